This is an optimization exercise on Yosys and OpenROAD, whose aim is a short achievable clock period and few clock cycles, not a production implementation. Only simulation tests tie the RTL to the original design; equivalence was not proved. Runs are listed by start time; runs that overlapped did not see each other's results, and the first one shown may already differ from the original design. Some runs may be left out. An edit can pass the tests and still lose a function that they never use. The flow treats the clock pin as an ideal source, which a real chip does not have. No activity file was given, so power comes from the tool's default toggle rates.

[design/flow/design.v]
`default_nettype none
package bilateral_pkg;
    localparam int IMG_SIZE    = 16;
    localparam int WIN_RADIUS  = 1;
    localparam int WIN_TAPS    = 9;
    localparam int CENTRE_TAP  = WIN_TAPS / 2;
    localparam int PIX_FIRST   = 1;
    localparam int PIX_LAST    = 14;
    localparam int RANGE_SHIFT = 5;
    localparam int QUOT_BITS   = 8;
    typedef logic [7:0]                  pixel_t;
    typedef logic [$clog2(IMG_SIZE)-1:0] coord_t;
    typedef logic [2*$clog2(IMG_SIZE)-1:0] pixel_addr_t;
    typedef logic [6:0]                  weight_t;
    typedef logic [9:0]                  weight_sum_t;
    localparam int ACC_BITS    = 18;
    typedef logic [ACC_BITS-1:0]         acc_t;
    typedef struct packed {
        pixel_t [WIN_TAPS-1:0] pix;
        pixel_addr_t           addr;
        logic                  last;
    } window_t;
    typedef struct packed {
        pixel_t  [WIN_TAPS-1:0] pix;
        weight_t [WIN_TAPS-1:0] wgt;
        pixel_addr_t            addr;
        logic                   last;
    } weighted_taps_t;
    typedef struct packed {
        acc_t        num;
        weight_sum_t den;
        pixel_addr_t addr;
        logic        last;
    } window_sums_t;
    typedef enum logic [1:0] {
        FETCH_SCAN,
        FETCH_WAIT,
        FETCH_DONE
    } fetch_state_t;
    function automatic weight_t spatial_weight(input int tap);
        if (tap == CENTRE_TAP) begin
            spatial_weight = 7'd4;
        end else if (tap % 2 == 1) begin
            spatial_weight = 7'd2;
        end else begin
            spatial_weight = 7'd1;
        end
    endfunction
    function automatic weight_t range_weight(input logic [2:0] idx);
        case (idx)
            3'd0:    range_weight = 7'd16;
            3'd1:    range_weight = 7'd12;
            3'd2:    range_weight = 7'd8;
            3'd3:    range_weight = 7'd5;
            3'd4:    range_weight = 7'd3;
            3'd5:    range_weight = 7'd2;
            default: range_weight = 7'd1;
        endcase
    endfunction
endpackage
`default_nettype wire
`timescale 1ns/1ps
`default_nettype none
module window_fetch (
    input  logic        clk,
    input  logic        rst,
    input  logic        in_valid_i,
    input  bilateral_pkg::pixel_t      in_data_i,
    output bilateral_pkg::pixel_addr_t in_addr_o,
    output bilateral_pkg::window_t     win_o,
    output logic        win_valid_o
);
    bilateral_pkg::fetch_state_t state_r;
    bilateral_pkg::coord_t       row_r;
    bilateral_pkg::coord_t       col_r;
    logic [3:0]   tap_cnt;
    logic [1:0]   tap_dr;
    logic [1:0]   tap_dc;
    logic         accept;
    logic         tap_last;
    logic         centre_last;
    assign accept      = in_valid_i && (state_r != bilateral_pkg::FETCH_DONE);
    assign tap_last    = (tap_cnt == 4'(bilateral_pkg::WIN_TAPS - 1));
    assign centre_last = (row_r == bilateral_pkg::coord_t'(bilateral_pkg::PIX_LAST)) && (col_r == bilateral_pkg::coord_t'(bilateral_pkg::PIX_LAST));
    assign in_addr_o = {bilateral_pkg::coord_t'(row_r + bilateral_pkg::coord_t'(tap_dr) - bilateral_pkg::coord_t'(bilateral_pkg::WIN_RADIUS)),
                        bilateral_pkg::coord_t'(col_r + bilateral_pkg::coord_t'(tap_dc) - bilateral_pkg::coord_t'(bilateral_pkg::WIN_RADIUS))};
    always_ff @(posedge clk or posedge rst) begin
        if (rst) begin
            state_r     <= bilateral_pkg::FETCH_SCAN;
            row_r       <= bilateral_pkg::coord_t'(bilateral_pkg::PIX_FIRST);
            col_r       <= bilateral_pkg::coord_t'(bilateral_pkg::PIX_FIRST);
            tap_cnt     <= '0;
            tap_dr      <= '0;
            tap_dc      <= '0;
            win_valid_o <= 1'b0;
        end else begin
            win_valid_o <= 1'b0;
            case (state_r)
                bilateral_pkg::FETCH_SCAN, bilateral_pkg::FETCH_WAIT: begin
                    if (accept) begin
                        state_r <= bilateral_pkg::FETCH_SCAN;
                        if (tap_last) begin
                            tap_cnt     <= '0;
                            tap_dr      <= '0;
                            tap_dc      <= '0;
                            win_valid_o <= 1'b1;
                            if (centre_last) begin
                                state_r <= bilateral_pkg::FETCH_DONE;
                            end else if (col_r == bilateral_pkg::coord_t'(bilateral_pkg::PIX_LAST)) begin
                                col_r <= bilateral_pkg::coord_t'(bilateral_pkg::PIX_FIRST);
                                row_r <= row_r + 1'b1;
                            end else begin
                                col_r <= col_r + 1'b1;
                            end
                        end else begin
                            tap_cnt <= tap_cnt + 1'b1;
                            if (tap_dc == 2'(2 * bilateral_pkg::WIN_RADIUS)) begin
                                tap_dc <= '0;
                                tap_dr <= tap_dr + 1'b1;
                            end else begin
                                tap_dc <= tap_dc + 1'b1;
                            end
                        end
                    end else begin
                        state_r <= bilateral_pkg::FETCH_WAIT;
                    end
                end
                default: begin
                    state_r <= bilateral_pkg::FETCH_DONE;
                end
            endcase
        end
    end
    always_ff @(posedge clk) begin
        if (accept) begin
            win_o.pix[tap_cnt] <= in_data_i;
            if (tap_last) begin
                win_o.addr <= {row_r, col_r};
                win_o.last <= centre_last;
            end
        end
    end
endmodule
`default_nettype wire
`timescale 1ns/1ps
`default_nettype none
module tap_weighting (
    input  logic           clk,
    input  logic           rst,
    input  bilateral_pkg::window_t        win_i,
    input  logic           win_valid_i,
    output bilateral_pkg::weighted_taps_t taps_o,
    output logic           taps_valid_o
);
    bilateral_pkg::pixel_t  [bilateral_pkg::WIN_TAPS-1:0] diff_c;
    bilateral_pkg::weight_t [bilateral_pkg::WIN_TAPS-1:0] wgt_c;
    always_comb begin
        for (int i = 0; i < bilateral_pkg::WIN_TAPS; i++) begin
            if (win_i.pix[i] > win_i.pix[bilateral_pkg::CENTRE_TAP]) begin
                diff_c[i] = win_i.pix[i] - win_i.pix[bilateral_pkg::CENTRE_TAP];
            end else begin
                diff_c[i] = win_i.pix[bilateral_pkg::CENTRE_TAP] - win_i.pix[i];
            end
            wgt_c[i] = bilateral_pkg::spatial_weight(i) * bilateral_pkg::range_weight(3'(diff_c[i] >> bilateral_pkg::RANGE_SHIFT));
        end
    end
    always_ff @(posedge clk or posedge rst) begin
        if (rst) begin
            taps_valid_o <= 1'b0;
        end else begin
            taps_valid_o <= win_valid_i;
        end
    end
    always_ff @(posedge clk) begin
        if (win_valid_i) begin
            taps_o.pix  <= win_i.pix;
            taps_o.wgt  <= wgt_c;
            taps_o.addr <= win_i.addr;
            taps_o.last <= win_i.last;
        end
    end
endmodule
`default_nettype wire
`timescale 1ns/1ps
`default_nettype none
module weighted_sum (
    input  logic           clk,
    input  logic           rst,
    input  bilateral_pkg::weighted_taps_t taps_i,
    input  logic           taps_valid_i,
    output bilateral_pkg::window_sums_t   sums_o,
    output logic           sums_valid_o
);
    bilateral_pkg::acc_t        num_c;
    bilateral_pkg::weight_sum_t den_c;
    always_comb begin
        num_c = '0;
        den_c = '0;
        for (int i = 0; i < bilateral_pkg::WIN_TAPS; i++) begin
            num_c = num_c + bilateral_pkg::acc_t'(taps_i.wgt[i]) * bilateral_pkg::acc_t'(taps_i.pix[i]);
            den_c = den_c + bilateral_pkg::weight_sum_t'(taps_i.wgt[i]);
        end
    end
    always_ff @(posedge clk or posedge rst) begin
        if (rst) begin
            sums_valid_o <= 1'b0;
        end else begin
            sums_valid_o <= taps_valid_i;
        end
    end
    always_ff @(posedge clk) begin
        if (taps_valid_i) begin
            sums_o.num  <= num_c;
            sums_o.den  <= den_c;
            sums_o.addr <= taps_i.addr;
            sums_o.last <= taps_i.last;
        end
    end
endmodule
`default_nettype wire
`timescale 1ns/1ps
`default_nettype none
module weight_divider (
    input  logic         clk,
    input  logic         rst,
    input  bilateral_pkg::window_sums_t sums_i,
    input  logic         sums_valid_i,
    output logic         out_valid_o,
    output bilateral_pkg::pixel_addr_t  out_addr_o,
    output bilateral_pkg::pixel_t       out_data_o,
    output logic         finish_o
);
    logic [$clog2(bilateral_pkg::QUOT_BITS)-1:0] iter_cnt;
    logic                         busy_r;
    bilateral_pkg::acc_t                         rem_r;
    bilateral_pkg::acc_t                         dsr_r;
    bilateral_pkg::pixel_t                       quot_r;
    bilateral_pkg::pixel_addr_t                  addr_r;
    logic                         last_r;
    logic [bilateral_pkg::ACC_BITS:0]        trial;
    logic                         q_bit;
    assign trial = {1'b0, rem_r} - {1'b0, dsr_r};
    assign q_bit = ~trial[bilateral_pkg::ACC_BITS];
    always_ff @(posedge clk or posedge rst) begin
        if (rst) begin
            busy_r      <= 1'b0;
            iter_cnt    <= '0;
            out_valid_o <= 1'b0;
            out_addr_o  <= '0;
            out_data_o  <= '0;
            finish_o    <= 1'b0;
        end else begin
            out_valid_o <= 1'b0;
            if (sums_valid_i) begin
                busy_r   <= 1'b1;
                iter_cnt <= '0;
            end else if (busy_r) begin
                iter_cnt <= iter_cnt + 1'b1;
                if (int'(iter_cnt) == bilateral_pkg::QUOT_BITS - 1) begin
                    busy_r      <= 1'b0;
                    out_valid_o <= 1'b1;
                    out_addr_o  <= addr_r;
                    out_data_o  <= {quot_r[bilateral_pkg::QUOT_BITS-2:0], q_bit};
                end
            end
            if (out_valid_o && last_r) begin
                finish_o <= 1'b1;
            end
        end
    end
    always_ff @(posedge clk) begin
        if (sums_valid_i) begin
            rem_r  <= sums_i.num;
            dsr_r  <= bilateral_pkg::acc_t'(sums_i.den) << (bilateral_pkg::QUOT_BITS - 1);
            quot_r <= '0;
            addr_r <= sums_i.addr;
            last_r <= sums_i.last;
        end else if (busy_r) begin
            if (q_bit) begin
                rem_r <= trial[bilateral_pkg::ACC_BITS-1:0];
            end
            dsr_r  <= dsr_r >> 1;
            quot_r <= {quot_r[bilateral_pkg::QUOT_BITS-2:0], q_bit};
        end
    end
endmodule
`default_nettype wire
`timescale 1ns/1ps
`default_nettype none
module bilateral_filter (
    input  logic        clk,
    input  logic        rst,
    input  logic        in_valid_i,
    input  bilateral_pkg::pixel_t      in_data_i,
    output bilateral_pkg::pixel_addr_t in_addr_o,
    output logic        out_valid_o,
    output bilateral_pkg::pixel_addr_t out_addr_o,
    output bilateral_pkg::pixel_t      out_data_o,
    output logic        finish_o
);
    bilateral_pkg::window_t        win;
    logic           win_valid;
    bilateral_pkg::weighted_taps_t taps;
    logic           taps_valid;
    bilateral_pkg::window_sums_t   sums;
    logic           sums_valid;
    window_fetch window_fetch_inst (
        .clk         (clk),
        .rst         (rst),
        .in_valid_i  (in_valid_i),
        .in_data_i   (in_data_i),
        .in_addr_o   (in_addr_o),
        .win_o       (win),
        .win_valid_o (win_valid)
    );
    tap_weighting tap_weighting_inst (
        .clk          (clk),
        .rst          (rst),
        .win_i        (win),
        .win_valid_i  (win_valid),
        .taps_o       (taps),
        .taps_valid_o (taps_valid)
    );
    weighted_sum weighted_sum_inst (
        .clk          (clk),
        .rst          (rst),
        .taps_i       (taps),
        .taps_valid_i (taps_valid),
        .sums_o       (sums),
        .sums_valid_o (sums_valid)
    );
    weight_divider weight_divider_inst (
        .clk          (clk),
        .rst          (rst),
        .sums_i       (sums),
        .sums_valid_i (sums_valid),
        .out_valid_o  (out_valid_o),
        .out_addr_o   (out_addr_o),
        .out_data_o   (out_data_o),
        .finish_o     (finish_o)
    );
endmodule
`default_nettype wire
[design/flow/run.sh]
#!/bin/bash
# synth_recipe.tcl (not shown) runs the flow's synth.tcl, then flattens the netlist and writes it again
# the make line also repeats each setting of config.mk as NAME=value (left out here)
make -C /OpenROAD-flow-scripts/flow DESIGN_CONFIG=/design/flow/config.mk WORK_HOME=/design/flow/orfs CLKGATE_MAP_FILE= SYNTH_SCRIPT=/design/flow/synth_recipe.tcl finish
[design/flow/config.mk]
export PLATFORM = sky130hd
export DESIGN_NAME = bilateral_filter
export DESIGN_NICKNAME = bilateral_filter
export VERILOG_FILES = /design/flow/design.v
export SDC_FILE = /design/flow/constraint.sdc
export NUM_CORES = 4
export LEC_CHECK = 0
export CAP_MARGIN = 20
export CORE_MARGIN = 2
export CORE_UTILIZATION = 40
export PLACE_DENSITY = 0.6
export SLEW_MARGIN = 20
[design/flow/constraint.sdc]
create_clock -name core_clock -period 8.5 [get_ports {clk}]
set_input_delay 1.7000 -clock core_clock [delete_from_list [all_inputs] [get_ports {clk}]]
set_output_delay 1.7000 -clock core_clock [all_outputs]
set_load 0.01 [all_outputs]
==> summary.txt, run 1 <==
Routing:
- For this run, design rule violations remaining after detail routing come to 0.
- Detailed routing inserted a total of 20,879 vias.
- The detailed-routed wire length on met2 is 33,320 um.
- The detailed-router iteration count before antenna repair is 5.
- The number of vias per cell is 4.909.
- The average wire per standard cell is 17.61 um.
- The amount of wire on met3 after detailed routing is 3232 um.
- The detail route stage leaves a number of antenna-violating nets equal to 0.
- Signal routing reaches up to met4.
- The wire length reported by the detailed router is 74,880 um.
- The routed metal-1 wirelength is 35,760 um.
- After the first detailed-routing iteration, the DRC count stood at 1,382.

Die:
- The area enclosed by the die boundary is 81,690 sq um.
- The horizontal die dimension is 285.8 um.
- The placement row count is 103.
- The vertical die dimension is 285.8 um.
- Once the floorplan was initialized, standard cells occupied 40.34% of the core.
- The standard cell core area is 78,740 sq um.
- 37 I/O pins were placed.

Synthesis:
- Counting flops with an async set or reset pin after synthesis yields a share of 12.91%.
- The biggest area contributor in the post-synthesis netlist is sky130_fd_sc_hd__edfxtp_1.
- The commonest register cell after synthesis is sky130_fd_sc_hd__edfxtp_1.
- The count of flip-flops with a built-in enable after synthesis is 276.
- The mean instance size in the synthesized netlist is 10.28 sq um.
- The mapped netlist covers 31,770 sq um.
- The post-synthesis cell type count is 78.
- The sequential share of the synthesized area is 30.37%.
- The cell count after synthesis is 3,090.
- The share of Yosys cell area claimed by the top area cell type is 26.09%.
- Sorting the synthesized cells by area gives the leading types as sky130_fd_sc_hd__edfxtp_1 26%, sky130_fd_sc_hd__ha_1 18%, sky130_fd_sc_hd__fa_1 17%, sky130_fd_sc_hd__inv_1 6.6%, sky130_fd_sc_hd__and2_1 4.9%.
- The number of register bits inferred by synthesis is 333.
- The count of yosys warnings during synthesis is 4.

STA:
- The share of the clock period used by the worst path is 93.83%.
- The slew of the pin with the lowest slew margin is 1.057 ns.
- The fmax is 0.1254 GHz.
- The final count of negative-setup-slack endpoints is 0.
- The worst slew margin relative to its limit is 29.56%.
- The routed design could run at a clock period as short as 7.975 ns.
- The final hold violation count is 0.
- The final max-slew violation count is 0.
- The clock skew after layout is 0.02800 ns.
- The final hold slack is 0.4143 ns.
- The post-route setup TNS is 0 ns.
- Setup repair after global routing left no endpoint under its margin.

CTS:
- The total clock buffers created by CTS is 41.
- The total clock sinks is 333.
- The insertion delay to the later sink of the worst-skew pair is 0.57 ns.
- TritonCTS built the clock tree.
- The count of H-tree levels built during CTS is 2.
- The longest clock path from root to sink contains 3 buffers.
- The number of buffers added to fix hold violations after cts is 0.
- After clock tree synthesis, the clock-pin slew on the worst setup and hold paths is 0.06 ns.
- The count of cells resized by post-cts repair is 0.
- The setup fix buffers added after clock tree synthesis is 0.
- The cell at the root of the clock tree is sky130_fd_sc_hd__clkbuf_16.

Worst setup path:
- The worst path required time is 8.79 ns.
- By instance count, the cell type seen most on the critical path is sky130_fd_sc_hd__fa_1.
- The largest stage delay on the critical path is 0.54 ns.
- The kind of capture point of the worst setup path is a register.
- The classification of the worst setup path is register to register.
- The slowest cell on the critical path is sky130_fd_sc_hd__fa_1.
- The largest fanout on the critical path is 9.
- The number of cells traversed by the worst register-to-register path is 26.
- The reg-to-reg critical path startpoint is tap_weighting_inst.taps_o[54]$_DFFE_PP_.
- The critical path startpoint category is a register.
- The critical path starts at tap_weighting_inst.taps_o[54]$_DFFE_PP_.
- For the worst setup path, the data arrival time is 8.27 ns.

Finish:
- The non-filler instance count after layout is 4,253.
- The area growth from synthesis to layout is 10.04%.
- The ratio of cells with drive above 1 in the final layout is 4.964%.
- The number of antenna diodes in the final layout is 0.
- After filler insertion, the fill cell instance count of the layout stands at 7,463.
- The layout net count is 3,901.
- The multi-input combinational cell area is 19,960 sq um.
- Registers take 9652 sq um.

Placement:
- In this run, placement finished with an instance count of 4,177.
- The congestion estimate from routability-driven global placement came to 0.9084.
- Port buffering added 36 buffers.
- Detailed placement ended at an HPWL of 59,780 um.

Min path:
- The tightest min-delay check is of the register to register type.
- The worst hold path begins at window_fetch_inst.win_o[4]$_DFFE_PP_.
- The hold-critical path depth is 0.

Global routing:
- The first global-routing pass estimated 117,700 um of wire.
- The initial antenna violation count is 0.
- The via count of the first global-routing pass came to 20,893.
- The overall global routing resource usage is 18.59%.
- The total global routing overflow is 0.
- Entering global routing, the biggest net connects 83 pins.

Flow run:
- Max-cap violations in this run came to 0.

Outcome:
- The flow ran to the end and the layout has no timing, DRC or antenna violations.
## synth_stat cells, types with 7 or more instances
library cell               count
sky130_fd_sc_hd__a211oi_1     12
sky130_fd_sc_hd__a21o_1       48
sky130_fd_sc_hd__a21oi_1     122
sky130_fd_sc_hd__a31oi_1      11
sky130_fd_sc_hd__and2_1      249
sky130_fd_sc_hd__buf_1         7
sky130_fd_sc_hd__clkbuf_1     24
sky130_fd_sc_hd__dfrtp_1      41
sky130_fd_sc_hd__dfxtp_1      14
sky130_fd_sc_hd__edfxtp_1    276
sky130_fd_sc_hd__fa_1        271
sky130_fd_sc_hd__ha_1        449
sky130_fd_sc_hd__inv_1       562
sky130_fd_sc_hd__mux2_2       50
sky130_fd_sc_hd__mux2i_1      31
sky130_fd_sc_hd__nand2_1     208
sky130_fd_sc_hd__nand2b_1     34
sky130_fd_sc_hd__nand3_1      24
sky130_fd_sc_hd__nand4_1      13
sky130_fd_sc_hd__nor2_1      136
sky130_fd_sc_hd__nor2b_1      25
sky130_fd_sc_hd__nor3_1       38
sky130_fd_sc_hd__nor3b_1       7
sky130_fd_sc_hd__o21a_1       24
sky130_fd_sc_hd__o21ai_0     131
sky130_fd_sc_hd__o21bai_1     22
sky130_fd_sc_hd__o31ai_1      19
sky130_fd_sc_hd__or3_1        17
sky130_fd_sc_hd__xnor2_1      72
sky130_fd_sc_hd__xor2_1       60
## logic make-up after synthesis
family	count (synthesis)	share of synthesized area [%]
and+or+nand+nor	771	12.38
adders and majority gates	720	34.76
buffers and inverters	596	7.058
AOI/OAI and AO/OA	454	8.988
DFF	333	30.37
xor gates and xnor gates	132	3.639
muxes	82	2.785
other	2	0.02364
## area by class of cell
type / count / area share [%]
multi-input cells: 2177 / 57.10
flip-flops and latches: 333 / 27.61
inverters: 563 / 6.045
well taps: 1050 / 3.758
clock buffers: 51 / 3.128
repair buffers: 54 / 1.417
clock inverters: 25 / 0.9413
## cell usage in the layout, fill, tap and decap left out, types with 7 or more instances in the layout
cell	n
sky130_fd_sc_hd__clkinv_1	7
sky130_fd_sc_hd__clkbuf_1	7
sky130_fd_sc_hd__a21o_1	48
sky130_fd_sc_hd__nor3_1	37
sky130_fd_sc_hd__clkbuf_16	41
sky130_fd_sc_hd__a31oi_1	10
sky130_fd_sc_hd__xnor2_1	72
sky130_fd_sc_hd__or3_1	17
sky130_fd_sc_hd__conb_1	18
sky130_fd_sc_hd__nand2_1	208
sky130_fd_sc_hd__nand4_1	13
sky130_fd_sc_hd__o21ai_0	131
sky130_fd_sc_hd__fa_1	271
sky130_fd_sc_hd__nor2_1	136
sky130_fd_sc_hd__dfxtp_1	14
sky130_fd_sc_hd__and2_1	249
sky130_fd_sc_hd__o21a_1	24
sky130_fd_sc_hd__nand3_1	24
sky130_fd_sc_hd__o21bai_1	22
sky130_fd_sc_hd__a211oi_1	12
sky130_fd_sc_hd__nor2b_1	25
sky130_fd_sc_hd__edfxtp_1	276
sky130_fd_sc_hd__xor2_1	60
sky130_fd_sc_hd__dfrtp_1	39
sky130_fd_sc_hd__inv_1	561
sky130_fd_sc_hd__mux2i_1	31
sky130_fd_sc_hd__nor3b_1	7
sky130_fd_sc_hd__buf_4	18
sky130_fd_sc_hd__nand2b_1	34
sky130_fd_sc_hd__ha_1	449
sky130_fd_sc_hd__mux2_2	50
sky130_fd_sc_hd__clkdlybuf4s50_1	36
sky130_fd_sc_hd__a21oi_1	122
sky130_fd_sc_hd__bufinv_16	7
sky130_fd_sc_hd__o31ai_1	19
## critical path: cells and delay by family (launching register included)
kind	cells	cell delay, ns
xor+xnor	2	0.32
simple gates	4	0.62
fa+ha+maj	10	4.52
buf+inv	3	0.14
compound gates	7	1.58
flops	1	0.52
## flip-flops by register name, summed over array words and instances, names as in the netlist, 7 cells and up
register and cells:
tap_weighting_inst.taps_o 121, window_fetch_inst.win_o 81, weighted_sum_inst.sums_o 37, weight_divider_inst.rem_r 18
weight_divider_inst.dsr_r 17, weight_divider_inst.addr_r 8, weight_divider_inst.out_addr_o 8, weight_divider_inst.out_data_o 8
weight_divider_inst.quot_r 7
## layer usage
layer  global-route usage, %  up-vias
met2                   29.42      364
met4                   5.982        0
met5                       0        -
met3                   2.656      106
li1                        -    10375
met1                   26.29    10034
## stage by stage
step                      utilization, %  area (sq um)  setup WS (ns)
after floorplan                        -         31830         0.4194
after global placement             42.59         33530         0.6393
after detailed placement           42.59         33530         0.5283
after CTS                          44.39         34960         0.5157
after global routing               44.39         34960        0.09065
final                              44.39         34960         0.5246
## worst paths after layout
kind / slack, ns / to
min in group asynchronous: 1.61 / weight_divider_inst.out_addr_o[5]$_DFFE_PP0P_
min: 0.41 / tap_weighting_inst.taps_o[4]$_DFFE_PP_
max in group asynchronous: 6.42 / window_fetch_inst.win_valid_o$_DFF_PP0_
min reg2reg: 0.41 / tap_weighting_inst.taps_o[4]$_DFFE_PP_
max reg2reg: 0.52 / weighted_sum_inst.sums_o[35]$_DFFE_PP_
max: 0.52 / weighted_sum_inst.sums_o[35]$_DFFE_PP_
Testbench counts, summed over its fixed seeds: cycles 42,624.
Power of run 1 is not shown: default switching activity piles up to over one toggle a cycle in this logic, so the estimate is an artifact.
==> inputs of run 2 (changes only) <==
==> design/flow/design.v (replaced) <==
`default_nettype none
package bilateral_pkg;
    localparam int IMG_SIZE    = 16;
    localparam int WIN_TAPS    = 9;
    localparam int RANGE_SHIFT = 5;
    localparam int QUOT_BITS   = 8;
    localparam int SR_LEN      = 2 * IMG_SIZE + 3;
    localparam int NUM_BITS    = 16;
    localparam int DEN_BITS    = 9;
    function automatic logic [4:0] range_weight(input logic [2:0] idx);
        case (idx)
            3'd0:    range_weight = 5'd16;
            3'd1:    range_weight = 5'd12;
            3'd2:    range_weight = 5'd8;
            3'd3:    range_weight = 5'd5;
            3'd4:    range_weight = 5'd3;
            3'd5:    range_weight = 5'd2;
            default: range_weight = 5'd1;
        endcase
    endfunction
endpackage
`default_nettype wire
`timescale 1ns/1ps
`default_nettype none
module window_fetch (
    input  logic        clk,
    input  logic        rst,
    input  logic        in_valid_i,
    input  logic [7:0]  in_data_i,
    output logic [7:0]  in_addr_o,
    output logic [71:0] win_o,
    output logic        win_valid_o,
    output logic [7:0]  win_addr_o,
    output logic        win_last_o
);
    localparam int SR_LEN = bilateral_pkg::SR_LEN;
    logic        rd_active;
    logic [7:0]  rd_addr;
    logic        cap_valid;
    logic [7:0]  cap_data;
    logic [7:0]  cap_addr;
    logic [7:0]  sr [SR_LEN];
    assign in_addr_o = rd_addr;
    always_ff @(posedge clk or posedge rst) begin
        if (rst) begin
            rd_active <= 1'b1;
            rd_addr   <= '0;
            cap_valid <= 1'b0;
        end else begin
            cap_valid <= in_valid_i && rd_active;
            if (in_valid_i && rd_active) begin
                rd_addr <= rd_addr + 1'b1;
                if (rd_addr == 8'hff) begin
                    rd_active <= 1'b0;
                end
            end
        end
    end
    always_ff @(posedge clk) begin
        cap_data <= in_data_i;
        cap_addr <= rd_addr;
    end
    always_ff @(posedge clk or posedge rst) begin
        if (rst) begin
            win_valid_o <= 1'b0;
        end else begin
            win_valid_o <= cap_valid && (cap_addr[7:4] >= 4'd2) && (cap_addr[3:0] >= 4'd2);
        end
    end
    always_ff @(posedge clk) begin
        if (cap_valid) begin
            sr[0] <= cap_data;
            for (int i = 1; i < SR_LEN; i++) begin
                sr[i] <= sr[i-1];
            end
            win_addr_o <= {cap_addr[7:4] - 4'd1, cap_addr[3:0] - 4'd1};
            win_last_o <= (cap_addr == 8'hff);
        end
    end
    assign win_o = {sr[0],  sr[1],  sr[2],
                    sr[16], sr[17], sr[18],
                    sr[32], sr[33], sr[34]};
endmodule
`default_nettype wire
`timescale 1ns/1ps
`default_nettype none
module tap_weighting (
    input  logic         clk,
    input  logic         rst,
    input  logic [71:0]  win_i,
    input  logic         win_valid_i,
    input  logic [7:0]   win_addr_i,
    input  logic         win_last_i,
    output logic [143:0] prod_o,
    output logic [62:0]  wgt_o,
    output logic         prod_valid_o,
    output logic [7:0]   prod_addr_o,
    output logic         prod_last_o
);
    logic [7:0]  pix_c [9];
    logic [2:0]  idx_c [9];
    logic [7:0]  pix_r [9];
    logic [2:0]  idx_r [9];
    logic [4:0]  rw_c  [9];
    logic [15:0] prod_c [9];
    logic [6:0]  wgt_c [9];
    logic        s1_valid;
    logic [7:0]  s1_addr;
    logic        s1_last;
    function automatic int sshift(input int tap);
        if (tap == 4) sshift = 2;
        else if (tap % 2 == 1) sshift = 1;
        else sshift = 0;
    endfunction
    always_comb begin
        for (int i = 0; i < 9; i++) begin
            pix_c[i] = win_i[8*(8-i) +: 8];
        end
        for (int i = 0; i < 9; i++) begin
            if (pix_c[i] > pix_c[4]) begin
                idx_c[i] = 3'((pix_c[i] - pix_c[4]) >> bilateral_pkg::RANGE_SHIFT);
            end else begin
                idx_c[i] = 3'((pix_c[4] - pix_c[i]) >> bilateral_pkg::RANGE_SHIFT);
            end
        end
    end
    always_comb begin
        for (int i = 0; i < 9; i++) begin
            rw_c[i]   = bilateral_pkg::range_weight(idx_r[i]);
            prod_c[i] = ({11'd0, rw_c[i]} * {8'd0, pix_r[i]}) << sshift(i);
            wgt_c[i]  = {2'd0, rw_c[i]} << sshift(i);
        end
    end
    always_ff @(posedge clk or posedge rst) begin
        if (rst) begin
            s1_valid     <= 1'b0;
            prod_valid_o <= 1'b0;
        end else begin
            s1_valid     <= win_valid_i;
            prod_valid_o <= s1_valid;
        end
    end
    always_ff @(posedge clk) begin
        if (win_valid_i) begin
            for (int i = 0; i < 9; i++) begin
                pix_r[i] <= pix_c[i];
                idx_r[i] <= idx_c[i];
            end
            s1_addr <= win_addr_i;
            s1_last <= win_last_i;
        end
    end
    always_ff @(posedge clk) begin
        if (s1_valid) begin
            for (int i = 0; i < 9; i++) begin
                prod_o[16*i +: 16] <= prod_c[i];
                wgt_o[7*i +: 7]    <= wgt_c[i];
            end
            prod_addr_o <= s1_addr;
            prod_last_o <= s1_last;
        end
    end
endmodule
`default_nettype wire
`timescale 1ns/1ps
`default_nettype none
module weighted_sum (
    input  logic         clk,
    input  logic         rst,
    input  logic [143:0] prod_i,
    input  logic [62:0]  wgt_i,
    input  logic         prod_valid_i,
    input  logic [7:0]   prod_addr_i,
    input  logic         prod_last_i,
    output logic [15:0]  num_o,
    output logic [8:0]   den_o,
    output logic         sums_valid_o,
    output logic [7:0]   sums_addr_o,
    output logic         sums_last_o
);
    logic [15:0] pnum [3];
    logic [8:0]  pden [3];
    logic        p_valid;
    logic [7:0]  p_addr;
    logic        p_last;
    always_ff @(posedge clk or posedge rst) begin
        if (rst) begin
            p_valid      <= 1'b0;
            sums_valid_o <= 1'b0;
        end else begin
            p_valid      <= prod_valid_i;
            sums_valid_o <= p_valid;
        end
    end
    always_ff @(posedge clk) begin
        if (prod_valid_i) begin
            for (int g = 0; g < 3; g++) begin
                pnum[g] <= prod_i[16*(3*g) +: 16] + prod_i[16*(3*g+1) +: 16] + prod_i[16*(3*g+2) +: 16];
                pden[g] <= 9'(wgt_i[7*(3*g) +: 7]) + 9'(wgt_i[7*(3*g+1) +: 7]) + 9'(wgt_i[7*(3*g+2) +: 7]);
            end
            p_addr <= prod_addr_i;
            p_last <= prod_last_i;
        end
    end
    always_ff @(posedge clk) begin
        if (p_valid) begin
            num_o       <= pnum[0] + pnum[1] + pnum[2];
            den_o       <= pden[0] + pden[1] + pden[2];
            sums_addr_o <= p_addr;
            sums_last_o <= p_last;
        end
    end
endmodule
`default_nettype wire
`timescale 1ns/1ps
`default_nettype none
module weight_divider (
    input  logic         clk,
    input  logic         rst,
    input  logic [15:0]  num_i,
    input  logic [8:0]   den_i,
    input  logic         sums_valid_i,
    input  logic [7:0]   sums_addr_i,
    input  logic         sums_last_i,
    output logic         out_valid_o,
    output logic [7:0]   out_addr_o,
    output logic [7:0]   out_data_o,
    output logic         finish_o
);
    localparam int QB = bilateral_pkg::QUOT_BITS;
    logic [QB-1:0][16:0] rem_r;
    logic [QB-1:0][8:0]  den_r;
    logic [QB-1:0][7:0]  quot_r;
    logic [QB-1:0][7:0]  addr_r;
    logic [QB-1:0]       last_r;
    logic [QB-1:0]       vld_r;
    logic [16:0] rem_in  [QB];
    logic [8:0]  den_in  [QB];
    logic [7:0]  quot_in [QB];
    logic [16:0] rem_n   [QB];
    logic [7:0]  quot_n  [QB];
    logic [16:0] rem_sh;
    logic [10:0] trial;
    logic        q_bit;
    always_comb begin
        for (int s = 0; s < QB; s++) begin
            if (s == 0) begin
                rem_in[s]  = {1'b0, num_i};
                den_in[s]  = den_i;
                quot_in[s] = '0;
            end else begin
                rem_in[s]  = rem_r[s-1];
                den_in[s]  = den_r[s-1];
                quot_in[s] = quot_r[s-1];
            end
            rem_sh = rem_in[s] >> (QB - 1 - s);
            trial  = {1'b0, rem_sh[9:0]} - {2'b00, den_in[s]};
            q_bit  = ~trial[10];
            rem_n[s]  = rem_in[s];
            quot_n[s] = quot_in[s];
            if (q_bit) begin
                rem_n[s] = (rem_in[s] & ~(17'h3ff << (QB - 1 - s))) | ({7'd0, trial[9:0]} << (QB - 1 - s));
            end
            quot_n[s][QB - 1 - s] = q_bit;
        end
    end
    always_ff @(posedge clk or posedge rst) begin
        if (rst) begin
            for (int s = 0; s < QB; s++) begin
                vld_r[s] <= 1'b0;
            end
        end else begin
            vld_r[0] <= sums_valid_i;
            for (int s = 1; s < QB; s++) begin
                vld_r[s] <= vld_r[s-1];
            end
        end
    end
    always_ff @(posedge clk) begin
        if (sums_valid_i) begin
            rem_r[0]  <= rem_n[0];
            den_r[0]  <= den_in[0];
            quot_r[0] <= quot_n[0];
            addr_r[0] <= sums_addr_i;
            last_r[0] <= sums_last_i;
        end
        for (int s = 1; s < QB; s++) begin
            if (vld_r[s-1]) begin
                rem_r[s]  <= rem_n[s];
                den_r[s]  <= den_in[s];
                quot_r[s] <= quot_n[s];
                addr_r[s] <= addr_r[s-1];
                last_r[s] <= last_r[s-1];
            end
        end
    end
    assign out_valid_o = vld_r[QB-1];
    assign out_addr_o  = addr_r[QB-1];
    assign out_data_o  = quot_r[QB-1];
    always_ff @(posedge clk or posedge rst) begin
        if (rst) begin
            finish_o <= 1'b0;
        end else if (vld_r[QB-1] && last_r[QB-1]) begin
            finish_o <= 1'b1;
        end
    end
endmodule
`default_nettype wire
`timescale 1ns/1ps
`default_nettype none
module bilateral_filter (
    input  logic        clk,
    input  logic        rst,
    input  logic        in_valid_i,
    input  logic [7:0]  in_data_i,
    output logic [7:0]  in_addr_o,
    output logic        out_valid_o,
    output logic [7:0]  out_addr_o,
    output logic [7:0]  out_data_o,
    output logic        finish_o
);
    logic [71:0]  win;
    logic         win_valid;
    logic [7:0]   win_addr;
    logic         win_last;
    logic [143:0] prod;
    logic [62:0]  wgt;
    logic         prod_valid;
    logic [7:0]   prod_addr;
    logic         prod_last;
    logic [15:0]  num;
    logic [8:0]   den;
    logic         sums_valid;
    logic [7:0]   sums_addr;
    logic         sums_last;
    window_fetch window_fetch_inst (
        .clk         (clk),
        .rst         (rst),
        .in_valid_i  (in_valid_i),
        .in_data_i   (in_data_i),
        .in_addr_o   (in_addr_o),
        .win_o       (win),
        .win_valid_o (win_valid),
        .win_addr_o  (win_addr),
        .win_last_o  (win_last)
    );
    tap_weighting tap_weighting_inst (
        .clk          (clk),
        .rst          (rst),
        .win_i        (win),
        .win_valid_i  (win_valid),
        .win_addr_i   (win_addr),
        .win_last_i   (win_last),
        .prod_o       (prod),
        .wgt_o        (wgt),
        .prod_valid_o (prod_valid),
        .prod_addr_o  (prod_addr),
        .prod_last_o  (prod_last)
    );
    weighted_sum weighted_sum_inst (
        .clk          (clk),
        .rst          (rst),
        .prod_i       (prod),
        .wgt_i        (wgt),
        .prod_valid_i (prod_valid),
        .prod_addr_i  (prod_addr),
        .prod_last_i  (prod_last),
        .num_o        (num),
        .den_o        (den),
        .sums_valid_o (sums_valid),
        .sums_addr_o  (sums_addr),
        .sums_last_o  (sums_last)
    );
    weight_divider weight_divider_inst (
        .clk          (clk),
        .rst          (rst),
        .num_i        (num),
        .den_i        (den),
        .sums_valid_i (sums_valid),
        .sums_addr_i  (sums_addr),
        .sums_last_i  (sums_last),
        .out_valid_o  (out_valid_o),
        .out_addr_o   (out_addr_o),
        .out_data_o   (out_data_o),
        .finish_o     (finish_o)
    );
endmodule
`default_nettype wire
==> summary.txt, run 2 <==
CTS:
- The cell at the root of the clock tree is sky130_fd_sc_hd__clkbuf_16.
- The clock net in this run drives a total of 978 sinks.
- The maximum root-to-sink buffer count is 3.
- The later pin in the worst-skew pair is clocked with a latency of 0.72 ns.
- Hold repair after CTS inserted 0 buffers.
- Clock tree synthesis inserted a total of 103 buffers.
- The count of H-tree levels built during CTS is 3.
- TritonCTS built the clock tree.
- After clock tree synthesis, the clock-pin slew on the worst setup and hold paths is 0.06 ns.
- The number of gates resized after CTS was 0.
- The setup fix buffers added after clock tree synthesis is 0.

Synthesis:
- The share of Yosys cell area claimed by the top area cell type is 53.99%.
- The post-synthesis cell type count is 75.
- The synthesized design contains 938 enable-type register cells.
- Sorting the synthesized cells by area gives the leading types as sky130_fd_sc_hd__edfxtp_1 54%, sky130_fd_sc_hd__ha_1 12%, sky130_fd_sc_hd__fa_1 9.0%, sky130_fd_sc_hd__inv_1 3.2%, sky130_fd_sc_hd__and2_1 2.7%.
- After synthesis, the most frequently instantiated cells are 938 x sky130_fd_sc_hd__edfxtp_1, 480 x sky130_fd_sc_hd__ha_1, 449 x sky130_fd_sc_hd__inv_1, 234 x sky130_fd_sc_hd__fa_1, 223 x sky130_fd_sc_hd__and2_1.
- The cell with the most instances after synthesis is sky130_fd_sc_hd__edfxtp_1.
- The mean instance size in the synthesized netlist is 13.72 sq um.
- The async set-or-reset flop fraction in the synthesized netlist is 2.454%.
- For this run, the register share of the synthesized area comes to 55.76%.
- Synthesis handed over a netlist of 3,802 instances.
- The count of yosys warnings during synthesis is 19.
- The number of register bits inferred by synthesis is 978.
- The commonest register cell after synthesis is sky130_fd_sc_hd__edfxtp_1.
- In this run the cell area of the synthesized design comes to 52,170 sq um.
- The library cell occupying the most area in the post-synthesis netlist is sky130_fd_sc_hd__edfxtp_1.

STA:
- Setup repair after global routing left no endpoint under its margin.
- The final max-slew violation count is 0.
- The post-route setup TNS is 0 ns.
- Of the available clock period, the critical path in the final layout requires 55.98%.
- The final count of negative-setup-slack endpoints is 0.
- The final hold violation count came to 0.
- The clock skew after layout is 0.04390 ns.
- The slew of the pin with the lowest slew margin is 1.025 ns.
- The worst slew margin relative to its limit is 31.69%.
- The worst path needs 4.758 ns of the cycle, external delays included.
- Static timing analysis puts the maximum clock frequency at 0.2102 GHz.

Worst setup path:
- STA classifies the critical path startpoint as a register.
- The worst path required time is 8.98 ns.
- The cell type with the highest occurrence count on the critical path is sky130_fd_sc_hd__fa_1.
- The critical path contains buffers and inverters numbering 2 combined.
- The largest single stage delay on the critical path is 0.77 ns.
- The largest fanout on the critical path is 9.
- The cell type group with the largest total delay on the critical path is adder cells.
- The worst setup path is captured at a register.
- The critical path is of the register to register type.
- The data arrival time of the worst path is 5.24 ns.
- The signal on the critical path passes through nor3_1 -> and2_1 -> fa_1 -> fa_1 -> inv_1 -> fa_1 -> inv_1 -> ha_1 -> o21a_1 -> a2111oi_0 -> o21bai_1 -> a21oi_1 -> xnor2_1.
- The slowest cell on the critical path is sky130_fd_sc_hd__nor3_1.

Global routing:
- The via count of the first global-routing pass is 28,141.
- The total global routing overflow is 0.
- The first global-routing pass estimated 150,500 um of wire.
- In the global route stage, overall resource usage came out at 14.38%.
- The maximum number of pins on one net before global-route repair is 170.
- The initial antenna violation count is 1.

Routing:
- The highest metal layer carrying signal wires in the routed design is met4.
- In this run, the number of DRC markers left after iteration 0 of detailed routing was 1,450.
- The wire length reported by the detailed router is 93,630 um.
- After detailed routing, the wire length on met1 is 42,050 um.
- The DRC violation count after routing is 0.
- After detailed routing, the number of vias per cell comes to 4.819.
- The average wire per standard cell is 16.17 um.
- The first detailed-routing pass ran for 5 iterations.
- Wire segments on met2 add up to 45,600 um in the final route.
- The number of vias in the routed layout is 27,903.
- Wire segments on met3 add up to 2876 um in the final route.
- The detail route stage leaves a number of antenna-violating nets equal to 0.

Die:
- The floorplan has 132 rows.
- The standard cell core area is 129,500 sq um.
- Once the floorplan was initialized, standard cells occupied 40.29% of the core.
- The die is 365.2 um tall.
- The horizontal die dimension is 365.2 um.
- 37 I/O pins were placed.
- The area enclosed by the die boundary is 133,300 sq um.

Finish:
- The register with the most flip-flops in the layout has 280 of them.
- In the layout the commonest cells are 938 x sky130_fd_sc_hd__edfxtp_1, 480 x sky130_fd_sc_hd__ha_1, 449 x sky130_fd_sc_hd__inv_1, 234 x sky130_fd_sc_hd__fa_1, 223 x sky130_fd_sc_hd__and2_1.
- Of the cells placed in the final design, the portion with a size suffix greater than 1 is 6.622%.
- In the final layout, the registers with the most flip-flops are window_fetch_inst.sr: 280 flops, tap_weighting_inst.prod_o: 117 flops, weight_divider_inst.rem_r: 91 flops.
- Leaving out fill and tap cells, the most frequent cell in the layout is sky130_fd_sc_hd__edfxtp_1.
- The layout net count is 4,686.
- The fill cell total of the finished layout is 11,539.
- The area growth from synthesis to layout is 11.68%.
- The top register by number of flip-flops is window_fetch_inst.sr.

Placement:
- Input and output buffers added on the ports amount to 36.
- Routability-driven placement finished with a final weighted congestion of 0.8447.
- The HPWL after detailed placement is 69,620 um.

Flow run:
- The number of max-capacitance violations reported is 0.

Min path:
- The class of the tightest hold or removal check is register to register.

Outcome:
- The run finished with no timing, DRC or antenna violations.
## run 2: changes by cell type in the layout (fill, tap and decap cells not counted), moves of 31 or more
cell	change
sky130_fd_sc_hd__clkbuf_16	+63
sky130_fd_sc_hd__inv_1	-112
sky130_fd_sc_hd__edfxtp_1	+662
sky130_fd_sc_hd__o21ai_0	-42
sky130_fd_sc_hd__ha_1	+31
sky130_fd_sc_hd__a21oi_1	+37
sky130_fd_sc_hd__fa_1	-37
sky130_fd_sc_hd__xnor2_1	+71
## run 2: final timing paths
check,to,depth (start not counted),slack (ns),start
hold / removal,window_fetch_inst.sr[0][6]$_DFFE_PP_,0,0.36,window_fetch_inst.cap_data[6]$_DFF_P_
hold reg to reg,window_fetch_inst.sr[0][6]$_DFFE_PP_,0,0.36,window_fetch_inst.cap_data[6]$_DFF_P_
max in group asynchronous,window_fetch_inst.rd_active$_DFFE_PP1P_,3,6.83,rst
setup / recovery,tap_weighting_inst.prod_o[28]$_DFFE_PP_,13,3.74,tap_weighting_inst.idx_r[1][2]$_DFFE_PP_
setup reg to reg,tap_weighting_inst.prod_o[28]$_DFFE_PP_,13,3.74,tap_weighting_inst.idx_r[1][2]$_DFFE_PP_
min in group asynchronous,weight_divider_inst.vld_r[6]$_DFF_PP0_,3,1.34,rst
## run 2: cell type report
class	instances	area, sq um	area share, %
Timing Repair Buffer	58	550.5	0.9448
Clock inverter	54	650.6	1.117
Inverter	449	1685	2.892
Multi-Input combinational cell	2371	21310	36.57
Sequential cell	978	29100	49.95
Tap cell	1742	2180	3.741
Clock buffer	137	2786	4.782
Antenna cell	1	2.502	0.004295
## run 2: cells by family after synthesis
family	synth area share [%]
compound gates	7.058
xor+xnor	3.643
fa+ha+maj	20.51
buf+inv	3.633
flops	55.76
mux	1.892
other cells	0.01439
simple gates	7.492
## run 2: per-layer routing
layer  vias up  global-route usage, %
met5         -                      0
met4         0                  5.164
met3       163                  2.322
met2       383                  24.47
met1     13601                  18.54
li1      13756                      -
## run 2: worst register-to-register path, delay by kind of cell (launching register included)
kind | cells | cell delay (ns)
buffers and inverters | 2 | 0.10
adder cells (fa/ha/maj) | 4 | 1.82
XOR/XNOR | 1 | 0.07
flip-flops | 1 | 0.43
AND/OR/NAND/NOR | 2 | 1.04
AO/OA/AOI/OAI | 4 | 1.05
## run 2: stage by stage
step | setup WS (ns) | hold slack [ns] | cell area [sq um] | instances | utilization (%)
3_3_place_gp | 3.853 | 0.3899 | 54830 | 5598 | 42.34
3_5_place_dp | 3.751 | 0.3897 | 54830 | 5598 | 42.34
2_1_floorplan | 1.478 | 0.3855 | 52300 | 3835 | -
4_1_cts | 3.725 | 0.3619 | 58260 | 5789 | 45.00
5_1_grt | 3.288 | 0.3731 | 58270 | 5790 | 45.00
6_report | 3.742 | 0.3578 | 58270 | 5790 | 45.00
Testbench counts for the RTL of run 2, summed over its fixed seeds: cycles 6,480.
Power of run 2 is not shown: the default activity estimate is doubtful for this run.
==> inputs of run 3 (changes only) <==
==> design/flow/design.v (replaced) <==
`default_nettype none
package bilateral_pkg;
    localparam int IMG_SIZE    = 16;
    localparam int RANGE_SHIFT = 5;
    localparam int SR_LEN      = 2 * IMG_SIZE + 2;
    function automatic logic [11:0] range_product(input logic [2:0] idx, input logic [7:0] p,
                                                   input logic [9:0] p3, input logic [10:0] p5);
        case (idx)
            3'd0:    range_product = {p, 4'd0};
            3'd1:    range_product = {p3, 2'd0};
            3'd2:    range_product = {1'b0, p, 3'd0};
            3'd3:    range_product = {1'b0, p5};
            3'd4:    range_product = {2'd0, p3};
            3'd5:    range_product = {3'd0, p, 1'b0};
            default: range_product = {4'd0, p};
        endcase
    endfunction
    function automatic logic [4:0] range_weight(input logic [2:0] idx);
        case (idx)
            3'd0:    range_weight = 5'd16;
            3'd1:    range_weight = 5'd12;
            3'd2:    range_weight = 5'd8;
            3'd3:    range_weight = 5'd5;
            3'd4:    range_weight = 5'd3;
            3'd5:    range_weight = 5'd2;
            default: range_weight = 5'd1;
        endcase
    endfunction
    function automatic logic [2:0] range_index(input logic [7:0] p, input logic [7:0] c);
        logic [8:0] d_pc;
        logic [7:0] d_cp;
        d_pc = {1'b0, p} - {1'b0, c};
        d_cp = c - p;
        if (d_pc[8]) begin
            range_index = d_cp[7:5];
        end else begin
            range_index = d_pc[7:5];
        end
    endfunction
endpackage
`default_nettype wire
`timescale 1ns/1ps
`default_nettype none
module window_fetch (
    input  logic        clk,
    input  logic        rst,
    input  logic        in_valid_i,
    input  logic [7:0]  in_data_i,
    output logic [7:0]  in_addr_o,
    output logic [71:0] win_o,
    output logic        win_valid_o,
    output logic [7:0]  win_addr_o,
    output logic        win_last_o
);
    localparam int SR_LEN = bilateral_pkg::SR_LEN;
    logic        rd_active;
    logic [7:0]  rd_addr;
    logic        accept;
    logic [7:0]  sr [SR_LEN];
    assign in_addr_o = rd_addr;
    assign accept    = in_valid_i && rd_active;
    always_ff @(posedge clk or posedge rst) begin
        if (rst) begin
            rd_active <= 1'b1;
            rd_addr   <= '0;
        end else if (accept) begin
            rd_addr <= rd_addr + 1'b1;
            if (rd_addr == 8'hff) begin
                rd_active <= 1'b0;
            end
        end
    end
    always_ff @(posedge clk) begin
        if (accept) begin
            sr[0] <= in_data_i;
            for (int i = 1; i < SR_LEN; i++) begin
                sr[i] <= sr[i-1];
            end
        end
    end
    assign win_valid_o = accept && (rd_addr[7:4] >= 4'd2) && (rd_addr[3:0] >= 4'd2);
    assign win_addr_o  = rd_addr - 8'h11;
    assign win_last_o  = (rd_addr == 8'hff);
    assign win_o = {sr[33], sr[32], sr[31],
                    sr[17], sr[16], sr[15],
                    sr[1],  sr[0],  in_data_i};
endmodule
`default_nettype wire
`timescale 1ns/1ps
`default_nettype none
module tap_weighting (
    input  logic         clk,
    input  logic         rst,
    input  logic [71:0]  win_i,
    input  logic         win_valid_i,
    input  logic [7:0]   win_addr_i,
    input  logic         win_last_i,
    output logic [103:0] prod_o,
    output logic [47:0]  wgt_o,
    output logic [7:0]   centre_o,
    output logic         prod_valid_o,
    output logic [7:0]   prod_addr_o,
    output logic         prod_last_o
);
    logic [7:0]  pix_c  [9];
    logic [2:0]  idx_c  [9];
    logic [9:0]  p3_c   [9];
    logic [10:0] p5_c   [9];
    logic [11:0] rp_c   [9];
    logic [4:0]  rw_c   [9];
    logic [12:0] prod_c [8];
    logic [5:0]  wgt_c  [8];
    always_comb begin
        for (int i = 0; i < 9; i++) begin
            pix_c[i] = win_i[8*(8-i) +: 8];
        end
        for (int i = 0; i < 9; i++) begin
            idx_c[i] = bilateral_pkg::range_index(pix_c[i], pix_c[4]);
            p3_c[i]  = {2'd0, pix_c[i]} + {1'b0, pix_c[i], 1'b0};
            p5_c[i]  = {3'd0, pix_c[i]} + {1'b0, pix_c[i], 2'd0};
            rp_c[i]  = bilateral_pkg::range_product(idx_c[i], pix_c[i], p3_c[i], p5_c[i]);
            rw_c[i]  = bilateral_pkg::range_weight(idx_c[i]);
        end
        for (int j = 0; j < 8; j++) begin
            if (((j < 4) ? j : j + 1) % 2 == 1) begin
                prod_c[j] = {rp_c[(j < 4) ? j : j + 1], 1'b0};
                wgt_c[j]  = {rw_c[(j < 4) ? j : j + 1], 1'b0};
            end else begin
                prod_c[j] = {1'b0, rp_c[(j < 4) ? j : j + 1]};
                wgt_c[j]  = {1'b0, rw_c[(j < 4) ? j : j + 1]};
            end
        end
    end
    always_ff @(posedge clk or posedge rst) begin
        if (rst) begin
            prod_valid_o <= 1'b0;
        end else begin
            prod_valid_o <= win_valid_i;
        end
    end
    always_ff @(posedge clk) begin
        for (int j = 0; j < 8; j++) begin
            prod_o[13*j +: 13] <= prod_c[j];
            wgt_o[6*j +: 6]    <= wgt_c[j];
        end
        centre_o    <= pix_c[4];
        prod_addr_o <= win_addr_i;
        prod_last_o <= win_last_i;
    end
endmodule
`default_nettype wire
`timescale 1ns/1ps
`default_nettype none
module weighted_sum (
    input  logic         clk,
    input  logic         rst,
    input  logic [103:0] prod_i,
    input  logic [47:0]  wgt_i,
    input  logic [7:0]   centre_i,
    input  logic         prod_valid_i,
    input  logic [7:0]   prod_addr_i,
    input  logic         prod_last_i,
    output logic [15:0]  num_o,
    output logic [8:0]   den_o,
    output logic [9:0]   den3_o,
    output logic         sums_valid_o,
    output logic [7:0]   sums_addr_o,
    output logic         sums_last_o
);
    logic [12:0] t [8];
    logic [5:0]  w [8];
    logic [15:0] row_r [3];
    logic [8:0]  den_r;
    logic        p_valid;
    logic [7:0]  p_addr;
    logic        p_last;
    always_comb begin
        for (int j = 0; j < 8; j++) begin
            t[j] = prod_i[13*j +: 13];
            w[j] = wgt_i[6*j +: 6];
        end
    end
    always_ff @(posedge clk or posedge rst) begin
        if (rst) begin
            p_valid      <= 1'b0;
            sums_valid_o <= 1'b0;
        end else begin
            p_valid      <= prod_valid_i;
            sums_valid_o <= p_valid;
        end
    end
    always_ff @(posedge clk) begin
        row_r[0] <= 16'(t[0]) + 16'(t[1]) + 16'(t[2]);
        row_r[1] <= 16'(t[3]) + {2'd0, centre_i, 6'd0} + 16'(t[4]);
        row_r[2] <= 16'(t[5]) + 16'(t[6]) + 16'(t[7]);
        den_r    <= 9'd64 + ((9'(w[0]) + 9'(w[1])) + (9'(w[2]) + 9'(w[3])))
                          + ((9'(w[4]) + 9'(w[5])) + (9'(w[6]) + 9'(w[7])));
        p_addr   <= prod_addr_i;
        p_last   <= prod_last_i;
    end
    always_ff @(posedge clk) begin
        num_o       <= row_r[0] + row_r[1] + row_r[2];
        den_o       <= den_r;
        den3_o      <= {1'b0, den_r} + {den_r, 1'b0};
        sums_addr_o <= p_addr;
        sums_last_o <= p_last;
    end
endmodule
`default_nettype wire
`timescale 1ns/1ps
`default_nettype none
module weight_divider (
    input  logic         clk,
    input  logic         rst,
    input  logic [15:0]  num_i,
    input  logic [8:0]   den_i,
    input  logic [9:0]   den3_i,
    input  logic         sums_valid_i,
    input  logic [7:0]   sums_addr_i,
    input  logic         sums_last_i,
    output logic         out_valid_o,
    output logic [7:0]   out_addr_o,
    output logic [7:0]   out_data_o,
    output logic         finish_o
);
    localparam int NST = 4;
    logic [NST-1:0][15:0] rem_r;
    logic [NST-1:0][8:0]  den_r;
    logic [NST-1:0][9:0]  den3_r;
    logic [NST-1:0][7:0]  quot_r;
    logic [NST-1:0][7:0]  addr_r;
    logic [NST-1:0]       last_r;
    logic [NST-1:0]       vld_r;
    logic [15:0] rem_in  [NST];
    logic [8:0]  den_in  [NST];
    logic [9:0]  den3_in [NST];
    logic [7:0]  quot_in [NST];
    logic [15:0] rem_n   [NST];
    logic [7:0]  quot_n  [NST];
    logic [15:0] rem_sh;
    logic [9:0]  r;
    logic [10:0] t1;
    logic [10:0] t2;
    logic [10:0] t3;
    logic [9:0]  r_n;
    logic [1:0]  q2;
    logic [15:0] keep_mask;
    logic [15:0] live_mask;
    always_comb begin
        for (int s = 0; s < NST; s++) begin
            if (s == 0) begin
                rem_in[s]  = num_i;
                den_in[s]  = den_i;
                den3_in[s] = den3_i;
                quot_in[s] = '0;
            end else begin
                rem_in[s]  = rem_r[s-1];
                den_in[s]  = den_r[s-1];
                den3_in[s] = den3_r[s-1];
                quot_in[s] = quot_r[s-1];
            end
            rem_sh = rem_in[s] >> (6 - 2*s);
            r  = rem_sh[9:0];
            t1 = {1'b0, r} - {2'd0, den_in[s]};
            t2 = {1'b0, r} - {1'b0, den_in[s], 1'b0};
            t3 = {1'b0, r} - {1'b0, den3_in[s]};
            if (!t3[10]) begin
                q2  = 2'd3;
                r_n = t3[9:0];
            end else if (!t2[10]) begin
                q2  = 2'd2;
                r_n = t2[9:0];
            end else if (!t1[10]) begin
                q2  = 2'd1;
                r_n = t1[9:0];
            end else begin
                q2  = 2'd0;
                r_n = r;
            end
            keep_mask = ~(16'h3ff << (6 - 2*s));
            live_mask = ~(16'hffff << (6 - 2*s + 8));
            rem_n[s]  = ((rem_in[s] & keep_mask) | ({6'd0, r_n} << (6 - 2*s))) & live_mask;
            quot_n[s] = quot_in[s] | ({6'd0, q2} << (6 - 2*s));
        end
    end
    always_ff @(posedge clk or posedge rst) begin
        if (rst) begin
            vld_r <= '0;
        end else begin
            vld_r <= {vld_r[NST-2:0], sums_valid_i};
        end
    end
    always_ff @(posedge clk) begin
        rem_r[0]  <= rem_n[0];
        den_r[0]  <= den_in[0];
        den3_r[0] <= den3_in[0];
        quot_r[0] <= quot_n[0];
        addr_r[0] <= sums_addr_i;
        last_r[0] <= sums_last_i;
        for (int s = 1; s < NST; s++) begin
            rem_r[s]  <= rem_n[s];
            den_r[s]  <= den_in[s];
            den3_r[s] <= den3_in[s];
            quot_r[s] <= quot_n[s];
            addr_r[s] <= addr_r[s-1];
            last_r[s] <= last_r[s-1];
        end
    end
    assign out_valid_o = vld_r[NST-1];
    assign out_addr_o  = addr_r[NST-1];
    assign out_data_o  = quot_r[NST-1];
    always_ff @(posedge clk or posedge rst) begin
        if (rst) begin
            finish_o <= 1'b0;
        end else if (vld_r[NST-1] && last_r[NST-1]) begin
            finish_o <= 1'b1;
        end
    end
endmodule
`default_nettype wire
`timescale 1ns/1ps
`default_nettype none
module bilateral_filter (
    input  logic        clk,
    input  logic        rst,
    input  logic        in_valid_i,
    input  logic [7:0]  in_data_i,
    output logic [7:0]  in_addr_o,
    output logic        out_valid_o,
    output logic [7:0]  out_addr_o,
    output logic [7:0]  out_data_o,
    output logic        finish_o
);
    logic [71:0]  win;
    logic         win_valid;
    logic [7:0]   win_addr;
    logic         win_last;
    logic [103:0] prod;
    logic [47:0]  wgt;
    logic [7:0]   centre;
    logic         prod_valid;
    logic [7:0]   prod_addr;
    logic         prod_last;
    logic [15:0]  num;
    logic [8:0]   den;
    logic [9:0]   den3;
    logic         sums_valid;
    logic [7:0]   sums_addr;
    logic         sums_last;
    window_fetch window_fetch_inst (
        .clk         (clk),
        .rst         (rst),
        .in_valid_i  (in_valid_i),
        .in_data_i   (in_data_i),
        .in_addr_o   (in_addr_o),
        .win_o       (win),
        .win_valid_o (win_valid),
        .win_addr_o  (win_addr),
        .win_last_o  (win_last)
    );
    tap_weighting tap_weighting_inst (
        .clk          (clk),
        .rst          (rst),
        .win_i        (win),
        .win_valid_i  (win_valid),
        .win_addr_i   (win_addr),
        .win_last_i   (win_last),
        .prod_o       (prod),
        .wgt_o        (wgt),
        .centre_o     (centre),
        .prod_valid_o (prod_valid),
        .prod_addr_o  (prod_addr),
        .prod_last_o  (prod_last)
    );
    weighted_sum weighted_sum_inst (
        .clk          (clk),
        .rst          (rst),
        .prod_i       (prod),
        .wgt_i        (wgt),
        .centre_i     (centre),
        .prod_valid_i (prod_valid),
        .prod_addr_i  (prod_addr),
        .prod_last_i  (prod_last),
        .num_o        (num),
        .den_o        (den),
        .den3_o       (den3),
        .sums_valid_o (sums_valid),
        .sums_addr_o  (sums_addr),
        .sums_last_o  (sums_last)
    );
    weight_divider weight_divider_inst (
        .clk          (clk),
        .rst          (rst),
        .num_i        (num),
        .den_i        (den),
        .den3_i       (den3),
        .sums_valid_i (sums_valid),
        .sums_addr_i  (sums_addr),
        .sums_last_i  (sums_last),
        .out_valid_o  (out_valid_o),
        .out_addr_o   (out_addr_o),
        .out_data_o   (out_data_o),
        .finish_o     (finish_o)
    );
endmodule
`default_nettype wire
--- a/design/flow/config.mk
+++ b/design/flow/config.mk
@@ -7,2 +7,3 @@
 export LEC_CHECK = 0
+export ABC_CLOCK_PERIOD_IN_PS = 2500
 export CAP_MARGIN = 20
@@ -11,2 +12,3 @@
 export PLACE_DENSITY = 0.6
+export SETUP_SLACK_MARGIN = 5
 export SLEW_MARGIN = 20
==> summary.txt, run 3 <==
Outcome:
- The run finished with no timing, DRC or antenna violations.

Finish:
- The layout net count is 4,306.
- In the final layout, the registers with the most flip-flops are window_fetch_inst.sr: 272 flops, tap_weighting_inst.prod_o: 96 flops, weighted_sum_inst.row_r: 45 flops.
- The library cells used most frequently in the layout, excluding fill and tap cells, are 427 x sky130_fd_sc_hd__ha_1, 398 x sky130_fd_sc_hd__dfxtp_1, 272 x sky130_fd_sc_hd__edfxtp_1, 264 x sky130_fd_sc_hd__inv_1, 233 x sky130_fd_sc_hd__a21oi_1.
- More flip-flops sit in one register than any other, and that register is window_fetch_inst.sr.
- The flip-flop count of the largest register, all copies and words added is 272.
- The diode insertion count for antenna repair is 0.
- The final core area utilization is 47.46%.
- The most common cell after layout, fill and taps aside is sky130_fd_sc_hd__ha_1.
- From synthesis to final layout, the design area changed by 17.70%.
- The ratio of cells with drive above 1 in the final layout is 14.53%.
- The fill cell total of the finished layout is 8,776.

Global routing:
- For this run the aggregate overflow at the end of global routing stands at 0.
- The via count of the first global-routing pass came to 25,824.
- Global routing used 18.02% of the available tracks across all layers.
- The initial antenna violation count is 1.
- The global-route wire length before repair is 140,800 um.
- Entering global routing, the biggest net connects 176 pins.

Synthesis:
- The cell with the most instances after synthesis is sky130_fd_sc_hd__ha_1.
- Sorting the synthesized cells by area gives the leading types as sky130_fd_sc_hd__edfxtp_1 21%, sky130_fd_sc_hd__dfxtp_1 21%, sky130_fd_sc_hd__ha_1 15%, sky130_fd_sc_hd__xnor2_1 3.7%, sky130_fd_sc_hd__fa_1 3.4%.
- The most used flip-flop cell after synthesis is sky130_fd_sc_hd__dfxtp_1.
- The cell area that synthesis handed to floorplanning was 38,310 sq um.
- After synthesis, the share of flip-flops with an asynchronous set or reset is 2.450%.
- The share of Yosys cell area claimed by the top area cell type is 21.32%.
- The number of different library cells used by synthesis comes to 96.
- The cell count after synthesis is 3,580.
- sky130_fd_sc_hd__edfxtp_1 takes more of the synthesized area than any other cell.
- The number of register bits inferred by synthesis is 694.
- The synthesized design contains 272 enable-type register cells.
- During synthesis, Yosys emitted a total of 22 warnings.
- The sequential share of the synthesized area is 43.59%.
- The mean instance size in the synthesized netlist is 10.70 sq um.
- In the synthesized netlist, the cells that appear most often are 451 x sky130_fd_sc_hd__ha_1, 405 x sky130_fd_sc_hd__dfxtp_1, 283 x sky130_fd_sc_hd__inv_1, 272 x sky130_fd_sc_hd__edfxtp_1, 253 x sky130_fd_sc_hd__a21oi_1.

CTS:
- The clock edge transition at the registers on the reported setup and hold paths is 0.06 ns.
- The count of H-tree levels built during CTS is 3.
- TritonCTS built the clock tree.
- The number of buffers added to fix hold violations after cts is 0.
- Counting the buffers created by CTS gives 77.
- The cell at the root of the clock tree is sky130_fd_sc_hd__clkbuf_16.
- Counting along the longest clock path gives a buffer depth of 3.
- The insertion delay to the later sink of the worst-skew pair is 0.65 ns.
- The total clock sinks is 694.

Placement:
- The post-detailed-placement half-perimeter wirelength is 62,630 um.
- The post-placement setup slack is 3.054 ns.
- The congestion estimate from routability-driven global placement came to 0.8375.
- Input and output buffers added on the ports amount to 36.

STA:
- The worst path in the final design needs a cycle of 3.817 ns, including I/O delays and setup.
- The setup slack of the critical path after layout is 4.683 ns.
- The share of the clock period used by the worst path is 44.91%.
- The worst slew margin relative to its limit is 29.53%.
- The clock skew after layout is 0.03110 ns.
- Setup repair after global routing could not meet its margin everywhere.
- Setup violations remaining at the end of the flow were counted as 0.
- The final hold violation count is 0.
- Adding up every negative setup slack in the final design gives 0 ns.
- The fmax is 0.2620 GHz.
- The final max-slew violation count is 0.
- The slew of the pin with the lowest slew margin is 1.057 ns.

Routing:
- In the routed design, unresolved DRC markers number 0.
- The number of vias in the routed layout is 26,573.
- The average wire per standard cell is 17.63 um.
- The number of vias per cell is 5.205.
- The count of nets left with antenna violations after detail routing is 0.
- The number of DRC markers in iteration 0 is 1,607.
- The detailed-router iteration count before antenna repair is 5.
- The wire length reported by the detailed router is 90,000 um.

Pwr:
- The peak supply drop is 168.2 uV.
- The total power density per cell area is 238.1 nW/um^2.
- The analysis attributes to cell leakage a power of 19.47 nW.
- The design draws 10.74 mW.

Die:
- During I/O placement, the number of pins put on the boundary was 37.
- The die is 313.5 um tall.
- Measured along the x axis, the die boundary spans 313.5 um.
- The standard cell core area is 95,010 sq um.
- The floorplan step defined a die boundary enclosing 98,280 sq um.
- In this run the core area contains 113 standard-cell rows.
- The effective utilization at floorplan is 40.33%.

Worst setup path:
- STA classifies the critical path startpoint as a register.
- The worst path required time is 9.04 ns.
- The kind of capture point of the worst setup path is a register.
- The largest fanout on the critical path is 3.
- The critical path in this run is classified as register to register.
- The data arrival time of the worst path is 4.35 ns.

Flow run:
- Max-cap violations in this run came to 0.

Min path:
- The class of the tightest hold or removal check is register to register.
run 3: changes by cell type after synthesis, moves of 63 or more:
cell / previous run / this run
sky130_fd_sc_hd__dfxtp_1: 16 / 405
sky130_fd_sc_hd__a21o_1: 69 / 132
sky130_fd_sc_hd__inv_1: 449 / 283
sky130_fd_sc_hd__and2_1: 223 / 22
sky130_fd_sc_hd__fa_1: 234 / 65
sky130_fd_sc_hd__a21oi_1: 159 / 253
sky130_fd_sc_hd__edfxtp_1: 938 / 272
run 3: final cells by class:
class,instances,area [sq um],area share (%)
inverter,284,1106,2.453
timing repair buffer,214,2079,4.611
multi-input combinational,2508,21040,46.65
clock inverter,46,437.9,0.9711
sequential,694,16710,37.07
tap,1265,1583,3.510
clock buffer,94,2136,4.736
run 3: kinds of logic (layout without fill, tap and decap cells):
logic type / Yosys count / after routing / synth area share [%]
flip-flops: 694 / 694 / 43.59
adder cells (fa/ha/maj): 516 / 516 / 18.12
XOR/XNOR: 246 / 246 / 5.741
AND/OR/NAND/NOR: 692 / 693 / 8.631
multiplexers: 127 / 127 / 3.631
buffers and inverters: 380 / 638 / 3.991
AO/OA/AOI/OAI: 925 / 926 / 16.29
run 3: what timing repair did:
action / in CTS / in global routing
endpoints found under the setup margin: 128 / 100
pin swaps: 31 / 62
setup buffers: 68 / 71
gates resized for setup: 152 / 134
cloned: 5 / 5
run 3: stage by stage:
stage          cell area [sq um]  hold WS [ns]  std cells
3_3_place_gp               40190        0.3099       4816
5_1_grt                    45090        0.3280       5105
4_1_cts                    43880        0.3252       5029
6_report                   45090        0.3227       5105
3_5_place_dp               40190        0.3121       4816
2_1_floorplan              38500        0.3096       3580
run 3: final timing paths:
| kind | startpoint | end | slack, ns | cells past startpoint |
|---|---|---|---|---|
| min | tap_weighting_inst.prod_addr_o[0]$_DFF_P_ | weighted_sum_inst.p_addr[0]$_DFF_P_ | 0.32 | 0 |
| min in group asynchronous | rst | window_fetch_inst.rd_addr[5]$_DFFE_PP0P_ | 1.45 | 2 |
| max in group asynchronous | rst | window_fetch_inst.rd_addr[1]$_DFFE_PP0P_ | 6.58 | 2 |
| max reg2reg | tap_weighting_inst.wgt_o[13]$_DFF_P_ | weighted_sum_inst.den_r[8]$_DFF_P_ | 4.68 | 17 |
| min reg2reg | tap_weighting_inst.prod_addr_o[0]$_DFF_P_ | weighted_sum_inst.p_addr[0]$_DFF_P_ | 0.32 | 0 |
| max | tap_weighting_inst.wgt_o[13]$_DFF_P_ | weighted_sum_inst.den_r[8]$_DFF_P_ | 4.68 | 17 |
run 3: metal layers:
metal,track usage [%],wire length (um),vias to the layer above
met5,0,0,-
met4,6.361,2975,0
met1,23.38,40160,12578
met3,2.672,3929,151
met2,30.59,42940,530
li1,-,-,13314
run 3: critical path, stage by stage, from the launching register on:
cell and delay [ns]:
sky130_fd_sc_hd__dfxtp_2 0.35, sky130_fd_sc_hd__ha_4 0.14, sky130_fd_sc_hd__inv_2 0.04, sky130_fd_sc_hd__fa_2 0.36
sky130_fd_sc_hd__inv_2 0.05, sky130_fd_sc_hd__a21o_1 0.11, sky130_fd_sc_hd__a21oi_2 0.07, sky130_fd_sc_hd__xnor2_2 0.15
sky130_fd_sc_hd__fa_1 0.56, sky130_fd_sc_hd__inv_2 0.04, sky130_fd_sc_hd__fa_2 0.35, sky130_fd_sc_hd__fa_1 0.56
sky130_fd_sc_hd__inv_2 0.05, sky130_fd_sc_hd__ha_4 0.28, sky130_fd_sc_hd__inv_2 0.03, sky130_fd_sc_hd__o21bai_1 0.17
sky130_fd_sc_hd__a21oi_2 0.10, sky130_fd_sc_hd__xnor2_2 0.27
run 3: power by group:
part	internal, mW	switching (mW)	total, mW
clock	1.88	1.42	3.30
combinational	1.60	1.73	3.34
sequential	3.83	0.274	4.10
Testbench counts for the RTL of run 3, summed over its fixed seeds: cycles 6,312.
==> inputs of run 4 (changes only) <==
--- a/design/flow/config.mk
+++ b/design/flow/config.mk
@@ -10,3 +10,5 @@
 export CORE_MARGIN = 2
-export CORE_UTILIZATION = 40
+export CORE_UTILIZATION = 50
+export CTS_CLUSTER_DIAMETER = 100
+export CTS_CLUSTER_SIZE = 30
 export PLACE_DENSITY = 0.6
==> summary.txt, run 4 <==
Die:
- The placement row count is 101.
- The total area inside the core boundary comes to 75,950 sq um.
- The vertical die dimension is 280.8 um.
- The area enclosed by the die boundary is 78,860 sq um.
- The die is 280.8 um wide.
- For this configuration, the core starts out at a cell density of 50.45%.
- The number of top-level pins is 37.

CTS:
- The total clock sinks is 694.
- Clock-pin slew was measured on the worst setup and hold paths at 0.11 ns.
- The maximum root-to-sink buffer count is 3.
- The TritonCTS clock tree is done.
- The insertion delay to the later sink of the worst-skew pair is 0.61 ns.
- The number of buffers added to fix hold violations after cts is 0.
- The cell at the root of the clock tree is sky130_fd_sc_hd__clkbuf_16.
- The total clock buffers created by CTS is 36.
- The H-tree was split into 2 levels.

Worst setup path:
- The worst register-to-register path has a setup slack of 4.84 ns.
- STA classifies the critical path startpoint as an input port.
- Measured in cells, the most critical reg-to-reg path has a length of 16.
- The origin of the worst setup path is in_data_i[1].
- The largest fanout on the critical path is 7.
- Data on the critical path arrives at its endpoint at 4.23 ns.
- The worst setup path is captured at a register.
- Following the worst setup path forward leads to its endpoint at tap_weighting_inst.prod_o[97]$_DFF_P_.
- The worst path required time is 8.98 ns.
- The classification of the worst setup path is input port to register.
- The endpoint of the worst register-to-register path is weighted_sum_inst.den_r[8]$_DFF_P_.
- The worst register-to-register path begins at tap_weighting_inst.wgt_o[7]$_DFF_P_.

STA:
- The slew of the pin with the lowest slew margin is 1.110 ns.
- Setup repair after global routing could not meet its margin everywhere.
- The worst slew margin relative to its limit is 25.97%.
- The share of the clock period used by the worst path is 44.08%.
- The final max-slew violation count was 0.
- Clock skew on the completed layout was measured at 0.03486 ns.
- The minimum period implied by the final worst setup slack is 3.747 ns.
- For this run, the top clock speed supported by timing is 0.2669 GHz.
- Summed over all failing endpoints, the final setup total negative slack is 0 ns.
- The setup slack of the critical path after layout is 4.753 ns.
- Setup violations remaining at the end of the flow were counted as 0.
- The final hold violation count was 0.

Synthesis:
- The count of flip-flops with a built-in enable after synthesis is 272.
- The synthesized netlist devotes 18.12% of its cell area to adder and majority cells.
- The Yosys step of the flow raised 22 warnings.
- Yosys instantiated no cell more often than sky130_fd_sc_hd__ha_1.
- The cell count after synthesis is 3,580.
- The share of synthesized cell area in and, or, nand and nor gates is 8.631%.
- The commonest register cell after synthesis is sky130_fd_sc_hd__dfxtp_1.
- The post-synthesis cell type count is 96.
- Dividing the synthesized area by the synthesized cell count gives 10.70 sq um.
- The library cell occupying the most area in the post-synthesis netlist is sky130_fd_sc_hd__edfxtp_1.
- Multiplexer cells account for 3.631% of the synthesized area.
- The share of the synthesized netlist area taken by xor and xnor gates is 5.741%.
- The share of Yosys cell area claimed by the top area cell type is 21.32%.
- Summing the areas of all compound-gate instances in the mapped netlist gives 16.29% of the synthesized area.
- By area the synthesized netlist is led by sky130_fd_sc_hd__edfxtp_1 21%, sky130_fd_sc_hd__dfxtp_1 21%, sky130_fd_sc_hd__ha_1 15%, sky130_fd_sc_hd__xnor2_1 3.7%, sky130_fd_sc_hd__fa_1 3.4%.
- Sequential elements use 43.59% of the synthesized area.
- The async set-or-reset flop fraction in the synthesized netlist is 2.450%.
- The mapped netlist covers 38,310 sq um.
- The combinational family with the most area after synthesis is adder cells.
- In this run, synthesis produced a sequential element count of 694.
- By count the netlist is led by 451 x sky130_fd_sc_hd__ha_1, 405 x sky130_fd_sc_hd__dfxtp_1, 283 x sky130_fd_sc_hd__inv_1, 272 x sky130_fd_sc_hd__edfxtp_1, 253 x sky130_fd_sc_hd__a21oi_1.

Placement:
- Once detailed placement completed, the half-perimeter wirelength came to 67,220 um.
- Prior to clock tree synthesis, the placed netlist has a worst setup slack of 3.026 ns.
- Buffers placed on the I/O ports in this run total 36.
- The weighted congestion reported at the end of routability-driven placement is 0.8843.

Routing:
- After detailed routing, the average wire length per cell comes to 19.81 um.
- The routed metal-1 wirelength is 41,710 um.
- After detailed routing, no signal wire sits above met4.
- The number of vias per cell is 5.656.
- The final layout contains routed wiring with a total length of 95,710 um.
- For this block, the via count after detailed routing is 27,332.
- For this run, the detailed router's first-pass iteration total came to 5.
- The DRC violation count after routing is 0.
- The count of nets left with antenna violations after detail routing is 0.
- The detailed-routed wire length on met2 is 46,390 um.
- In this run, the number of DRC markers left after iteration 0 of detailed routing was 1,863.
- The amount of wire on met3 after detailed routing is 4165 um.

Finish:
- The register with the most flip-flops in the layout has 272 of them.
- The area growth from synthesis to layout is 14.88%.
- Leaving out fill and tap cells, the most frequent cell in the layout is sky130_fd_sc_hd__ha_1.
- window_fetch_inst.sr holds more flip-flops than any other register.
- The fill cell total of the finished layout is 6,396.
- The ratio of cells with drive above 1 in the final layout is 14.32%.
- For this run, the post-layout net count is 4,300.
- In the final layout, the registers with the most flip-flops are window_fetch_inst.sr: 272 flops, tap_weighting_inst.prod_o: 96 flops, weighted_sum_inst.row_r: 45 flops.
- In the layout the commonest cells are 423 x sky130_fd_sc_hd__ha_1, 397 x sky130_fd_sc_hd__dfxtp_1, 272 x sky130_fd_sc_hd__edfxtp_1, 263 x sky130_fd_sc_hd__inv_1, 228 x sky130_fd_sc_hd__a21oi_1.

Flow run:
- Max-cap violations in this run came to 0.

Global routing:
- Entering global routing, the biggest net connects 195 pins.
- Summed over all layers, the global routing overflow is 0.
- The initial antenna violation count came to 2.
- For this run, the total global-route usage over all layers was measured as 23.77%.
- The via count of the first global-routing pass came to 26,869.
- The first global-routing pass estimated 147,500 um of wire.

Outcome:
- The flow ran to the end and the layout has no timing, DRC or antenna violations.

Pwr:
- In this run the static leakage power is 19.04 nW.
- The peak supply drop is 164.1 uV.
- Power spread over the standard cell area amounts to 218.4 nW/um^2.

Min path:
- The class of the tightest hold or removal check is register to register.
-- run 4: cell count changes in the layout (fill, tap and decap cells not counted), moves of 5 or more --
cell / delta
sky130_fd_sc_hd__clkbuf_16: -44
sky130_fd_sc_hd__buf_4: +20
sky130_fd_sc_hd__clkinv_2: -17
sky130_fd_sc_hd__buf_6: +8
sky130_fd_sc_hd__clkbuf_8: -8
sky130_fd_sc_hd__buf_12: +7
sky130_fd_sc_hd__clkinv_1: -7
sky130_fd_sc_hd__a21oi_1: -5
sky130_fd_sc_hd__clkinvlp_4: -5
-- run 4: power by group --
part / internal, mW / leakage, nW / switching (mW)
clock network: 0.865 / 0.592 / 1.18
logic: 1.62 / 12.4 / 1.83
registers: 3.82 / 6.05 / 0.296
total: 6.30 / 19.0 / 3.31
-- run 4: logic make-up (layout without fill, tap and decap cells) --
group	count (synthesis)	count (layout)
AO/OA/AOI/OAI	925	925
flip-flops	694	694
AND/OR/NAND/NOR	692	693
adder cells (fa/ha/maj)	516	516
buffers and inverters	380	599
XOR/XNOR	246	246
multiplexers	127	127
other	0	2
-- run 4: stage by stage --
step                      cells  area [sq um]  hold slack (ns)  power, mW  util (%)
after floorplan            3580         38500           0.3096      6.628         -
after global placement     4579         39880           0.3101      7.393     52.51
after detailed placement   4579         39880           0.3121      7.500     52.51
after CTS                  4749         42640           0.3274      9.651     56.14
after global routing       4830         44010           0.3369      10.28     57.95
final                      4832         44020           0.3275      9.612     57.96
-- run 4: worst min path at each step --
stage / end / depth (start not counted) / slack [ns] / from
final: weighted_sum_inst.p_addr[3]$_DFF_P_ / 0 / 0.33 / tap_weighting_inst.prod_addr_o[3]$_DFF_P_
after global routing: weight_divider_inst.addr_r[8]$_DFF_P_ / 0 / 0.34 / weight_divider_inst.addr_r[0]$_DFF_P_
after floorplan: weight_divider_inst.addr_r[0]$_DFF_P_ / 0 / 0.31 / weighted_sum_inst.sums_addr_o[0]$_DFF_P_
after global placement: weight_divider_inst.quot_r[21]$_DFF_P_ / 0 / 0.31 / weight_divider_inst.quot_r[13]$_SDFF_PN1_
after detailed placement: weight_divider_inst.addr_r[4]$_DFF_P_ / 0 / 0.31 / weighted_sum_inst.sums_addr_o[4]$_DFF_P_
after CTS: weighted_sum_inst.p_addr[3]$_DFF_P_ / 0 / 0.33 / tap_weighting_inst.prod_addr_o[3]$_DFF_P_
-- run 4: layout make-up --
class,instances,area (sq um),area share (%)
clock buffers,45,934.6,2.123
clock inverters,20,295.3,0.6708
multi-input cells,2507,21240,48.26
flip-flops and latches,694,16710,37.97
well taps,1030,1289,2.928
inverters,284,1109,2.518
diodes,2,5.005,0.01137
repair buffers,250,2430,5.520
-- run 4: layer usage --
layer	global-route usage, %	vias to the layer above
met3	2.403	172
met2	41.37	667
met4	8.200	0
li1	-	13245
met1	30.82	13248
met5	0	-
-- run 4: worst max-delay path: stages --
cell                       delay (ns)
sky130_fd_sc_hd__buf_12          0.11
sky130_fd_sc_hd__inv_8           0.05
sky130_fd_sc_hd__ha_4            0.19
sky130_fd_sc_hd__a2111o_1        0.43
sky130_fd_sc_hd__nand4_1         0.21
sky130_fd_sc_hd__buf_4           0.15
sky130_fd_sc_hd__a211oi_2        0.05
sky130_fd_sc_hd__or4_4           0.55
sky130_fd_sc_hd__buf_12          0.17
sky130_fd_sc_hd__buf_12          0.14
sky130_fd_sc_hd__mux2_2          0.27
sky130_fd_sc_hd__o21ai_1         0.11
sky130_fd_sc_hd__mux2i_1         0.09
-- run 4: timing repair --
item	4_1_cts	5_1_grt
setup buffers	98	76
gates cloned	7	5
gates resized for setup	194	139
pin swaps	47	72
endpoints found under the setup margin	129	112
==> inputs of run 5 (changes only) <==
--- a/design/flow/design.v
+++ b/design/flow/design.v
@@ -39,2 +39,10 @@
     endfunction
+    function automatic logic [31:0] csa_sum(input logic [31:0] a, input logic [31:0] b,
+                                            input logic [31:0] c);
+        csa_sum = a ^ b ^ c;
+    endfunction
+    function automatic logic [31:0] csa_carry(input logic [31:0] a, input logic [31:0] b,
+                                              input logic [31:0] c);
+        csa_carry = ((a & b) | (a & c) | (b & c)) << 1;
+    endfunction
 endpackage
@@ -98,3 +106,3 @@
     output logic [103:0] prod_o,
-    output logic [47:0]  wgt_o,
+    output logic [27:0]  wpair_o,
     output logic [7:0]   centre_o,
@@ -105,3 +113,7 @@
     logic [7:0]  pix_c  [9];
-    logic [2:0]  idx_c  [9];
+    logic [7:0]  pix_r  [9];
+    logic [2:0]  idx_r  [9];
+    logic        s1_valid;
+    logic [7:0]  s1_addr;
+    logic        s1_last;
     logic [9:0]  p3_c   [9];
@@ -116,8 +128,26 @@
         end
+    end
+    always_ff @(posedge clk or posedge rst) begin
+        if (rst) begin
+            s1_valid     <= 1'b0;
+            prod_valid_o <= 1'b0;
+        end else begin
+            s1_valid     <= win_valid_i;
+            prod_valid_o <= s1_valid;
+        end
+    end
+    always_ff @(posedge clk) begin
         for (int i = 0; i < 9; i++) begin
-            idx_c[i] = bilateral_pkg::range_index(pix_c[i], pix_c[4]);
-            p3_c[i]  = {2'd0, pix_c[i]} + {1'b0, pix_c[i], 1'b0};
-            p5_c[i]  = {3'd0, pix_c[i]} + {1'b0, pix_c[i], 2'd0};
-            rp_c[i]  = bilateral_pkg::range_product(idx_c[i], pix_c[i], p3_c[i], p5_c[i]);
-            rw_c[i]  = bilateral_pkg::range_weight(idx_c[i]);
+            pix_r[i] <= pix_c[i];
+            idx_r[i] <= bilateral_pkg::range_index(pix_c[i], pix_c[4]);
+        end
+        s1_addr <= win_addr_i;
+        s1_last <= win_last_i;
+    end
+    always_comb begin
+        for (int i = 0; i < 9; i++) begin
+            p3_c[i]  = {2'd0, pix_r[i]} + {1'b0, pix_r[i], 1'b0};
+            p5_c[i]  = {3'd0, pix_r[i]} + {1'b0, pix_r[i], 2'd0};
+            rp_c[i]  = bilateral_pkg::range_product(idx_r[i], pix_r[i], p3_c[i], p5_c[i]);
+            rw_c[i]  = bilateral_pkg::range_weight(idx_r[i]);
         end
@@ -133,9 +163,2 @@
     end
-    always_ff @(posedge clk or posedge rst) begin
-        if (rst) begin
-            prod_valid_o <= 1'b0;
-        end else begin
-            prod_valid_o <= win_valid_i;
-        end
-    end
     always_ff @(posedge clk) begin
@@ -143,7 +166,9 @@
             prod_o[13*j +: 13] <= prod_c[j];
-            wgt_o[6*j +: 6]    <= wgt_c[j];
         end
-        centre_o    <= pix_c[4];
-        prod_addr_o <= win_addr_i;
-        prod_last_o <= win_last_i;
+        for (int k = 0; k < 4; k++) begin
+            wpair_o[7*k +: 7] <= {1'b0, wgt_c[2*k]} + {1'b0, wgt_c[2*k+1]};
+        end
+        centre_o    <= pix_r[4];
+        prod_addr_o <= s1_addr;
+        prod_last_o <= s1_last;
     end
@@ -157,3 +182,3 @@
     input  logic [103:0] prod_i,
-    input  logic [47:0]  wgt_i,
+    input  logic [27:0]  wpair_i,
     input  logic [7:0]   centre_i,
@@ -169,4 +194,3 @@
 );
-    logic [12:0] t [8];
-    logic [5:0]  w [8];
+    logic [31:0] t [9];
     logic [15:0] row_r [3];
@@ -176,7 +200,18 @@
     logic        p_last;
+    logic [31:0] rs [3];
+    logic [31:0] rc [3];
+    logic [31:0] ns;
+    logic [31:0] nc;
     always_comb begin
-        for (int j = 0; j < 8; j++) begin
-            t[j] = prod_i[13*j +: 13];
-            w[j] = wgt_i[6*j +: 6];
+        for (int j = 0; j < 4; j++) begin
+            t[j]   = 32'(prod_i[13*j +: 13]);
+            t[j+5] = 32'(prod_i[13*(j+4) +: 13]);
+        end
+        t[4] = 32'({centre_i, 6'd0});
+        for (int g = 0; g < 3; g++) begin
+            rs[g] = bilateral_pkg::csa_sum(t[3*g], t[3*g+1], t[3*g+2]);
+            rc[g] = bilateral_pkg::csa_carry(t[3*g], t[3*g+1], t[3*g+2]);
         end
+        ns = bilateral_pkg::csa_sum(32'(row_r[0]), 32'(row_r[1]), 32'(row_r[2]));
+        nc = bilateral_pkg::csa_carry(32'(row_r[0]), 32'(row_r[1]), 32'(row_r[2]));
     end
@@ -192,12 +227,12 @@
     always_ff @(posedge clk) begin
-        row_r[0] <= 16'(t[0]) + 16'(t[1]) + 16'(t[2]);
-        row_r[1] <= 16'(t[3]) + {2'd0, centre_i, 6'd0} + 16'(t[4]);
-        row_r[2] <= 16'(t[5]) + 16'(t[6]) + 16'(t[7]);
-        den_r    <= 9'd64 + ((9'(w[0]) + 9'(w[1])) + (9'(w[2]) + 9'(w[3])))
-                          + ((9'(w[4]) + 9'(w[5])) + (9'(w[6]) + 9'(w[7])));
-        p_addr   <= prod_addr_i;
-        p_last   <= prod_last_i;
+        for (int g = 0; g < 3; g++) begin
+            row_r[g] <= rs[g][15:0] + rc[g][15:0];
+        end
+        den_r  <= 9'd64 + (9'(wpair_i[0 +: 7]) + 9'(wpair_i[7 +: 7]))
+                        + (9'(wpair_i[14 +: 7]) + 9'(wpair_i[21 +: 7]));
+        p_addr <= prod_addr_i;
+        p_last <= prod_last_i;
     end
     always_ff @(posedge clk) begin
-        num_o       <= row_r[0] + row_r[1] + row_r[2];
+        num_o       <= ns[15:0] + nc[15:0];
         den_o       <= den_r;
@@ -338,3 +373,3 @@
     logic [103:0] prod;
-    logic [47:0]  wgt;
+    logic [27:0]  wpair;
     logic [7:0]   centre;
@@ -368,3 +403,3 @@
         .prod_o       (prod),
-        .wgt_o        (wgt),
+        .wpair_o      (wpair),
         .centre_o     (centre),
@@ -378,3 +413,3 @@
         .prod_i       (prod),
-        .wgt_i        (wgt),
+        .wpair_i      (wpair),
         .centre_i     (centre),
==> design/flow/flow/run.sh (new file) <==
#!/bin/bash
set -euo pipefail
bash standard.sh SETUP_SLACK_MARGIN=5.8 ABC_CLOCK_PERIOD_IN_PS=2000 finish > standard_make.log 2>&1
==> design/flow/standard.sh (new file) <==
#!/bin/bash
# synth_recipe.tcl (not shown) runs the flow's synth.tcl, then flattens the netlist and writes it again
# the make line also repeats each setting of config.mk as NAME=value (left out here)
make -C /OpenROAD-flow-scripts/flow DESIGN_CONFIG=/design/flow/config.mk WORK_HOME=/design/flow/orfs CLKGATE_MAP_FILE= SYNTH_SCRIPT=/design/flow/synth_recipe.tcl "${@:-finish}"
--- a/design/flow/config.mk
+++ b/design/flow/config.mk
@@ -7,3 +7,2 @@
 export LEC_CHECK = 0
-export ABC_CLOCK_PERIOD_IN_PS = 2500
 export CAP_MARGIN = 20
@@ -14,3 +13,2 @@
 export PLACE_DENSITY = 0.6
-export SETUP_SLACK_MARGIN = 5
 export SLEW_MARGIN = 20
removed: design/flow/run.sh
==> summary.txt, run 5 <==
Placement:
- The weighted congestion reported at the end of routability-driven placement is 0.8740.
- The number of placed instances, taps included is 4,660.
- The post-placement setup slack is 4.344 ns.
- The post-detailed-placement half-perimeter wirelength is 65,290 um.
- Once placement finished, the instance area stood at 41,120 sq um.
- Input and output buffers added on the ports amount to 36.

Finish:
- The number of antenna diodes in the final layout is 0.
- The ratio of cells with drive above 1 in the final layout is 9.354%.
- Compared with the post-synthesis result, the final layout area differs by 9.590%.
- The non-filler instance count after layout is 4,781.
- The layout net count is 4,238.
- The most common cell after layout, fill and taps aside is sky130_fd_sc_hd__dfxtp_1.
- The largest registers in the layout are window_fetch_inst.sr: 272 flops, tap_weighting_inst.prod_o: 96 flops, tap_weighting_inst.pix_r: 72 flops.
- Cells fill 55.10% of the core in the end.
- The fill cell total of the finished layout is 6,693.
- After routing the design area is 43,380 sq um.
- The sequential cell area is 18,580 sq um.
- The flip-flop count of the largest register, all copies and words added is 272.
- Leaving out fill and tap cells, the most frequent cells in the layout are 465 x sky130_fd_sc_hd__dfxtp_1, 425 x sky130_fd_sc_hd__ha_1, 272 x sky130_fd_sc_hd__edfxtp_1, 264 x sky130_fd_sc_hd__inv_1, 249 x sky130_fd_sc_hd__a21oi_1.
- The top register by number of flip-flops is window_fetch_inst.sr.
- In the final layout, the multi-input gates occupy 20,260 sq um.

STA:
- The minimum period implied by the final worst setup slack is 2.882 ns.
- The final hold violation count is 0.
- The worst slew margin relative to its limit is 36.28%.
- For the pin with the worst max-slew slack, the measured transition is 0.9544 ns.
- The share of the clock period used by the worst path is 33.91%.
- After routing, the total negative slack on setup checks comes to 0 ns.
- Setup repair after global routing could not meet its margin everywhere.
- For the final database, setup skew stands at 0.03888 ns.
- The setup slack of the critical path after layout is 5.618 ns.
- Setup violations remaining at the end of the flow were counted as 0.
- For this run, the top clock speed supported by timing is 0.3469 GHz.
- Hold is met by 0.3212 ns.
- The final max-slew violation count is 0.

Synthesis:
- After synthesis, the largest area contributor takes up 25.03% of total cell area.
- Ranked by instance count, the synthesized netlist is headed by 495 x sky130_fd_sc_hd__dfxtp_1, 444 x sky130_fd_sc_hd__ha_1, 277 x sky130_fd_sc_hd__a21oi_1, 273 x sky130_fd_sc_hd__inv_1, 272 x sky130_fd_sc_hd__edfxtp_1.
- The mean instance size in the synthesized netlist is 10.84 sq um.
- Sorting the synthesized cells by area gives the leading types as sky130_fd_sc_hd__dfxtp_1 25%, sky130_fd_sc_hd__edfxtp_1 21%, sky130_fd_sc_hd__ha_1 14%, sky130_fd_sc_hd__fa_1 4.0%, sky130_fd_sc_hd__a21oi_1 3.5%.
- Synthesis produced a netlist whose cell count is 3,652.
- The number of different library cells used by synthesis comes to 86.
- The cell area that synthesis handed to floorplanning was 39,590 sq um.
- The most used flip-flop cell after synthesis is sky130_fd_sc_hd__dfxtp_1.
- In the post-synthesis netlist, the cell with the most instances is sky130_fd_sc_hd__dfxtp_1.
- Counting flops and latches in the post-synthesis netlist gives 785.
- The library cell occupying the most area in the post-synthesis netlist is sky130_fd_sc_hd__dfxtp_1.
- The async set-or-reset flop fraction in the synthesized netlist is 2.293%.
- The count of yosys warnings during synthesis is 24.
- The count of flip-flops with a built-in enable after synthesis is 272.
- Of the synthesized area, sequential elements account for 46.81%.

Global routing:
- The overall global routing resource usage is 21.72%.
- The total global routing overflow is 0.
- The via count of the first global-routing pass is 26,945.
- The global-route wire length before repair is 143,100 um.
- The maximum number of pins on one net before global-route repair is 97.
- The initial antenna violation count is 3.

Worst setup path:
- The cell type group with the largest total delay on the critical path is flip-flops.
- The slowest cell on the critical path is sky130_fd_sc_hd__dfrtp_2.
- Together, buffers and inverters on the worst path number 1.
- The critical path goes through buf_6.
- In this run the number of cells on the critical path is 1.
- For this run, the slowest stage of the critical path takes 0.45 ns.
- Setup slack on the worst reg-to-reg path comes out at 5.67 ns.
- The largest fanout on the critical path is 2.
- The critical path startpoint category is a register.
- The worst register-to-register path has a depth of 14.
- STA puts the critical path data required time at 6.80 ns.
- STA classifies the critical path endpoint as an output port.
- For the worst setup path, the data arrival time is 1.18 ns.
- The classification of the worst setup path is register to output port.

CTS:
- The number of buffers added to fix hold violations after cts is 0.
- The clock edge transition at the registers on the reported setup and hold paths is 0.12 ns.
- The TritonCTS clock tree is done.
- The cell at the root of the clock tree is sky130_fd_sc_hd__clkbuf_16.
- The maximum root-to-sink buffer count is 3.
- The clock reaches the later pin of the worst-skew pair after 0.62 ns.
- The total clock sinks is 785.
- The clock tree synthesis step divided the H-tree into 2 levels.
- Clock tree synthesis inserted a total of 36 buffers.

Min path:
- The class of the tightest hold or removal check is register to register.
- The worst hold path passes through 0 cells.

Pwr:
- The leakage power summed over all cells is 18.21 nW.
- The peak supply drop is 174.5 uV.
- Summing internal, switching and leakage power gives 10.43 mW.
- In this run the power density over the cells is 240.3 nW/um^2.

Die:
- The floorplan step defined a core boundary enclosing 78,740 sq um.
- The horizontal die dimension is 285.4 um.
- The floorplan has 103 rows.
- Measured along the y axis, the die boundary spans 285.4 um.
- The number of top-level pins is 37.
- The die covers 81,440 sq um.
- For this configuration, the core starts out at a cell density of 50.27%.

Routing:
- The number of vias in the routed layout is 26,723.
- The detail route stage leaves a number of antenna-violating nets equal to 0.
- The number of vias per cell is 5.589.
- The average wire per standard cell is 18.61 um.
- The number of DRC markers in iteration 0 is 1,654.
- After detailed routing, the total wire length is 88,960 um.
- The first detailed-routing pass ran for 8 iterations.
- The DRC violation count after routing is 0.

Flow run:
- The tool flagged a number of max-cap violations equal to 0.

Outcome:
- The run finished with no timing, DRC or antenna violations.
[run 5: cell count changes after synthesis, moves of 25 or more]
cell and delta:
sky130_fd_sc_hd__dfxtp_1 +90, sky130_fd_sc_hd__nand2b_1 +25, sky130_fd_sc_hd__a21o_1 -48, sky130_fd_sc_hd__mux2i_1 -25, sky130_fd_sc_hd__nor2_1 +34, sky130_fd_sc_hd__o21ai_0 +46
sky130_fd_sc_hd__nand2_1 -26
[run 5: what timing repair did]
item,in CTS,in global routing
resized for setup,205,101
setup buffers,35,17
endpoints found under the setup margin,307,91
cloned,4,0
pin swaps,33,51
[run 5: layout make-up]
| type | count | area share [%] |
|---|---|---|
| clock inverter | 13 | 0.4384 |
| inverter | 276 | 2.451 |
| tap | 1050 | 3.028 |
| timing repair buffer | 107 | 2.238 |
| clock buffer | 52 | 2.313 |
| sequential | 785 | 42.83 |
| multi-input combinational | 2498 | 46.70 |
[run 5: layer usage]
metal	routed length (um)	GRT usage, %
met2	42690	36.88
met1	39800	29.12
met5	13	0
met4	2937	7.173
met3	3515	2.184
[run 5: worst paths after layout]
check                                                               from                                        to
min in group asynchronous                                            rst  weight_divider_inst.finish_o$_DFFE_PP0P_
worst max register to register    tap_weighting_inst.wpair_o[21]$_DFF_P_        weighted_sum_inst.den_r[8]$_DFF_P_
worst min register to register     weight_divider_inst.addr_r[4]$_DFF_P_    weight_divider_inst.addr_r[12]$_DFF_P_
worst max-delay path            window_fetch_inst.rd_addr[4]$_DFFE_PP0P_                              in_addr_o[4]
worst min-delay path               weight_divider_inst.addr_r[4]$_DFF_P_    weight_divider_inst.addr_r[12]$_DFF_P_
max in group asynchronous                                            rst  window_fetch_inst.rd_addr[1]$_DFFE_PP0P_
[run 5: logic make-up after synthesis]
group	count (synthesis)	synth area share [%]
AO/OA/AOI/OAI	941	15.33
XOR/XNOR	227	5.022
adder cells (fa/ha/maj)	523	18.03
buffers and inverters	371	3.613
flip-flops	785	46.81
multiplexers	88	2.506
AND/OR/NAND/NOR	717	8.695
[run 5: worst register-to-register path, delay by kind of cell, from the launching register on]
| family | cells | cell delay [ns] |
|---|---|---|
| XOR/XNOR | 2 | 0.37 |
| adder cells (fa/ha/maj) | 4 | 0.96 |
| AND/OR/NAND/NOR | 1 | 0.30 |
| buffers and inverters | 1 | 0.07 |
| flip-flops | 1 | 0.34 |
| AO/OA/AOI/OAI | 6 | 0.70 |
[run 5: power breakdown]
group / leakage, nW / internal, mW / switching [mW]
clock network: 0.574 / 0.886 / 1.25
logic: 10.8 / 1.70 / 2.01
registers: 6.81 / 4.27 / 0.316
Testbench counts for the RTL of run 5, summed over its fixed seeds: cycles 6,336.
==> inputs of run 6 (changes only) <==
--- a/design/flow/design.v
+++ b/design/flow/design.v
@@ -28,3 +28,3 @@
     endfunction
-    function automatic logic [2:0] range_index(input logic [7:0] p, input logic [7:0] c);
+    function automatic logic [6:0] range_diffs(input logic [7:0] p, input logic [7:0] c);
         logic [8:0] d_pc;
@@ -33,6 +33,9 @@
         d_cp = c - p;
-        if (d_pc[8]) begin
-            range_index = d_cp[7:5];
+        range_diffs = {d_pc[8], d_pc[7:5], d_cp[7:5]};
+    endfunction
+    function automatic logic [2:0] range_index(input logic [6:0] diffs);
+        if (diffs[6]) begin
+            range_index = diffs[2:0];
         end else begin
-            range_index = d_pc[7:5];
+            range_index = diffs[5:3];
         end
@@ -67,3 +70,4 @@
     logic [7:0]  sr [SR_LEN];
-    assign in_addr_o = rd_addr;
+    logic [7:0]  rd_addr_n;
+    assign rd_addr_n = accept ? rd_addr + 1'b1 : rd_addr;
     assign accept    = in_valid_i && rd_active;
@@ -73,5 +77,5 @@
             rd_addr   <= '0;
-        end else if (accept) begin
-            rd_addr <= rd_addr + 1'b1;
-            if (rd_addr == 8'hff) begin
+        end else begin
+            rd_addr <= rd_addr_n;
+            if (accept && rd_addr == 8'hff) begin
                 rd_active <= 1'b0;
@@ -81,2 +85,9 @@
     always_ff @(posedge clk) begin
+        if (rst) begin
+            in_addr_o <= '0;
+        end else begin
+            in_addr_o <= rd_addr_n;
+        end
+    end
+    always_ff @(posedge clk) begin
         if (accept) begin
@@ -114,3 +125,4 @@
     logic [7:0]  pix_r  [9];
-    logic [2:0]  idx_r  [9];
+    logic [6:0]  dif_r  [9];
+    logic [2:0]  idx_c  [9];
     logic        s1_valid;
@@ -141,3 +153,3 @@
             pix_r[i] <= pix_c[i];
-            idx_r[i] <= bilateral_pkg::range_index(pix_c[i], pix_c[4]);
+            dif_r[i] <= bilateral_pkg::range_diffs(pix_c[i], pix_c[4]);
         end
@@ -148,6 +160,7 @@
         for (int i = 0; i < 9; i++) begin
+            idx_c[i] = bilateral_pkg::range_index(dif_r[i]);
             p3_c[i]  = {2'd0, pix_r[i]} + {1'b0, pix_r[i], 1'b0};
             p5_c[i]  = {3'd0, pix_r[i]} + {1'b0, pix_r[i], 2'd0};
-            rp_c[i]  = bilateral_pkg::range_product(idx_r[i], pix_r[i], p3_c[i], p5_c[i]);
-            rw_c[i]  = bilateral_pkg::range_weight(idx_r[i]);
+            rp_c[i]  = bilateral_pkg::range_product(idx_c[i], pix_r[i], p3_c[i], p5_c[i]);
+            rw_c[i]  = bilateral_pkg::range_weight(idx_c[i]);
         end
@@ -343,10 +356,13 @@
     end
-    assign out_valid_o = vld_r[NST-1];
     assign out_addr_o  = addr_r[NST-1];
     assign out_data_o  = quot_r[NST-1];
-    always_ff @(posedge clk or posedge rst) begin
+    logic out_last;
+    always_ff @(posedge clk) begin
+        out_last <= last_r[NST-2];
         if (rst) begin
-            finish_o <= 1'b0;
-        end else if (vld_r[NST-1] && last_r[NST-1]) begin
-            finish_o <= 1'b1;
+            out_valid_o <= 1'b0;
+            finish_o    <= 1'b0;
+        end else begin
+            out_valid_o <= vld_r[NST-2];
+            finish_o    <= finish_o || (out_valid_o && out_last);
         end
==> summary.txt, run 6 <==
Synthesis:
- The mean instance size in the synthesized netlist is 10.91 sq um.
- The synthesized design spends more area on one cell type than any other, namely sky130_fd_sc_hd__dfxtp_1.
- For this run, the number of Yosys warnings is 25.
- The count of flip-flops with a built-in enable after synthesis is 272.
- By instance count, the leading cell after synthesis is sky130_fd_sc_hd__dfxtp_1.
- The most used flip-flop cell after synthesis is sky130_fd_sc_hd__dfxtp_1.
- The share of Yosys cell area claimed by the top area cell type is 26.60%.
- The synthesized netlist occupies a cell area of 40,410 sq um.
- For this run, asynchronously set or reset flops after synthesis account for 1.939%.
- The post-synthesis cell type count is 87.
- In the post-synthesis netlist, the biggest area contributors are sky130_fd_sc_hd__dfxtp_1 27%, sky130_fd_sc_hd__edfxtp_1 20%, sky130_fd_sc_hd__ha_1 14%, sky130_fd_sc_hd__a21oi_1 4.2%, sky130_fd_sc_hd__fa_1 3.9%.
- The number of register bits inferred by synthesis is 825.
- In the synthesized netlist, the cells that appear most often are 537 x sky130_fd_sc_hd__dfxtp_1, 444 x sky130_fd_sc_hd__ha_1, 336 x sky130_fd_sc_hd__a21oi_1, 272 x sky130_fd_sc_hd__edfxtp_1, 267 x sky130_fd_sc_hd__inv_1.
- The cell count after synthesis is 3,705.
- Summing the sequential cell areas from Yosys gives 47.81% of the chip area.

Global routing:
- The via count of the first global-routing pass is 25,047.
- The initial antenna violation count is 2.
- Entering global routing, the biggest net connects 95 pins.
- In the global route stage, overall resource usage came out at 20.72%.
- The global-route wire length before repair is 136,700 um.
- The total overflow left after global routing is 0.

STA:
- The final max-slew violation count is 0.
- The final hold violation count is 0.
- Static timing analysis puts the maximum clock frequency at 0.3585 GHz.
- Setup repair after global routing could not meet its margin everywhere.
- After routing, the total negative slack on setup checks comes to 0 ns.
- The final count of negative-setup-slack endpoints is 0.
- The worst pin sits at a relative slew slack of 32.32%.
- The slew of the pin with the lowest slew margin is 0.9869 ns.
- The clock skew after layout is 0.06388 ns.
- After layout, the minimum clock period comes to 2.789 ns.
- The share of the clock period used by the worst path is 32.82%.

Pwr:
- For this design the total switching power over the nets is 3.644 mW.
- IR analysis of the VDD net gives a maximum drop of 198.9 uV.
- Net switching is 33.58% of the power.
- For this design the ratio of total power to cell area is 247.6 nW/um^2.
- Combinational cells account for 36.5% of the total power.
- The internal portion of the total power is 7.209 mW.
- In this run, flip-flops and latches consume 44.1% of the power.
- In this run the static leakage power is 18.68 nW.
- The clock network burns 19.4% of the power.

Finish:
- The top register by number of flip-flops is window_fetch_inst.sr.
- The layout net count is 4,272.
- In the final layout, the registers with the most flip-flops are window_fetch_inst.sr: 272 flops, tap_weighting_inst.prod_o: 96 flops, tap_weighting_inst.pix_r: 72 flops.
- The most common cell after layout, fill and taps aside is sky130_fd_sc_hd__dfxtp_1.
- The register with the most flip-flops in the layout has 272 of them.
- The area growth from synthesis to layout is 8.452%.
- In the final layout, the share of cells above drive strength 1 is 7.974%.
- The library cells used most frequently in the layout, excluding fill and tap cells, are 494 x sky130_fd_sc_hd__dfxtp_1, 429 x sky130_fd_sc_hd__ha_1, 316 x sky130_fd_sc_hd__a21oi_1, 272 x sky130_fd_sc_hd__edfxtp_1, 262 x sky130_fd_sc_hd__inv_1.
- The number of antenna diodes in the final layout is 0.
- The non-filler instance count after layout is 4,822.

Worst setup path:
- The number of buffers and inverters on the critical path is 1.
- The slowest cell on the critical path is sky130_fd_sc_hd__dfxtp_2.
- The critical path goes through clkbuf_2.
- STA classifies the critical path endpoint as an output port.
- The data arrival time of the worst path is 1.09 ns.
- On the worst path, the slowest cell contributes a delay of 0.35 ns.
- The largest fanout on the critical path is 1.
- The critical path startpoint category is a register.
- The critical path is of the register to output port type.
- Grouping stages by cell kind, the critical path spends the most delay in flip-flops.
- STA puts the critical path data required time at 6.80 ns.

Routing:
- After the first detailed-routing iteration, the DRC count stood at 1,930.
- The pre-antenna-repair detailed-routing pass consisted of 6 iterations.
- The average wire per standard cell is 17.84 um.
- Dividing the detail-routed via count by the number of cells gives 5.439.
- The DRC violation count after routing is 0.
- Summing over every cut layer, the via total after detailed routing is 26,228.
- The count of nets left with antenna violations after detail routing is 0.
- Summed over all layers, the routed wires come to 86,040 um.

CTS:
- No sink is reached through more buffers than the 3 on the longest clock path.
- In this run, CTS created clock tree buffers numbering 37.
- In this run, post-CTS hold repair placed 0 buffers.
- The count of H-tree levels built during CTS is 2.
- CTS placed an instance of sky130_fd_sc_hd__clkbuf_16 at the clock tree root.
- The TritonCTS clock tree is done.
- For the worst-skew pair, the clock arrives at the later sink with an insertion delay of 0.62 ns.
- The total clock sinks is 825.
- The clock edge transition at the registers on the reported setup and hold paths is 0.10 ns.

Die:
- The standard cell core area is 80,290 sq um.
- The area enclosed by the die boundary is 83,110 sq um.
- The effective utilization at floorplan is 50.34%.
- The horizontal die dimension is 288.3 um.
- The placement row count is 104.
- The vertical die dimension is 288.3 um.
- For this design the top-level I/O count stands at 37.

Min path:
- The class of the tightest hold or removal check is register to register.

Placement:
- The post-detailed-placement half-perimeter wirelength is 62,950 um.
- The number of placed instances, taps included is 4,732.
- The weighted congestion reported at the end of routability-driven placement is 0.8865.
- The quantity of I/O buffers inserted on ports is 36.

Flow run:
- Across the run, the number of max-cap violations was 0.

Outcome:
- The flow ran to the end and the layout has no timing, DRC or antenna violations.
[run 6: cell types whose count changed after synthesis, moves of 31 or more]
cell                      previous run  this run
sky130_fd_sc_hd__nand2_1           156       250
sky130_fd_sc_hd__a21oi_1           277       336
sky130_fd_sc_hd__o21ai_0           187       136
sky130_fd_sc_hd__dfxtp_1           495       537
sky130_fd_sc_hd__nor2_1            222       191
sky130_fd_sc_hd__nor2b_1            68        37
[run 6: worst paths after layout]
| kind | startpoint | end | slack, ns | cells after the start |
|---|---|---|---|---|
| min reg2reg | weight_divider_inst.quot_r[23]$_DFF_P_ | weight_divider_inst.quot_r[31]$_DFF_P_ | 0.32 | 0 |
| max reg2reg | tap_weighting_inst.pix_r[5][1]$_DFF_P_ | tap_weighting_inst.prod_o[62]$_DFF_P_ | 5.86 | 9 |
| max | weight_divider_inst.addr_r[25]$_DFF_P_ | out_addr_o[1] | 5.71 | 1 |
| min in group asynchronous | rst | window_fetch_inst.rd_addr[2]$_DFF_PP0_ | 1.58 | 2 |
| min | weight_divider_inst.quot_r[23]$_DFF_P_ | weight_divider_inst.quot_r[31]$_DFF_P_ | 0.32 | 0 |
| max in group asynchronous | rst | weight_divider_inst.vld_r[2]$_DFF_PP0_ | 6.43 | 2 |
[run 6: power by group through the flow]
| stage | Sequential [mW] | Combinational, mW | Clock (mW) |
|---|---|---|---|
| detailed placement | 4.89 | 3.74 | 0 |
| floorplan | 4.74 | 3.05 | 0 |
| finish | 4.79 | 3.96 | 2.11 |
| global placement | 4.89 | 3.70 | 0 |
| global route | 4.84 | 4.48 | 2.33 |
| CTS | 4.80 | 3.84 | 2.20 |
[run 6: repair_timing]
item                                   CTS  global route
setup buffers                           15             9
setup endpoints to repair              202           108
endpoints found under the hold margin    0             0
resized for setup                      194            94
gates cloned                             3             0
pin swaps                               36            50
[run 6: worst register-to-register path, stage by stage, from the launching register on]
cell and delay [ns]:
sky130_fd_sc_hd__dfxtp_2 0.39, sky130_fd_sc_hd__ha_1 0.26, sky130_fd_sc_hd__fa_1 0.41, sky130_fd_sc_hd__a21o_1 0.19, sky130_fd_sc_hd__a21oi_1 0.22, sky130_fd_sc_hd__o21bai_1 0.10
sky130_fd_sc_hd__a21o_1 0.20, sky130_fd_sc_hd__a21o_1 0.20, sky130_fd_sc_hd__a222oi_1 0.37, sky130_fd_sc_hd__o21ai_0 0.14
[run 6: through the flow]
stage	utilization [%]	area [sq um]	worst slack, ns	total power [mW]	hold slack (ns)
after global placement	52.16	41880	4.652	8.595	0.3096
after detailed placement	52.16	41880	4.627	8.626	0.3121
after floorplan	-	40490	5.423	7.783	0.3096
after CTS	54.08	43420	5.509	10.84	0.3273
after global routing	54.59	43830	5.635	11.65	0.3326
final	54.59	43830	5.711	10.85	0.3229
[run 6: per-layer routing]
metal	part of all wire, %	vias up	track usage [%]
li1	-	13279	-
met1	48	12382	29.13
met2	46	457	34.07
met3	3.0	110	1.935
met4	2.8	0	6.062
met5	0	-	0
[run 6: final cells by class]
cell class	count	area (sq um)
timing repair inverter	3	48.80
tap	1060	1326
timing repair buffer	74	683.2
clock inverter	11	153.9
inverter	268	1044
fill	6944	36460
multi-input combinational	2529	20200
sequential	825	19380
clock buffer	52	992.2
[run 6: cells by family after synthesis]
group	after synthesis	synth area share (%)
AND/OR/NAND/NOR	696	7.768
flip-flops	825	47.81
AO/OA/AOI/OAI	997	16.16
multiplexers	67	1.793
adder cells (fa/ha/maj)	523	17.66
XOR/XNOR	246	5.331
buffers and inverters	351	3.483
Testbench counts for the RTL of run 6, summed over its fixed seeds: cycles 6,336.
==> inputs of run 7 (changes only) <==
--- a/design/flow/design.v
+++ b/design/flow/design.v
@@ -117,3 +117,3 @@
     output logic [103:0] prod_o,
-    output logic [27:0]  wpair_o,
+    output logic [47:0]  wgt_o,
     output logic [7:0]   centre_o,
@@ -180,4 +180,4 @@
         end
-        for (int k = 0; k < 4; k++) begin
-            wpair_o[7*k +: 7] <= {1'b0, wgt_c[2*k]} + {1'b0, wgt_c[2*k+1]};
+        for (int j = 0; j < 8; j++) begin
+            wgt_o[6*j +: 6] <= wgt_c[j];
         end
@@ -195,3 +195,3 @@
     input  logic [103:0] prod_i,
-    input  logic [27:0]  wpair_i,
+    input  logic [47:0]  wgt_i,
     input  logic [7:0]   centre_i,
@@ -208,11 +208,15 @@
     logic [31:0] t [9];
+    logic [5:0]  w [8];
     logic [15:0] row_r [3];
-    logic [8:0]  den_r;
-    logic        p_valid;
-    logic [7:0]  p_addr;
-    logic        p_last;
-    logic [31:0] rs [3];
-    logic [31:0] rc [3];
+    logic [7:0]  wq_r  [2];
+    logic [2:0]  vld_r;
+    logic [7:0]  addr_r [2];
+    logic        last_r [2];
+    logic [31:0] rs [6];
+    logic [31:0] rc [6];
     logic [31:0] ns;
     logic [31:0] nc;
+    logic [15:0] ns_r;
+    logic [15:0] nc_r;
+    logic [8:0]  den_r;
     always_comb begin
@@ -223,2 +227,5 @@
         t[4] = 32'({centre_i, 6'd0});
+        for (int j = 0; j < 8; j++) begin
+            w[j] = wgt_i[6*j +: 6];
+        end
         for (int g = 0; g < 3; g++) begin
@@ -227,2 +234,8 @@
         end
+        rs[3] = bilateral_pkg::csa_sum(rs[0], rc[0], rs[1]);
+        rc[3] = bilateral_pkg::csa_carry(rs[0], rc[0], rs[1]);
+        rs[4] = bilateral_pkg::csa_sum(rc[1], rs[2], rc[2]);
+        rc[4] = bilateral_pkg::csa_carry(rc[1], rs[2], rc[2]);
+        rs[5] = bilateral_pkg::csa_sum(rs[3], rc[3], rs[4]);
+        rc[5] = bilateral_pkg::csa_carry(rs[3], rc[3], rs[4]);
         ns = bilateral_pkg::csa_sum(32'(row_r[0]), 32'(row_r[1]), 32'(row_r[2]));
@@ -232,24 +245,26 @@
         if (rst) begin
-            p_valid      <= 1'b0;
-            sums_valid_o <= 1'b0;
+            vld_r <= '0;
         end else begin
-            p_valid      <= prod_valid_i;
-            sums_valid_o <= p_valid;
-        end
-    end
-    always_ff @(posedge clk) begin
-        for (int g = 0; g < 3; g++) begin
-            row_r[g] <= rs[g][15:0] + rc[g][15:0];
+            vld_r <= {vld_r[1:0], prod_valid_i};
         end
-        den_r  <= 9'd64 + (9'(wpair_i[0 +: 7]) + 9'(wpair_i[7 +: 7]))
-                        + (9'(wpair_i[14 +: 7]) + 9'(wpair_i[21 +: 7]));
-        p_addr <= prod_addr_i;
-        p_last <= prod_last_i;
     end
+    assign sums_valid_o = vld_r[2];
     always_ff @(posedge clk) begin
-        num_o       <= ns[15:0] + nc[15:0];
+        row_r[0] <= rs[5][15:0];
+        row_r[1] <= rc[5][15:0];
+        row_r[2] <= rc[4][15:0];
+        wq_r[0]   <= (8'(w[0]) + 8'(w[1])) + (8'(w[2]) + 8'(w[3]));
+        wq_r[1]   <= (8'(w[4]) + 8'(w[5])) + (8'(w[6]) + 8'(w[7]));
+        addr_r[0] <= prod_addr_i;
+        last_r[0] <= prod_last_i;
+        ns_r      <= ns[15:0];
+        nc_r      <= nc[15:0];
+        den_r     <= 9'd64 + 9'(wq_r[0]) + 9'(wq_r[1]);
+        addr_r[1] <= addr_r[0];
+        last_r[1] <= last_r[0];
+        num_o       <= ns_r + nc_r;
         den_o       <= den_r;
         den3_o      <= {1'b0, den_r} + {den_r, 1'b0};
-        sums_addr_o <= p_addr;
-        sums_last_o <= p_last;
+        sums_addr_o <= addr_r[1];
+        sums_last_o <= last_r[1];
     end
@@ -389,3 +404,3 @@
     logic [103:0] prod;
-    logic [27:0]  wpair;
+    logic [47:0]  wgt;
     logic [7:0]   centre;
@@ -419,3 +434,3 @@
         .prod_o       (prod),
-        .wpair_o      (wpair),
+        .wgt_o        (wgt),
         .centre_o     (centre),
@@ -429,3 +444,3 @@
         .prod_i       (prod),
-        .wpair_i      (wpair),
+        .wgt_i        (wgt),
         .centre_i     (centre),
==> design/flow/flow/run.sh (replaced) <==
#!/bin/bash
set -euo pipefail
KNOBS=(SETUP_SLACK_MARGIN=6.0 ABC_CLOCK_PERIOD_IN_PS=2000)
bash standard.sh "${KNOBS[@]}" cts > standard_to_cts.log 2>&1
RESULTS="$PWD/orfs/results/$FLOW_PLATFORM/bilateral_filter/base" \
  openroad -no_init -exit flow/clock_root.tcl > clock_root.log 2>&1
bash standard.sh "${KNOBS[@]}" finish > standard_finish.log 2>&1
==> design/flow/flow/clock_root.tcl (new file) <==
set results $::env(RESULTS)
read_db $results/4_cts.odb
set blk [ord::get_db_block]
set root [$blk findInst clkbuf_0_clk]
if {$root == "NULL"} { puts "no root buffer clkbuf_0_clk"; exit 1 }
set in_net [[$root findITerm A] getNet]
set out_net [[$root findITerm X] getNet]
set loads {}
foreach it [$out_net getITerms] {
  if {[$it getInst] != $root} { lappend loads $it }
}
if {[llength $loads] > 4 || [llength [$in_net getITerms]] != 1} {
  puts "root buffer drives [llength $loads] pins; left as it is"
  exit 0
}
foreach it $loads {
  puts "moving [[$it getInst] getName]/[[$it getMTerm] getName] to [$in_net getName]"
  $it disconnect
  $it connect $in_net
}
odb::dbInst_destroy $root
odb::dbNet_destroy $out_net
write_db $results/4_cts.odb
puts "root buffer removed"
==> summary.txt, run 7 <==
Min path:
- The hold-critical path depth is 0.
- The startpoint of the most critical hold path is weight_divider_inst.addr_r[22]$_DFF_P_.
- The hold path endpoint is weight_divider_inst.addr_r[30]$_DFF_P_.
- In this run the worst hold path is classified as register to register.

STA:
- The worst slew margin relative to its limit is 25.74%.
- The final max-slew violation count is 0.
- The minimum period implied by the final worst setup slack is 2.586 ns.
- Setup violations remaining at the end of the flow were counted as 0.
- Setup repair after global routing could not meet its margin everywhere.
- Derived from the worst setup path, the maximum achievable clock frequency is 0.3866 GHz.
- Summed over all failing endpoints, the final setup total negative slack is 0 ns.
- Clock skew on the completed layout was measured at 0.03764 ns.
- After layout, the worst path uses 30.43% of the clock period.
- The tightest hold path in the finished design has a slack of 0.3328 ns.
- The final hold violation count was 0.
- At the pin with the least slew margin, the transition time is 1.083 ns.

Synthesis:
- Averaged over all synthesized cells, the footprint is 11.15 sq um.
- The synthesized design contains 272 enable-type register cells.
- For this run, the leading register cell type out of synthesis is sky130_fd_sc_hd__dfxtp_1.
- The number of register bits inferred by synthesis is 889.
- The cell with the most instances after synthesis is sky130_fd_sc_hd__dfxtp_1.
- The cell count after synthesis is 3,705.
- The share of Yosys cell area claimed by the top area cell type is 29.08%.
- The sequential share of the synthesized area is 49.89%.
- For this run, asynchronously set or reset flops after synthesis account for 1.912%.
- The commonest cells after synthesis are 600 x sky130_fd_sc_hd__dfxtp_1, 410 x sky130_fd_sc_hd__ha_1, 318 x sky130_fd_sc_hd__inv_1, 272 x sky130_fd_sc_hd__edfxtp_1, 270 x sky130_fd_sc_hd__a21oi_1.
- The count of yosys warnings during synthesis is 29.
- The post-synthesis cell type count is 82.
- By area the synthesized netlist is led by sky130_fd_sc_hd__dfxtp_1 29%, sky130_fd_sc_hd__edfxtp_1 20%, sky130_fd_sc_hd__ha_1 12%, sky130_fd_sc_hd__fa_1 5.3%, sky130_fd_sc_hd__a21oi_1 3.3%.
- The synthesized netlist occupies a cell area of 41,300 sq um.
- The library cell occupying the most area in the post-synthesis netlist is sky130_fd_sc_hd__dfxtp_1.

Finish:
- The final layout contains 4,297 nets.
- The register with the most flip-flops in the layout has 272 of them.
- Relative to the synthesized area, the layout overhead comes to 9.143%.
- The most common cell after layout, fill and taps aside is sky130_fd_sc_hd__dfxtp_1.
- Cells with a size suffix above 1 make up 9.098% of the layout.
- The diode insertion count for antenna repair is 0.
- Fill cells in the final layout number 7,149.
- In the layout the commonest cells are 548 x sky130_fd_sc_hd__dfxtp_1, 394 x sky130_fd_sc_hd__ha_1, 310 x sky130_fd_sc_hd__inv_1, 272 x sky130_fd_sc_hd__edfxtp_1, 253 x sky130_fd_sc_hd__a21oi_1.
- The largest registers in the layout are window_fetch_inst.sr: 272 flops, tap_weighting_inst.prod_o: 96 flops, tap_weighting_inst.pix_r: 72 flops.
- The top register by number of flip-flops is window_fetch_inst.sr.

Die:
- For this configuration, the core starts out at a cell density of 50.38%.
- The placement row count is 105.
- Pin placement for this block handled 37 I/O pins.
- The floorplan step set the die width to 291.4 um.
- The die covers 84,910 sq um.
- The standard cell core area is 81,980 sq um.
- The vertical die dimension is 291.4 um.

Routing:
- The average wire per standard cell is 18.21 um.
- The wire length reported by the detailed router is 88,530 um.
- The number of DRC markers in iteration 0 is 2,015.
- The number of vias per cell is 5.411.
- Before antenna repair, the detailed router went through 5 iterations.
- For this run, design rule violations remaining after detail routing come to 0.
- In this run the remaining antenna-violating nets after routing total 0.
- Summing over every cut layer, the via total after detailed routing is 26,306.

Global routing:
- The total global routing overflow is 0.
- The via count of the first global-routing pass came to 25,045.
- The initial antenna violation count is 2.
- The global-route wire length before repair is 139,800 um.
- For this run, the total global-route usage over all layers was measured as 20.59%.
- Entering global routing, the biggest net connects 74 pins.

Pwr:
- The leakage power summed over all cells is 18.89 nW.
- IR analysis of the VDD net gives a maximum drop of 189.8 uV.
- Power spread over the standard cell area amounts to 250.0 nW/um^2.

Worst setup path:
- The worst setup path is captured at an output port.
- The number of buffers and inverters on the critical path is 1.
- Along the worst path, the maximum fanout reaches 1.
- The worst path required time is 6.80 ns.
- The number of cells on the worst reg-to-reg path is 10.
- The data arrival time of the worst path is 0.89 ns.
- The largest single stage delay on the critical path is 0.34 ns.
- The setup check on the worst reg-to-reg path leaves a slack of 6.08 ns.
- The largest individual stage delay along the critical path comes from the cell sky130_fd_sc_hd__dfxtp_2.
- The reg-to-reg critical path startpoint is tap_weighting_inst.pix_r[7][2]$_DFF_P_.
- The kind of cell with the highest combined delay along the critical path is flip-flops.
- The critical path is of the register to output port type.
- The signal on the critical path passes through buf_6.
- The worst setup path is launched from a register.
- The endpoint of the worst register-to-register path is tap_weighting_inst.prod_o[85]$_DFF_P_.

CTS:
- The tree is rooted in a sky130_fd_sc_hd__clkbuf_16.
- The H-tree was split into 2 levels.
- The TritonCTS clock tree is done.
- The clock passes through at most 3 buffers.
- The total clock buffers created by CTS is 38.
- The clock edge transition at the registers on the reported setup and hold paths is 0.11 ns.
- CTS saw 889 sinks.
- The later pin in the worst-skew pair is clocked with a latency of 0.44 ns.

Outcome:
- The flow ran to the end and the layout has no timing, DRC or antenna violations.

Placement:
- The weighted congestion reported at the end of routability-driven placement is 0.8586.
- The quantity of I/O buffers inserted on ports is 36.
- The wire-length estimate of the detail-placed layout is 64,370 um.

Flow run:
- Across the run, the number of max-cap violations was 0.
[run 7: cell types whose count changed in the layout (fill, tap and decap cells not counted), sizes merged, moves of 34 or more]
cell | previous run | this run
nor2 | 191 | 249
dfxtp | 537 | 600
ha | 444 | 410
a21oi | 337 | 271
a21o | 103 | 57
a211oi | 37 | 85
xnor2 | 163 | 109
inv | 275 | 323
nand2 | 250 | 183
o21ai | 149 | 184
[run 7: worst register-to-register path, stage by stage (launching register included)]
cell and delay [ns]:
sky130_fd_sc_hd__dfxtp_4 0.45, sky130_fd_sc_hd__ha_1 0.23, sky130_fd_sc_hd__inv_1 0.07, sky130_fd_sc_hd__fa_1 0.40, sky130_fd_sc_hd__nand2b_1 0.18, sky130_fd_sc_hd__a21oi_1 0.23, sky130_fd_sc_hd__a211oi_1 0.10, sky130_fd_sc_hd__o21ai_0 0.23
sky130_fd_sc_hd__o221ai_1 0.17, sky130_fd_sc_hd__a31oi_1 0.17, sky130_fd_sc_hd__a31oi_1 0.08
[run 7: area by class of cell]
type | instances | area [sq um] | share of cell area, %
sequential | 889 | 20720 | 45.98
multi-input combinational | 2415 | 19570 | 43.41
tap | 1070 | 1339 | 2.970
inverter | 321 | 1255 | 2.784
clock buffer | 52 | 1035 | 2.296
timing repair buffer | 98 | 935.9 | 2.076
clock inverter | 13 | 176.4 | 0.3914
timing repair inverter | 4 | 42.54 | 0.09438
[run 7: worst max path at each step]
stage | from | endpoint | cells after the start
2_1_floorplan | in_valid_i | window_fetch_inst.in_addr_o[5]$_SDFF_PP0_ | 6
5_1_grt | weight_divider_inst.addr_r[27]$_DFF_P_ | out_addr_o[3] | 1
3_3_place_gp | in_valid_i | window_fetch_inst.in_addr_o[1]$_SDFF_PP0_ | 6
6_report | window_fetch_inst.in_addr_o[0]$_SDFF_PP0_ | in_addr_o[0] | 1
3_5_place_dp | in_valid_i | window_fetch_inst.in_addr_o[1]$_SDFF_PP0_ | 6
4_1_cts | weight_divider_inst.addr_r[30]$_DFF_P_ | out_addr_o[6] | 1
[run 7: cell families after synthesis]
group | Yosys count | share of synthesized area [%]
compound gates | 932 | 14.59
flops | 889 | 49.89
simple gates | 691 | 7.695
fa+ha+maj | 520 | 17.75
buf+inv | 401 | 3.790
xor+xnor | 189 | 4.008
mux | 83 | 2.266
[run 7: where the power goes]
group          switching, mW  total (mW)  internal (mW)  leakage (nW)
logic                   2.06        3.93           1.87          10.6
registers              0.313        5.13           4.82          7.68
clock network           1.31        2.21          0.904         0.580
total                   3.68        11.3           7.59          18.9
[run 7: routing by layer]
metal  routed length [um]  global-route usage [%]  vias to the layer above
li1                     -                       -                    13226
met1                42740                   29.79                    12500
met2                40780                   33.82                      484
met3                 3399                   2.046                       96
met4                 1604                   3.935                        0
met5                    0                       0                        -
[run 7: repair_timing]
action,in CTS,in global routing
pin swaps,12,28
hold endpoints to repair,0,0
setup buffers,23,26
resized for setup,198,130
cloned,4,2
hold buffers,0,0
setup endpoints to repair,292,246
[run 7: metrics by stage]
stage	setup WS [ns]	power (mW)	util (%)	cells	cell area [sq um]
after floorplan	5.435	7.925	-	3705	41400
final	5.914	11.27	54.98	4862	45080
after global routing	5.865	12.08	54.98	4862	45080
after global placement	4.359	8.728	52.24	4742	42830
after CTS	5.668	11.27	54.28	4835	44500
after detailed placement	4.346	8.773	52.24	4742	42830
Testbench counts for the RTL of run 7, summed over its fixed seeds: cycles 6,360.
==> inputs of run 8 (changes only) <==
--- a/design/flow/design.v
+++ b/design/flow/design.v
@@ -71,2 +71,5 @@
     logic [7:0]  rd_addr_n;
+    logic        cap_valid;
+    logic [7:0]  cap_data;
+    logic [7:0]  cap_addr;
     assign rd_addr_n = accept ? rd_addr + 1'b1 : rd_addr;
@@ -77,3 +80,5 @@
             rd_addr   <= '0;
+            cap_valid <= 1'b0;
         end else begin
+            cap_valid <= accept;
             rd_addr <= rd_addr_n;
@@ -92,4 +97,8 @@
     always_ff @(posedge clk) begin
-        if (accept) begin
-            sr[0] <= in_data_i;
+        cap_data <= in_data_i;
+        cap_addr <= rd_addr;
+    end
+    always_ff @(posedge clk) begin
+        if (cap_valid) begin
+            sr[0] <= cap_data;
             for (int i = 1; i < SR_LEN; i++) begin
@@ -99,8 +108,8 @@
     end
-    assign win_valid_o = accept && (rd_addr[7:4] >= 4'd2) && (rd_addr[3:0] >= 4'd2);
-    assign win_addr_o  = rd_addr - 8'h11;
-    assign win_last_o  = (rd_addr == 8'hff);
+    assign win_valid_o = cap_valid && (cap_addr[7:4] >= 4'd2) && (cap_addr[3:0] >= 4'd2);
+    assign win_addr_o  = cap_addr - 8'h11;
+    assign win_last_o  = (cap_addr == 8'hff);
     assign win_o = {sr[33], sr[32], sr[31],
                     sr[17], sr[16], sr[15],
-                    sr[1],  sr[0],  in_data_i};
+                    sr[1],  sr[0],  cap_data};
 endmodule
==> summary.txt, run 8 <==
Die:
- The floorplan step set the die height to 291.9 um.
- The area enclosed by the die boundary is 85,210 sq um.
- The number of top-level pins is 37.
- The horizontal die dimension is 291.9 um.
- The effective utilization at floorplan is 50.47%.
- The placement row count is 105.
- The standard cell core area is 82,110 sq um.

STA:
- The worst slew margin relative to its limit is 39.20%.
- The minimum period implied by the final worst setup slack is 2.564 ns.
- Setup repair after global routing could not meet its margin everywhere.
- The fmax is 0.3900 GHz.
- The final max-slew violation count is 0.
- The clock skew after layout is 0.02858 ns.
- Hold is met by 0.3271 ns.
- The share of the clock period used by the worst path is 30.17%.
- Setup violations remaining at the end of the flow were counted as 0.
- The final hold violation count is 0.
- The setup slack of the critical path after layout is 5.936 ns.
- The slew of the pin with the lowest slew margin is 0.9120 ns.
- Adding up every negative setup slack in the final design gives 0 ns.

Finish:
- After the last flow step, the layout net total stands at 4,264.
- The area growth from synthesis to layout is 8.921%.
- In the final layout, the multi-input gates occupy 19,360 sq um.
- Summing all flip-flop and latch instances after layout gives 21,070 sq um.
- The ratio of cells with drive above 1 in the final layout is 8.679%.
- The largest registers in the layout are window_fetch_inst.sr: 272 flops, tap_weighting_inst.prod_o: 96 flops, tap_weighting_inst.pix_r: 72 flops.
- After filler insertion, the fill cell instance count of the layout stands at 6,957.
- The most common cell after layout, fill and taps aside is sky130_fd_sc_hd__dfxtp_1.
- The register with the most flip-flops in the layout has 272 of them.
- In the layout the commonest cells are 555 x sky130_fd_sc_hd__dfxtp_1, 400 x sky130_fd_sc_hd__ha_1, 316 x sky130_fd_sc_hd__inv_1, 272 x sky130_fd_sc_hd__edfxtp_1, 246 x sky130_fd_sc_hd__a21oi_1.
- The diode insertion count for antenna repair is 0.
- Counting flops per register, the top entry is window_fetch_inst.sr.

Global routing:
- The total global routing overflow is 0.
- The via count of the first global-routing pass was 26,187.
- The overall global routing resource usage is 21.60%.
- The initial antenna violation count is 4.
- The first global-routing pass estimated 146,300 um of wire.
- The maximum number of pins on one net before global-route repair is 171.

Synthesis:
- Summing every instance area after synthesis gives 41,440 sq um.
- The count of yosys warnings during synthesis is 29.
- Yosys mapped a number of flops with a built-in enable equal to 272.
- The mean instance size in the synthesized netlist is 11.32 sq um.
- The commonest register cell after synthesis is sky130_fd_sc_hd__dfxtp_1.
- sky130_fd_sc_hd__dfxtp_1 takes more of the synthesized area than any other cell.
- In the post-synthesis netlist, the cell with the most instances is sky130_fd_sc_hd__dfxtp_1.
- Of all flip-flops after synthesis, the portion carrying an async set or reset was 1.987%.
- The sequential share of the synthesized area is 50.55%.
- The cell count after synthesis is 3,662.
- The number of register bits inferred by synthesis is 906.
- The synthesized netlist contains 76 unique library cells.
- After synthesis, the cell types taking the most area are sky130_fd_sc_hd__dfxtp_1 30%, sky130_fd_sc_hd__edfxtp_1 20%, sky130_fd_sc_hd__ha_1 12%, sky130_fd_sc_hd__fa_1 5.3%, sky130_fd_sc_hd__xnor2_1 3.2%.
- The synthesized design devotes to its leading area cell type 29.75% of total area.
- In the synthesized netlist, the cells that appear most often are 616 x sky130_fd_sc_hd__dfxtp_1, 411 x sky130_fd_sc_hd__ha_1, 324 x sky130_fd_sc_hd__inv_1, 272 x sky130_fd_sc_hd__edfxtp_1, 261 x sky130_fd_sc_hd__a21oi_1.

CTS:
- The H-tree generated during clock tree synthesis spans 2 levels.
- The number of buffers added to fix hold violations after cts is 0.
- The insertion delay to the later sink of the worst-skew pair is 0.43 ns.
- The total clock sinks is 906.
- The TritonCTS clock tree is done.
- Clock-pin slew was measured on the worst setup and hold paths at 0.11 ns.
- No sink is reached through more buffers than the 3 on the longest clock path.
- The number of clock buffers added by TritonCTS is 38.
- Clock tree synthesis selected as its root buffer the cell sky130_fd_sc_hd__clkbuf_16.

Pwr:
- The leakage power summed over all cells is 19.14 nW.
- The part of the power in registers is 45.3%.
- In this run switching power makes up 32.40% of total power.
- Per report_power, the combinational group accounts for 35.9% of the total.
- The cell internal power dissipation is 7.854 mW.
- IR analysis of the VDD net gives a maximum drop of 218.4 uV.
- The clock network accounts for 18.8% of the total power.
- The total power density per cell area is 257.4 nW/um^2.
- The analysis attributes to net switching a power of 3.764 mW.

Flow run:
- The number of max-capacitance violations reported is 0.

Routing:
- The first detailed-routing pass took 6 iterations.
- The final layout contains routed wiring with a total length of 93,460 um.
- The routed layout has 26,595 vias.
- The number of DRC markers in iteration 0 is 2,000.
- For this run, design rule violations remaining after detail routing come to 0.
- Once detail routing completed, the nets flagged for antenna violations numbered 0.
- The detailed router put a total of 43,840 um of wire on met1.
- The detailed-routed wire length on met2 is 43,940 um.
- The top metal layer carrying routed signals is met4.
- The number of vias per cell is 5.511.
- The average wire per standard cell is 19.37 um.
- After detailed routing, the met3 layer carries 3409 um of wire.

Worst setup path:
- The critical path goes through buf_6.
- The flop-to-flop setup slack is 6.03 ns.
- STA puts the critical path data required time at 6.80 ns.
- The classification of the worst setup path is register to output port.
- The cell type group with the largest total delay on the critical path is flip-flops.
- STA puts the critical path data arrival time at 0.86 ns.
- The endpoint of the worst register-to-register path is weight_divider_inst.rem_r[20]$_DFF_P_.
- Measured in cells, the most critical reg-to-reg path has a length of 10.
- The number of buffers and inverters on the critical path is 1.
- The reg-to-reg critical path startpoint is weight_divider_inst.den3_r[0]$_DFF_P_.
- Of all nets on the critical path, the largest fanout is 1.
- The kind of capture point of the worst setup path is an output port.
- The slowest cell on the critical path is sky130_fd_sc_hd__dfxtp_2.
- The worst setup path is launched from a register.
- For this run, the slowest stage of the critical path takes 0.34 ns.

Outcome:
- The run finished with no timing, DRC or antenna violations.

Placement:
- OpenSTA, run right after detailed placement, puts the worst setup slack at 5.243 ns.
- The quantity of I/O buffers inserted on ports is 36.
- The post-detailed-placement half-perimeter wirelength is 68,090 um.
- The weighted congestion reported at the end of routability-driven placement is 0.8816.

Min path:
- The startpoint of the most critical hold path is weight_divider_inst.addr_r[8]$_DFF_P_.
- The hold path endpoint is weight_divider_inst.addr_r[16]$_DFF_P_.
- The class of the tightest hold or removal check is register to register.
- Counting instances, the worst hold path has a depth of 0.
-- run 8: kinds of logic after synthesis --
family                     share of synthesized area (%)
buffers and inverters                              3.774
and+or+nand+nor                                    7.409
DFF                                                50.55
AOI/OAI and AO/OA                                  13.82
xor gates and xnor gates                           4.459
muxes                                              2.264
adders and majority gates                          17.72
-- run 8: worst max path at each step --
| stage | startpoint | end | slack (ns) | cells past startpoint |
|---|---|---|---|---|
| 2_1_floorplan | window_fetch_inst.cap_valid$_DFF_PP0_ | tap_weighting_inst.s1_valid$_DFF_PP0_ | 5.88 | 2 |
| 3_3_place_gp | weighted_sum_inst.num_o[6]$_DFF_P_ | weight_divider_inst.rem_r[6]$_DFF_P_ | 5.20 | 11 |
| 3_5_place_dp | weighted_sum_inst.num_o[6]$_DFF_P_ | weight_divider_inst.rem_r[6]$_DFF_P_ | 5.24 | 11 |
| 4_1_cts | weight_divider_inst.quot_r[30]$_DFF_P_ | out_data_o[6] | 5.70 | 1 |
| 5_1_grt | weight_divider_inst.quot_r[24]$_SDFF_PP1_ | out_data_o[0] | 5.89 | 1 |
| 6_report | window_fetch_inst.in_addr_o[1]$_SDFF_PP0_ | in_addr_o[1] | 5.94 | 1 |
-- run 8: metal layers --
metal / global-route usage (%) / vias up
met3: 1.819 / 123
met2: 36.17 / 578
li1: - / 13044
met5: 0 / -
met4: 4.878 / 0
met1: 30.55 / 12850
-- run 8: cell type report --
type / instances / area share (%)
flip-flops and latches: 906 / 46.68
multi-input cells: 2353 / 42.89
well taps: 1070 / 2.966
inverters: 327 / 2.744
clock buffers: 54 / 2.287
repair buffers: 105 / 2.162
clock inverters: 9 / 0.2467
repair inverters: 2 / 0.02217
-- run 8: stage by stage --
| step | area (sq um) | power (mW) | std cells | utilization (%) |
|---|---|---|---|---|
| floorplan | 41460 | 8.102 | 3662 | - |
| global placement | 42970 | 8.888 | 4708 | 52.33 |
| detailed placement | 42970 | 8.989 | 4708 | 52.33 |
| CTS | 44370 | 11.43 | 4791 | 54.04 |
| global route | 45140 | 12.42 | 4826 | 54.98 |
| finish | 45140 | 11.62 | 4826 | 54.98 |
-- run 8: repair_timing --
action                                  4_1_cts  5_1_grt
endpoints found under the setup margin      249      300
setup buffers                                17       33
cloned                                        2        3
pin swaps                                     9       44
resized for setup                           165      142
-- run 8: power groups by stage --
stage               logic (mW)  registers, mW  clock network, mW
finish                    4.17           5.26               2.18
global route              4.68           5.32               2.42
CTS                       3.83           5.27               2.33
detailed placement        3.62           5.37                  0
global placement          3.52           5.37                  0
floorplan                 2.90           5.20                  0
Testbench counts for the RTL of run 8, summed over its fixed seeds: cycles 6,384.
==> inputs of run 9 (changes only) <==
--- a/design/flow/design.v
+++ b/design/flow/design.v
@@ -35,2 +35,13 @@
     endfunction
+    function automatic logic [5:0] range_weight3(input logic [2:0] idx);
+        case (idx)
+            3'd0:    range_weight3 = 6'd48;
+            3'd1:    range_weight3 = 6'd36;
+            3'd2:    range_weight3 = 6'd24;
+            3'd3:    range_weight3 = 6'd15;
+            3'd4:    range_weight3 = 6'd9;
+            3'd5:    range_weight3 = 6'd6;
+            default: range_weight3 = 6'd3;
+        endcase
+    endfunction
     function automatic logic [2:0] range_index(input logic [6:0] diffs);
@@ -125,5 +136,5 @@
     input  logic         win_last_i,
-    output logic [103:0] prod_o,
+    output logic [95:0]  part_o,
     output logic [47:0]  wgt_o,
-    output logic [7:0]   centre_o,
+    output logic [55:0]  wgt3_o,
     output logic         prod_valid_o,
@@ -139,4 +150,4 @@
     logic        s1_last;
-    logic [9:0]  p3_c   [9];
-    logic [10:0] p5_c   [9];
+    logic [9:0]  p3_r   [9];
+    logic [10:0] p5_r   [9];
     logic [11:0] rp_c   [9];
@@ -144,3 +155,8 @@
     logic [12:0] prod_c [8];
+    logic [31:0] t      [9];
+    logic [31:0] ps     [3];
+    logic [31:0] pc     [3];
     logic [5:0]  wgt_c  [8];
+    logic [5:0]  rw3_c  [9];
+    logic [6:0]  wgt3_c [8];
     always_comb begin
@@ -163,2 +179,4 @@
             dif_r[i] <= bilateral_pkg::range_diffs(pix_c[i], pix_c[4]);
+            p3_r[i]  <= {2'd0, pix_c[i]} + {1'b0, pix_c[i], 1'b0};
+            p5_r[i]  <= {3'd0, pix_c[i]} + {1'b0, pix_c[i], 2'd0};
         end
@@ -170,6 +188,5 @@
             idx_c[i] = bilateral_pkg::range_index(dif_r[i]);
-            p3_c[i]  = {2'd0, pix_r[i]} + {1'b0, pix_r[i], 1'b0};
-            p5_c[i]  = {3'd0, pix_r[i]} + {1'b0, pix_r[i], 2'd0};
-            rp_c[i]  = bilateral_pkg::range_product(idx_c[i], pix_r[i], p3_c[i], p5_c[i]);
+            rp_c[i]  = bilateral_pkg::range_product(idx_c[i], pix_r[i], p3_r[i], p5_r[i]);
             rw_c[i]  = bilateral_pkg::range_weight(idx_c[i]);
+            rw3_c[i] = bilateral_pkg::range_weight3(idx_c[i]);
         end
@@ -179,2 +196,3 @@
                 wgt_c[j]  = {rw_c[(j < 4) ? j : j + 1], 1'b0};
+                wgt3_c[j] = {rw3_c[(j < 4) ? j : j + 1], 1'b0};
             end else begin
@@ -182,2 +200,3 @@
                 wgt_c[j]  = {1'b0, rw_c[(j < 4) ? j : j + 1]};
+                wgt3_c[j] = {1'b0, rw3_c[(j < 4) ? j : j + 1]};
             end
@@ -185,10 +204,24 @@
     end
+    always_comb begin
+        for (int j = 0; j < 4; j++) begin
+            t[j]   = 32'(prod_c[j]);
+            t[j+5] = 32'(prod_c[j+4]);
+        end
+        t[4] = 32'({pix_r[4], 6'd0});
+        for (int g = 0; g < 3; g++) begin
+            ps[g] = bilateral_pkg::csa_sum(t[3*g], t[3*g+1], t[3*g+2]);
+            pc[g] = bilateral_pkg::csa_carry(t[3*g], t[3*g+1], t[3*g+2]);
+        end
+    end
     always_ff @(posedge clk) begin
+        for (int g = 0; g < 3; g++) begin
+            part_o[32*g +: 16]      <= ps[g][15:0];
+            part_o[32*g + 16 +: 16] <= pc[g][15:0];
+        end
         for (int j = 0; j < 8; j++) begin
-            prod_o[13*j +: 13] <= prod_c[j];
         end
         for (int j = 0; j < 8; j++) begin
-            wgt_o[6*j +: 6] <= wgt_c[j];
+            wgt_o[6*j +: 6]  <= wgt_c[j];
+            wgt3_o[7*j +: 7] <= wgt3_c[j];
         end
-        centre_o    <= pix_r[4];
         prod_addr_o <= s1_addr;
@@ -203,5 +236,5 @@
     input  logic         rst,
-    input  logic [103:0] prod_i,
+    input  logic [95:0]  part_i,
     input  logic [47:0]  wgt_i,
-    input  logic [7:0]   centre_i,
+    input  logic [55:0]  wgt3_i,
     input  logic         prod_valid_i,
@@ -216,37 +249,30 @@
 );
-    logic [31:0] t [9];
-    logic [5:0]  w [8];
-    logic [15:0] row_r [3];
+    logic [31:0] t [6];
+    logic [5:0]  w  [8];
+    logic [6:0]  w3 [8];
     logic [7:0]  wq_r  [2];
-    logic [2:0]  vld_r;
-    logic [7:0]  addr_r [2];
-    logic        last_r [2];
-    logic [31:0] rs [6];
-    logic [31:0] rc [6];
-    logic [31:0] ns;
-    logic [31:0] nc;
+    logic [8:0]  wq3_r [2];
+    logic [1:0]  vld_r;
+    logic [7:0]  addr_r;
+    logic        last_r;
+    logic [31:0] rs [4];
+    logic [31:0] rc [4];
     logic [15:0] ns_r;
     logic [15:0] nc_r;
-    logic [8:0]  den_r;
     always_comb begin
-        for (int j = 0; j < 4; j++) begin
-            t[j]   = 32'(prod_i[13*j +: 13]);
-            t[j+5] = 32'(prod_i[13*(j+4) +: 13]);
-        end
-        t[4] = 32'({centre_i, 6'd0});
         for (int j = 0; j < 8; j++) begin
-            w[j] = wgt_i[6*j +: 6];
+            w[j]  = wgt_i[6*j +: 6];
+            w3[j] = wgt3_i[7*j +: 7];
         end
-        for (int g = 0; g < 3; g++) begin
-            rs[g] = bilateral_pkg::csa_sum(t[3*g], t[3*g+1], t[3*g+2]);
-            rc[g] = bilateral_pkg::csa_carry(t[3*g], t[3*g+1], t[3*g+2]);
+        for (int g = 0; g < 6; g++) begin
+            t[g] = 32'(part_i[16*g +: 16]);
         end
-        rs[3] = bilateral_pkg::csa_sum(rs[0], rc[0], rs[1]);
-        rc[3] = bilateral_pkg::csa_carry(rs[0], rc[0], rs[1]);
-        rs[4] = bilateral_pkg::csa_sum(rc[1], rs[2], rc[2]);
-        rc[4] = bilateral_pkg::csa_carry(rc[1], rs[2], rc[2]);
-        rs[5] = bilateral_pkg::csa_sum(rs[3], rc[3], rs[4]);
-        rc[5] = bilateral_pkg::csa_carry(rs[3], rc[3], rs[4]);
-        ns = bilateral_pkg::csa_sum(32'(row_r[0]), 32'(row_r[1]), 32'(row_r[2]));
-        nc = bilateral_pkg::csa_carry(32'(row_r[0]), 32'(row_r[1]), 32'(row_r[2]));
+        rs[0] = bilateral_pkg::csa_sum(t[0], t[1], t[2]);
+        rc[0] = bilateral_pkg::csa_carry(t[0], t[1], t[2]);
+        rs[1] = bilateral_pkg::csa_sum(t[3], t[4], t[5]);
+        rc[1] = bilateral_pkg::csa_carry(t[3], t[4], t[5]);
+        rs[2] = bilateral_pkg::csa_sum(rs[0], rc[0], rs[1]);
+        rc[2] = bilateral_pkg::csa_carry(rs[0], rc[0], rs[1]);
+        rs[3] = bilateral_pkg::csa_sum(rs[2], rc[2], rc[1]);
+        rc[3] = bilateral_pkg::csa_carry(rs[2], rc[2], rc[1]);
     end
@@ -256,24 +282,20 @@
         end else begin
-            vld_r <= {vld_r[1:0], prod_valid_i};
+            vld_r <= {vld_r[0], prod_valid_i};
         end
     end
-    assign sums_valid_o = vld_r[2];
+    assign sums_valid_o = vld_r[1];
     always_ff @(posedge clk) begin
-        row_r[0] <= rs[5][15:0];
-        row_r[1] <= rc[5][15:0];
-        row_r[2] <= rc[4][15:0];
-        wq_r[0]   <= (8'(w[0]) + 8'(w[1])) + (8'(w[2]) + 8'(w[3]));
-        wq_r[1]   <= (8'(w[4]) + 8'(w[5])) + (8'(w[6]) + 8'(w[7]));
-        addr_r[0] <= prod_addr_i;
-        last_r[0] <= prod_last_i;
-        ns_r      <= ns[15:0];
-        nc_r      <= nc[15:0];
-        den_r     <= 9'd64 + 9'(wq_r[0]) + 9'(wq_r[1]);
-        addr_r[1] <= addr_r[0];
-        last_r[1] <= last_r[0];
+        ns_r     <= rs[3][15:0];
+        nc_r     <= rc[3][15:0];
+        wq_r[0]  <= (8'(w[0]) + 8'(w[1])) + (8'(w[2]) + 8'(w[3]));
+        wq_r[1]  <= (8'(w[4]) + 8'(w[5])) + (8'(w[6]) + 8'(w[7]));
+        wq3_r[0] <= (9'(w3[0]) + 9'(w3[1])) + (9'(w3[2]) + 9'(w3[3]));
+        wq3_r[1] <= (9'(w3[4]) + 9'(w3[5])) + (9'(w3[6]) + 9'(w3[7]));
+        addr_r   <= prod_addr_i;
+        last_r   <= prod_last_i;
         num_o       <= ns_r + nc_r;
-        den_o       <= den_r;
-        den3_o      <= {1'b0, den_r} + {den_r, 1'b0};
-        sums_addr_o <= addr_r[1];
-        sums_last_o <= last_r[1];
+        den_o       <= 9'd64 + 9'(wq_r[0]) + 9'(wq_r[1]);
+        den3_o      <= 10'd192 + 10'(wq3_r[0]) + 10'(wq3_r[1]);
+        sums_addr_o <= addr_r;
+        sums_last_o <= last_r;
     end
@@ -412,5 +434,5 @@
     logic         win_last;
-    logic [103:0] prod;
+    logic [95:0]  part;
     logic [47:0]  wgt;
-    logic [7:0]   centre;
+    logic [55:0]  wgt3;
     logic         prod_valid;
@@ -442,5 +464,5 @@
         .win_last_i   (win_last),
-        .prod_o       (prod),
+        .part_o       (part),
         .wgt_o        (wgt),
-        .centre_o     (centre),
+        .wgt3_o       (wgt3),
         .prod_valid_o (prod_valid),
@@ -452,5 +474,5 @@
         .rst          (rst),
-        .prod_i       (prod),
+        .part_i       (part),
         .wgt_i        (wgt),
-        .centre_i     (centre),
+        .wgt3_i       (wgt3),
         .prod_valid_i (prod_valid),
==> summary.txt, run 9 <==
Outcome:
- The flow ran to the end and the layout has no timing, DRC or antenna violations.

CTS:
- At the later pin of the worst-skew pair, clock insertion delay measures 0.45 ns.
- The count of H-tree levels built during CTS is 2.
- The TritonCTS clock tree is done.
- The total clock buffers created by CTS is 41.
- After clock tree synthesis, the clock-pin slew on the worst setup and hold paths is 0.11 ns.
- The number of buffers added to fix hold violations after cts is 0.
- In this run the deepest clock path goes through 3 buffers.
- The cell at the root of the clock tree is sky130_fd_sc_hd__clkbuf_16.
- The total clock sinks is 1,018.

Synthesis:
- The count of flip-flops with a built-in enable after synthesis is 272.
- Yosys attributes the largest share of cell area to sky130_fd_sc_hd__dfxtp_1 32%, sky130_fd_sc_hd__edfxtp_1 18%, sky130_fd_sc_hd__ha_1 12%, sky130_fd_sc_hd__fa_1 5.2%, sky130_fd_sc_hd__a21oi_1 3.5%.
- The number of register bits inferred by synthesis is 1,018.
- The sequential share of the synthesized area is 51.53%.
- The share of Yosys cell area claimed by the top area cell type is 32.43%.
- In this run the cell area of the synthesized design comes to 45,000 sq um.
- After synthesis, the share of flip-flops with an asynchronous set or reset is 1.670%.
- The commonest cells after synthesis are 729 x sky130_fd_sc_hd__dfxtp_1, 449 x sky130_fd_sc_hd__ha_1, 317 x sky130_fd_sc_hd__a21oi_1, 306 x sky130_fd_sc_hd__inv_1, 272 x sky130_fd_sc_hd__edfxtp_1.
- Among all flip-flop cells after synthesis, the most frequent one is sky130_fd_sc_hd__dfxtp_1.
- The library cell occupying the most area in the post-synthesis netlist is sky130_fd_sc_hd__dfxtp_1.
- The cell with the most instances after synthesis is sky130_fd_sc_hd__dfxtp_1.
- The count of yosys warnings during synthesis is 33.
- The synthesized netlist contains 80 unique library cells.
- In this run the mean area of a mapped cell was 11.40 sq um.
- The cell count after synthesis is 3,946.

Placement:
- Detailed placement ended at an HPWL of 72,960 um.
- The congestion estimate from routability-driven global placement came to 0.8852.
- In this run the tool buffered the top-level ports with 36 buffer cells.
- In this run the cell area measured after placement is 46,700 sq um.

STA:
- The fmax is 0.3848 GHz.
- The minimum period implied by the final worst setup slack is 2.599 ns.
- Setup repair after global routing could not meet its margin everywhere.
- The slew of the pin with the lowest slew margin is 1.089 ns.
- The final max-slew violation count is 0.
- After routing, the total negative slack on setup checks comes to 0 ns.
- The final hold slack is 0.3266 ns.
- The worst slew margin relative to its limit is 27.38%.
- The final hold violation count was 0.
- The final count of negative-setup-slack endpoints is 0.
- The share of the clock period used by the worst path is 30.58%.
- Between clock sinks in the finished design, the worst skew comes to 0.02018 ns.

Worst setup path:
- Traced cell by cell, the critical path runs through buf_6.
- STA classifies the critical path startpoint as a register.
- The critical path is of the register to output port type.
- For this run, the slowest stage of the critical path takes 0.34 ns.
- The number of cells traversed by the worst register-to-register path is 11.
- In this run the worst path has a maximum fanout of 2.
- For flop-to-flop paths, the worst setup slack is 6.01 ns.
- The endpoint of the worst register-to-register path is weight_divider_inst.rem_r[35]$_DFF_P_.
- At the worst endpoint, the arrival time is 0.90 ns.
- The number of buffers and inverters on the critical path is 1.
- The worst path required time is 6.80 ns.
- The slowest cell on the critical path is sky130_fd_sc_hd__dfxtp_2.
- STA classifies the critical path endpoint as an output port.
- The cell type group with the largest total delay on the critical path is flip-flops.
- The startpoint identified for the worst register-to-register timing path is weight_divider_inst.den3_r[10]$_DFF_P_.

Finish:
- The filler cells instantiated in the layout total 7,699.
- The number of antenna diodes in the final layout is 0.
- The largest registers in the layout are window_fetch_inst.sr: 272 flops, tap_weighting_inst.part_o: 75 flops, tap_weighting_inst.p5_r: 74 flops.
- In the final layout, the share of cells above drive strength 1 is 9.495%.
- In the final layout, the multi-input gates occupy 20,950 sq um.
- Compared with the post-synthesis result, the final layout area differs by 9.551%.
- The top register by number of flip-flops is window_fetch_inst.sr.
- The library cells used most frequently in the layout, excluding fill and tap cells, are 690 x sky130_fd_sc_hd__dfxtp_1, 439 x sky130_fd_sc_hd__ha_1, 298 x sky130_fd_sc_hd__inv_1, 295 x sky130_fd_sc_hd__a21oi_1, 272 x sky130_fd_sc_hd__edfxtp_1.
- Leaving out fill and tap cells, the most frequent cell in the layout is sky130_fd_sc_hd__dfxtp_1.
- After routing the design area is 49,300 sq um.
- The sequential cell area is 23,250 sq um.
- For this run, the post-layout net count is 4,623.
- The register with the most flip-flops in the layout has 272 of them.

Global routing:
- After global routing the overflow that remains totals 0.
- The global-route wire length before repair is 154,500 um.
- Across every metal layer, demand over resource in global routing totals 21.18%.
- The via count of the first global-routing pass is 27,088.
- The initial antenna violation count came to 4.
- The maximum number of pins on one net before global-route repair is 185.

Routing:
- After detailed routing, the average wire length per cell comes to 19.09 um.
- The DRC violation count after routing is 0.
- Once detail routing completed, the nets flagged for antenna violations numbered 0.
- The number of DRC markers in iteration 0 is 2,125.
- The detailed-router iteration count before antenna repair is 6.
- The number of vias in the routed layout is 28,002.
- The wire length reported by the detailed router is 100,300 um.
- The number of vias per cell is 5.332.

Die:
- The placement row count is 110.
- The floorplan step set the die height to 304 um.
- The horizontal die dimension is 304 um.
- Pin placement for this block handled 37 I/O pins.
- In this run the standard cell core region covers 89,600 sq um.
- The effective utilization at floorplan is 50.22%.
- The area enclosed by the die boundary is 92,420 sq um.

Pwr:
- Summing internal, switching and leakage power gives 12.42 mW.
- The total power density per cell area is 251.9 nW/um^2.
- The leakage power summed over all cells is 21.22 nW.
- VDD sags by at most 187.5 uV.

Min path:
- In this run the most critical hold path is launched from weight_divider_inst.addr_r[4]$_DFF_P_.
- The hold-critical path depth is 0.
- The path with the worst hold slack has its endpoint at weight_divider_inst.addr_r[12]$_DFF_P_.
- The path class of the tightest hold or removal check is register to register.

Flow run:
- The number of max-capacitance violations reported is 0.
-- run 9: worst max path at each step --
stage / from / endpoint / slack [ns] / cells after the start
after floorplan: in_valid_i / window_fetch_inst.in_addr_o[7]$_SDFF_PP0_ / 5.86 / 7
after global placement: in_valid_i / window_fetch_inst.in_addr_o[7]$_SDFF_PP0_ / 5.41 / 7
after detailed placement: in_valid_i / window_fetch_inst.in_addr_o[6]$_SDFF_PP0_ / 5.39 / 7
after CTS: window_fetch_inst.in_addr_o[7]$_SDFF_PP0_ / in_addr_o[7] / 5.48 / 1
after global routing: window_fetch_inst.in_addr_o[7]$_SDFF_PP0_ / in_addr_o[7] / 5.86 / 1
final: weight_divider_inst.finish_o$_SDFF_PP0_ / finish_o / 5.90 / 1
-- run 9: final cells by class --
cell class	instances	area share, %
repair buffers	132	2.373
inverters	306	2.363
clock inverters	12	0.3223
well taps	1176	2.985
clock buffers	59	2.282
repair inverters	2	0.02030
multi-input cells	2547	42.50
flip-flops and latches	1018	47.16
-- run 9: cell families after synthesis --
group	after synthesis	synth area share, %
simple gates	719	7.235
xor+xnor	244	4.749
compound gates	932	13.28
fa+ha+maj	565	17.64
flops	1018	51.53
buf+inv	383	3.325
mux	85	2.241
-- run 9: what timing repair did --
item                                   CTS  global route
setup buffers                           26            45
gates resized for setup                195           136
setup endpoints to repair              126           110
gates cloned                             1             4
endpoints found under the hold margin    0             0
pin swaps                               30            52
-- run 9: routing by layer --
layer / track usage, % / routed length, um / vias up / share of wire (%)
met1: 31.03 / 48890 / 13434 / 49
met3: 2.054 / 3434 / 108 / 3.4
met4: 4.431 / 1995 / 2 / 2.0
met5: 0 / 13 / - / 0.013
met2: 34.20 / 45930 / 491 / 46
li1: - / - / 13967 / -
-- run 9: per-stage QoR --
stage               setup WS [ns]  cells  utilization (%)
finish                      5.901   5252            55.02
global route                5.860   5252            55.02
CTS                         5.478   5204            54.07
detailed placement          5.391   5105            52.12
global placement            5.411   5104            52.10
floorplan                   5.856   3946                -
-- run 9: report_power, final --
| part | total [mW] | internal [mW] | leakage (nW) | switching [mW] |
|---|---|---|---|---|
| clock | 2.47 | 0.995 | 0.618 | 1.47 |
| combinational | 4.22 | 2.02 | 11.8 | 2.20 |
| sequential | 5.73 | 5.41 | 8.77 | 0.319 |
Testbench counts for the RTL of run 9, summed over its fixed seeds: cycles 6,360.
==> inputs of run 10 (changes only) <==
==> design/flow/design.v: back to that of run 8 <==
--- a/design/flow/config.mk
+++ b/design/flow/config.mk
@@ -9,6 +9,6 @@
 export CORE_MARGIN = 2
-export CORE_UTILIZATION = 50
+export CORE_UTILIZATION = 62
 export CTS_CLUSTER_DIAMETER = 100
 export CTS_CLUSTER_SIZE = 30
-export PLACE_DENSITY = 0.6
+export PLACE_DENSITY = 0.7
 export SLEW_MARGIN = 20
==> summary.txt, run 10 <==
Outcome:
- The flow ran to the end and the layout has no timing, DRC or antenna violations.

Finish:
- The largest registers in the layout are window_fetch_inst.sr: 272 flops, tap_weighting_inst.prod_o: 96 flops, tap_weighting_inst.pix_r: 72 flops.
- The most common cell after layout, fill and taps aside is sky130_fd_sc_hd__dfxtp_1.
- The flip-flop count of the largest register, all copies and words added is 272.
- The top register by number of flip-flops is window_fetch_inst.sr.
- The area growth from synthesis to layout is 8.245%.
- The library cells used most frequently in the layout, excluding fill and tap cells, are 560 x sky130_fd_sc_hd__dfxtp_1, 400 x sky130_fd_sc_hd__ha_1, 316 x sky130_fd_sc_hd__inv_1, 272 x sky130_fd_sc_hd__edfxtp_1, 250 x sky130_fd_sc_hd__a21oi_1.
- For this run, the post-layout net count is 4,261.
- The ratio of cells with drive above 1 in the final layout is 8.575%.

Worst setup path:
- The slowest stage of the critical path belongs to the cell sky130_fd_sc_hd__dfxtp_1.
- For the worst setup path, the data required time is 6.80 ns.
- On the worst path, the slowest cell contributes a delay of 0.33 ns.
- The classification of the worst setup path is register to output port.
- STA classifies the critical path startpoint as a register.
- The number of buffers and inverters on the critical path is 1.
- For the worst setup path, the data arrival time is 0.86 ns.
- The cell type group with the largest total delay on the critical path is flip-flops.
- The signal on the critical path passes through buf_2.
- The worst setup path is captured at an output port.
- In this run the worst path has a maximum fanout of 1.

Pwr:
- IR analysis of the VDD net gives a maximum drop of 182.9 uV.
- For this design the ratio of total power to cell area is 261.0 nW/um^2.
- The internal portion of the total power is 7.941 mW.
- In this run the static leakage power is 19.13 nW.
- The combinational share of power is 35.7%.
- The clock network fraction of total power is 19.4%.
- The switching power is 3.768 mW.
- Net switching is 32.18% of the power.
- In this run, flip-flops and latches consume 44.9% of the power.

STA:
- The final max-slew violation count is 0.
- The share of the clock period used by the worst path is 30.09%.
- Setup repair after global routing could not meet its margin everywhere.
- The fmax is 0.3910 GHz.
- For the pin with the worst max-slew slack, the measured transition is 1.052 ns.
- Clock skew on the completed layout was measured at 0.02774 ns.
- The final count of negative-setup-slack endpoints is 0.
- The final hold violation count is 0.
- The worst pin sits at a relative slew slack of 29.84%.
- The tightest hold path in the finished design has a slack of 0.3265 ns.
- The post-route setup TNS is 0 ns.
- After layout, the minimum clock period comes to 2.558 ns.

Synthesis:
- In this run the cell area of the synthesized design comes to 41,440 sq um.
- The count of yosys warnings during synthesis is 29.
- Among all flip-flop cells after synthesis, the most frequent one is sky130_fd_sc_hd__dfxtp_1.
- After synthesis, the mean cell area works out to 11.32 sq um.
- Synthesis produced a netlist whose cell count is 3,662.
- Multiplexer cells account for 2.264% of the synthesized area.
- Yosys attributes the largest share of cell area to sky130_fd_sc_hd__dfxtp_1 30%, sky130_fd_sc_hd__edfxtp_1 20%, sky130_fd_sc_hd__ha_1 12%, sky130_fd_sc_hd__fa_1 5.3%, sky130_fd_sc_hd__xnor2_1 3.2%.
- The count of flip-flops with a built-in enable after synthesis is 272.
- The share of synthesized cell area in and, or, nand and nor gates is 7.409%.
- The post-synthesis cell type count is 76.
- Of all cell types, the one taking the most synthesized area is sky130_fd_sc_hd__dfxtp_1.
- The number of register bits inferred by synthesis is 906.
- The async set-or-reset flop fraction in the synthesized netlist is 1.987%.
- The fraction of the mapped netlist area in compound gates is 13.82%.
- The combinational family with the most area after synthesis is adder cells.
- The share of the synthesized netlist area taken by xor and xnor gates is 4.459%.
- sky130_fd_sc_hd__dfxtp_1 is the most common cell in the netlist.
- Sequential cells were found to cover 50.55% of the synthesized design area.
- The commonest cells after synthesis are 616 x sky130_fd_sc_hd__dfxtp_1, 411 x sky130_fd_sc_hd__ha_1, 324 x sky130_fd_sc_hd__inv_1, 272 x sky130_fd_sc_hd__edfxtp_1, 261 x sky130_fd_sc_hd__a21oi_1.
- Summed over its instances, the top area cell type makes up 29.75% of the synthesized netlist area.
- The arithmetic-cell share of the synthesized area counting full adders, half adders and majority gates is 17.72%.

Placement:
- Once detailed placement completed, the half-perimeter wirelength came to 67,000 um.
- Routability-driven placement finished with a final weighted congestion of 0.9001.
- The quantity of I/O buffers inserted on ports is 36.

Die:
- The number of top-level pins is 37.
- The horizontal die dimension is 262.5 um.
- The area enclosed by the die boundary is 68,930 sq um.
- The standard cell core area is 65,980 sq um.
- The effective utilization at floorplan is 62.81%.
- The vertical die dimension is 262.5 um.
- In this run the core area contains 94 standard-cell rows.

Global routing:
- The via count of the first global-routing pass is 26,348.
- Global routing finished with a remaining overflow of 0.
- Entering global routing, the biggest net connects 184 pins.
- The initial antenna violation count was 6.
- The global-route wire length before repair is 142,800 um.
- The overall global routing resource usage is 25.94%.

Routing:
- The number of vias per cell is 5.821.
- The count of nets left with antenna violations after detail routing is 0.
- The number of vias in the routed layout is 26,892.
- The detailed-router iteration count before antenna repair is 6.
- After detailed routing, the total wire length is 91,200 um.
- After the first detailed-routing iteration, the DRC count stood at 2,035.
- The DRC violation count after routing is 0.
- The average wire per standard cell is 19.74 um.

Flow run:
- The number of max-capacitance violations reported is 0.

CTS:
- The clock net in this run drives a total of 906 sinks.
- Clock tree synthesis inserted a total of 39 buffers.
- After clock tree synthesis, the clock-pin slew on the worst setup and hold paths is 0.10 ns.
- After clock tree synthesis, the flow added hold-fix buffers numbering 0.
- TritonCTS built the clock tree.
- The insertion delay to the later sink of the worst-skew pair is 0.42 ns.
- The cell at the root of the clock tree is sky130_fd_sc_hd__clkbuf_16.
- The count of H-tree levels built during CTS is 2.
- The maximum root-to-sink buffer count is 3.

Min path:
- The min-delay analysis places its worst path in the category register to register.
## run 10: changes by cell type after synthesis, sizes merged, moves of 16 or more
cell / before / now
a21oi: 317 / 261
nand2: 259 / 198
dfxtp: 729 / 616
o21bai: 68 / 52
ha: 449 / 411
a21o: 112 / 71
xor2: 90 / 59
o211ai: 2 / 18
o21ai: 157 / 141
inv: 306 / 324
## run 10: cell families after synthesis
logic type,Yosys count
compound gates,872
xor+xnor,211
fa+ha+maj,521
buf+inv,405
flops,906
mux,89
simple gates,658
## run 10: final timing paths
check,slack [ns],depth (start not counted),endpoint,from
worst max-delay path,5.94,1,out_addr_o[5],weight_divider_inst.addr_r[29]$_DFF_P_
worst min-delay path,0.33,0,weight_divider_inst.addr_r[19]$_DFF_P_,weight_divider_inst.addr_r[11]$_DFF_P_
worst max register to register,6.01,10,weight_divider_inst.rem_r[25]$_DFF_P_,weight_divider_inst.rem_r[4]$_DFF_P_
worst min register to register,0.33,0,weight_divider_inst.addr_r[19]$_DFF_P_,weight_divider_inst.addr_r[11]$_DFF_P_
max in group asynchronous,6.35,2,window_fetch_inst.cap_valid$_DFF_PP0_,rst
min in group asynchronous,1.66,2,window_fetch_inst.rd_addr[6]$_DFF_PP0_,rst
## run 10: area by class of cell
| class | count | area [sq um] |
|---|---|---|
| repair inverters | 1 | 5.005 |
| well taps | 864 | 1081 |
| diodes | 1 | 2.502 |
| flip-flops and latches | 906 | 21060 |
| inverters | 327 | 1242 |
| multi-input cells | 2353 | 19320 |
| clock buffers | 53 | 1060 |
| repair buffers | 102 | 890.9 |
| fillers | 4845 | 21120 |
| clock inverters | 13 | 192.7 |
## run 10: metrics by stage
step / power (mW) / setup WS [ns] / area [sq um] / util, % / std cells
4_1_cts: 11.48 / 5.709 / 44190 / 66.98 / 4590
6_report: 11.71 / 5.942 / 44860 / 67.99 / 4620
2_1_floorplan: 8.102 / 5.883 / 41460 / - / 3662
3_5_place_dp: 8.982 / 5.371 / 42700 / 64.72 / 4501
5_1_grt: 12.46 / 5.890 / 44860 / 67.99 / 4619
3_3_place_gp: 8.846 / 5.409 / 42700 / 64.72 / 4501
## run 10: what timing repair did
action | 4_1_cts | 5_1_grt
setup buffers | 20 | 27
setup endpoints to repair | 253 | 250
pin swaps | 7 | 27
cloned | 2 | 3
gates resized for setup | 152 | 143
## run 10: power groups by stage
stage | clock network [mW] | logic [mW] | registers, mW
final | 2.27 | 4.19 | 5.25
after global routing | 2.48 | 4.68 | 5.31
after CTS | 2.38 | 3.84 | 5.26
after detailed placement | 0 | 3.63 | 5.35
after global placement | 0 | 3.50 | 5.35
after floorplan | 0 | 2.90 | 5.20
## run 10: layer usage
metal	global-route usage, %	routed length (um)	vias up	part of all wire [%]
met1	36.21	41180	12961	45
li1	-	-	13004	-
met5	0	0	-	0
met3	3.926	5320	156	5.8
met2	42.04	41910	771	46
met4	7.829	2796	0	3.1
Testbench counts for the RTL of run 10, summed over its fixed seeds: cycles 6,384.
==> inputs of run 11 (changes only) <==
--- a/design/flow/design.v
+++ b/design/flow/design.v
@@ -61,5 +61,3 @@
     output logic [71:0] win_o,
-    output logic        win_valid_o,
-    output logic [7:0]  win_addr_o,
-    output logic        win_last_o
+    output logic        win_valid_o
 );
@@ -109,4 +107,2 @@
     assign win_valid_o = cap_valid && (cap_addr[7:4] >= 4'd2) && (cap_addr[3:0] >= 4'd2);
-    assign win_addr_o  = cap_addr - 8'h11;
-    assign win_last_o  = (cap_addr == 8'hff);
     assign win_o = {sr[33], sr[32], sr[31],
@@ -123,4 +119,2 @@
     input  logic         win_valid_i,
-    input  logic [7:0]   win_addr_i,
-    input  logic         win_last_i,
     output logic [103:0] prod_o,
@@ -128,5 +122,3 @@
     output logic [7:0]   centre_o,
-    output logic         prod_valid_o,
-    output logic [7:0]   prod_addr_o,
-    output logic         prod_last_o
+    output logic         prod_valid_o
 );
@@ -137,4 +129,2 @@
     logic        s1_valid;
-    logic [7:0]  s1_addr;
-    logic        s1_last;
     logic [9:0]  p3_c   [9];
@@ -164,4 +154,2 @@
         end
-        s1_addr <= win_addr_i;
-        s1_last <= win_last_i;
     end
@@ -193,4 +181,2 @@
         centre_o    <= pix_r[4];
-        prod_addr_o <= s1_addr;
-        prod_last_o <= s1_last;
     end
@@ -207,4 +193,2 @@
     input  logic         prod_valid_i,
-    input  logic [7:0]   prod_addr_i,
-    input  logic         prod_last_i,
     output logic [15:0]  num_o,
@@ -212,5 +196,3 @@
     output logic [9:0]   den3_o,
-    output logic         sums_valid_o,
-    output logic [7:0]   sums_addr_o,
-    output logic         sums_last_o
+    output logic         sums_valid_o
 );
@@ -221,4 +203,2 @@
     logic [2:0]  vld_r;
-    logic [7:0]  addr_r [2];
-    logic        last_r [2];
     logic [31:0] rs [6];
@@ -266,4 +246,2 @@
         wq_r[1]   <= (8'(w[4]) + 8'(w[5])) + (8'(w[6]) + 8'(w[7]));
-        addr_r[0] <= prod_addr_i;
-        last_r[0] <= prod_last_i;
         ns_r      <= ns[15:0];
@@ -271,4 +249,2 @@
         den_r     <= 9'd64 + 9'(wq_r[0]) + 9'(wq_r[1]);
-        addr_r[1] <= addr_r[0];
-        last_r[1] <= last_r[0];
         num_o       <= ns_r + nc_r;
@@ -276,4 +252,2 @@
         den3_o      <= {1'b0, den_r} + {den_r, 1'b0};
-        sums_addr_o <= addr_r[1];
-        sums_last_o <= last_r[1];
     end
@@ -290,4 +264,2 @@
     input  logic         sums_valid_i,
-    input  logic [7:0]   sums_addr_i,
-    input  logic         sums_last_i,
     output logic         out_valid_o,
@@ -302,4 +274,2 @@
     logic [NST-1:0][7:0]  quot_r;
-    logic [NST-1:0][7:0]  addr_r;
-    logic [NST-1:0]       last_r;
     logic [NST-1:0]       vld_r;
@@ -369,4 +339,2 @@
         quot_r[0] <= quot_n[0];
-        addr_r[0] <= sums_addr_i;
-        last_r[0] <= sums_last_i;
         for (int s = 1; s < NST; s++) begin
@@ -376,11 +344,19 @@
             quot_r[s] <= quot_n[s];
-            addr_r[s] <= addr_r[s-1];
-            last_r[s] <= last_r[s-1];
         end
     end
-    assign out_addr_o  = addr_r[NST-1];
     assign out_data_o  = quot_r[NST-1];
-    logic out_last;
+    logic [7:0] out_pos;
+    always_ff @(posedge clk or posedge rst) begin
+        if (rst) begin
+            out_pos <= 8'h11;
+        end else if (vld_r[NST-2]) begin
+            if (out_pos[3:0] == 4'd14) begin
+                out_pos <= {out_pos[7:4] + 4'd1, 4'd1};
+            end else begin
+                out_pos <= out_pos + 8'd1;
+            end
+        end
+    end
     always_ff @(posedge clk) begin
-        out_last <= last_r[NST-2];
+        out_addr_o <= out_pos;
         if (rst) begin
@@ -390,3 +366,3 @@
             out_valid_o <= vld_r[NST-2];
-            finish_o    <= finish_o || (out_valid_o && out_last);
+            finish_o    <= finish_o || (out_valid_o && out_addr_o == 8'hee);
         end
@@ -410,4 +386,2 @@
     logic         win_valid;
-    logic [7:0]   win_addr;
-    logic         win_last;
     logic [103:0] prod;
@@ -416,4 +390,2 @@
     logic         prod_valid;
-    logic [7:0]   prod_addr;
-    logic         prod_last;
     logic [15:0]  num;
@@ -422,4 +394,2 @@
     logic         sums_valid;
-    logic [7:0]   sums_addr;
-    logic         sums_last;
     window_fetch window_fetch_inst (
@@ -431,5 +401,3 @@
         .win_o       (win),
-        .win_valid_o (win_valid),
-        .win_addr_o  (win_addr),
-        .win_last_o  (win_last)
+        .win_valid_o (win_valid)
     );
@@ -440,4 +408,2 @@
         .win_valid_i  (win_valid),
-        .win_addr_i   (win_addr),
-        .win_last_i   (win_last),
         .prod_o       (prod),
@@ -445,5 +411,3 @@
         .centre_o     (centre),
-        .prod_valid_o (prod_valid),
-        .prod_addr_o  (prod_addr),
-        .prod_last_o  (prod_last)
+        .prod_valid_o (prod_valid)
     );
@@ -456,4 +420,2 @@
         .prod_valid_i (prod_valid),
-        .prod_addr_i  (prod_addr),
-        .prod_last_i  (prod_last),
         .num_o        (num),
@@ -461,5 +423,3 @@
         .den3_o       (den3),
-        .sums_valid_o (sums_valid),
-        .sums_addr_o  (sums_addr),
-        .sums_last_o  (sums_last)
+        .sums_valid_o (sums_valid)
     );
@@ -472,4 +432,2 @@
         .sums_valid_i (sums_valid),
-        .sums_addr_i  (sums_addr),
-        .sums_last_i  (sums_last),
         .out_valid_o  (out_valid_o),
==> summary.txt, run 11 <==
Outcome:
- The flow ran to the end and the layout has no timing, DRC or antenna violations.

Die:
- The number of top-level pins is 37.
- The initial utilization of the core area, before any placement, comes to 62.56%.
- The area enclosed by the die boundary is 66,870 sq um.
- In this run the horizontal extent of the chip is 258.6 um.
- The die is 258.6 um tall.
- The standard cell core area is 64,230 sq um.
- The placement row count is 93.

CTS:
- The number of hold buffers added after CTS was 0.
- The cell at the root of the clock tree is sky130_fd_sc_hd__clkbuf_16.
- Counting every sink on the clock net gives 839.
- The count of H-tree levels built during CTS is 2.
- After clock tree synthesis, the clock-pin slew on the worst setup and hold paths is 0.10 ns.
- The maximum root-to-sink buffer count is 3.
- The TritonCTS clock tree is done.
- Clock latency on the worst-skew pair, taken at its later pin, is 0.42 ns.
- Clock tree synthesis inserted a total of 37 buffers.

Synthesis:
- The async set-or-reset flop fraction in the synthesized netlist is 3.099%.
- During synthesis, Yosys emitted a total of 27 warnings.
- The synthesized area is 40,180 sq um.
- Dividing the synthesized area by the synthesized cell count gives 11.10 sq um.
- The cell with the most instances after synthesis is sky130_fd_sc_hd__dfxtp_1.
- In the synthesized netlist, the number of instances is 3,621.
- The number of register bits inferred by synthesis is 839.
- The commonest register cell after synthesis is sky130_fd_sc_hd__dfxtp_1.
- Summed over all instances, the cell type with the most area after synthesis is sky130_fd_sc_hd__dfxtp_1.
- The share of Yosys cell area claimed by the top area cell type is 26.95%.
- The synthesized design contains 272 enable-type register cells.
- Ranked by instance count, the synthesized netlist is headed by 541 x sky130_fd_sc_hd__dfxtp_1, 409 x sky130_fd_sc_hd__ha_1, 316 x sky130_fd_sc_hd__inv_1, 272 x sky130_fd_sc_hd__edfxtp_1, 261 x sky130_fd_sc_hd__a21oi_1.
- By area the synthesized netlist is led by sky130_fd_sc_hd__dfxtp_1 27%, sky130_fd_sc_hd__edfxtp_1 20%, sky130_fd_sc_hd__ha_1 13%, sky130_fd_sc_hd__fa_1 5.5%, sky130_fd_sc_hd__a21oi_1 3.3%.
- The synthesized netlist contains 75 unique library cells.
- Of the synthesized area, sequential elements account for 48.91%.

Worst setup path:
- The slowest stage of the critical path belongs to the cell sky130_fd_sc_hd__fa_2.
- By instance count, the cell type seen most on the critical path is sky130_fd_sc_hd__mux2i_1.
- STA puts the critical path data arrival time at 2.91 ns.
- Grouping stages by cell kind, the critical path spends the most delay in compound AO/OA/AOI/OAI gates.
- The largest stage delay on the critical path is 0.34 ns.
- Along the worst path, the maximum fanout reaches 7.
- The critical path crosses 12 cells after its start point.
- The critical path is of the register to register type.
- Measured in cells, the most critical reg-to-reg path has a length of 12.
- The reg-to-reg critical path startpoint is weight_divider_inst.rem_r[4]$_DFF_P_.
- The endpoint of the worst register-to-register path is weight_divider_inst.rem_r[21]$_DFF_P_.
- For the worst setup path, the data required time is 8.80 ns.
- The origin of the worst setup path is weight_divider_inst.rem_r[4]$_DFF_P_.
- STA classifies the critical path endpoint as a register.
- In this run the register-to-register setup slack is 5.88 ns.
- The last element of the critical path is weight_divider_inst.rem_r[21]$_DFF_P_.
- The number of buffers and inverters on the critical path is 3.
- The worst setup path is launched from a register.
- The signal on the critical path passes through inv_2 -> ha_4 -> inv_4 -> fa_2 -> a211o_1 -> a21o_2 -> o21ba_4 -> o32ai_4 -> buf_12 -> mux2i_1 -> mux2i_1 -> mux2_4.

Placement:
- The weighted congestion reported at the end of routability-driven placement is 0.9274.
- The post-placement cell area is 41,520 sq um.
- The wire-length estimate of the detail-placed layout is 66,240 um.
- The count of buffers added on input and output ports is 36.
- The number of placed instances, taps included is 4,462.

Min path:
- The worst hold path belongs to the class register to register.
- Along the worst hold path, the cell count comes to 0.

Global routing:
- The total overflow left after global routing is 0.
- The first global-routing pass estimated 142,800 um of wire.
- For this run, the total global-route usage over all layers was measured as 26.82%.
- The via count of the first global-routing pass is 26,672.
- The initial antenna violation count is 1.
- Entering global routing, the biggest net connects 179 pins.

Routing:
- The detailed router finished its first iteration with 2,258 violations.
- For this run, the detailed router's first-pass iteration total came to 6.
- The number of vias in the routed layout is 27,271.
- The wire length reported by the detailed router is 91,050 um.
- After detailed routing, the average wire length per cell comes to 19.74 um.
- The number of vias per cell is 5.913.
- The DRC violation count after routing is 0.
- The count of nets left with antenna violations after detail routing is 0.

Finish:
- The multi-input combinational cell area is 19,600 sq um.
- The net count of the finished layout is 4,259.
- In the layout the commonest cells are 479 x sky130_fd_sc_hd__dfxtp_1, 396 x sky130_fd_sc_hd__ha_1, 307 x sky130_fd_sc_hd__inv_1, 272 x sky130_fd_sc_hd__edfxtp_1, 246 x sky130_fd_sc_hd__a21oi_1.
- The cell area after layout is 44,090 sq um.
- In the final layout, flip-flops and latches occupy 19,780 sq um.
- The most common cell after layout, fill and taps aside is sky130_fd_sc_hd__dfxtp_1.
- The non-filler instance count after layout is 4,612.
- The layout has 4,703 filler cells.
- The top register by number of flip-flops is window_fetch_inst.sr.
- Cells with a size suffix above 1 make up 10.54% of the layout.
- Compared with the post-synthesis result, the final layout area differs by 9.721%.
- The flip-flop count of the largest register, all copies and words added is 272.
- In the final layout, the registers with the most flip-flops are window_fetch_inst.sr: 272 flops, tap_weighting_inst.prod_o: 96 flops, tap_weighting_inst.pix_r: 72 flops.

Pwr:
- The total power density per cell area is 258.6 nW/um^2.
- The leakage power summed over all cells is 18.73 nW.
- The final total power is 11.40 mW.
- The worst-case IR drop observed on VDD is 205.5 uV.

STA:
- The smallest clock period supported by the final layout is computed as 2.617 ns.
- The share of the clock period used by the worst path is 30.78%.
- The worst slew margin relative to its limit is 24.19%.
- The final hold violation count is 0.
- Based on the critical path, the design can be clocked at up to 0.3822 GHz.
- Setup violations remaining at the end of the flow were counted as 0.
- The final max-slew violation count was 0.
- Setup total negative slack on the finished layout was measured at 0 ns.
- For the pin with the worst max-slew slack, the measured transition is 1.137 ns.
- Setup repair after global routing could not meet its margin everywhere.
- The clock arrives with 0.02605 ns of skew.

Flow run:
- Across the run, the number of max-cap violations was 0.
-- run 11: cell count changes in the layout (fill, tap and decap cells not counted), sizes merged, moves of 13 or more --
cell and change:
o22ai -13, xnor2 -42, o21a +15, buf +29
o31a +13, a211oi +15, o21ai +72, dfxtp -75
-- run 11: area by class of cell --
| class | count | area share [%] |
|---|---|---|
| multi-input combinational | 2402 | 44.46 |
| tap | 855 | 2.426 |
| timing repair buffer | 132 | 2.787 |
| sequential | 839 | 44.87 |
| inverter | 316 | 2.736 |
| antenna | 1 | 0.005676 |
| timing repair inverter | 2 | 0.02270 |
| clock inverter | 13 | 0.3973 |
| clock buffer | 52 | 2.299 |
-- run 11: through the flow --
| stage | setup slack (ns) | hold slack [ns] | utilization (%) |
|---|---|---|---|
| after floorplan | 5.913 | 0.3096 | - |
| after global placement | 5.244 | 0.3096 | 64.64 |
| after detailed placement | 5.162 | 0.3121 | 64.64 |
| after CTS | 5.705 | 0.3325 | 67.40 |
| after global routing | 5.792 | 0.3368 | 68.64 |
| final | 5.884 | 0.3319 | 68.64 |
-- run 11: worst reg2reg max path: stages, from the launching register on --
cell and delay [ns]:
sky130_fd_sc_hd__dfxtp_2 0.33, sky130_fd_sc_hd__inv_2 0.06, sky130_fd_sc_hd__ha_4 0.14, sky130_fd_sc_hd__inv_4 0.04, sky130_fd_sc_hd__fa_2 0.34, sky130_fd_sc_hd__a211o_1 0.30, sky130_fd_sc_hd__a21o_2 0.22, sky130_fd_sc_hd__o21ba_4 0.21
sky130_fd_sc_hd__o32ai_4 0.16, sky130_fd_sc_hd__buf_12 0.17, sky130_fd_sc_hd__mux2i_1 0.20, sky130_fd_sc_hd__mux2i_1 0.09, sky130_fd_sc_hd__mux2_4 0.26
-- run 11: power breakdown --
| part | switching, mW | leakage, nW | internal, mW |
|---|---|---|---|
| combinational | 2.20 | 10.8 | 2.13 |
| sequential | 0.342 | 7.34 | 4.59 |
| clock | 1.23 | 0.580 | 0.914 |
-- run 11: timing repair --
| action | CTS | global route |
|---|---|---|
| gates resized for setup | 221 | 121 |
| setup buffers | 39 | 42 |
| pin swaps | 27 | 39 |
| setup endpoints to repair | 310 | 265 |
| gates cloned | 1 | 2 |
-- run 11: worst min-delay path by stage --
stage / to / startpoint
finish: weight_divider_inst.rem_r[4]$_DFF_P_ / weighted_sum_inst.num_o[4]$_DFF_P_
global route: weight_divider_inst.rem_r[32]$_DFF_P_ / weight_divider_inst.rem_r[16]$_DFF_P_
CTS: weight_divider_inst.rem_r[32]$_DFF_P_ / weight_divider_inst.rem_r[16]$_DFF_P_
detailed placement: tap_weighting_inst.centre_o[0]$_DFF_P_ / tap_weighting_inst.pix_r[4][0]$_DFF_P_
global placement: tap_weighting_inst.centre_o[2]$_DFF_P_ / tap_weighting_inst.pix_r[4][2]$_DFF_P_
floorplan: tap_weighting_inst.centre_o[0]$_DFF_P_ / tap_weighting_inst.pix_r[4][0]$_DFF_P_
-- run 11: metal layers --
metal / track usage [%] / share of wire [%]
met5: 0 / 0
met4: 8.109 / 3.3
met3: 2.993 / 4.5
met2: 44.76 / 47
met1: 37.04 / 45
-- run 11: kinds of logic after synthesis --
logic type / count (synthesis) / synth area share, %
mux: 87 / 2.279
fa+ha+maj: 519 / 18.21
xor+xnor: 181 / 3.945
flops: 839 / 48.91
compound gates: 955 / 15.43
simple gates: 660 / 7.647
buf+inv: 380 / 3.578
Testbench counts for the RTL of run 11, summed over its fixed seeds: cycles 6,384.
==> inputs of run 12 (changes only) <==
--- a/design/flow/design.v
+++ b/design/flow/design.v
@@ -35,2 +35,13 @@
     endfunction
+    function automatic logic [5:0] range_weight3(input logic [2:0] idx);
+        case (idx)
+            3'd0:    range_weight3 = 6'd48;
+            3'd1:    range_weight3 = 6'd36;
+            3'd2:    range_weight3 = 6'd24;
+            3'd3:    range_weight3 = 6'd15;
+            3'd4:    range_weight3 = 6'd9;
+            3'd5:    range_weight3 = 6'd6;
+            default: range_weight3 = 6'd3;
+        endcase
+    endfunction
     function automatic logic [2:0] range_index(input logic [6:0] diffs);
@@ -119,5 +130,5 @@
     input  logic         win_valid_i,
-    output logic [103:0] prod_o,
+    output logic [95:0]  part_o,
     output logic [47:0]  wgt_o,
-    output logic [7:0]   centre_o,
+    output logic [55:0]  wgt3_o,
     output logic         prod_valid_o
@@ -129,4 +140,4 @@
     logic        s1_valid;
-    logic [9:0]  p3_c   [9];
-    logic [10:0] p5_c   [9];
+    logic [9:0]  p3_r   [9];
+    logic [10:0] p5_r   [9];
     logic [11:0] rp_c   [9];
@@ -134,3 +145,8 @@
     logic [12:0] prod_c [8];
+    logic [31:0] t      [9];
+    logic [31:0] ps     [3];
+    logic [31:0] pc     [3];
     logic [5:0]  wgt_c  [8];
+    logic [5:0]  rw3_c  [9];
+    logic [6:0]  wgt3_c [8];
     always_comb begin
@@ -153,2 +169,4 @@
             dif_r[i] <= bilateral_pkg::range_diffs(pix_c[i], pix_c[4]);
+            p3_r[i]  <= {2'd0, pix_c[i]} + {1'b0, pix_c[i], 1'b0};
+            p5_r[i]  <= {3'd0, pix_c[i]} + {1'b0, pix_c[i], 2'd0};
         end
@@ -158,6 +176,5 @@
             idx_c[i] = bilateral_pkg::range_index(dif_r[i]);
-            p3_c[i]  = {2'd0, pix_r[i]} + {1'b0, pix_r[i], 1'b0};
-            p5_c[i]  = {3'd0, pix_r[i]} + {1'b0, pix_r[i], 2'd0};
-            rp_c[i]  = bilateral_pkg::range_product(idx_c[i], pix_r[i], p3_c[i], p5_c[i]);
+            rp_c[i]  = bilateral_pkg::range_product(idx_c[i], pix_r[i], p3_r[i], p5_r[i]);
             rw_c[i]  = bilateral_pkg::range_weight(idx_c[i]);
+            rw3_c[i] = bilateral_pkg::range_weight3(idx_c[i]);
         end
@@ -167,2 +184,3 @@
                 wgt_c[j]  = {rw_c[(j < 4) ? j : j + 1], 1'b0};
+                wgt3_c[j] = {rw3_c[(j < 4) ? j : j + 1], 1'b0};
             end else begin
@@ -170,2 +188,3 @@
                 wgt_c[j]  = {1'b0, rw_c[(j < 4) ? j : j + 1]};
+                wgt3_c[j] = {1'b0, rw3_c[(j < 4) ? j : j + 1]};
             end
@@ -173,10 +192,24 @@
     end
+    always_comb begin
+        for (int j = 0; j < 4; j++) begin
+            t[j]   = 32'(prod_c[j]);
+            t[j+5] = 32'(prod_c[j+4]);
+        end
+        t[4] = 32'({pix_r[4], 6'd0});
+        for (int g = 0; g < 3; g++) begin
+            ps[g] = bilateral_pkg::csa_sum(t[3*g], t[3*g+1], t[3*g+2]);
+            pc[g] = bilateral_pkg::csa_carry(t[3*g], t[3*g+1], t[3*g+2]);
+        end
+    end
     always_ff @(posedge clk) begin
+        for (int g = 0; g < 3; g++) begin
+            part_o[32*g +: 16]      <= ps[g][15:0];
+            part_o[32*g + 16 +: 16] <= pc[g][15:0];
+        end
         for (int j = 0; j < 8; j++) begin
-            prod_o[13*j +: 13] <= prod_c[j];
         end
         for (int j = 0; j < 8; j++) begin
-            wgt_o[6*j +: 6] <= wgt_c[j];
+            wgt_o[6*j +: 6]  <= wgt_c[j];
+            wgt3_o[7*j +: 7] <= wgt3_c[j];
         end
-        centre_o    <= pix_r[4];
     end
@@ -189,5 +222,5 @@
     input  logic         rst,
-    input  logic [103:0] prod_i,
+    input  logic [95:0]  part_i,
     input  logic [47:0]  wgt_i,
-    input  logic [7:0]   centre_i,
+    input  logic [55:0]  wgt3_i,
     input  logic         prod_valid_i,
@@ -198,35 +231,28 @@
 );
-    logic [31:0] t [9];
-    logic [5:0]  w [8];
-    logic [15:0] row_r [3];
+    logic [31:0] t [6];
+    logic [5:0]  w  [8];
+    logic [6:0]  w3 [8];
     logic [7:0]  wq_r  [2];
-    logic [2:0]  vld_r;
-    logic [31:0] rs [6];
-    logic [31:0] rc [6];
-    logic [31:0] ns;
-    logic [31:0] nc;
+    logic [8:0]  wq3_r [2];
+    logic [1:0]  vld_r;
+    logic [31:0] rs [4];
+    logic [31:0] rc [4];
     logic [15:0] ns_r;
     logic [15:0] nc_r;
-    logic [8:0]  den_r;
     always_comb begin
-        for (int j = 0; j < 4; j++) begin
-            t[j]   = 32'(prod_i[13*j +: 13]);
-            t[j+5] = 32'(prod_i[13*(j+4) +: 13]);
-        end
-        t[4] = 32'({centre_i, 6'd0});
         for (int j = 0; j < 8; j++) begin
-            w[j] = wgt_i[6*j +: 6];
+            w[j]  = wgt_i[6*j +: 6];
+            w3[j] = wgt3_i[7*j +: 7];
         end
-        for (int g = 0; g < 3; g++) begin
-            rs[g] = bilateral_pkg::csa_sum(t[3*g], t[3*g+1], t[3*g+2]);
-            rc[g] = bilateral_pkg::csa_carry(t[3*g], t[3*g+1], t[3*g+2]);
+        for (int g = 0; g < 6; g++) begin
+            t[g] = 32'(part_i[16*g +: 16]);
         end
-        rs[3] = bilateral_pkg::csa_sum(rs[0], rc[0], rs[1]);
-        rc[3] = bilateral_pkg::csa_carry(rs[0], rc[0], rs[1]);
-        rs[4] = bilateral_pkg::csa_sum(rc[1], rs[2], rc[2]);
-        rc[4] = bilateral_pkg::csa_carry(rc[1], rs[2], rc[2]);
-        rs[5] = bilateral_pkg::csa_sum(rs[3], rc[3], rs[4]);
-        rc[5] = bilateral_pkg::csa_carry(rs[3], rc[3], rs[4]);
-        ns = bilateral_pkg::csa_sum(32'(row_r[0]), 32'(row_r[1]), 32'(row_r[2]));
-        nc = bilateral_pkg::csa_carry(32'(row_r[0]), 32'(row_r[1]), 32'(row_r[2]));
+        rs[0] = bilateral_pkg::csa_sum(t[0], t[1], t[2]);
+        rc[0] = bilateral_pkg::csa_carry(t[0], t[1], t[2]);
+        rs[1] = bilateral_pkg::csa_sum(t[3], t[4], t[5]);
+        rc[1] = bilateral_pkg::csa_carry(t[3], t[4], t[5]);
+        rs[2] = bilateral_pkg::csa_sum(rs[0], rc[0], rs[1]);
+        rc[2] = bilateral_pkg::csa_carry(rs[0], rc[0], rs[1]);
+        rs[3] = bilateral_pkg::csa_sum(rs[2], rc[2], rc[1]);
+        rc[3] = bilateral_pkg::csa_carry(rs[2], rc[2], rc[1]);
     end
@@ -236,18 +262,16 @@
         end else begin
-            vld_r <= {vld_r[1:0], prod_valid_i};
+            vld_r <= {vld_r[0], prod_valid_i};
         end
     end
-    assign sums_valid_o = vld_r[2];
+    assign sums_valid_o = vld_r[1];
     always_ff @(posedge clk) begin
-        row_r[0] <= rs[5][15:0];
-        row_r[1] <= rc[5][15:0];
-        row_r[2] <= rc[4][15:0];
-        wq_r[0]   <= (8'(w[0]) + 8'(w[1])) + (8'(w[2]) + 8'(w[3]));
-        wq_r[1]   <= (8'(w[4]) + 8'(w[5])) + (8'(w[6]) + 8'(w[7]));
-        ns_r      <= ns[15:0];
-        nc_r      <= nc[15:0];
-        den_r     <= 9'd64 + 9'(wq_r[0]) + 9'(wq_r[1]);
+        ns_r     <= rs[3][15:0];
+        nc_r     <= rc[3][15:0];
+        wq_r[0]  <= (8'(w[0]) + 8'(w[1])) + (8'(w[2]) + 8'(w[3]));
+        wq_r[1]  <= (8'(w[4]) + 8'(w[5])) + (8'(w[6]) + 8'(w[7]));
+        wq3_r[0] <= (9'(w3[0]) + 9'(w3[1])) + (9'(w3[2]) + 9'(w3[3]));
+        wq3_r[1] <= (9'(w3[4]) + 9'(w3[5])) + (9'(w3[6]) + 9'(w3[7]));
         num_o       <= ns_r + nc_r;
-        den_o       <= den_r;
-        den3_o      <= {1'b0, den_r} + {den_r, 1'b0};
+        den_o       <= 9'd64 + 9'(wq_r[0]) + 9'(wq_r[1]);
+        den3_o      <= 10'd192 + 10'(wq3_r[0]) + 10'(wq3_r[1]);
     end
@@ -386,5 +410,5 @@
     logic         win_valid;
-    logic [103:0] prod;
+    logic [95:0]  part;
     logic [47:0]  wgt;
-    logic [7:0]   centre;
+    logic [55:0]  wgt3;
     logic         prod_valid;
@@ -408,5 +432,5 @@
         .win_valid_i  (win_valid),
-        .prod_o       (prod),
+        .part_o       (part),
         .wgt_o        (wgt),
-        .centre_o     (centre),
+        .wgt3_o       (wgt3),
         .prod_valid_o (prod_valid)
@@ -416,5 +440,5 @@
         .rst          (rst),
-        .prod_i       (prod),
+        .part_i       (part),
         .wgt_i        (wgt),
-        .centre_i     (centre),
+        .wgt3_i       (wgt3),
         .prod_valid_i (prod_valid),
==> summary.txt, run 12 <==
Outcome:
- The flow ran to the end and the layout has no timing, DRC or antenna violations.

Routing:
- The number of vias in the routed layout is 28,641.
- Wire segments on met3 add up to 5336 um in the final route.
- The detailed-routed wire length on met2 is 48,190 um.
- The number of DRC markers in iteration 0 is 2,433.
- The routed metal-1 wirelength is 46,850 um.
- For this run, design rule violations remaining after detail routing come to 0.
- The count of nets left with antenna violations after detail routing is 0.
- The detailed-router iteration count before antenna repair is 6.
- Using the TritonRoute via totals, the vias-per-cell ratio works out to 5.792.
- After detailed routing, no signal wire sits above met5.
- Dividing the detail-routed wire length by the instance count gives 20.97 um.
- The final layout contains routed wiring with a total length of 103,700 um.

Finish:
- In the final design database the tool counted 4,550 nets.
- From synthesis to final layout, the design area changed by 9.961%.
- The largest registers in the layout are window_fetch_inst.sr: 272 flops, tap_weighting_inst.part_o: 75 flops, tap_weighting_inst.p5_r: 74 flops.
- In the layout the commonest cells are 626 x sky130_fd_sc_hd__dfxtp_1, 439 x sky130_fd_sc_hd__ha_1, 309 x sky130_fd_sc_hd__inv_1, 298 x sky130_fd_sc_hd__a21oi_1, 272 x sky130_fd_sc_hd__edfxtp_1.
- The repair_antennas step left the layout with diodes totalling 0.
- The most common cell after layout, fill and taps aside is sky130_fd_sc_hd__dfxtp_1.
- The final core area utilization is 68.90%.
- The flip-flop count of the largest register, all copies and words added is 272.
- The post-route netlist has 10.64% of its cells at a drive strength greater than 1.
- The top register by number of flip-flops is window_fetch_inst.sr.

Synthesis:
- The cell count after synthesis is 3,840.
- Summing the areas of all and, or, nand and nor instances in the mapped netlist gives 6.482% of the synthesized area.
- The combinational family with the most area after synthesis is adder cells.
- By area the synthesized netlist is led by sky130_fd_sc_hd__dfxtp_1 30%, sky130_fd_sc_hd__edfxtp_1 19%, sky130_fd_sc_hd__ha_1 13%, sky130_fd_sc_hd__fa_1 5.3%, sky130_fd_sc_hd__xnor2_1 3.7%.
- The synthesized design spends more area on one cell type than any other, namely sky130_fd_sc_hd__dfxtp_1.
- The sequential share of the synthesized area is 50.30%.
- Of the total synthesized cell area, the portion taken by full adders, half adders and majority gates is 18.04%.
- Summing the areas of all compound-gate instances in the mapped netlist gives 13.63% of the synthesized area.
- Yosys mapped a number of flops with a built-in enable equal to 272.
- The number of register bits inferred by synthesis is 960.
- The cell with the most instances after synthesis is sky130_fd_sc_hd__dfxtp_1.
- The mux cell area share after synthesis is 2.855%.
- The count of yosys warnings during synthesis is 33.
- The share of Yosys cell area claimed by the top area cell type is 30.25%.
- The synthesized netlist occupies a cell area of 43,880 sq um.
- The commonest register cell after synthesis is sky130_fd_sc_hd__dfxtp_1.
- The share of the synthesized netlist area taken by xor and xnor gates is 5.170%.
- Yosys mapped the design onto 84 distinct sky130hd cell types.
- After synthesis, the mean cell area works out to 11.43 sq um.
- In the synthesized netlist, the cells that appear most often are 663 x sky130_fd_sc_hd__dfxtp_1, 447 x sky130_fd_sc_hd__ha_1, 320 x sky130_fd_sc_hd__inv_1, 319 x sky130_fd_sc_hd__a21oi_1, 272 x sky130_fd_sc_hd__edfxtp_1.
- The async set-or-reset flop fraction in the synthesized netlist is 2.604%.

Worst setup path:
- Data on the critical path arrives at its endpoint at 0.87 ns.
- The reg-to-reg critical path startpoint is tap_weighting_inst.wgt_o[19]$_DFF_P_.
- In this run the register-to-register setup slack is 5.96 ns.
- The cell type group with the largest total delay on the critical path is flip-flops.
- The endpoint of the worst register-to-register path is weighted_sum_inst.wq3_r[0][7]$_DFF_P_.
- For the worst flop-to-flop path, the logic depth is 9.
- The critical path depth is 1.
- The largest single stage delay on the critical path is 0.35 ns.
- Data on the critical path is required at its endpoint by 6.80 ns.
- The classification of the worst setup path is register to output port.
- STA classifies the critical path endpoint as an output port.
- The number of buffers and inverters on the critical path is 1.
- Of all nets on the critical path, the largest fanout is 1.
- Walking the worst path, the cells encountered are buf_6.
- The critical path starts at window_fetch_inst.in_addr_o[6]$_SDFF_PP0_.
- The worst setup path is launched from a register.
- Following the worst setup path forward leads to its endpoint at in_addr_o[6].
- The slowest stage of the critical path belongs to the cell sky130_fd_sc_hd__dfxtp_2.

STA:
- The worst slew margin relative to its limit is 36.97%.
- Setup repair after global routing could not meet its margin everywhere.
- The final max-slew violation count was 0.
- The final hold violation count is 0.
- The final count of negative-setup-slack endpoints is 0.
- The share of the clock period used by the worst path is 30.28%.
- The post-route setup TNS is 0 ns.
- The clock skew after layout is 0.03311 ns.
- The slew of the pin with the lowest slew margin is 0.9444 ns.
- Static timing analysis puts the maximum clock frequency at 0.3885 GHz.
- The minimum period implied by the final worst setup slack is 2.574 ns.

Placement:
- Once detailed placement completed, the half-perimeter wirelength came to 75,570 um.
- Input and output buffers added on the ports amount to 36.
- The weighted congestion reported at the end of routability-driven placement is 0.9437.

CTS:
- The TritonCTS clock tree is done.
- The count of H-tree levels built during CTS is 2.
- The maximum root-to-sink buffer count is 3.
- The insertion delay to the later sink of the worst-skew pair is 0.43 ns.
- The clock net in this run drives a total of 960 sinks.
- The number of buffers added to fix hold violations after cts is 0.
- The root buffer cell chosen for the clock tree is sky130_fd_sc_hd__clkbuf_16.
- Buffers inserted during clock tree synthesis total 40.
- Clock-pin slew was measured on the worst setup and hold paths at 0.11 ns.

Die:
- The number of top-level pins is 37.
- The total area inside the core boundary comes to 70,030 sq um.
- The floorplan has 97 rows.
- The area enclosed by the die boundary is 72,910 sq um.
- The die is 270.0 um tall.
- The initial utilization of the core area, before any placement, comes to 62.65%.
- The floorplan step set the die width to 270.0 um.

Global routing:
- The maximum number of pins on one net before global-route repair is 165.
- The via count of the first global-routing pass is 28,817.
- The first global-routing pass estimated 160,700 um of wire.
- The overall global routing resource usage is 28.00%.
- The initial antenna violation count came to 4.
- The total global routing overflow is 0.

Pwr:
- The leakage power summed over all cells is 21.14 nW.
- The total power density per cell area is 253.2 nW/um^2.
- The final total power is 12.21 mW.
- VDD sags by at most 313.2 uV.

Flow run:
- The number of max-capacitance violations reported is 0.

Min path:
- The tightest min-delay check is of the register to register type.
## run 12: cell types whose count changed after synthesis, moves of 38 or more
cell and delta:
sky130_fd_sc_hd__ha_1 +38, sky130_fd_sc_hd__dfxtp_1 +122, sky130_fd_sc_hd__a21o_1 +59, sky130_fd_sc_hd__a21oi_1 +58, sky130_fd_sc_hd__o21ai_0 -91, sky130_fd_sc_hd__nand2_1 +78
sky130_fd_sc_hd__xnor2_1 +73
## run 12: timing repair
action / CTS / global route
endpoints found under the setup margin: 213 / 164
pin swaps: 23 / 44
gates resized for setup: 228 / 120
hold endpoints to repair: 0 / 0
setup buffers: 38 / 67
cloned: 1 / 6
## run 12: logic make-up (layout without fill, tap and decap cells)
| logic type | Yosys count | after routing |
|---|---|---|
| flops | 960 | 960 |
| compound gates | 923 | 924 |
| simple gates | 638 | 639 |
| fa+ha+maj | 563 | 563 |
| buf+inv | 394 | 556 |
| xor+xnor | 259 | 259 |
| mux | 103 | 104 |
## run 12: power by group
part	switching (mW)	internal, mW	leakage [nW]	total (mW)
sequential	0.352	5.15	8.35	5.51
combinational	2.25	2.13	12.2	4.38
clock	1.39	0.937	0.591	2.33
total	4.00	8.22	21.1	12.2
## run 12: through the flow
step / instance area (sq um) / setup slack [ns] / hold WS (ns) / std cells
after global placement: 45270 / 5.226 / 0.3115 / 4763
after detailed placement: 45270 / 5.111 / 0.3121 / 4763
final: 48250 / 5.926 / 0.3358 / 4945
after floorplan: 43910 / 5.913 / 0.3096 / 3840
after global routing: 48250 / 5.876 / 0.3425 / 4945
after CTS: 47260 / 5.686 / 0.3342 / 4873
## run 12: routing by layer
metal	up-vias	global-route usage (%)
li1	13669	-
met1	13941	39.96
met2	852	45.45
met3	177	2.703
met4	2	8.567
met5	-	0
## run 12: worst min-delay path by stage
stage / startpoint / to / slack (ns) / depth (start not counted)
after floorplan: tap_weighting_inst.pix_r[4][7]$_DFF_P_ / tap_weighting_inst.part_o[45]$_DFF_P_ / 0.31 / 0
after global placement: weight_divider_inst.quot_r[22]$_DFF_P_ / weight_divider_inst.quot_r[30]$_DFF_P_ / 0.31 / 0
after detailed placement: weighted_sum_inst.ns_r[1]$_DFF_P_ / weighted_sum_inst.num_o[1]$_DFF_P_ / 0.31 / 0
after CTS: weighted_sum_inst.ns_r[1]$_DFF_P_ / weighted_sum_inst.num_o[1]$_DFF_P_ / 0.33 / 0
after global routing: weight_divider_inst.quot_r[18]$_SDFF_PN1_ / weight_divider_inst.quot_r[26]$_DFF_P_ / 0.34 / 0
final: weight_divider_inst.rem_r[3]$_DFF_P_ / weight_divider_inst.rem_r[19]$_DFF_P_ / 0.34 / 0
## run 12: layout make-up
type	instances	area [sq um]
well taps	940	1176
repair buffers	164	1473
inverters	320	1224
clock inverters	12	133.9
clock buffers	58	1090
fillers	5189	21780
flip-flops and latches	960	22140
repair inverters	2	10.01
multi-input cells	2489	21000
Testbench counts for the RTL of run 12, summed over its fixed seeds: cycles 6,360.
==> inputs of run 13 (changes only) <==
--- a/design/flow/design.v
+++ b/design/flow/design.v
@@ -35,13 +35,2 @@
     endfunction
-    function automatic logic [5:0] range_weight3(input logic [2:0] idx);
-        case (idx)
-            3'd0:    range_weight3 = 6'd48;
-            3'd1:    range_weight3 = 6'd36;
-            3'd2:    range_weight3 = 6'd24;
-            3'd3:    range_weight3 = 6'd15;
-            3'd4:    range_weight3 = 6'd9;
-            3'd5:    range_weight3 = 6'd6;
-            default: range_weight3 = 6'd3;
-        endcase
-    endfunction
     function automatic logic [2:0] range_index(input logic [6:0] diffs);
@@ -130,5 +119,5 @@
     input  logic         win_valid_i,
-    output logic [95:0]  part_o,
+    output logic [103:0] prod_o,
     output logic [47:0]  wgt_o,
-    output logic [55:0]  wgt3_o,
+    output logic [7:0]   centre_o,
     output logic         prod_valid_o
@@ -140,4 +129,4 @@
     logic        s1_valid;
-    logic [9:0]  p3_r   [9];
-    logic [10:0] p5_r   [9];
+    logic [9:0]  p3_c   [9];
+    logic [10:0] p5_c   [9];
     logic [11:0] rp_c   [9];
@@ -145,8 +134,3 @@
     logic [12:0] prod_c [8];
-    logic [31:0] t      [9];
-    logic [31:0] ps     [3];
-    logic [31:0] pc     [3];
     logic [5:0]  wgt_c  [8];
-    logic [5:0]  rw3_c  [9];
-    logic [6:0]  wgt3_c [8];
     always_comb begin
@@ -169,4 +153,2 @@
             dif_r[i] <= bilateral_pkg::range_diffs(pix_c[i], pix_c[4]);
-            p3_r[i]  <= {2'd0, pix_c[i]} + {1'b0, pix_c[i], 1'b0};
-            p5_r[i]  <= {3'd0, pix_c[i]} + {1'b0, pix_c[i], 2'd0};
         end
@@ -176,5 +158,6 @@
             idx_c[i] = bilateral_pkg::range_index(dif_r[i]);
-            rp_c[i]  = bilateral_pkg::range_product(idx_c[i], pix_r[i], p3_r[i], p5_r[i]);
+            p3_c[i]  = {2'd0, pix_r[i]} + {1'b0, pix_r[i], 1'b0};
+            p5_c[i]  = {3'd0, pix_r[i]} + {1'b0, pix_r[i], 2'd0};
+            rp_c[i]  = bilateral_pkg::range_product(idx_c[i], pix_r[i], p3_c[i], p5_c[i]);
             rw_c[i]  = bilateral_pkg::range_weight(idx_c[i]);
-            rw3_c[i] = bilateral_pkg::range_weight3(idx_c[i]);
         end
@@ -184,3 +167,2 @@
                 wgt_c[j]  = {rw_c[(j < 4) ? j : j + 1], 1'b0};
-                wgt3_c[j] = {rw3_c[(j < 4) ? j : j + 1], 1'b0};
             end else begin
@@ -188,3 +170,2 @@
                 wgt_c[j]  = {1'b0, rw_c[(j < 4) ? j : j + 1]};
-                wgt3_c[j] = {1'b0, rw3_c[(j < 4) ? j : j + 1]};
             end
@@ -192,24 +173,10 @@
     end
-    always_comb begin
-        for (int j = 0; j < 4; j++) begin
-            t[j]   = 32'(prod_c[j]);
-            t[j+5] = 32'(prod_c[j+4]);
-        end
-        t[4] = 32'({pix_r[4], 6'd0});
-        for (int g = 0; g < 3; g++) begin
-            ps[g] = bilateral_pkg::csa_sum(t[3*g], t[3*g+1], t[3*g+2]);
-            pc[g] = bilateral_pkg::csa_carry(t[3*g], t[3*g+1], t[3*g+2]);
-        end
-    end
     always_ff @(posedge clk) begin
-        for (int g = 0; g < 3; g++) begin
-            part_o[32*g +: 16]      <= ps[g][15:0];
-            part_o[32*g + 16 +: 16] <= pc[g][15:0];
-        end
         for (int j = 0; j < 8; j++) begin
+            prod_o[13*j +: 13] <= prod_c[j];
         end
         for (int j = 0; j < 8; j++) begin
-            wgt_o[6*j +: 6]  <= wgt_c[j];
-            wgt3_o[7*j +: 7] <= wgt3_c[j];
+            wgt_o[6*j +: 6] <= wgt_c[j];
         end
+        centre_o    <= pix_r[4];
     end
@@ -222,5 +189,5 @@
     input  logic         rst,
-    input  logic [95:0]  part_i,
+    input  logic [103:0] prod_i,
     input  logic [47:0]  wgt_i,
-    input  logic [55:0]  wgt3_i,
+    input  logic [7:0]   centre_i,
     input  logic         prod_valid_i,
@@ -231,28 +198,35 @@
 );
-    logic [31:0] t [6];
-    logic [5:0]  w  [8];
-    logic [6:0]  w3 [8];
+    logic [31:0] t [9];
+    logic [5:0]  w [8];
+    logic [15:0] row_r [3];
     logic [7:0]  wq_r  [2];
-    logic [8:0]  wq3_r [2];
-    logic [1:0]  vld_r;
-    logic [31:0] rs [4];
-    logic [31:0] rc [4];
+    logic [2:0]  vld_r;
+    logic [31:0] rs [6];
+    logic [31:0] rc [6];
+    logic [31:0] ns;
+    logic [31:0] nc;
     logic [15:0] ns_r;
     logic [15:0] nc_r;
+    logic [8:0]  den_r;
     always_comb begin
+        for (int j = 0; j < 4; j++) begin
+            t[j]   = 32'(prod_i[13*j +: 13]);
+            t[j+5] = 32'(prod_i[13*(j+4) +: 13]);
+        end
+        t[4] = 32'({centre_i, 6'd0});
         for (int j = 0; j < 8; j++) begin
-            w[j]  = wgt_i[6*j +: 6];
-            w3[j] = wgt3_i[7*j +: 7];
+            w[j] = wgt_i[6*j +: 6];
         end
-        for (int g = 0; g < 6; g++) begin
-            t[g] = 32'(part_i[16*g +: 16]);
+        for (int g = 0; g < 3; g++) begin
+            rs[g] = bilateral_pkg::csa_sum(t[3*g], t[3*g+1], t[3*g+2]);
+            rc[g] = bilateral_pkg::csa_carry(t[3*g], t[3*g+1], t[3*g+2]);
         end
-        rs[0] = bilateral_pkg::csa_sum(t[0], t[1], t[2]);
-        rc[0] = bilateral_pkg::csa_carry(t[0], t[1], t[2]);
-        rs[1] = bilateral_pkg::csa_sum(t[3], t[4], t[5]);
-        rc[1] = bilateral_pkg::csa_carry(t[3], t[4], t[5]);
-        rs[2] = bilateral_pkg::csa_sum(rs[0], rc[0], rs[1]);
-        rc[2] = bilateral_pkg::csa_carry(rs[0], rc[0], rs[1]);
-        rs[3] = bilateral_pkg::csa_sum(rs[2], rc[2], rc[1]);
-        rc[3] = bilateral_pkg::csa_carry(rs[2], rc[2], rc[1]);
+        rs[3] = bilateral_pkg::csa_sum(rs[0], rc[0], rs[1]);
+        rc[3] = bilateral_pkg::csa_carry(rs[0], rc[0], rs[1]);
+        rs[4] = bilateral_pkg::csa_sum(rc[1], rs[2], rc[2]);
+        rc[4] = bilateral_pkg::csa_carry(rc[1], rs[2], rc[2]);
+        rs[5] = bilateral_pkg::csa_sum(rs[3], rc[3], rs[4]);
+        rc[5] = bilateral_pkg::csa_carry(rs[3], rc[3], rs[4]);
+        ns = bilateral_pkg::csa_sum(32'(row_r[0]), 32'(row_r[1]), 32'(row_r[2]));
+        nc = bilateral_pkg::csa_carry(32'(row_r[0]), 32'(row_r[1]), 32'(row_r[2]));
     end
@@ -262,16 +236,18 @@
         end else begin
-            vld_r <= {vld_r[0], prod_valid_i};
+            vld_r <= {vld_r[1:0], prod_valid_i};
         end
     end
-    assign sums_valid_o = vld_r[1];
+    assign sums_valid_o = vld_r[2];
     always_ff @(posedge clk) begin
-        ns_r     <= rs[3][15:0];
-        nc_r     <= rc[3][15:0];
-        wq_r[0]  <= (8'(w[0]) + 8'(w[1])) + (8'(w[2]) + 8'(w[3]));
-        wq_r[1]  <= (8'(w[4]) + 8'(w[5])) + (8'(w[6]) + 8'(w[7]));
-        wq3_r[0] <= (9'(w3[0]) + 9'(w3[1])) + (9'(w3[2]) + 9'(w3[3]));
-        wq3_r[1] <= (9'(w3[4]) + 9'(w3[5])) + (9'(w3[6]) + 9'(w3[7]));
+        row_r[0] <= rs[5][15:0];
+        row_r[1] <= rc[5][15:0];
+        row_r[2] <= rc[4][15:0];
+        wq_r[0]   <= (8'(w[0]) + 8'(w[1])) + (8'(w[2]) + 8'(w[3]));
+        wq_r[1]   <= (8'(w[4]) + 8'(w[5])) + (8'(w[6]) + 8'(w[7]));
+        ns_r      <= ns[15:0];
+        nc_r      <= nc[15:0];
+        den_r     <= 9'd64 + 9'(wq_r[0]) + 9'(wq_r[1]);
         num_o       <= ns_r + nc_r;
-        den_o       <= 9'd64 + 9'(wq_r[0]) + 9'(wq_r[1]);
-        den3_o      <= 10'd192 + 10'(wq3_r[0]) + 10'(wq3_r[1]);
+        den_o       <= den_r;
+        den3_o      <= {1'b0, den_r} + {den_r, 1'b0};
     end
@@ -332,14 +308,8 @@
             t3 = {1'b0, r} - {1'b0, den3_in[s]};
-            if (!t3[10]) begin
-                q2  = 2'd3;
-                r_n = t3[9:0];
-            end else if (!t2[10]) begin
-                q2  = 2'd2;
-                r_n = t2[9:0];
-            end else if (!t1[10]) begin
-                q2  = 2'd1;
-                r_n = t1[9:0];
+            if (!t2[10]) begin
+                q2  = {1'b1, !t3[10]};
+                r_n = !t3[10] ? t3[9:0] : t2[9:0];
             end else begin
-                q2  = 2'd0;
-                r_n = r;
+                q2  = {1'b0, !t1[10]};
+                r_n = !t1[10] ? t1[9:0] : r;
             end
@@ -410,5 +380,5 @@
     logic         win_valid;
-    logic [95:0]  part;
+    logic [103:0] prod;
     logic [47:0]  wgt;
-    logic [55:0]  wgt3;
+    logic [7:0]   centre;
     logic         prod_valid;
@@ -432,5 +402,5 @@
         .win_valid_i  (win_valid),
-        .part_o       (part),
+        .prod_o       (prod),
         .wgt_o        (wgt),
-        .wgt3_o       (wgt3),
+        .centre_o     (centre),
         .prod_valid_o (prod_valid)
@@ -440,5 +410,5 @@
         .rst          (rst),
-        .part_i       (part),
+        .prod_i       (prod),
         .wgt_i        (wgt),
-        .wgt3_i       (wgt3),
+        .centre_i     (centre),
         .prod_valid_i (prod_valid),
==> summary.txt, run 13 <==
Die:
- After floorplanning, the core was sized to cover 64,460 sq um.
- The number of top-level pins is 37.
- The placement row count is 93.
- The vertical die dimension is 259.3 um.
- The area enclosed by the die boundary is 67,260 sq um.
- In this run the horizontal extent of the chip is 259.3 um.
- The initial utilization of the core area, before any placement, comes to 62.71%.

STA:
- The share of the clock period used by the worst path is 30.26%.
- For the final routed database, the setup TNS stands at 0 ns.
- The final hold slack is 0.3315 ns.
- Setup violations remaining at the end of the flow were counted as 0.
- The final max-slew violation count is 0.
- The final hold violation count is 0.
- The fmax is 0.3888 GHz.
- The slew of the pin with the lowest slew margin is 1.054 ns.
- Setup repair after global routing could not meet its margin everywhere.
- The minimum period implied by the final worst setup slack is 2.572 ns.
- Clock skew on the completed layout was measured at 0.03065 ns.
- The worst slew margin relative to its limit is 27.69%.

Synthesis:
- The mean instance size in the synthesized netlist is 11.00 sq um.
- Counting every instance in the synthesized netlist gives 3,674.
- Sorting the synthesized cells by area gives the leading types as sky130_fd_sc_hd__dfxtp_1 27%, sky130_fd_sc_hd__edfxtp_1 20%, sky130_fd_sc_hd__ha_1 13%, sky130_fd_sc_hd__fa_1 5.4%, sky130_fd_sc_hd__a21oi_1 3.1%.
- In the synthesized netlist, the cells that appear most often are 541 x sky130_fd_sc_hd__dfxtp_1, 409 x sky130_fd_sc_hd__ha_1, 300 x sky130_fd_sc_hd__inv_1, 272 x sky130_fd_sc_hd__edfxtp_1, 250 x sky130_fd_sc_hd__a21oi_1.
- The synthesized netlist contains 84 unique library cells.
- The synthesized area is 40,420 sq um.
- The share of the Yosys chip area taken by registers is 48.62%.
- The async set-or-reset flop fraction in the synthesized netlist is 3.099%.
- Of all cell types, the one taking the most synthesized area is sky130_fd_sc_hd__dfxtp_1.
- For this run, the number of Yosys warnings is 27.
- The cell with the most instances after synthesis is sky130_fd_sc_hd__dfxtp_1.
- The count of flip-flops with a built-in enable after synthesis is 272.
- The number of register bits inferred by synthesis is 839.
- The top cell type by area accounts for 26.79% of the synthesized area.
- Among all flip-flop cells after synthesis, the most frequent one is sky130_fd_sc_hd__dfxtp_1.

Worst setup path:
- The worst path required time is 6.80 ns.
- The data arrival time of the worst path is 0.87 ns.
- The largest single stage delay on the critical path is 0.35 ns.
- The number of buffers and inverters on the critical path is 1.
- The kind of capture point of the worst setup path is an output port.
- The signal on the critical path passes through buf_6.
- Counting cells, the worst reg-to-reg path comes to 7.
- The classification of the worst setup path is register to output port.
- The cell type group with the largest total delay on the critical path is flip-flops.
- The slowest stage of the critical path belongs to the cell sky130_fd_sc_hd__dfxtp_2.
- Along the worst path, the maximum fanout reaches 2.
- STA classifies the critical path startpoint as a register.
- In this run the number of cells on the critical path is 1.

CTS:
- The clock reaches the later pin of the worst-skew pair after 0.41 ns.
- The clock edge transition at the registers on the reported setup and hold paths is 0.11 ns.
- CTS placed an instance of sky130_fd_sc_hd__clkbuf_16 at the clock tree root.
- The clock net in this run drives a total of 839 sinks.
- The total clock buffers created by CTS is 36.
- The TritonCTS clock tree is done.
- The H-tree was split into 2 levels.
- In this run, post-CTS hold repair placed 0 buffers.
- The maximum root-to-sink buffer count is 3.

Routing:
- Before antenna repair, the detailed router went through 6 iterations.
- The wire length reported by the detailed router is 92,090 um.
- For this block, the via count after detailed routing is 27,306.
- Using the TritonRoute via totals, the vias-per-cell ratio works out to 5.931.
- The number of DRC markers in iteration 0 is 1,849.
- The average wire per standard cell is 20.00 um.
- The DRC violation count after routing is 0.
- In this run the remaining antenna-violating nets after routing total 0.

Placement:
- The quantity of I/O buffers inserted on ports is 36.
- At the end of routability-driven placement, the weighted congestion stood at 0.9089.
- Once detailed placement completed, the half-perimeter wirelength came to 67,810 um.

Flow run:
- Across the run, the number of max-cap violations was 0.

Pwr:
- The leakage power summed over all cells is 18.45 nW.
- The total power density per cell area is 251.0 nW/um^2.
- The peak supply drop is 208.9 uV.

Finish:
- In the layout the commonest cells are 475 x sky130_fd_sc_hd__dfxtp_1, 393 x sky130_fd_sc_hd__ha_1, 296 x sky130_fd_sc_hd__inv_1, 272 x sky130_fd_sc_hd__edfxtp_1, 235 x sky130_fd_sc_hd__a21oi_1.
- The library cell used most frequently in the layout, excluding fill and tap cells, is sky130_fd_sc_hd__dfxtp_1.
- Ranked by flip-flop count, first place goes to window_fetch_inst.sr.
- The number of antenna diodes in the final layout is 0.
- In the final layout, the registers with the most flip-flops are window_fetch_inst.sr: 272 flops, tap_weighting_inst.prod_o: 96 flops, tap_weighting_inst.pix_r: 72 flops.
- Cells with a size suffix above 1 make up 9.229% of the layout.
- The layout net count is 4,257.
- Relative to the synthesized area, the layout overhead comes to 8.051%.
- The register with the most flip-flops in the layout has 272 of them.

Global routing:
- The initial antenna violation count is 1.
- The via count of the first global-routing pass is 26,934.
- After global routing the overflow that remains totals 0.
- The first global-routing pass estimated 143,700 um of wire.
- Entering global routing, the biggest net connects 195 pins.
- The overall global routing resource usage is 26.81%.

Outcome:
- The run finished with no timing, DRC or antenna violations.

Min path:
- The min-delay analysis places its worst path in the category register to register.
- Counting instances, the worst hold path has a depth of 0.
## run 13: cell types whose count changed after synthesis, sizes merged, moves of 17 or more
cell / previous run / this run
a211oi: 31 / 70
a21o: 125 / 56
a21oi: 319 / 252
clkbuf: 46 / 67
dfxtp: 663 / 541
ha: 447 / 409
inv: 320 / 301
nand2: 270 / 204
nand3: 43 / 60
nor2: 168 / 220
nor3: 17 / 54
o21ai: 126 / 213
o21bai: 86 / 50
xnor2: 183 / 116
## run 13: through the flow
stage	util [%]	cell area [sq um]	setup WS, ns	total power [mW]	instances
floorplan	-	40450	5.845	7.812	3674
finish	67.76	43680	5.928	10.96	4604
global placement	64.67	41690	5.423	8.600	4499
CTS	66.70	43000	5.703	10.86	4575
detailed placement	64.68	41690	5.371	8.740	4500
global route	67.76	43680	5.896	11.66	4604
## run 13: repair_timing
item | 4_1_cts | 5_1_grt
gates resized for setup | 178 | 127
pin swaps | 4 | 24
setup buffers | 15 | 28
setup endpoints to repair | 286 | 137
cloned | 0 | 2
## run 13: layout make-up
cell class / instances / area [sq um]
clock buffers: 49 / 959.7
inverters: 301 / 1134
well taps: 855 / 1070
multi-input cells: 2450 / 19700
fillers: 4808 / 20790
flip-flops and latches: 839 / 19780
clock inverters: 10 / 108.9
repair buffers: 100 / 923.4
## run 13: worst register-to-register path, delay by kind of cell (launching register included)
family           cells  cell delay, ns
AO/OA/AOI/OAI        5            1.09
XOR/XNOR             1            0.16
flip-flops           1            0.80
AND/OR/NAND/NOR      1            0.31
## run 13: worst paths after layout
kind / from / end / slack, ns
setup reg to reg: window_fetch_inst.sr[16][0]$_DFFE_PP_ / tap_weighting_inst.dif_r[7][2]$_DFF_P_ / 6.05
min in group asynchronous: rst / weight_divider_inst.vld_r[1]$_DFF_PP0_ / 1.70
hold / removal: weight_divider_inst.quot_r[18]$_DFF_P_ / weight_divider_inst.quot_r[26]$_DFF_P_ / 0.33
hold reg to reg: weight_divider_inst.quot_r[18]$_DFF_P_ / weight_divider_inst.quot_r[26]$_DFF_P_ / 0.33
max in group asynchronous: rst / window_fetch_inst.rd_active$_DFFE_PP1P_ / 6.52
setup / recovery: weight_divider_inst.out_valid_o$_SDFF_PP0_ / out_valid_o / 5.93
## run 13: cells by family after synthesis
logic type               Yosys count  synth area share [%]
AO/OA/AOI/OAI                    935                 15.08
flip-flops                       839                 48.62
AND/OR/NAND/NOR                  723                 8.270
adder cells (fa/ha/maj)          519                 18.11
buffers and inverters            385                 3.615
XOR/XNOR                         180                 3.900
multiplexers                      93                 2.411
## run 13: layer usage
layer  share of wire (%)  vias up  GRT usage [%]
met5                   0        -              0
met4                 3.1        0          8.142
met3                 4.6      159          2.451
met2                  49      709          46.48
met1                  43    13285          35.77
li1                    -    13153              -
## run 13: power by group
group / total (mW) / internal [mW] / switching [mW]
Sequential: 4.93 / 4.60 / 0.330
Combinational: 4.01 / 1.92 / 2.08
Clock: 2.03 / 0.829 / 1.20
Total: 11.0 / 7.35 / 3.61
Testbench counts for the RTL of run 13, summed over its fixed seeds: cycles 6,384.
==> inputs of run 14 (changes only) <==
--- a/design/flow/design.v
+++ b/design/flow/design.v
@@ -35,2 +35,13 @@
     endfunction
+    function automatic logic [5:0] range_weight3(input logic [2:0] idx);
+        case (idx)
+            3'd0:    range_weight3 = 6'd48;
+            3'd1:    range_weight3 = 6'd36;
+            3'd2:    range_weight3 = 6'd24;
+            3'd3:    range_weight3 = 6'd15;
+            3'd4:    range_weight3 = 6'd9;
+            3'd5:    range_weight3 = 6'd6;
+            default: range_weight3 = 6'd3;
+        endcase
+    endfunction
     function automatic logic [2:0] range_index(input logic [6:0] diffs);
@@ -119,5 +130,5 @@
     input  logic         win_valid_i,
-    output logic [103:0] prod_o,
+    output logic [95:0]  part_o,
     output logic [47:0]  wgt_o,
-    output logic [7:0]   centre_o,
+    output logic [55:0]  wgt3_o,
     output logic         prod_valid_o
@@ -129,4 +140,4 @@
     logic        s1_valid;
-    logic [9:0]  p3_c   [9];
-    logic [10:0] p5_c   [9];
+    logic [9:0]  p3_r   [9];
+    logic [10:0] p5_r   [9];
     logic [11:0] rp_c   [9];
@@ -134,3 +145,8 @@
     logic [12:0] prod_c [8];
+    logic [31:0] t      [9];
+    logic [31:0] ps     [3];
+    logic [31:0] pc     [3];
     logic [5:0]  wgt_c  [8];
+    logic [5:0]  rw3_c  [9];
+    logic [6:0]  wgt3_c [8];
     always_comb begin
@@ -153,2 +169,4 @@
             dif_r[i] <= bilateral_pkg::range_diffs(pix_c[i], pix_c[4]);
+            p3_r[i]  <= {2'd0, pix_c[i]} + {1'b0, pix_c[i], 1'b0};
+            p5_r[i]  <= {3'd0, pix_c[i]} + {1'b0, pix_c[i], 2'd0};
         end
@@ -158,6 +176,5 @@
             idx_c[i] = bilateral_pkg::range_index(dif_r[i]);
-            p3_c[i]  = {2'd0, pix_r[i]} + {1'b0, pix_r[i], 1'b0};
-            p5_c[i]  = {3'd0, pix_r[i]} + {1'b0, pix_r[i], 2'd0};
-            rp_c[i]  = bilateral_pkg::range_product(idx_c[i], pix_r[i], p3_c[i], p5_c[i]);
+            rp_c[i]  = bilateral_pkg::range_product(idx_c[i], pix_r[i], p3_r[i], p5_r[i]);
             rw_c[i]  = bilateral_pkg::range_weight(idx_c[i]);
+            rw3_c[i] = bilateral_pkg::range_weight3(idx_c[i]);
         end
@@ -167,2 +184,3 @@
                 wgt_c[j]  = {rw_c[(j < 4) ? j : j + 1], 1'b0};
+                wgt3_c[j] = {rw3_c[(j < 4) ? j : j + 1], 1'b0};
             end else begin
@@ -170,2 +188,3 @@
                 wgt_c[j]  = {1'b0, rw_c[(j < 4) ? j : j + 1]};
+                wgt3_c[j] = {1'b0, rw3_c[(j < 4) ? j : j + 1]};
             end
@@ -173,10 +192,24 @@
     end
+    always_comb begin
+        for (int j = 0; j < 4; j++) begin
+            t[j]   = 32'(prod_c[j]);
+            t[j+5] = 32'(prod_c[j+4]);
+        end
+        t[4] = 32'({pix_r[4], 6'd0});
+        for (int g = 0; g < 3; g++) begin
+            ps[g] = bilateral_pkg::csa_sum(t[3*g], t[3*g+1], t[3*g+2]);
+            pc[g] = bilateral_pkg::csa_carry(t[3*g], t[3*g+1], t[3*g+2]);
+        end
+    end
     always_ff @(posedge clk) begin
+        for (int g = 0; g < 3; g++) begin
+            part_o[32*g +: 16]      <= ps[g][15:0];
+            part_o[32*g + 16 +: 16] <= pc[g][15:0];
+        end
         for (int j = 0; j < 8; j++) begin
-            prod_o[13*j +: 13] <= prod_c[j];
         end
         for (int j = 0; j < 8; j++) begin
-            wgt_o[6*j +: 6] <= wgt_c[j];
+            wgt_o[6*j +: 6]  <= wgt_c[j];
+            wgt3_o[7*j +: 7] <= wgt3_c[j];
         end
-        centre_o    <= pix_r[4];
     end
@@ -189,5 +222,5 @@
     input  logic         rst,
-    input  logic [103:0] prod_i,
+    input  logic [95:0]  part_i,
     input  logic [47:0]  wgt_i,
-    input  logic [7:0]   centre_i,
+    input  logic [55:0]  wgt3_i,
     input  logic         prod_valid_i,
@@ -198,35 +231,28 @@
 );
-    logic [31:0] t [9];
-    logic [5:0]  w [8];
-    logic [15:0] row_r [3];
+    logic [31:0] t [6];
+    logic [5:0]  w  [8];
+    logic [6:0]  w3 [8];
     logic [7:0]  wq_r  [2];
-    logic [2:0]  vld_r;
-    logic [31:0] rs [6];
-    logic [31:0] rc [6];
-    logic [31:0] ns;
-    logic [31:0] nc;
+    logic [8:0]  wq3_r [2];
+    logic [1:0]  vld_r;
+    logic [31:0] rs [4];
+    logic [31:0] rc [4];
     logic [15:0] ns_r;
     logic [15:0] nc_r;
-    logic [8:0]  den_r;
     always_comb begin
-        for (int j = 0; j < 4; j++) begin
-            t[j]   = 32'(prod_i[13*j +: 13]);
-            t[j+5] = 32'(prod_i[13*(j+4) +: 13]);
-        end
-        t[4] = 32'({centre_i, 6'd0});
         for (int j = 0; j < 8; j++) begin
-            w[j] = wgt_i[6*j +: 6];
+            w[j]  = wgt_i[6*j +: 6];
+            w3[j] = wgt3_i[7*j +: 7];
         end
-        for (int g = 0; g < 3; g++) begin
-            rs[g] = bilateral_pkg::csa_sum(t[3*g], t[3*g+1], t[3*g+2]);
-            rc[g] = bilateral_pkg::csa_carry(t[3*g], t[3*g+1], t[3*g+2]);
+        for (int g = 0; g < 6; g++) begin
+            t[g] = 32'(part_i[16*g +: 16]);
         end
-        rs[3] = bilateral_pkg::csa_sum(rs[0], rc[0], rs[1]);
-        rc[3] = bilateral_pkg::csa_carry(rs[0], rc[0], rs[1]);
-        rs[4] = bilateral_pkg::csa_sum(rc[1], rs[2], rc[2]);
-        rc[4] = bilateral_pkg::csa_carry(rc[1], rs[2], rc[2]);
-        rs[5] = bilateral_pkg::csa_sum(rs[3], rc[3], rs[4]);
-        rc[5] = bilateral_pkg::csa_carry(rs[3], rc[3], rs[4]);
-        ns = bilateral_pkg::csa_sum(32'(row_r[0]), 32'(row_r[1]), 32'(row_r[2]));
-        nc = bilateral_pkg::csa_carry(32'(row_r[0]), 32'(row_r[1]), 32'(row_r[2]));
+        rs[0] = bilateral_pkg::csa_sum(t[0], t[1], t[2]);
+        rc[0] = bilateral_pkg::csa_carry(t[0], t[1], t[2]);
+        rs[1] = bilateral_pkg::csa_sum(t[3], t[4], t[5]);
+        rc[1] = bilateral_pkg::csa_carry(t[3], t[4], t[5]);
+        rs[2] = bilateral_pkg::csa_sum(rs[0], rc[0], rs[1]);
+        rc[2] = bilateral_pkg::csa_carry(rs[0], rc[0], rs[1]);
+        rs[3] = bilateral_pkg::csa_sum(rs[2], rc[2], rc[1]);
+        rc[3] = bilateral_pkg::csa_carry(rs[2], rc[2], rc[1]);
     end
@@ -236,18 +262,16 @@
         end else begin
-            vld_r <= {vld_r[1:0], prod_valid_i};
+            vld_r <= {vld_r[0], prod_valid_i};
         end
     end
-    assign sums_valid_o = vld_r[2];
+    assign sums_valid_o = vld_r[1];
     always_ff @(posedge clk) begin
-        row_r[0] <= rs[5][15:0];
-        row_r[1] <= rc[5][15:0];
-        row_r[2] <= rc[4][15:0];
-        wq_r[0]   <= (8'(w[0]) + 8'(w[1])) + (8'(w[2]) + 8'(w[3]));
-        wq_r[1]   <= (8'(w[4]) + 8'(w[5])) + (8'(w[6]) + 8'(w[7]));
-        ns_r      <= ns[15:0];
-        nc_r      <= nc[15:0];
-        den_r     <= 9'd64 + 9'(wq_r[0]) + 9'(wq_r[1]);
+        ns_r     <= rs[3][15:0];
+        nc_r     <= rc[3][15:0];
+        wq_r[0]  <= (8'(w[0]) + 8'(w[1])) + (8'(w[2]) + 8'(w[3]));
+        wq_r[1]  <= (8'(w[4]) + 8'(w[5])) + (8'(w[6]) + 8'(w[7]));
+        wq3_r[0] <= (9'(w3[0]) + 9'(w3[1])) + (9'(w3[2]) + 9'(w3[3]));
+        wq3_r[1] <= (9'(w3[4]) + 9'(w3[5])) + (9'(w3[6]) + 9'(w3[7]));
         num_o       <= ns_r + nc_r;
-        den_o       <= den_r;
-        den3_o      <= {1'b0, den_r} + {den_r, 1'b0};
+        den_o       <= 9'd64 + 9'(wq_r[0]) + 9'(wq_r[1]);
+        den3_o      <= 10'd192 + 10'(wq3_r[0]) + 10'(wq3_r[1]);
     end
@@ -380,5 +404,5 @@
     logic         win_valid;
-    logic [103:0] prod;
+    logic [95:0]  part;
     logic [47:0]  wgt;
-    logic [7:0]   centre;
+    logic [55:0]  wgt3;
     logic         prod_valid;
@@ -402,5 +426,5 @@
         .win_valid_i  (win_valid),
-        .prod_o       (prod),
+        .part_o       (part),
         .wgt_o        (wgt),
-        .centre_o     (centre),
+        .wgt3_o       (wgt3),
         .prod_valid_o (prod_valid)
@@ -410,5 +434,5 @@
         .rst          (rst),
-        .prod_i       (prod),
+        .part_i       (part),
         .wgt_i        (wgt),
-        .centre_i     (centre),
+        .wgt3_i       (wgt3),
         .prod_valid_i (prod_valid),
==> summary.txt, run 14 <==
Outcome:
- The flow ran to the end and the layout has no timing, DRC or antenna violations.

Synthesis:
- The synthesized area is 44,800 sq um.
- During synthesis, Yosys emitted a total of 33 warnings.
- Synthesis handed over a netlist of 4,010 instances.
- After synthesis the netlist holds a flip-flop and latch count of 960.
- The share of Yosys cell area claimed by the top area cell type is 29.63%.
- The sequential share of the synthesized area is 49.27%.
- The post-synthesis cell type count is 82.
- Counting flops with an async set or reset pin after synthesis yields a share of 2.604%.
- Yosys attributes the largest share of cell area to sky130_fd_sc_hd__dfxtp_1 30%, sky130_fd_sc_hd__edfxtp_1 18%, sky130_fd_sc_hd__ha_1 13%, sky130_fd_sc_hd__fa_1 5.2%, sky130_fd_sc_hd__a21oi_1 3.3%.
- Among all flip-flop cells after synthesis, the most frequent one is sky130_fd_sc_hd__dfxtp_1.
- The mean instance size in the synthesized netlist is 11.17 sq um.
- The cell with the most instances after synthesis is sky130_fd_sc_hd__dfxtp_1.
- The count of flip-flops with a built-in enable after synthesis is 272.
- The library cell occupying the most area in the post-synthesis netlist is sky130_fd_sc_hd__dfxtp_1.
- Ranked by instance count, the synthesized netlist is headed by 663 x sky130_fd_sc_hd__dfxtp_1, 448 x sky130_fd_sc_hd__ha_1, 320 x sky130_fd_sc_hd__inv_1, 291 x sky130_fd_sc_hd__a21oi_1, 273 x sky130_fd_sc_hd__nand2_1.

CTS:
- The clock edge transition at the registers on the reported setup and hold paths is 0.11 ns.
- The TritonCTS clock tree is done.
- The total clock buffers created by CTS is 39.
- The tree is rooted in a sky130_fd_sc_hd__clkbuf_16.
- Clock tree synthesis found a total of 960 sinks.
- The maximum root-to-sink buffer count is 3.
- At the later pin of the worst-skew pair, clock insertion delay measures 0.43 ns.
- The count of H-tree levels built during CTS is 2.

Routing:
- For this run, the detailed router's first-pass iteration total came to 5.
- The average wire per standard cell is 19.71 um.
- For this block, the routed nets add up to 99,270 um of wire.
- In this run, the number of DRC markers left after iteration 0 of detailed routing was 2,018.
- The final route contains 28,889 vias.
- The number of vias per cell is 5.735.
- The DRC violation count after routing is 0.
- The detail route stage leaves a number of antenna-violating nets equal to 0.

Global routing:
- The fraction of met1 tracks used by global routing is 37.34%.
- The overall global routing resource usage is 26.43%.
- The initial antenna violation count is 1.
- The via count of the first global-routing pass is 27,583.
- The global-route wire length before repair is 153,300 um.
- Global routing finished with a remaining overflow of 0.
- The met3 demand-to-capacity share in global routing is 3.181%.
- Entering global routing, the biggest net connects 184 pins.
- The global routing stage identified its most utilized layer as met2.
- The met2 track utilization from global routing is 42.83%.

STA:
- After layout, the worst path uses 30.28% of the clock period.
- Setup repair after global routing could not meet its margin everywhere.
- The slew of the pin with the lowest slew margin is 0.9514 ns.
- The routed design could run at a clock period as short as 2.574 ns.
- The final hold violation count was 0.
- The final hold slack is 0.3353 ns.
- The final max-slew violation count is 0.
- The worst slew margin relative to its limit is 36.57%.
- The clock skew after layout is 0.02686 ns.
- The final count of negative-setup-slack endpoints is 0.
- Adding up every negative setup slack in the final design gives 0 ns.
- The fmax is 0.3885 GHz.

Finish:
- The layout net count is 4,640.
- Compared with the post-synthesis result, the final layout area differs by 7.505%.
- The most common cell after layout, fill and taps aside is sky130_fd_sc_hd__dfxtp_1.
- The largest registers in the layout are window_fetch_inst.sr: 272 flops, tap_weighting_inst.part_o: 75 flops, tap_weighting_inst.p5_r: 74 flops.
- In the final layout, the share of cells above drive strength 1 is 7.342%.
- window_fetch_inst.sr holds more flip-flops than any other register.
- The register with the most flip-flops in the layout has 272 of them.
- The top cell types in the final layout, fill and taps aside, are 636 x sky130_fd_sc_hd__dfxtp_1, 440 x sky130_fd_sc_hd__ha_1, 316 x sky130_fd_sc_hd__inv_1, 280 x sky130_fd_sc_hd__a21oi_1, 273 x sky130_fd_sc_hd__nand2_1.

Worst setup path:
- The flop-to-flop setup slack is 6.02 ns.
- On the critical path, the stage with the largest delay is an instance of sky130_fd_sc_hd__dfxtp_2.
- The cell type group with the largest total delay on the critical path is flip-flops.
- The worst path required time is 6.80 ns.
- The number of buffers and inverters on the critical path is 1.
- For this run, the slowest stage of the critical path takes 0.34 ns.
- The critical path is of the register to output port type.
- The critical path startpoint category is a register.
- At the worst endpoint, the arrival time is 0.87 ns.
- Traced cell by cell, the critical path runs through buf_6.
- The largest fanout on the critical path is 2.
- STA classifies the critical path endpoint as an output port.

Placement:
- The post-detailed-placement half-perimeter wirelength is 74,670 um.
- The weighted congestion reported at the end of routability-driven placement is 0.9210.
- The quantity of I/O buffers inserted on ports is 36.

Die:
- The placement row count is 98.
- The number of top-level pins is 37.
- The area enclosed by the die boundary is 74,420 sq um.
- Once the floorplan was initialized, standard cells occupied 62.66% of the core.
- The horizontal die dimension is 272.8 um.
- The total area inside the core boundary comes to 71,490 sq um.
- The vertical die dimension is 272.8 um.

Pwr:
- The total power density per cell area is 247.9 nW/um^2.
- Total power for the finished layout comes to 11.94 mW.
- The peak supply drop is 295.1 uV.
- For this design the static power due to leakage is 20.83 nW.

Min path:
- The class of the tightest hold or removal check is register to register.

Flow run:
- The tool flagged a number of max-cap violations equal to 0.
-- run 14: cell count changes after synthesis, moves of 36 or more --
cell / delta
sky130_fd_sc_hd__a211oi_1: -36
sky130_fd_sc_hd__a21o_1: +68
sky130_fd_sc_hd__a21oi_1: +41
sky130_fd_sc_hd__dfxtp_1: +122
sky130_fd_sc_hd__ha_1: +39
sky130_fd_sc_hd__nand2_1: +69
sky130_fd_sc_hd__o21a_1: +44
sky130_fd_sc_hd__o21ai_0: -93
sky130_fd_sc_hd__xnor2_1: +38
-- run 14: repair_timing --
item | CTS | global route
resized for setup | 176 | 79
pin swaps | 8 | 25
setup buffers | 9 | 20
hold buffers | 0 | 0
endpoints found under the setup margin | 92 | 99
-- run 14: final timing paths --
kind	cells past startpoint	endpoint	startpoint
worst max-delay path	1	finish_o	weight_divider_inst.finish_o$_SDFF_PP0_
worst min-delay path	0	weight_divider_inst.quot_r[28]$_DFF_P_	weight_divider_inst.quot_r[20]$_DFF_P_
worst max register to register	10	weighted_sum_inst.wq3_r[1][7]$_DFF_P_	tap_weighting_inst.wgt3_o[36]$_DFF_P_
worst min register to register	0	weight_divider_inst.quot_r[28]$_DFF_P_	weight_divider_inst.quot_r[20]$_DFF_P_
max in group asynchronous	3	window_fetch_inst.rd_active$_DFFE_PP1P_	rst
min in group asynchronous	3	weight_divider_inst.out_pos[2]$_DFFE_PP0P_	rst
-- run 14: worst register-to-register path, stage by stage (launching register included) --
cell                      delay [ns]
sky130_fd_sc_hd__dfxtp_2        0.38
sky130_fd_sc_hd__ha_4           0.15
sky130_fd_sc_hd__inv_2          0.04
sky130_fd_sc_hd__fa_2           0.53
sky130_fd_sc_hd__inv_1          0.07
sky130_fd_sc_hd__ha_4           0.26
sky130_fd_sc_hd__a21oi_4        0.15
sky130_fd_sc_hd__nor2b_1        0.06
sky130_fd_sc_hd__o21a_1         0.18
sky130_fd_sc_hd__o41a_1         0.35
sky130_fd_sc_hd__xor2_2         0.20
-- run 14: through the flow --
step	std cells	utilization (%)	worst slack [ns]	cell area [sq um]
floorplan	4010	-	5.846	44820
global placement	4946	64.76	5.406	46290
detailed placement	4946	64.76	5.410	46290
CTS	5017	66.75	5.699	47710
global route	5036	67.36	5.890	48150
finish	5037	67.37	5.926	48160
-- run 14: routing by layer --
metal	vias to the layer above	part of all wire, %
met2	745	46
li1	14202	-
met1	13802	46
met4	0	2.9
met5	-	0
met3	140	5.1
-- run 14: layout make-up --
class	instances	area [sq um]
Antenna cell	1	2.502
Clock buffer	54	1054
Sequential cell	960	22120
Inverter	325	1224
Fill cell	5529	23330
Tap cell	950	1189
Timing Repair Buffer	97	827.0
Clock inverter	7	97.59
Multi-Input combinational cell	2643	21650
-- run 14: kinds of logic after synthesis --
| group | share of synthesized area, % |
|---|---|
| adder cells (fa/ha/maj) | 17.70 |
| AO/OA/AOI/OAI | 13.93 |
| multiplexers | 3.324 |
| flip-flops | 49.27 |
| buffers and inverters | 3.455 |
| AND/OR/NAND/NOR | 8.217 |
| XOR/XNOR | 4.106 |
-- run 14: where the power goes --
group | internal [mW] | switching [mW]
Sequential | 5.15 | 0.337
Combinational | 1.99 | 2.18
Clock | 0.928 | 1.35
Total | 8.07 | 3.87
Testbench counts for the RTL of run 14, summed over its fixed seeds: cycles 6,360.

-- separate check: timing with driven ports --
No port has a modelled driver above. Below, the same layouts with a new extraction and two added sets of constraints. Step 1 assumes that a clkbuf_16 drives the clock port and a buf_2 every other input. Step 2 also shifts input and output timing later by t, the mid clock arrival at the registers, as if the neighbouring blocks saw the same clock. a / b / c = no drivers / after step 1 / after step 2; a / b = the first two.
run	t (ns)	slack for setup (ns)	worst setup path after step 2
run 1	0.625	0.525 / 0.525 / 0.525	register to register
run 2	0.772	3.742 / 3.742 / 3.742	register to register
run 3	0.710	4.683 / 4.683 / 4.220	input to register
run 4	0.651	4.753 / 4.767 / 4.115	input to register
run 5	0.659	5.618 / 5.554 / 5.030	input to register
run 6	0.656	5.711 / 5.651 / 5.204	input to register
run 7	0.547	5.914 / 5.786 / 5.431	input to register
run 8	0.540	5.936 / 5.810 / 5.754	input to register
run 9	0.569	5.901 / 5.772 / 5.731	input to register
run 10	0.530	5.942 / 5.821 / 5.620	input to register
run 11	0.530	5.883 / 5.818 / 5.784	input to register
run 12	0.544	5.926 / 5.798 / 5.718	input to register
run 13	0.522	5.928 / 5.802 / 5.734	input to register
run 14	0.540	5.926 / 5.797 / 5.693	input to register
After both steps every run listed still meets setup and hold. The setup slack of run 4, which loses most, moves by +0.014 ns with the drivers and by -0.638 ns with both steps.
